This design comes from an exercise in tuning for small area, a short achievable clock period and few clock cycles per item on the open sky130 flow, not from production work.
Where RTL was checked, it was by simulation tests only, not by an equivalence proof against the original.
The runs stand in the order in which they began. Some may have run side by side, so a run need not build on the results above it, and the first need not be the original design.
The series may have gaps, and a smaller design here may also do less where the tests do not look.
The RTL of runs 5, 6 and 15 to 19 was laid out without a check of its function.
Power figures rest on the tool's default switching activity, not on a simulated workload.

[design/flow/config.mk]
export PLATFORM = sky130hd
export DESIGN_NAME = touch_pad_baseline_and_detect_unit
export DESIGN_NICKNAME = touch_pad_baseline_and_detect_unit
export VERILOG_FILES = /design/flow/design.v
export SDC_FILE = /design/flow/constraint.sdc
export NUM_CORES = 4
export LEC_CHECK = 0
export CAP_MARGIN = 20
export CORE_MARGIN = 2
export CORE_UTILIZATION = 40
export SLEW_MARGIN = 20
[design/flow/constraint.sdc]
create_clock -name core_clock -period 8.0 [get_ports {clk}]
set_input_delay 1.6000 -clock core_clock [delete_from_list [all_inputs] [get_ports {clk}]]
set_output_delay 1.6000 -clock core_clock [all_outputs]
set_load 0.01 [all_outputs]
[design/flow/design.v]
package tpbd_pkg;
	localparam int PADDR_W = 4;
	localparam int PDATA_W = 32;
	localparam logic [1:0] REG_REPEAT_MODE    = 2'd0;
	localparam logic [1:0] REG_GATE_THRESHOLD = 2'd1;
	localparam logic [1:0] REG_MAX_COUNT      = 2'd2;
	localparam logic        RST_REPEAT_MODE    = 1'b0;
	localparam logic [15:0] RST_GATE_THRESHOLD = 16'd100;
	localparam logic [15:0] RST_MAX_COUNT      = 16'hFFFF;
	localparam logic ACTION_CAL  = 1'b0;
	localparam logic ACTION_SCAN = 1'b1;
	localparam logic KIND_CAL    = 1'b0;
	localparam logic KIND_SCAN   = 1'b1;
	localparam logic [2:0] SCAN_NORMAL  = 3'd3;
	localparam logic [2:0] SCAN_REPEAT  = 3'd6;
	localparam logic [1:0] LOCKOUT_LOAD = 2'd3;
	localparam logic [1:0] TS_IDLE = 2'd0;
	localparam logic [1:0] TS_CALC = 2'd1;
	localparam logic [1:0] TS_EMIT = 2'd2;
	localparam logic [2:0] CS_IDLE  = 3'd0;
	localparam logic [2:0] CS_PIVOT = 3'd1;
	localparam logic [2:0] CS_CMP   = 3'd2;
	localparam logic [2:0] CS_ACCUM = 3'd3;
	localparam logic [2:0] CS_DIV   = 3'd4;
endpackage
import tpbd_pkg::*;
module tpbd_trim_mean #(
	parameter int CAL_SAMPLES   = 10,
	parameter int TRIM_EACH_END = 2,
	parameter int SAMPLE_W      = 16
) (
	input  logic                               clk,
	input  logic                               arst_n,
	input  logic                               wr_en,
	input  logic [$clog2(CAL_SAMPLES)-1:0]     wr_addr,
	input  logic [SAMPLE_W-1:0]                wr_data,
	input  logic                               start,
	output logic                               done,
	output logic [SAMPLE_W-1:0]                mean
);
	localparam int AW       = $clog2(CAL_SAMPLES);
	localparam int KW       = $clog2(CAL_SAMPLES + 1);
	localparam int TRIM_EFF = (2 * TRIM_EACH_END >= CAL_SAMPLES) ?
		(CAL_SAMPLES - 1) / 2 : TRIM_EACH_END;
	localparam int KEPT     = CAL_SAMPLES - 2 * TRIM_EFF;
	localparam int SUM_W    = SAMPLE_W + $clog2(CAL_SAMPLES);
	localparam int RL       = $clog2(KEPT);
	localparam int MW       = SUM_W + 2;
	localparam int PW       = SUM_W + MW;
	localparam logic [MW-1:0] RECIP = MW'(((64'd1 << (SUM_W + RL)) +
		64'(KEPT) - 64'd1) / 64'(KEPT));
	logic [SAMPLE_W-1:0] mem [CAL_SAMPLES];
	logic [SAMPLE_W-1:0] rd_data_q;
	logic [AW-1:0]       rd_addr;
	logic [2:0]          state_q, state_nx;
	logic [AW-1:0]       pivot_idx_q;
	logic [KW-1:0]       cmp_cnt_q;
	logic [SAMPLE_W-1:0] pivot_q;
	logic [AW-1:0]       rank_q;
	logic [SUM_W-1:0]    sum_q;
	logic                done_q;
	logic                cmp_last;
	logic                pivot_last;
	logic                below;
	logic                in_window;
	logic [PW-1:0]       prod;
	always_ff @(posedge clk) begin
		if (wr_en) begin
			mem[wr_addr] <= wr_data;
		end
		rd_data_q <= mem[rd_addr];
	end
	assign cmp_last   = (cmp_cnt_q == KW'(CAL_SAMPLES));
	assign pivot_last = (pivot_idx_q == AW'(CAL_SAMPLES - 1));
	assign below = (rd_data_q < pivot_q) ||
		((rd_data_q == pivot_q) && (KW'(pivot_idx_q) >= cmp_cnt_q));
	assign in_window = (rank_q >= AW'(TRIM_EFF)) &&
		(rank_q <= AW'(CAL_SAMPLES - 1 - TRIM_EFF));
	assign prod = PW'(sum_q) * PW'(RECIP);
	always_comb begin
		state_nx = state_q;
		unique case (state_q)
			CS_IDLE: begin
				if (start) begin
					state_nx = CS_PIVOT;
				end
			end
			CS_PIVOT: state_nx = CS_CMP;
			CS_CMP: begin
				if (cmp_last) begin
					state_nx = CS_ACCUM;
				end
			end
			CS_ACCUM: state_nx = pivot_last ? CS_DIV : CS_PIVOT;
			CS_DIV:   state_nx = CS_IDLE;
			default:  state_nx = CS_IDLE;
		endcase
	end
	always_comb begin
		rd_addr = '0;
		unique case (state_q)
			CS_PIVOT: rd_addr = pivot_idx_q;
			CS_CMP:   rd_addr = cmp_last ? '0 : cmp_cnt_q[AW-1:0];
			default:  rd_addr = '0;
		endcase
	end
	always_ff @(posedge clk or negedge arst_n) begin
		if (!arst_n) begin
			state_q <= CS_IDLE;
			done_q  <= 1'b0;
		end else begin
			state_q <= state_nx;
			done_q  <= (state_q == CS_DIV);
		end
	end
	always_ff @(posedge clk) begin
		unique case (state_q)
			CS_IDLE: begin
				pivot_idx_q <= '0;
				sum_q       <= '0;
			end
			CS_PIVOT: begin
				cmp_cnt_q <= '0;
				rank_q    <= '0;
			end
			CS_CMP: begin
				if (cmp_cnt_q == '0) begin
					pivot_q <= rd_data_q;
				end else if (below) begin
					rank_q <= rank_q + AW'(1);
				end
				if (!cmp_last) begin
					cmp_cnt_q <= cmp_cnt_q + KW'(1);
				end
			end
			CS_ACCUM: begin
				if (in_window) begin
					sum_q <= sum_q + SUM_W'(pivot_q);
				end
				pivot_idx_q <= pivot_idx_q + AW'(1);
			end
			CS_DIV: begin
				sum_q <= SUM_W'(prod >> (SUM_W + RL));
			end
			default: begin
				sum_q <= sum_q;
			end
		endcase
	end
	assign done = done_q;
	assign mean = sum_q[SAMPLE_W-1:0];
endmodule
import tpbd_pkg::*;
module touch_pad_baseline_and_detect_unit #(
	parameter int CAL_SAMPLES   = 10,
	parameter int TRIM_EACH_END = 2,
	parameter int COUNT_WIDTH   = 16
) (
	input  logic                           clk,
	input  logic                           arst_n,
	input  logic                           in_valid,
	output logic                           in_stall,
	input  logic                           action,
	input  logic [15:0]                    charge_count,
	output logic                           out_valid,
	input  logic                           out_stall,
	output logic                           result_kind,
	output logic                           pressed,
	output logic [15:0]                    baseline_value,
	output logic                           cal_error,
	input  logic                           psel,
	input  logic                           penable,
	input  logic                           pwrite,
	input  logic [tpbd_pkg::PADDR_W-1:0]   paddr,
	input  logic [tpbd_pkg::PDATA_W-1:0]   pwdata,
	output logic [tpbd_pkg::PDATA_W-1:0]   prdata,
	output logic                           pready
);
	localparam int SW = (COUNT_WIDTH < 16) ? COUNT_WIDTH : 16;
	localparam int AW = $clog2(CAL_SAMPLES);
	logic        repeat_mode_q;
	logic [15:0] gate_threshold_q;
	logic [15:0] max_count_q;
	logic        cfg_wr;
	logic [1:0]  cfg_idx;
	logic [1:0]      state_q, state_nx;
	logic [SW-1:0]   baseline_q;
	logic [AW-1:0]   cal_index_q;
	logic [SW-1:0]   scan_max_q;
	logic [2:0]      scan_index_q;
	logic [1:0]      lockout_q;
	logic            kind_q;
	logic            pend_pressed_q;
	logic            out_valid_q;
	logic            out_kind_q;
	logic            out_pressed_q;
	logic [15:0]     out_baseline_q;
	logic            out_cal_error_q;
	logic            in_acc;
	logic            cal_acc;
	logic            scan_acc;
	logic            cal_last;
	logic            calc_start;
	logic            calc_done;
	logic [SW-1:0]   calc_mean;
	logic            emit_fire;
	logic [SW-1:0]   sample;
	logic [2:0]      scan_needed;
	logic [2:0]      scan_idx_nx;
	logic [SW-1:0]   scan_max_nx;
	logic            scan_done;
	logic [1:0]      lock_cur;
	logic [1:0]      lock_hit;
	logic [1:0]      lock_nx;
	logic            over_gate;
	assign pready  = 1'b1;
	assign cfg_wr  = psel && penable && pwrite && pready;
	assign cfg_idx = paddr[3:2];
	always_ff @(posedge clk or negedge arst_n) begin
		if (!arst_n) begin
			repeat_mode_q    <= RST_REPEAT_MODE;
			gate_threshold_q <= RST_GATE_THRESHOLD;
			max_count_q      <= RST_MAX_COUNT;
		end else if (cfg_wr) begin
			unique case (cfg_idx)
				REG_REPEAT_MODE:    repeat_mode_q    <= pwdata[0];
				REG_GATE_THRESHOLD: gate_threshold_q <= pwdata[15:0];
				REG_MAX_COUNT:      max_count_q      <= pwdata[15:0];
				default:            repeat_mode_q    <= repeat_mode_q;
			endcase
		end
	end
	always_comb begin
		unique case (cfg_idx)
			REG_REPEAT_MODE:    prdata = PDATA_W'(repeat_mode_q);
			REG_GATE_THRESHOLD: prdata = PDATA_W'(gate_threshold_q);
			REG_MAX_COUNT:      prdata = PDATA_W'(max_count_q);
			default:            prdata = '0;
		endcase
	end
	assign in_acc   = in_valid && !in_stall;
	assign cal_acc  = in_acc && (action == ACTION_CAL);
	assign scan_acc = in_acc && (action == ACTION_SCAN);
	assign sample   = charge_count[SW-1:0];
	assign cal_last = (cal_index_q == AW'(CAL_SAMPLES - 1));
	assign scan_needed = repeat_mode_q ? SCAN_REPEAT : SCAN_NORMAL;
	assign scan_idx_nx = scan_index_q + 3'd1;
	assign scan_max_nx = (sample > scan_max_q) ? sample : scan_max_q;
	assign scan_done   = (scan_idx_nx >= scan_needed);
	assign over_gate   = 17'(scan_max_nx) > (17'(baseline_q) + 17'(gate_threshold_q));
	assign lock_cur    = repeat_mode_q ? 2'd0 : lockout_q;
	assign lock_hit    = over_gate ? LOCKOUT_LOAD : lock_cur;
	assign lock_nx     = (lock_hit != 2'd0) ? lock_hit - 2'd1 : 2'd0;
	always_comb begin
		state_nx = state_q;
		unique case (state_q)
			TS_IDLE: begin
				if (cal_acc && cal_last) begin
					state_nx = TS_CALC;
				end else if (scan_acc && scan_done) begin
					state_nx = TS_EMIT;
				end
			end
			TS_CALC: begin
				if (calc_done) begin
					state_nx = TS_EMIT;
				end
			end
			TS_EMIT: begin
				if (!out_valid_q || !out_stall) begin
					state_nx = TS_IDLE;
				end
			end
			default: state_nx = TS_IDLE;
		endcase
	end
	always_comb begin
		in_stall   = 1'b1;
		calc_start = 1'b0;
		emit_fire  = 1'b0;
		unique case (state_q)
			TS_IDLE: begin
				in_stall   = 1'b0;
				calc_start = cal_acc && cal_last;
			end
			TS_EMIT: emit_fire = !out_valid_q || !out_stall;
			default: in_stall = 1'b1;
		endcase
	end
	tpbd_trim_mean #(
		.CAL_SAMPLES   (CAL_SAMPLES),
		.TRIM_EACH_END (TRIM_EACH_END),
		.SAMPLE_W      (SW)
	) u_trim_mean (
		.clk     (clk),
		.arst_n  (arst_n),
		.wr_en   (cal_acc),
		.wr_addr (cal_index_q),
		.wr_data (sample),
		.start   (calc_start),
		.done    (calc_done),
		.mean    (calc_mean)
	);
	always_ff @(posedge clk or negedge arst_n) begin
		if (!arst_n) begin
			state_q      <= TS_IDLE;
			baseline_q   <= '0;
			cal_index_q  <= '0;
			scan_max_q   <= '0;
			scan_index_q <= '0;
			lockout_q    <= '0;
			out_valid_q  <= 1'b0;
		end else begin
			state_q <= state_nx;
			if (cal_acc) begin
				cal_index_q <= cal_last ? '0 : cal_index_q + AW'(1);
			end
			if (scan_acc) begin
				if (scan_done) begin
					scan_max_q   <= '0;
					scan_index_q <= '0;
					lockout_q    <= lock_nx;
				end else begin
					scan_max_q   <= scan_max_nx;
					scan_index_q <= scan_idx_nx;
				end
			end
			if (calc_done) begin
				baseline_q <= calc_mean;
			end
			if (emit_fire) begin
				out_valid_q <= 1'b1;
			end else if (!out_stall) begin
				out_valid_q <= 1'b0;
			end
		end
	end
	always_ff @(posedge clk) begin
		if (cal_acc) begin
			kind_q <= KIND_CAL;
		end else if (scan_acc) begin
			kind_q         <= KIND_SCAN;
			pend_pressed_q <= over_gate && (lock_cur == 2'd0);
		end
		if (emit_fire) begin
			out_kind_q      <= kind_q;
			out_pressed_q   <= (kind_q == KIND_SCAN) && pend_pressed_q;
			out_baseline_q  <= 16'(baseline_q);
			out_cal_error_q <= (kind_q == KIND_CAL) &&
				(16'(baseline_q) > {1'b0, max_count_q[15:1]});
		end
	end
	assign out_valid      = out_valid_q;
	assign result_kind    = out_kind_q;
	assign pressed        = out_pressed_q;
	assign baseline_value = out_baseline_q;
	assign cal_error      = out_cal_error_q;
endmodule
[design/flow/run.sh]
#!/bin/bash
# synth_recipe.tcl (not shown) runs the flow's synth.tcl, then flattens the netlist and writes it again
# the make line also repeats each setting of config.mk as NAME=value (left out here)
make -C /OpenROAD-flow-scripts/flow DESIGN_CONFIG=/design/flow/config.mk WORK_HOME=/design/flow/orfs CLKGATE_MAP_FILE= SYNTH_SCRIPT=/design/flow/synth_recipe.tcl finish
==> results of run 1 <==
==> worst reg2reg max path: stages, from the launching register on <==
cell,delay (ns)
edfxtp_1,0.83
ha_1,0.46
ha_1,0.34
fa_1,0.42
fa_1,0.58
fa_1,0.44
fa_1,0.55
inv_1,0.05
fa_1,0.50
inv_1,0.04
ha_1,0.30
nand3_2,0.08
or3_4,0.41
o22ai_2,0.18
a2bb2oi_2,0.32
o2111ai_2,0.23
a211oi_2,0.39
nor3_1,0.13
o21a_1,0.19
or3_1,0.34
==> worst min-delay path by stage <==
| stage | slack [ns] | end | from | cells after the start |
|---|---|---|---|---|
| floorplan | 0.41 | u_trim_mean.pivot_q[0] | u_trim_mean.rd_data_q[0] | 0 |
| global placement | 0.42 | u_trim_mean.pivot_q[7] | u_trim_mean.rd_data_q[7] | 0 |
| detailed placement | 0.42 | u_trim_mean.pivot_q[10] | u_trim_mean.rd_data_q[10] | 0 |
| CTS | 0.43 | u_trim_mean.pivot_q[4] | u_trim_mean.rd_data_q[4] | 0 |
| global route | 0.43 | u_trim_mean.pivot_q[4] | u_trim_mean.rd_data_q[4] | 0 |
| finish | 0.43 | u_trim_mean.pivot_q[4] | u_trim_mean.rd_data_q[4] | 0 |
==> flip-flops by register name (all words and copies together), names as in the netlist, 2 cells and up <==
signal / cells
out_baseline_q: 16
lockout_q: 2
u_trim_mean.rd_data_q: 16
u_trim_mean.pivot_q: 16
max_count_q: 16
scan_index_q: 3
u_trim_mean.rank_q: 4
scan_max_q: 16
u_trim_mean.state_q: 3
baseline_q: 16
u_trim_mean.pivot_idx_q: 4
cal_index_q: 4
gate_threshold_q: 16
u_trim_mean.mem: 160
u_trim_mean.cmp_cnt_q: 4
state_q: 2
u_trim_mean.sum_q: 20
==> through the flow <==
step	hold slack (ns)	area (sq um)	worst slack (ns)	instances	util, %
floorplan	0.4082	22810	1.748	2075	-
global placement	0.4201	24470	0.9732	2864	43.48
detailed placement	0.4244	24470	0.9321	2864	43.48
CTS	0.4317	25620	0.9173	2928	45.53
global route	0.4327	25640	0.6772	2929	45.57
finish	0.4253	25640	0.9500	2929	45.57
==> layout make-up <==
cell class	count	area, sq um	area share, %
tap	756	945.9	3.689
timing repair buffer	106	996.0	3.884
inverter	308	1156	4.508
multi-input combinational	1369	12150	47.39
clock inverter	19	222.7	0.8685
sequential	326	9238	36.02
clock buffer	45	933.4	3.640
==> cells by family after synthesis <==
| family | synth area share [%] |
|---|---|
| compound gates | 10.25 |
| xor+xnor | 2.155 |
| fa+ha+maj | 28.32 |
| buf+inv | 6.735 |
| flops | 40.59 |
| mux | 1.858 |
| other cells | 0.03300 |
| simple gates | 10.05 |
==> metal layers <==
layer	track usage [%]	routed length (microns)	up-vias
li1	-	-	7298
met1	24.92	24450	7536
met2	32.63	26740	299
met3	2.072	2074	83
met4	5.102	1331	0
met5	0	0	-
==> cell usage after synthesis (all sizes together) (33+ instances only) <==
cell type | count | share of area (%)
nand2 | 213 | 3.5
nor2 | 55 | 0.91
nand3 | 53 | 1.2
a21oi | 65 | 1.4
buf | 33 | 1.0
fa | 137 | 12
a22o | 37 | 1.4
edfxtp | 228 | 30
dfrtp | 62 | 6.8
o21ai | 79 | 1.7
a21o | 33 | 1.1
ha | 296 | 16
clkbuf | 39 | 0.64
mux2 | 34 | 1.7
inv | 308 | 5.1
==> results.txt, run 1 <==
status=complete, no violations; DP Wirelength=between 40000 and 50000 microns; number of DRC markers in iteration 0=979; number of diodes=0; Post-Syn Area per Cell=11.05 sq um; initial core utilization=40.44%; reg-to-reg critical path endpoint=u_trim_mean.sum_q[17]; critical path depth=19; Hold WC Path Type=register to register; commonest non-fill, non-tap cells in the layout=inv_1, ha_1, edfxtp_1; final-report max-slew violation count=0; YS warnings=2; cts bufs inserted=35; setup bufs post-CTS=0; Crit path max-delay family=adder cells; post-synth cell types=79; CTS sink cnt=~330; Die Y=between 200 and 250 microns; commonest non-fill, non-tap cell in the layout=inv_1; die width=242.5 microns; largest net degree at the start of global routing=65; io pins=114; clock tree buffer depth=3; CTS tree=done; RSZ-0062 raised after global routing=no; vias in the first global route=around 16k; clk_skew=0.02655 ns; most frequent CP cell=fa_1; post-CTS resize count=0; Setup Viol. Count Final=0; root buffer selected by CTS=clkbuf_16; vias per cell=5.195; critical path class=register to register; drt total wl=54600 microns; routed len/inst=18.64 microns; Reg2Reg Launch Point=u_trim_mean.sum_q[8]; GP Congestion=0.9128; Slowest Stage Delay on Critical Path=0.83 ns; fmax=between 0.1 and 0.15 GHz; Period minus WS final=7.050 ns; Synth Flop Type=edfxtp_1; Total GRT Usage=18.80%; critical path endpoint=u_trim_mean.sum_q[17]; Slew @ Worst Pin=1.055 ns; Crit Path Max Fanout=9; synthesized cell area=22760 sq um; initial antenna violation count=0; Port-buffer cells=between 70 and 80; Post-synth EDFFs=228; gr ovfl total=0; Worst EP required=8.28 ns; critical path cell sequence=ha_1 -> ha_1 -> fa_1 -> fa_1 -> fa_1 -> fa_1 -> inv_1 -> fa_1 -> inv_1 -> ha_1 -> nand3_2 -> or3_4 -> o22ai_2 -> a2bb2oi_2 -> o2111ai_2 -> a211oi_2 -> nor3_1 -> o21a_1 -> or3_1; crit path from=u_trim_mean.sum_q[8]; Seq cells post-synth=326; max_cap viols=0; core area=56280 sq um; Via Count=15.22k; first-pass GRT wire length=87570 microns; worst reg-to-reg path cell count=19; share of flip-flops with an asynchronous set or reset=24.85%; CTS Hold Bufs=0; CP Data Arrival Time=between 7 and 8 ns; Pre-Repair DR Iteration Count=5; Startpoint Class=register; cell count after synthesis=2060; TNS Setup=0 ns; drt drc=0; Worst slew margin=29.62%; sequential fraction of the synthesis area=40.59%; H-tree depth=2; Final Hold Viols=0; R2R setup slack=0.95 ns; Worst path slowest cell=edfxtp_1; share of cells above drive strength 1=under 10%; Skew-Pair Late Insertion Delay=0.54 ns; DIE AREA=58820 sq um; worst path bufs/invs=2; row count=87; Final Cycle Share=88.13%; CTS clk-pin slew, worst paths=0.07 ns; CP endpoint kind=register; Filler Cell Count=5219; Detail Route Antenna Nets=0; fin nets=2639; area delta synth->final=12.68%
Testbench counts, summed over its fixed seeds: cycles 15,304, results 1,600.
Power of run 1 is not shown: default switching activity piles up to over one toggle a cycle in this logic, so the estimate is an artifact.
==> inputs of run 2 (changes only) <==
==> design/flow/design.v (replaced) <==
package tpbd_pkg;
	localparam int PADDR_W = 4;
	localparam int PDATA_W = 32;
	localparam logic [1:0] REG_REPEAT_MODE    = 2'd0;
	localparam logic [1:0] REG_GATE_THRESHOLD = 2'd1;
	localparam logic [1:0] REG_MAX_COUNT      = 2'd2;
	localparam logic        RST_REPEAT_MODE    = 1'b0;
	localparam logic [15:0] RST_GATE_THRESHOLD = 16'd100;
	localparam logic [15:0] RST_MAX_COUNT      = 16'hFFFF;
	localparam logic ACTION_CAL  = 1'b0;
	localparam logic ACTION_SCAN = 1'b1;
	localparam logic KIND_CAL    = 1'b0;
	localparam logic KIND_SCAN   = 1'b1;
	localparam logic [2:0] SCAN_NORMAL  = 3'd3;
	localparam logic [2:0] SCAN_REPEAT  = 3'd6;
	localparam logic [1:0] LOCKOUT_LOAD = 2'd3;
	localparam logic [1:0] TS_IDLE = 2'd0;
	localparam logic [1:0] TS_CALC = 2'd1;
	localparam logic [1:0] TS_EMIT = 2'd2;
	localparam logic [2:0] CS_IDLE  = 3'd0;
	localparam logic [2:0] CS_PIVOT = 3'd1;
	localparam logic [2:0] CS_CMP   = 3'd2;
	localparam logic [2:0] CS_ACCUM = 3'd3;
	localparam logic [2:0] CS_DIV   = 3'd4;
endpackage
import tpbd_pkg::*;
module tpbd_trim_mean #(
	parameter int SAMPLE_W = 16,
	parameter int SUM_W    = 19
) (
	input  logic                clk,
	input  logic                arst_n,
	input  logic                wr_en,      
	input  logic                wr_first,   
	input  logic                wr_mid,     
	input  logic                wr_load,    
	input  logic [SAMPLE_W-1:0] wr_data,
	output logic [SUM_W-1:0]    sum
);
	logic [SAMPLE_W-1:0] lo1_q, lo2_q, hi1_q, hi2_q;
	logic [SAMPLE_W-1:0] add_q;
	logic                add_v_q, add_ld_q;
	logic [SUM_W-1:0]    sum_q;
	logic lt1, lt2, gt1, gt2;
	assign lt1 = wr_data < lo1_q;
	assign lt2 = wr_data < lo2_q;
	assign gt1 = wr_data > hi1_q;
	assign gt2 = wr_data > hi2_q;
	always_ff @(posedge clk) begin
		if (wr_en) begin
			if (wr_first) begin
				lo1_q <= wr_data;
				lo2_q <= '1;
				hi1_q <= wr_data;
				hi2_q <= '0;
			end else begin
				if (lt1) begin
					lo1_q <= wr_data;
					lo2_q <= lo1_q;
				end else if (lt2) begin
					lo2_q <= wr_data;
				end
				if (gt1) begin
					hi1_q <= wr_data;
					hi2_q <= hi1_q;
				end else if (gt2) begin
					hi2_q <= wr_data;
				end
			end
		end
		add_q <= lt2 ? lo2_q : (gt2 ? hi2_q : wr_data);
		if (add_v_q) begin
			sum_q <= (add_ld_q ? '0 : sum_q) + SUM_W'(add_q);
		end
	end
	always_ff @(posedge clk or negedge arst_n) begin
		if (!arst_n) begin
			add_v_q  <= 1'b0;
			add_ld_q <= 1'b0;
		end else begin
			add_v_q  <= wr_en && wr_mid;
			add_ld_q <= wr_en && wr_load;
		end
	end
	assign sum = sum_q;
endmodule
import tpbd_pkg::*;
module touch_pad_baseline_and_detect_unit #(
	parameter int CAL_SAMPLES   = 10,
	parameter int TRIM_EACH_END = 2,
	parameter int COUNT_WIDTH   = 16
) (
	input  logic                           clk,
	input  logic                           arst_n,
	input  logic                           in_valid,
	output logic                           in_stall,
	input  logic                           action,
	input  logic [15:0]                    charge_count,
	output logic                           out_valid,
	input  logic                           out_stall,
	output logic                           result_kind,
	output logic                           pressed,
	output logic [15:0]                    baseline_value,
	output logic                           cal_error,
	input  logic                           psel,
	input  logic                           penable,
	input  logic                           pwrite,
	input  logic [tpbd_pkg::PADDR_W-1:0]   paddr,
	input  logic [tpbd_pkg::PDATA_W-1:0]   pwdata,
	output logic [tpbd_pkg::PDATA_W-1:0]   prdata,
	output logic                           pready
);
	localparam int SUM_W = 19;
	function automatic logic [9:0] div3_8(input logic [1:0] r_in, input logic [7:0] b);
		logic [1:0] r;
		logic [7:0] q;
		r = r_in;
		for (int i = 7; i >= 0; i--) begin
			q[i] = r[1] | (r[0] & b[i]);
			r    = b[i] ? {r[1], ~(r[1] | r[0])} : {r[0], r[1]};
		end
		div3_8 = {r, q};
	endfunction
	logic        rep_q, rep_n;
	logic [15:0] gate_q;
	logic [15:0] maxc_q;
	logic [15:0] rd_q;
	logic        cfg_wr;
	assign pready = 1'b1;
	assign cfg_wr = psel && penable && pwrite;
	always_ff @(posedge clk or negedge arst_n) begin
		if (!arst_n) begin
			rep_q  <= RST_REPEAT_MODE;
			gate_q <= RST_GATE_THRESHOLD;
			maxc_q <= RST_MAX_COUNT;
		end else if (cfg_wr) begin
			unique case (paddr[3:2])
				REG_REPEAT_MODE:    rep_q  <= pwdata[0];
				REG_GATE_THRESHOLD: gate_q <= pwdata[15:0];
				REG_MAX_COUNT:      maxc_q <= pwdata[15:0];
				default:            rep_q  <= rep_q;
			endcase
		end
	end
	assign rep_n = (cfg_wr && paddr[3:2] == REG_REPEAT_MODE) ? pwdata[0] : rep_q;
	always_ff @(posedge clk) begin
		unique case (paddr[3:2])
			REG_REPEAT_MODE:    rd_q <= {15'd0, rep_q};
			REG_GATE_THRESHOLD: rd_q <= gate_q;
			REG_MAX_COUNT:      rd_q <= maxc_q;
			default:            rd_q <= '0;
		endcase
	end
	assign prdata = {16'd0, rd_q};
	logic [3:0]  cal_idx_q, cal_idx_n;
	logic [2:0]  scnt_q, scnt_n;
	logic [15:0] peak_q;
	logic [1:0]  lock_q;
	logic [15:0] base_q;
	logic [1:0]  rem_q;
	logic        d1_q, d2_q, d3_q, d4_q;
	logic        ev_q, ev_n;
	logic        pv_q, pv_n, ppress_q, ppress_n;
	logic        ov_q, ov_n;
	logic        okind_q, okind_n, opress_q, opress_n, ocerr_q, ocerr_n;
	logic        stall_q, stall_n;
	logic        in_acc, cal_acc, scan_acc, cal_last;
	logic [2:0]  scnt_inc;
	logic        scan_done;
	logic        take_v;
	logic [SUM_W-1:0] sum;
	assign in_acc   = in_valid && !stall_q;
	assign cal_acc  = in_acc && (action == ACTION_CAL);
	assign scan_acc = in_acc && (action == ACTION_SCAN);
	assign cal_last = (cal_idx_q == 4'd9);
	assign cal_idx_n = cal_acc ? (cal_last ? 4'd0 : cal_idx_q + 4'd1) : cal_idx_q;
	assign scnt_inc  = scnt_q + 3'd1;
	assign scan_done = scnt_inc >= (rep_q ? SCAN_REPEAT : SCAN_NORMAL);
	assign scnt_n    = scan_acc ? (scan_done ? 3'd0 : scnt_inc) : scnt_q;
	assign ev_n      = scan_acc && scan_done;
	assign take_v    = (scnt_q == 3'd0) || (charge_count > peak_q);
	tpbd_trim_mean #(
		.SAMPLE_W (16),
		.SUM_W    (SUM_W)
	) u_trim_mean (
		.clk      (clk),
		.arst_n   (arst_n),
		.wr_en    (cal_acc),
		.wr_first (cal_idx_q == 4'd0),
		.wr_mid   (cal_idx_q[3] || cal_idx_q[2]),
		.wr_load  (cal_idx_q == 4'd4),
		.wr_data  (charge_count),
		.sum      (sum)
	);
	logic [16:0] ea, eb, ec, es, ecy;
	logic [17:0] esum;
	logic        over, press;
	logic [1:0]  lock_cur, lock_hit;
	assign ea   = {1'b0, base_q};
	assign eb   = {1'b0, gate_q};
	assign ec   = {1'b1, ~peak_q};
	assign es   = ea ^ eb ^ ec;
	assign ecy  = (ea & eb) | (ea & ec) | (eb & ec);
	assign esum = {1'b0, es} + {ecy, 1'b1};
	assign over = !esum[17];
	assign lock_cur = rep_q ? 2'd0 : lock_q;
	assign press    = over && (lock_cur == 2'd0);
	assign lock_hit = over ? LOCKOUT_LOAD : lock_cur;
	logic free, cerr;
	assign free = !ov_q || !out_stall;
	assign cerr = base_q > {1'b0, maxc_q[15:1]};
	always_comb begin
		ov_n     = ov_q && out_stall;
		okind_n  = okind_q;
		opress_n = opress_q;
		ocerr_n  = ocerr_q;
		pv_n     = pv_q;
		ppress_n = ppress_q;
		if (d4_q) begin
			ov_n     = 1'b1;
			okind_n  = KIND_CAL;
			opress_n = 1'b0;
			ocerr_n  = cerr;
			if (ev_q) begin
				pv_n     = 1'b1;
				ppress_n = press;
			end
		end else if (pv_q && free) begin
			ov_n     = 1'b1;
			okind_n  = KIND_SCAN;
			opress_n = ppress_q;
			ocerr_n  = 1'b0;
			pv_n     = 1'b0;
		end else if (ev_q && free) begin
			ov_n     = 1'b1;
			okind_n  = KIND_SCAN;
			opress_n = press;
			ocerr_n  = 1'b0;
		end else if (ev_q) begin
			pv_n     = 1'b1;
			ppress_n = press;
		end
	end
	logic [9:0] div_hi, div_lo;
	assign div_hi = div3_8(sum[18:17], sum[16:9]);
	assign div_lo = div3_8(rem_q, sum[8:1]);
	logic cal_last_n, scan_can_n;
	assign cal_last_n = (cal_idx_n == 4'd9);
	assign scan_can_n = (scnt_n + 3'd1) >= (rep_n ? SCAN_REPEAT : SCAN_NORMAL);
	assign stall_n = (cal_last_n && (ov_n || pv_n || ev_n || (cal_acc && cal_last) ||
		d1_q || d2_q || d3_q)) ||
		(scan_can_n && (pv_n || ev_n || (cal_acc && cal_last) || d1_q));
	always_ff @(posedge clk or negedge arst_n) begin
		if (!arst_n) begin
			cal_idx_q <= '0;
			scnt_q    <= '0;
			lock_q    <= '0;
			base_q    <= '0;
			d1_q      <= 1'b0;
			d2_q      <= 1'b0;
			d3_q      <= 1'b0;
			d4_q      <= 1'b0;
			ev_q      <= 1'b0;
			pv_q      <= 1'b0;
			ov_q      <= 1'b0;
			stall_q   <= 1'b0;
		end else begin
			cal_idx_q <= cal_idx_n;
			scnt_q    <= scnt_n;
			d1_q      <= cal_acc && cal_last;
			d2_q      <= d1_q;
			d3_q      <= d2_q;
			d4_q      <= d3_q;
			ev_q      <= ev_n;
			pv_q      <= pv_n;
			ov_q      <= ov_n;
			stall_q   <= stall_n;
			if (ev_q) begin
				lock_q <= (lock_hit != 2'd0) ? lock_hit - 2'd1 : 2'd0;
			end
			if (d2_q) begin
				base_q[15:8] <= div_hi[7:0];
			end
			if (d3_q) begin
				base_q[7:0] <= div_lo[7:0];
			end
		end
	end
	always_ff @(posedge clk) begin
		if (d2_q) begin
			rem_q <= div_hi[9:8];
		end
		if (scan_acc && take_v) begin
			peak_q <= charge_count;
		end
		okind_q  <= okind_n;
		opress_q <= opress_n;
		ocerr_q  <= ocerr_n;
		ppress_q <= ppress_n;
	end
	assign in_stall       = stall_q;
	assign out_valid      = ov_q;
	assign result_kind    = okind_q;
	assign pressed        = opress_q;
	assign baseline_value = base_q;
	assign cal_error      = ocerr_q;
endmodule
==> run 2 against run 1 <==
Setup slack gained 2.0 ns; first-iteration DRC count shrank 60%; synthesized cell count shrank 34%; area after synthesis shrank 41%; sequential share of layout area grew 0.13 points; worst hold slack lost 0.013 ns; count of clock-buffer cells in the layout shrank 11; still clean; global-route usage shrank 2.4 points; critical endpoint is now u_trim_mean.lo2_q[15]; clock skew shrank 0.016 ns.
==> results.txt, run 2 <==
CTS Hold Bufs=0 (unchanged); Synth top cells by count=inv_1, ha_1, edfxtp_1; root buffer selected by CTS=clkbuf_16; Final Hold Viols=0 (unchanged); setup bufs post-CTS=0 (unchanged); final std cells w/o fill=1865 (-36%); io pins=114 (unchanged); gr ovfl total=0 (unchanged); clk_skew=0.01101 ns (-0.01554 ns); most numerous cell in the Yosys netlist=inv_1; Worst EP required=8.14 ns (-0.14 ns); Pre-Repair DR Iteration Count=5 (unchanged); clock tree buffer depth=3 (unchanged); sequential fraction of the synthesis area=41.19% (+0.60 points); max reg flops=19 (-88%); Seq cells post-synth=205 (-37%); vias in the first global route=9363 (-41%); die width=186.7 microns (-23%); CP endpoint kind=register; Skew-Pair Late Insertion Delay=0.52 ns (-0.02 ns); Via Count=9534 (-37%); Filler Cell Count=3070 (-41%); max_cap viols=0 (unchanged); most frequent CP cell=a21o_1; Largest Register=u_trim_mean.sum_q; DIE AREA=34860 sq um (-41%); largest net degree at the start of global routing=69 (+6.2%); routed len/inst=15.31 microns (-18%); VDD IR max=0.0001481 V; Slowest Stage Delay on Critical Path=0.76 ns (-0.07 ns); share of cells above drive strength 1=6.676% (-1.2 points); drt drc=0 (unchanged); cts bufs inserted=24 (-31%); synthesized cell area=13350 sq um (-41%); GP Congestion=0.8229 (-9.8%); DP Wirelength=21480 microns (-47%); static leakage=6.851 nW; Startpoint Class=primary input; RSZ-0062 raised after global routing=no; TNS Setup=0 ns (unchanged); final-report max-slew violation count=0 (unchanged); Crit Path Max Fanout=17 (+8); Setup Viol. Count Final=0 (unchanged); Detail Route Antenna Nets=0 (unchanged); post-route core utilization=46.51% (+0.94 points); critical path class=primary input to register; YS warnings=2 (unchanged); post-synth cell types=86 (+8.9%); drt total wl=28550 microns (-48%); crit path from=charge_count[1]; fmax=0.1975 GHz (+39%); Pwr Density=322.3 nW/um^2; Post-Syn Area per Cell=9.839 sq um (-11%); H-tree depth=1 (-1); Total GRT Usage=16.36% (-2.4 points); Post-synth EDFFs=103 (-55%); Hold Path Origin=d1_q; synth top area cells=edfxtp_1, ha_1, dfrtp_1, mux2i_1, dfxtp_1; Die Y=186.7 microns (-23%); status=complete, no violations; share of flip-flops with an asynchronous set or reset=33.17% (+8.3 points); largest area contributor in the synthesized netlist=edfxtp_1; Period minus WS final=5.063 ns (-1.987 ns); Worst slew margin=29.10% (-0.52 points); dpl cells=1821 (-36%); number of DRC markers in iteration 0=395 (-60%); Final Cycle Share=63.29% (-25 points); cell count after synthesis=1357 (-34%); first-pass GRT wire length=47420 microns (-46%); commonest non-fill, non-tap cell in the layout=inv_1; Port-buffer cells=78 (unchanged); Reg2Reg Launch Point=u_trim_mean.lo2_q[1]; CTS tree=done; Synth top area share=23.17% (-6.9 points); commonest non-fill, non-tap cells in the layout=inv_1, ha_1, edfxtp_1; CP Data Arrival Time=5.20 ns (-2.13 ns); row count=66 (-24%); CTS sink cnt=205 (-37%); CTS clk-pin slew, worst paths=0.06 ns (about the same); Worst path slowest cell=clkdlybuf4s50_1; fin nets=1613 (-39%); core area=32700 sq um (-42%); Synth Flop Type=edfxtp_1; area delta synth->final=13.91%; critical path cell sequence=clkdlybuf4s50_1 -> ha_1 -> a21o_1 -> a21o_1 -> a21o_1 -> a21o_1 -> a2111oi_2 -> o221a_2 -> o31a_1; initial antenna violation count=0 (unchanged); Hold WC Path Type=register to register; initial core utilization=40.83% (+0.39 points); number of diodes=0 (unchanged); Slew @ Worst Pin=1.063 ns (+0.008955 ns); vias per cell=5.112 (-1.6%); post-CTS resize count=0 (unchanged)
run 2: per-stage QoR:
stage	cell area, sq um	total power (W)	setup WS [ns]	hold slack (ns)
2_1_floorplan	13410	0.003269	3.566	0.3519
3_3_place_gp	14380	0.003760	2.347	0.3895
3_5_place_dp	14380	0.003814	2.322	0.3908
4_1_cts	15200	0.004955	2.842	0.4187
5_1_grt	15210	0.005306	2.660	0.4540
6_report	15210	0.004901	2.937	0.4126
run 2: worst paths after layout:
| path | endpoint | slack (ns) | depth (start not counted) |
|---|---|---|---|
| setup / recovery | u_trim_mean.lo2_q[15] | 2.94 | 9 |
| hold / removal | d2_q | 0.41 | 0 |
| setup reg to reg | u_trim_mean.lo2_q[15] | 4.45 | 9 |
| hold reg to reg | d2_q | 0.41 | 0 |
| max in group asynchronous | gate_q[12] | 6.17 | 2 |
| min in group asynchronous | rep_q | 1.28 | 2 |
run 2: cell families after synthesis:
family          after synthesis  share of synthesized area (%)
fa+ha+maj                   148                          14.83
other cells                   2                        0.05625
simple gates                324                          12.07
mux                          80                          6.082
buf+inv                     254                          8.340
xor+xnor                     26                          1.706
flops                       205                          41.19
compound gates              318                          15.73
run 2: layout make-up:
| class | count | area (sq um) | area share [%] |
|---|---|---|---|
| clock buffers | 34 | 733.2 | 4.821 |
| clock inverters | 10 | 86.33 | 0.5677 |
| inverters | 173 | 649.4 | 4.270 |
| multi-input cells | 913 | 6837 | 44.95 |
| flip-flops and latches | 205 | 5499 | 36.16 |
| well taps | 442 | 553.0 | 3.636 |
| repair buffers | 88 | 850.8 | 5.594 |
run 2: layer usage:
layer | up-vias | track usage (%) | part of all wire, %
met1 | 4454 | 22.78 | 49
li1 | 4867 | - | -
met4 | 0 | 3.846 | 1.9
met3 | 35 | 2.050 | 4.0
met2 | 178 | 27.14 | 46
met5 | - | 0 | 0
run 2: where the power goes:
part	internal, W	switching [W]	total (W)
Combinational	0.000956	0.00109	0.00205
Sequential	0.00143	0.000310	0.00174
Clock	0.000673	0.000442	0.00111
Total	0.00306	0.00184	0.00490
run 2: critical path: cells and delay by family:
kind	cells	cell delay, ns
buffers and inverters	1	0.76
AO/OA/AOI/OAI	7	2.50
adder cells (fa/ha/maj)	1	0.32
Testbench counts for the RTL of run 2, summed over its fixed seeds: cycles 5,264, results 1,600.
==> inputs of run 3 (changes only) <==
--- a/design/flow/config.mk
+++ b/design/flow/config.mk
@@ -5,7 +5,9 @@
 export SDC_FILE = /design/flow/constraint.sdc
 export NUM_CORES = 4
 export LEC_CHECK = 0
+export ABC_AREA = 1
 export CAP_MARGIN = 20
 export CORE_MARGIN = 2
 export CORE_UTILIZATION = 40
+export SETUP_SLACK_MARGIN = 5
 export SLEW_MARGIN = 20
==> run 3 against run 2 <==
Critical path depth up 3; maximum frequency up 59%; count of clock-buffer cells in the layout up 1; sequential cell count unchanged; worst hold slack worse by 0.0033 ns; power down 3.2%; first-iteration DRC count up 32%; combinational power about the same; area after synthesis down 9.1%; clock skew down 0.0026 ns; setup slack better by 1.9 ns.
==> results.txt, run 3 <==
status=complete, no violations; cts bufs inserted=24 (unchanged); Post-synth EDFFs=103 (unchanged); fmax=0.3138 GHz (+59%); clock tree buffer depth=3 (unchanged); Slew @ Worst Pin=0.8957 ns (-0.1678 ns); CTS clk-pin slew, worst paths=0.06 ns (about the same); Worst slew margin=40.28% (+11 points); Clock power frac=23.2% (+0.5 points); Largest Register=u_trim_mean.sum_q; static leakage=7.384 nW (+7.8%); CTS sink cnt=205 (unchanged); most numerous cell in the Yosys netlist=inv_1; Setup Viol. Count Final=0 (unchanged); post-synth cell types=58 (-33%); dpl cells=1788 (-1.8%); Comb pwr share=43.6% (+1.8 points); H-tree depth=1 (unchanged); commonest non-fill, non-tap cell in the layout=inv_1; row count=63 (-4.5%); core area=29800 sq um (-8.9%); Switch Pwr=0.001798 W (-2.5%); Pint=0.002949 W (-3.5%); drt total wl=31300 microns (+9.6%); routed len/inst=16.31 microns (+6.6%); Via Count=9683 (+1.6%); DIE AREA=31760 sq um (-8.9%); commonest non-fill, non-tap cells in the layout=inv_1, nand2_1, ha_1; fin nets=1719 (+6.6%); vias per cell=5.046 (-1.3%); Crit Path Max Fanout=6 (-11); CP endpoint kind=register; TNS Setup=0 ns (unchanged); final-report max-slew violation count=0 (unchanged); Synth top area share=25.48% (+2.3 points); Detail Route Antenna Nets=0 (unchanged); vias in the first global route=9346 (-0.18%); max reg flops=19 (unchanged); Pwr Density=297.5 nW/um^2 (-7.7%); Port-buffer cells=78 (unchanged); worst reg-to-reg path cell count=16 (+7); Period minus WS final=3.187 ns (-1.876 ns); gr ovfl total=0 (unchanged); largest net degree at the start of global routing=69 (unchanged); Synth top cells by count=inv_1, nand2_1, ha_1; die width=178.2 microns (-4.6%); cell count after synthesis=1345 (-0.88%); CTS tree=done; initial antenna violation count=0 (unchanged); Post-Syn Area per Cell=9.025 sq um (-8.3%); number of DRC markers in iteration 0=522 (+32%); drt drc=0 (unchanged); number of diodes=0 (unchanged); Worst EP required=8.23 ns (+0.09 ns); root buffer selected by CTS=clkbuf_16; YS warnings=2 (unchanged); largest area contributor in the synthesized netlist=edfxtp_1; sequential fraction of the synthesis area=45.30% (+4.1 points); share of flip-flops with an asynchronous set or reset=33.17% (unchanged); Final Cycle Share=39.84% (-23 points); post-route core utilization=53.54% (+7.0 points); Die Y=178.2 microns (-4.6%); Switching Share=37.88% (+0.24 points); share of power burned in registers=33.2% (-2.3 points); Total GRT Usage=19.17% (+2.8 points); VDD IR max=0.0001884 V (+27%); Final Hold Viols=0 (unchanged); io pins=114 (unchanged); overall power=0.004747 W (-3.2%); synth top area cells=edfxtp_1, ha_1, dfrtp_1, inv_1, nand2_1; CP Data Arrival Time=3.42 ns (-1.78 ns); Skew-Pair Late Insertion Delay=0.52 ns (about the same); synthesized cell area=12140 sq um (-9.1%); Seq cells post-synth=205 (unchanged); area delta synth->final=31.43%; initial core utilization=40.74% (-0.088 points); DP Wirelength=21070 microns (-1.9%); Synth Flop Type=edfxtp_1; hold-critical path depth=0 (unchanged); Startpoint Class=primary input; share of cells above drive strength 1=20.99% (+14 points); Pre-Repair DR Iteration Count=6 (+1); Hold WC Path Type=register to register; RSZ-0062 raised after global routing=yes; first-pass GRT wire length=47690 microns (+0.58%); clk_skew=0.008365 ns (-0.002641 ns); critical path class=primary input to register; GP Congestion=0.8117 (-1.4%); final std cells w/o fill=1919 (+2.9%); max_cap viols=0 (unchanged)
==> run 3: cell types whose count changed in the layout (fill, tap and decap cells not counted), sizes merged, moves of 39 or more <==
cell,change
mux2i,-71
inv,+79
a21oi,+39
buf,+90
nand2,+125
clkdlybuf4s50,-43
==> run 3: cell type report <==
class | count | area (sq um)
Timing Repair Buffer | 163 | 1735
Clock inverter | 9 | 72.57
Clock buffer | 35 | 734.5
Fill cell | 2636 | 13840
Sequential cell | 205 | 5508
Inverter | 255 | 1007
Multi-Input combinational cell | 859 | 6374
Timing Repair inverter | 3 | 35.03
Tap cell | 390 | 488.0
==> run 3: final timing paths <==
kind | startpoint | to | slack (ns)
hold / removal | d1_q | d2_q | 0.41
hold reg to reg | d1_q | d2_q | 0.41
min in group asynchronous | arst_n | gate_q[3] | 1.28
max in group asynchronous | arst_n | u_trim_mean.add_ld_q | 6.02
setup reg to reg | scnt_q[0] | stall_q | 5.10
setup / recovery | charge_count[3] | u_trim_mean.hi2_q[6] | 4.81
==> run 3: cells by family after synthesis <==
| kind of cell | count (synthesis) | share of synthesized area (%) |
|---|---|---|
| AND/OR/NAND/NOR | 389 | 13.95 |
| XOR/XNOR | 18 | 1.299 |
| other | 2 | 0.06187 |
| adder cells (fa/ha/maj) | 148 | 16.31 |
| AO/OA/AOI/OAI | 284 | 13.31 |
| flip-flops | 205 | 45.30 |
| buffers and inverters | 299 | 9.781 |
==> run 3: power by group through the flow <==
stage	sequential, W	clock, W	combinational (W)
3_3_place_gp	0.00160	0	0.00174
3_5_place_dp	0.00161	0	0.00179
2_1_floorplan	0.00157	0	0.00133
6_report	0.00158	0.00110	0.00207
5_1_grt	0.00160	0.00117	0.00236
4_1_cts	0.00158	0.00113	0.00196
==> run 3: per-stage QoR <==
stage | hold slack (ns) | setup WS, ns | cell area (sq um)
4_1_cts | 0.4036 | 4.864 | 15370
6_report | 0.4093 | 4.813 | 15950
3_5_place_dp | 0.3870 | 2.935 | 13490
5_1_grt | 0.4183 | 4.728 | 15950
3_3_place_gp | 0.3878 | 3.025 | 13490
2_1_floorplan | 0.3752 | 4.570 | 12510
==> run 3: repair_timing <==
| action | in CTS | in global routing |
|---|---|---|
| hold buffers | 0 | 0 |
| setup endpoints to repair | 173 | 138 |
| setup buffers | 59 | 16 |
| cloned | 9 | 3 |
| gates resized for setup | 221 | 94 |
| pin swaps | 36 | 43 |
==> run 3: routing by layer <==
| layer | up-vias | wire length [microns] | track usage, % |
|---|---|---|---|
| li1 | 4830 | - | - |
| met1 | 4544 | 13910 | 25.24 |
| met2 | 239 | 14960 | 33.41 |
| met3 | 70 | 1270 | 2.131 |
| met4 | 0 | 1155 | 5.386 |
| met5 | - | 0 | 0 |
==> run 3: critical path, stage by stage <==
cell and delay (ns):
buf_8 0.10, buf_12 0.13, ha_4 0.27, nand3_2 0.07
o211ai_1 0.17, nand2_1 0.07, o211ai_1 0.15, nand2_1 0.17
o2111ai_4 0.14, nand2_8 0.12, a31oi_4 0.24, buf_6 0.17
==> inputs of run 4 (changes only) <==
--- a/design/flow/config.mk
+++ b/design/flow/config.mk
@@ -5,7 +5,6 @@
 export SDC_FILE = /design/flow/constraint.sdc
 export NUM_CORES = 4
 export LEC_CHECK = 0
-export ABC_AREA = 1
 export CAP_MARGIN = 20
 export CORE_MARGIN = 2
 export CORE_UTILIZATION = 40
==> run 4 against run 3 <==
Clock power hardly changed; highest routed layer unchanged; critical endpoint is now u_trim_mean.hi2_q[9]; critical path type unchanged; largest cell class unchanged; worst hold slack worse by 0.00066 ns; global-route usage is 0.57 points lower; via count is 5.8% higher; power is 11% higher; sequential share of layout area is 2.5 points lower; final cell count is 3.0% higher.
==> results.txt, run 4 <==
commonest non-fill, non-tap cell in the layout=inv_1; sequential fraction of the synthesis area=41.19% (-4.1 points); initial antenna violation count=0 (unchanged); Pwr Density=307.5 nW/um^2 (+3.4%); reg-to-reg critical path endpoint=u_trim_mean.sum_q[17]; largest net degree at the start of global routing=69 (unchanged); Hold WC Path Type=register to register; Final Hold Viols=0 (unchanged); GP Congestion=0.8198 (+1.0%); static leakage=7.765 nW (+5.2%); row count=66 (+4.8%); Synth Flop Type=edfxtp_1; post-synth cell types=86 (+48%); share of flip-flops with an asynchronous set or reset=33.17% (unchanged); Synth top area share=23.17% (-2.3 points); Pre-Repair DR Iteration Count=8 (+2); Largest Register=u_trim_mean.sum_q; H-tree depth=1 (unchanged); routed len/inst=16.82 microns (+3.1%); main combinational cell family by area after synthesis=compound AO/OA/AOI/OAI gates; Skew-Pair Late Insertion Delay=0.53 ns (about the same); Worst path slowest cell=ha_4; most numerous cell in the Yosys netlist=inv_1; vias in the first global route=10.08k (+7.8%); VDD IR max=0.0001974 V (+4.8%); fin nets=1724 (+0.29%); Post-Syn Area per Cell=9.839 sq um (+9.0%); CTS Hold Bufs=0 (unchanged); max reg flops=19 (unchanged); R2R setup slack=5.02 ns (-0.08 ns); YS warnings=2 (unchanged); hold slack=0.4087 ns (-0.0006590 ns); status=complete, no violations; worst path bufs/invs=4 (+1); Total GRT Usage=18.61% (-0.57 points); Hold Path Origin=d1_q; post-synthesis mux area share=6.082% (+6.1 points); fmax=0.3038 GHz (-3.2%); vias per cell=5.186 (+2.8%); Worst EP required=8.25 ns (+0.02 ns); synthesized cell area=13350 sq um (+10%); commonest non-fill, non-tap cells in the layout=inv_1, ha_1, edfxtp_1; TNS Setup=0 ns (unchanged); CTS tree=done; Worst slew margin=41.75% (+1.5 points); overall power=0.005288 W (+11%); largest area contributor in the synthesized netlist=edfxtp_1; CTS clk-pin slew, worst paths=0.06 ns (about the same); Crit path max-delay family=buffers and inverters; Setup Viol. Count Final=0 (unchanged); DIE AREA=34860 sq um (+9.8%); Via Count=10.25k (+5.8%); Startpoint Class=primary input; cell count after synthesis=1357 (+0.89%); cts bufs inserted=24 (unchanged); clock tree buffer depth=3 (unchanged); CTS sink cnt=205 (unchanged); post-synthesis xor/xnor area fraction=1.706% (+0.41 points); drt total wl=33230 microns (+6.2%); CP endpoint kind=register; RSZ-0062 raised after global routing=yes; Detail Route Antenna Nets=0 (unchanged); synth top area cells=edfxtp_1, ha_1, dfrtp_1, mux2i_1, dfxtp_1; Slew @ Worst Pin=0.8737 ns (-0.02203 ns); core area=32700 sq um (+9.8%); final-report max-slew violation count=0 (unchanged); Seq cells post-synth=205 (unchanged); first-pass GRT wire length=53100 microns (+11%); number of diodes=0 (unchanged); initial core utilization=40.83% (+0.088 points); Die Y=186.7 microns (+4.8%); Post-synth EDFFs=103 (unchanged); area delta synth->final=28.80%; Period minus WS final=3.291 ns (+0.1040 ns); DP Wirelength=21850 microns (+3.7%); Hold EP=d2_q; critical path cell sequence=buf_12 -> ha_4 -> nand4_1 -> nor2_2 -> a211oi_2 -> nor3b_2 -> o31ai_2 -> a31oi_2 -> buf_6 -> nor2_4 -> buf_6 -> a21oi_4 -> clkbuf_16; share of cells above drive strength 1=20.08% (-0.92 points); post-synthesis adder-cell area fraction=14.83% (-1.5 points); CP Data Arrival Time=3.54 ns (+0.12 ns); post-synthesis compound-gate area fraction=15.73% (+2.4 points); most frequent CP cell=buf_6; Port-buffer cells=78 (unchanged); drt drc=0 (unchanged); io pins=114 (unchanged); hold-critical path depth=0 (unchanged); critical path class=primary input to register; Crit Path Max Fanout=11 (+5); clk_skew=0.01485 ns (+0.006487 ns); Synth top cells by count=inv_1, ha_1, edfxtp_1; number of DRC markers in iteration 0=480 (-8.0%); Slowest Stage Delay on Critical Path=0.26 ns (about the same); worst reg-to-reg path cell count=12 (-4); gr ovfl total=0 (unchanged); max_cap viols=0 (unchanged); root buffer selected by CTS=clkbuf_16; simple-gate area share of the yosys netlist=12.07% (-1.9 points); Final Cycle Share=41.14% (+1.3 points); Reg2Reg Launch Point=u_trim_mean.add_ld_q; post-placement cell area=14600 sq um (+8.3%); final instance area=17200 sq um (+7.8%); die width=186.7 microns (+4.8%)
run 4: cell types whose count changed after synthesis, sizes merged, moves of 23 or more:
cell,previous run,this run
a21oi,105,66
nor2b,0,33
mux2i,0,71
nand2,214,92
nand3,40,9
a21o,2,36
inv,254,172
buf,18,50
nand2b,0,23
run 4: power by group:
group | switching (W) | internal [W] | leakage, nW
clock network | 0.000447 | 0.000654 | 0.380
registers | 0.000278 | 0.00143 | 2.04
logic | 0.00129 | 0.00119 | 5.34
run 4: per-layer routing:
metal / global-route usage (%) / vias up / part of all wire, %
met2: 31.84 / 238 / 48
met5: 0 / - / 0
met1: 24.08 / 4845 / 45
li1: - / 5104 / -
met4: 5.891 / 0 / 3.2
met3: 2.990 / 61 / 4.3
run 4: repair_timing:
action,in CTS,in global routing
endpoints found under the setup margin,181,147
pin swaps,49,45
gates cloned,11,0
setup buffers,64,34
gates resized for setup,214,63
run 4: worst max-delay path by stage:
stage	from	end	slack (ns)	depth (start not counted)
global placement	charge_count[1]	u_trim_mean.lo2_q[13]	2.78	9
finish	charge_count[4]	u_trim_mean.hi2_q[9]	4.71	13
global route	charge_count[2]	u_trim_mean.hi2_q[9]	4.64	13
detailed placement	charge_count[1]	u_trim_mean.lo2_q[14]	2.77	9
CTS	charge_count[12]	u_trim_mean.hi2_q[12]	4.71	13
floorplan	charge_count[3]	u_trim_mean.hi2_q[0]	4.34	11
run 4: kinds of logic after synthesis:
| family | Yosys count |
|---|---|
| xor gates and xnor gates | 26 |
| DFF | 205 |
| adders and majority gates | 148 |
| and+or+nand+nor | 324 |
| AOI/OAI and AO/OA | 318 |
| buffers and inverters | 254 |
| muxes | 80 |
| other | 2 |
run 4: area by class of cell:
class	count	area [sq um]
Clock buffer	37	721.9
Clock inverter	7	68.82
Fill cell	2896	15500
Inverter	173	650.6
Multi-Input combinational cell	915	7517
Sequential cell	205	5510
Tap cell	442	553.0
Timing Repair Buffer	197	2175
run 4: stage by stage:
stage          setup slack [ns]  cells  utilization [%]
3_3_place_gp              2.781   1823            44.66
5_1_grt                   4.640   1976            52.59
6_report                  4.709   1976            52.59
4_1_cts                   4.714   1942            50.92
2_1_floorplan             4.339   1372                -
3_5_place_dp              2.773   1823            44.66
==> inputs of run 5 (changes only) <==
--- a/design/flow/design.v
+++ b/design/flow/design.v
@@ -24,6 +24,29 @@
 	localparam logic [2:0] CS_DIV   = 3'd4;
 endpackage
 import tpbd_pkg::*;
+module tpbd_gt #(
+	parameter int W = 16
+) (
+	input  logic [W-1:0] a,
+	input  logic [W-1:0] b,
+	output logic         gt
+);
+	logic [W-1:0] g [$clog2(W)+1];
+	logic [W-1:0] l [$clog2(W)+1];
+	assign g[0] = a & ~b;
+	assign l[0] = ~a & b;
+	for (genvar k = 0; k < $clog2(W); k++) begin : g_lvl
+		for (genvar i = 0; i < (W >> (k + 1)); i++) begin : g_node
+			assign g[k+1][i] = g[k][2*i+1] | (~l[k][2*i+1] & g[k][2*i]);
+			assign l[k+1][i] = l[k][2*i+1] | (~g[k][2*i+1] & l[k][2*i]);
+		end
+		if ((W >> (k + 1)) < W) begin : g_pad
+			assign g[k+1][W-1:(W >> (k + 1))] = '0;
+			assign l[k+1][W-1:(W >> (k + 1))] = '0;
+		end
+	end
+	assign gt = g[$clog2(W)][0];
+endmodule
 module tpbd_trim_mean #(
 	parameter int SAMPLE_W = 16,
 	parameter int SUM_W    = 19
@@ -42,10 +65,10 @@
 	logic                add_v_q, add_ld_q;
 	logic [SUM_W-1:0]    sum_q;
 	logic lt1, lt2, gt1, gt2;
-	assign lt1 = wr_data < lo1_q;
-	assign lt2 = wr_data < lo2_q;
-	assign gt1 = wr_data > hi1_q;
-	assign gt2 = wr_data > hi2_q;
+	tpbd_gt #(.W(SAMPLE_W)) u_lt1 (.a(lo1_q),   .b(wr_data), .gt(lt1));
+	tpbd_gt #(.W(SAMPLE_W)) u_lt2 (.a(lo2_q),   .b(wr_data), .gt(lt2));
+	tpbd_gt #(.W(SAMPLE_W)) u_gt1 (.a(wr_data), .b(hi1_q),   .gt(gt1));
+	tpbd_gt #(.W(SAMPLE_W)) u_gt2 (.a(wr_data), .b(hi2_q),   .gt(gt2));
 	always_ff @(posedge clk) begin
 		if (wr_en) begin
 			if (wr_first) begin
@@ -154,21 +177,12 @@
 	assign prdata = {16'd0, rd_q};
 	logic [3:0]  cal_idx_q, cal_idx_n;
 	logic [2:0]  scnt_q, scnt_n;
-	logic [15:0] peak_q;
-	logic [1:0]  lock_q;
-	logic [15:0] base_q;
-	logic [1:0]  rem_q;
-	logic        d1_q, d2_q, d3_q, d4_q;
-	logic        ev_q, ev_n;
-	logic        pv_q, pv_n, ppress_q, ppress_n;
-	logic        ov_q, ov_n;
-	logic        okind_q, okind_n, opress_q, opress_n, ocerr_q, ocerr_n;
 	logic        stall_q, stall_n;
+	logic        ic_q, is_q;           
+	logic [15:0] id_q;                 
 	logic        in_acc, cal_acc, scan_acc, cal_last;
 	logic [2:0]  scnt_inc;
 	logic        scan_done;
-	logic        take_v;
-	logic [SUM_W-1:0] sum;
 	assign in_acc   = in_valid && !stall_q;
 	assign cal_acc  = in_acc && (action == ACTION_CAL);
 	assign scan_acc = in_acc && (action == ACTION_SCAN);
@@ -177,21 +191,53 @@
 	assign scnt_inc  = scnt_q + 3'd1;
 	assign scan_done = scnt_inc >= (rep_q ? SCAN_REPEAT : SCAN_NORMAL);
 	assign scnt_n    = scan_acc ? (scan_done ? 3'd0 : scnt_inc) : scnt_q;
-	assign ev_n      = scan_acc && scan_done;
-	assign take_v    = (scnt_q == 3'd0) || (charge_count > peak_q);
+	always_ff @(posedge clk) begin
+		id_q <= charge_count;
+	end
+	logic        w_cal_first, w_cal_mid, w_cal_load, w_cal_last;
+	logic        w_scan_first, w_scan_done;
+	logic [SUM_W-1:0] sum;
+	logic        pk_gt;
+	logic [15:0] peak_q;
+	assign w_cal_first  = (cal_idx_q == 4'd1);
+	assign w_cal_load   = (cal_idx_q == 4'd5);
+	assign w_cal_last   = (cal_idx_q == 4'd0);
+	assign w_cal_mid    = w_cal_last || (cal_idx_q >= 4'd5);
+	assign w_scan_done  = (scnt_q == 3'd0);
+	assign w_scan_first = (scnt_q == 3'd1);
 	tpbd_trim_mean #(
 		.SAMPLE_W (16),
 		.SUM_W    (SUM_W)
 	) u_trim_mean (
 		.clk      (clk),
 		.arst_n   (arst_n),
-		.wr_en    (cal_acc),
-		.wr_first (cal_idx_q == 4'd0),
-		.wr_mid   (cal_idx_q[3] || cal_idx_q[2]),
-		.wr_load  (cal_idx_q == 4'd4),
-		.wr_data  (charge_count),
+		.wr_en    (ic_q),
+		.wr_first (w_cal_first),
+		.wr_mid   (w_cal_mid),
+		.wr_load  (w_cal_load),
+		.wr_data  (id_q),
 		.sum      (sum)
 	);
+	tpbd_gt #(.W(16)) u_pk (.a(id_q), .b(peak_q), .gt(pk_gt));
+	always_ff @(posedge clk) begin
+		if (is_q && (w_scan_first || pk_gt)) begin
+			peak_q <= id_q;
+		end
+	end
+	logic        da, d1_q, d2_q, d3_q, d4_q;
+	logic [15:0] base_q;
+	logic [1:0]  rem_q;
+	logic [9:0]  div_hi, div_lo;
+	logic        ev_q;
+	logic [1:0]  lock_q;
+	assign da = ic_q && w_cal_last;
+	assign div_hi = div3_8(sum[18:17], sum[16:9]);
+	assign div_lo = div3_8(rem_q, sum[8:1]);
+	always_ff @(posedge clk) begin
+		if (d2_q) begin
+			rem_q <= div_hi[9:8];
+		end
+	end
 	logic [16:0] ea, eb, ec, es, ecy;
 	logic [17:0] esum;
 	logic        over, press;
@@ -206,54 +252,67 @@
 	assign lock_cur = rep_q ? 2'd0 : lock_q;
 	assign press    = over && (lock_cur == 2'd0);
 	assign lock_hit = over ? LOCKOUT_LOAD : lock_cur;
-	logic free, cerr;
+	logic ov_q, ov_n;
+	logic okind_q, okind_n, opress_q, opress_n, ocerr_q, ocerr_n;
+	logic p0v_q, p0v_n, p0_q, p0_n, p1v_q, p1v_n, p1_q, p1_n;
+	logic free, cerr, pop, push;
+	tpbd_gt #(.W(16)) u_cerr (.a(base_q), .b({1'b0, maxc_q[15:1]}), .gt(cerr));
 	assign free = !ov_q || !out_stall;
-	assign cerr = base_q > {1'b0, maxc_q[15:1]};
+	assign pop  = !d4_q && free && p0v_q;
+	assign push = ev_q && (d4_q || !free || p0v_q);
 	always_comb begin
 		ov_n     = ov_q && out_stall;
 		okind_n  = okind_q;
 		opress_n = opress_q;
 		ocerr_n  = ocerr_q;
-		pv_n     = pv_q;
-		ppress_n = ppress_q;
 		if (d4_q) begin
 			ov_n     = 1'b1;
 			okind_n  = KIND_CAL;
 			opress_n = 1'b0;
 			ocerr_n  = cerr;
-			if (ev_q) begin
-				pv_n     = 1'b1;
-				ppress_n = press;
-			end
-		end else if (pv_q && free) begin
-			ov_n     = 1'b1;
-			okind_n  = KIND_SCAN;
-			opress_n = ppress_q;
-			ocerr_n  = 1'b0;
-			pv_n     = 1'b0;
-		end else if (ev_q && free) begin
+		end else if (free && (p0v_q || ev_q)) begin
 			ov_n     = 1'b1;
 			okind_n  = KIND_SCAN;
-			opress_n = press;
+			opress_n = p0v_q ? p0_q : press;
 			ocerr_n  = 1'b0;
-		end else if (ev_q) begin
-			pv_n     = 1'b1;
-			ppress_n = press;
 		end
 	end
-	logic [9:0] div_hi, div_lo;
-	assign div_hi = div3_8(sum[18:17], sum[16:9]);
-	assign div_lo = div3_8(rem_q, sum[8:1]);
-	logic cal_last_n, scan_can_n;
+	always_comb begin
+		p0v_n = p0v_q;
+		p0_n  = p0_q;
+		p1v_n = p1v_q;
+		p1_n  = p1_q;
+		if (pop) begin
+			p0v_n = p1v_q;
+			p0_n  = p1_q;
+			p1v_n = 1'b0;
+		end
+		if (push) begin
+			if (!p0v_n) begin
+				p0v_n = 1'b1;
+				p0_n  = press;
+			end else begin
+				p1v_n = 1'b1;
+				p1_n  = press;
+			end
+		end
+	end
+	logic cal_last_n, scan_can_n, sd_n, ev_n;
+	logic [1:0] nq_n;
+	assign sd_n       = scan_acc && scan_done;
+	assign ev_n       = is_q && w_scan_done;
+	assign nq_n       = 2'(p0v_n) + 2'(p1v_n) + 2'(ev_n) + 2'(sd_n);
 	assign cal_last_n = (cal_idx_n == 4'd9);
 	assign scan_can_n = (scnt_n + 3'd1) >= (rep_n ? SCAN_REPEAT : SCAN_NORMAL);
-	assign stall_n = (cal_last_n && (ov_n || pv_n || ev_n || (cal_acc && cal_last) ||
-		d1_q || d2_q || d3_q)) ||
-		(scan_can_n && (pv_n || ev_n || (cal_acc && cal_last) || d1_q));
+	assign stall_n = (cal_last_n && (ov_n || p0v_n || ev_n || sd_n)) ||
+		(scan_can_n && ((cal_acc && cal_last) || da || (nq_n >= 2'd2)));
 	always_ff @(posedge clk or negedge arst_n) begin
 		if (!arst_n) begin
 			cal_idx_q <= '0;
 			scnt_q    <= '0;
+			stall_q   <= 1'b0;
+			ic_q      <= 1'b0;
+			is_q      <= 1'b0;
 			lock_q    <= '0;
 			base_q    <= '0;
 			d1_q      <= 1'b0;
@@ -261,20 +320,23 @@
 			d3_q      <= 1'b0;
 			d4_q      <= 1'b0;
 			ev_q      <= 1'b0;
-			pv_q      <= 1'b0;
+			p0v_q     <= 1'b0;
+			p1v_q     <= 1'b0;
 			ov_q      <= 1'b0;
-			stall_q   <= 1'b0;
 		end else begin
 			cal_idx_q <= cal_idx_n;
 			scnt_q    <= scnt_n;
-			d1_q      <= cal_acc && cal_last;
+			stall_q   <= stall_n;
+			ic_q      <= cal_acc;
+			is_q      <= scan_acc;
+			d1_q      <= da;
 			d2_q      <= d1_q;
 			d3_q      <= d2_q;
 			d4_q      <= d3_q;
 			ev_q      <= ev_n;
-			pv_q      <= pv_n;
+			p0v_q     <= p0v_n;
+			p1v_q     <= p1v_n;
 			ov_q      <= ov_n;
-			stall_q   <= stall_n;
 			if (ev_q) begin
 				lock_q <= (lock_hit != 2'd0) ? lock_hit - 2'd1 : 2'd0;
 			end
@@ -287,16 +349,11 @@
 		end
 	end
 	always_ff @(posedge clk) begin
-		if (d2_q) begin
-			rem_q <= div_hi[9:8];
-		end
-		if (scan_acc && take_v) begin
-			peak_q <= charge_count;
-		end
 		okind_q  <= okind_n;
 		opress_q <= opress_n;
 		ocerr_q  <= ocerr_n;
-		ppress_q <= ppress_n;
+		p0_q     <= p0_n;
+		p1_q     <= p1_n;
 	end
 	assign in_stall       = stall_q;
 	assign out_valid      = ov_q;
--- a/design/flow/config.mk
+++ b/design/flow/config.mk
@@ -5,6 +5,7 @@
 export SDC_FILE = /design/flow/constraint.sdc
 export NUM_CORES = 4
 export LEC_CHECK = 0
+export ABC_AREA = 1
 export CAP_MARGIN = 20
 export CORE_MARGIN = 2
 export CORE_UTILIZATION = 40
==> run 5 against run 4 <==
Routed wire length fell by 16%; first-iteration DRC count rose by 20%; power fell by 0.92%; sequential power rose by 6%; sequential share of layout area rose by 8.7 points; setup slack improved by 0.30 ns; combinational power fell by about 10%; worst hold slack got worse by 0.049 ns; highest routed layer unchanged.
==> results.txt, run 5 <==
number of DRC markers in iteration 0=574 (+20%); Worst EP required=8.40 ns (+0.15 ns); max_cap viols=0 (unchanged); fin nets=1666 (-3.4%); status=complete, no violations; H-tree depth=1 (unchanged); Die Y=180.0 microns (-3.6%); post-route core utilization=47.61% (-5.0 points); TNS Setup=0 ns (unchanged); clock tree buffer depth=3 (unchanged); DIE AREA=32390 sq um (-7.1%); commonest non-fill, non-tap cell in the layout=inv_1; Switch Pwr=0.002048 W (+1.8%); YS warnings=5 (+3); post-synth cell types=59 (-31%); Comb pwr share=42.3% (-4.6 points); Detail Route Antenna Nets=0 (unchanged); CTS clk-pin slew, worst paths=0.06 ns (about the same); io pins=114 (unchanged); drt drc=0 (unchanged); Port-buffer cells=78 (unchanged); final std cells w/o fill=1965 (-0.56%); Seq cells post-synth=225 (+9.8%); dpl cells=1900 (+4.2%); largest area contributor in the synthesized netlist=edfxtp_1; final instance area=14530 sq um (-16%); initial core utilization=40.60% (-0.23 points); Slew @ Worst Pin=0.9943 ns (+0.1206 ns); die width=180.0 microns (-3.6%); Pwr Density=360.7 nW/um^2 (+17%); Reg2Reg Launch Point=u_trim_mean.add_ld_q; Post-synth EDFFs=103 (unchanged); hold-critical path depth=0 (unchanged); Period minus WS final=2.993 ns (-0.2979 ns); cell count after synthesis=1461 (+7.7%); sequential fraction of the synthesis area=47.75% (+6.6 points); share of cells above drive strength 1=10.64% (-9.4 points); CP endpoint kind=register; VDD IR max=0.0001651 V (-16%); R2R setup slack=5.18 ns (+0.16 ns); area delta synth->final=17.28%; row count=64 (-3.0%); fmax=0.3341 GHz (+10%); clk_skew=0.006508 ns (-0.008344 ns); CTS tree=done; Total GRT Usage=16.96% (-1.7 points); root buffer selected by CTS=clkbuf_16; vias in the first global route=9179 (-8.9%); Setup Viol. Count Final=0 (unchanged); synth top area cells=edfxtp_1, dfrtp_1, dfxtp_1, inv_1, nand2_1; Startpoint Class=primary input; Hold EP=d2_q; Hold WC Path Type=register to register; CTS sink cnt=225 (+9.8%); gr ovfl total=0 (unchanged); Largest Register=u_trim_mean.sum_q; drt total wl=27840 microns (-16%); Clock power frac=22.9% (+2.1 points); static leakage=6.645 nW (-14%); share of power burned in registers=34.8% (+2.5 points); Final Cycle Share=37.42% (-3.7 points); largest net degree at the start of global routing=72 (+4.3%); Crit Path Max Fanout=3 (-8); share of flip-flops with an asynchronous set or reset=31.56% (-1.6 points); Switching Share=39.09% (+1.0 points); DP Wirelength=21180 microns (-3.1%); Synth top cells by count=inv_1, nand2_1, nor2_1; final-report max-slew violation count=0 (unchanged); Synth Flop Type=edfxtp_1; max reg flops=19 (unchanged); Worst slew margin=33.56% (-8.2 points); Pre-Repair DR Iteration Count=5 (-3); Filler Cell Count=2901 (+0.17%); reg-to-reg critical path endpoint=u_trim_mean.sum_q[18]; Via Count=9758 (-4.8%); FF/Latch Area=5922 sq um (+7.5%); Post-Syn Area per Cell=8.478 sq um (-14%); critical path class=primary input to register; CP Data Arrival Time=3.40 ns (-0.14 ns); GP Congestion=0.8702 (+6.1%); Synth top area share=24.97% (+1.8 points); post-placement cell area=13460 sq um (-7.9%); Hold Path Origin=d1_q; core area=30510 sq um (-6.7%); overall power=0.005240 W (-0.92%); synthesized cell area=12390 sq um (-7.2%); commonest non-fill, non-tap cells in the layout=inv_1, nand2_1, nor2_1; footprint of the multi-input gates=5361 sq um (-29%); Pint=0.003192 W (-2.6%); initial antenna violation count=0 (unchanged); Skew-Pair Late Insertion Delay=0.53 ns (about the same); cts bufs inserted=26 (+8.3%); first-pass GRT wire length=45220 microns (-15%); worst reg-to-reg path cell count=14 (+2); routed len/inst=14.17 microns (-16%); RSZ-0062 raised after global routing=yes; vias per cell=4.966 (-4.2%); most numerous cell in the Yosys netlist=inv_1; number of diodes=0 (unchanged); Final Hold Viols=0 (unchanged)
==> run 5: routing by layer <==
layer / GRT usage, % / vias up / wire [microns]
met4: 4.976 / 0 / 813
met2: 28.95 / 210 / 13020
li1: - / 5018 / -
met5: 0 / - / 0
met1: 22.42 / 4487 / 12860
met3: 2.391 / 43 / 1147
==> run 5: worst max-delay path by stage <==
stage                        start        end  slack [ns]
after floorplan           in_valid    stall_q        4.86
after CTS                 in_valid    stall_q        4.86
after global routing      paddr[3]  maxc_q[9]        4.84
final                       action    stall_q        5.01
after detailed placement    action    stall_q        4.08
after global placement      action    stall_q        4.12
==> run 5: cells by family (layout without fill, tap and decap cells) <==
group	count (synthesis)	in the layout	share of synthesized area, %
and+or+nand+nor	527	527	18.37
AOI/OAI and AO/OA	320	321	15.17
buffers and inverters	310	402	10.36
DFF	225	225	47.75
adders and majority gates	57	57	6.849
xor gates and xnor gates	19	19	1.344
other	2	17	0.06063
muxes	1	1	0.09091
==> run 5: power groups by stage <==
| stage | Clock (W) | Sequential (W) | Combinational [W] |
|---|---|---|---|
| finish | 0.00120 | 0.00182 | 0.00222 |
| CTS | 0.00123 | 0.00182 | 0.00221 |
| global placement | 0 | 0.00185 | 0.00211 |
| detailed placement | 0 | 0.00186 | 0.00218 |
| global route | 0.00128 | 0.00186 | 0.00253 |
| floorplan | 0 | 0.00180 | 0.00164 |
==> run 5: layout make-up <==
cell class	count	area share, %
well taps	396	3.411
repair buffers	97	6.253
clock inverters	9	0.8097
flip-flops and latches	225	40.77
clock buffers	39	5.168
multi-input cells	942	36.91
inverters	257	6.684
==> run 5: critical path, stage by stage <==
cell and delay [ns]:
clkdlybuf4s15_1 0.23, inv_2 0.06, nor3_4 0.21, inv_2 0.09
nor2_4 0.14, nand2_2 0.08, o21ai_4 0.08, ha_2 0.20
xor2_1 0.15, ha_1 0.25, o211a_1 0.12, o32ai_2 0.09
o21ai_1 0.10
==> run 5: timing repair <==
action | in CTS | in global routing
hold buffers | 0 | 0
endpoints found under the setup margin | 90 | 85
setup buffers | 12 | 4
gates cloned | 1 | 0
resized for setup | 36 | 23
pin swaps | 7 | 17
==> run 5: per-stage QoR <==
stage,hold slack [ns],setup WS [ns]
global route,0.3664,4.837
CTS,0.3661,4.855
global placement,0.3353,4.122
detailed placement,0.3413,4.083
floorplan,0.3312,4.856
finish,0.3601,5.007
==> inputs of run 6 (changes only) <==
--- a/design/flow/config.mk
+++ b/design/flow/config.mk
@@ -9,5 +9,4 @@
 export CAP_MARGIN = 20
 export CORE_MARGIN = 2
 export CORE_UTILIZATION = 40
-export SETUP_SLACK_MARGIN = 5
 export SLEW_MARGIN = 20
==> run 6 against run 5 <==
Critical path depth stayed put; via count is 1.2% lower; die area stayed put; setup slack worse by 0.63 ns; critical path type unchanged; critical endpoint unchanged; largest cell class unchanged.
==> results.txt, run 6 <==
worst reg-to-reg path cell count=10 (-4); root buffer selected by CTS=clkbuf_16; DP Wirelength=21000 microns (-0.86%); H-tree depth=1 (unchanged); hold slack=0.3617 ns (+0.001612 ns); sequential fraction of the synthesis area=47.75% (unchanged); Port-buffer cells=78 (unchanged); Startpoint Class=primary input; Synth top cells by count=inv_1, nand2_1, nor2_1; VDD IR max=0.0001900 V (+15%); synthesized cell area=12390 sq um (unchanged); Period minus WS final=3.625 ns (+0.6312 ns); status=complete, no violations; static leakage=6.420 nW (-3.4%); vias in the first global route=9299 (+1.3%); Worst path slowest cell=clkdlybuf4s50_1; Worst slew margin=34.68% (+1.1 points); CP endpoint kind=register; YS warnings=5 (unchanged); gr ovfl total=0 (unchanged); setup bufs post-CTS=0 (-12); first-pass GRT wire length=45220 microns (unchanged); Total GRT Usage=16.77% (-0.18 points); clk_skew=0.01043 ns (+0.003925 ns); TNS Setup=0 ns (unchanged); core area=30510 sq um (unchanged); Post-synth EDFFs=103 (unchanged); Final Cycle Share=45.31% (+7.9 points); commonest non-fill, non-tap cells in the layout=inv_1, nand2_1, nor2_1; Pwr Density=354.2 nW/um^2 (-1.8%); overall power=0.005020 W (-4.2%); GP Congestion=0.8307 (-4.5%); Switching Share=38.94% (-0.15 points); initial core utilization=40.60% (unchanged); post-CTS resize count=0 (-100%); row count=64 (unchanged); Pre-Repair DR Iteration Count=5 (unchanged); vias per cell=4.959 (-0.13%); clock tree buffer depth=3 (unchanged); share of flip-flops with an asynchronous set or reset=31.56% (unchanged); reg-to-reg critical path endpoint=u_trim_mean.hi2_q[15]; io pins=114 (unchanged); final-report max-slew violation count=0 (unchanged); max reg flops=19 (unchanged); share of power burned in registers=36.5% (+1.7 points); Post-Syn Area per Cell=8.478 sq um (unchanged); drt total wl=26960 microns (-3.2%); Clock power frac=21.3% (-1.6 points); RSZ-0062 raised after global routing=no; largest area contributor in the synthesized netlist=edfxtp_1; CP Data Arrival Time=4.02 ns (+0.62 ns); number of DRC markers in iteration 0=543 (-5.4%); die width=180.0 microns (unchanged); most numerous cell in the Yosys netlist=inv_1; drt drc=0 (unchanged); initial antenna violation count=0 (unchanged); number of diodes=0 (unchanged); synth top area cells=edfxtp_1, dfrtp_1, dfxtp_1, inv_1, nand2_1; hold-critical path depth=0 (unchanged); cts bufs inserted=25 (-3.8%); slack of the critical path=4.375 ns (-0.6312 ns); Synth Flop Type=edfxtp_1; Reg2Reg Launch Point=id_q[12]; Detail Route Antenna Nets=0 (unchanged); final instance area=14170 sq um (-2.5%); fin nets=1647 (-1.1%); Die Y=180.0 microns (unchanged); Setup Viol. Count Final=0 (unchanged); Comb pwr share=42.3% (about the same); Worst EP required=8.40 ns (about the same); post-synth cell types=59 (unchanged); max_cap viols=0 (unchanged); Seq cells post-synth=225 (unchanged); Hold WC Path Type=register to register; Pint=0.003065 W (-4.0%); Hold EP=d2_q; R2R setup slack=4.85 ns (-0.33 ns); CTS tree=done; Slew @ Worst Pin=0.9774 ns (-0.01683 ns); Crit Path Max Fanout=4 (+1); critical path class=primary input to register; DIE AREA=32390 sq um (unchanged); dpl ws=3.808 ns (-0.2750 ns); Skew-Pair Late Insertion Delay=0.52 ns (about the same); Slowest Stage Delay on Critical Path=0.51 ns (+0.26 ns); commonest non-fill, non-tap cell in the layout=inv_1; fmax=0.2759 GHz (-17%); area delta synth->final=14.41%; Final Hold Viols=0 (unchanged); post-placement cell area=13410 sq um (-0.31%); share of cells above drive strength 1=7.429% (-3.2 points); largest net degree at the start of global routing=72 (unchanged); routed len/inst=13.87 microns (-2.1%); CTS sink cnt=225 (unchanged); Switch Pwr=0.001955 W (-4.6%); CTS Hold Bufs=0 (unchanged); Synth top area share=24.97% (unchanged); Hold Path Origin=d1_q; cell count after synthesis=1461 (unchanged); critical path cell sequence=clkdlybuf4s50_1 -> inv_1 -> nor3_1 -> inv_1 -> nor2_1 -> nand2_1 -> o21ai_0 -> ha_1 -> xor2_1 -> ha_1 -> o211a_1 -> o32ai_1 -> o21ai_1; Via Count=9641 (-1.2%); CTS clk-pin slew, worst paths=0.06 ns (about the same); Largest Register=u_trim_mean.sum_q
[run 6: changes by cell type in the layout (fill, tap and decap cells not counted), sizes merged, moves of 2 or more]
| cell | change |
|---|---|
| clkinv | +2 |
| dlymetal6s2s | -4 |
| bufinv | -2 |
| buf | -17 |
| dlygate4sd2 | -21 |
| clkbuf | -4 |
| clkdlybuf4s50 | +26 |
[run 6: per-stage QoR]
stage | util (%) | std cells
after floorplan | - | 1476
after global placement | 43.97 | 1899
after detailed placement | 43.97 | 1899
after CTS | 46.44 | 1944
after global routing | 46.44 | 1944
final | 46.44 | 1944
[run 6: power by group through the flow]
| stage | Clock, W | Sequential (W) | Combinational, W |
|---|---|---|---|
| after global placement | 0 | 0.00184 | 0.00208 |
| final | 0.00107 | 0.00183 | 0.00212 |
| after CTS | 0.00110 | 0.00183 | 0.00215 |
| after floorplan | 0 | 0.00180 | 0.00163 |
| after global routing | 0.00114 | 0.00187 | 0.00247 |
| after detailed placement | 0 | 0.00185 | 0.00214 |
[run 6: how the worst max path moves through the flow]
stage / from / end / slack, ns / cells after the start
floorplan: in_valid / stall_q / 4.66 / 12
global placement: action / stall_q / 3.88 / 13
detailed placement: action / stall_q / 3.81 / 13
CTS: action / stall_q / 4.38 / 13
global route: action / stall_q / 4.08 / 13
finish: action / stall_q / 4.38 / 13
[run 6: metal layers]
metal	up-vias	wire (microns)	track usage (%)
met3	35	1093	2.087
li1	4974	-	-
met1	4424	12690	22.48
met5	-	0	0
met2	208	12580	28.78
met4	0	599	4.260
[run 6: final cells by class]
cell class	count	area [sq um]
timing repair buffer	80	793.3
clock buffer	35	683.2
clock inverter	10	72.57
multi-input combinational	941	5244
inverter	257	967.2
sequential	225	5914
fill	2961	16340
tap	396	495.5
[run 6: worst max-delay path: cells and delay by family]
| kind | cells | cell delay (ns) |
|---|---|---|
| buffers and inverters | 3 | 0.71 |
| AND/OR/NAND/NOR | 3 | 0.66 |
| adder cells (fa/ha/maj) | 2 | 0.46 |
| AO/OA/AOI/OAI | 4 | 0.44 |
| XOR/XNOR | 1 | 0.14 |
[run 6: kinds of logic after synthesis]
logic type | synth area share (%)
other | 0.06063
multiplexers | 0.09091
adder cells (fa/ha/maj) | 6.849
AO/OA/AOI/OAI | 15.17
XOR/XNOR | 1.344
AND/OR/NAND/NOR | 18.37
buffers and inverters | 10.36
flip-flops | 47.75
==> inputs of run 7 (changes only) <==
--- a/design/flow/design.v
+++ b/design/flow/design.v
@@ -144,28 +144,36 @@
 		end
 		div3_8 = {r, q};
 	endfunction
-	logic        rep_q, rep_n;
+	logic        rep_q;
 	logic [15:0] gate_q;
 	logic [15:0] maxc_q;
 	logic [15:0] rd_q;
-	logic        cfg_wr;
-	assign pready = 1'b1;
-	assign cfg_wr = psel && penable && pwrite;
+	logic [2:0]  we_q;
+	logic        cfg_acc;
+	assign pready  = 1'b1;
+	assign cfg_acc = psel && penable;
+	always_ff @(posedge clk) begin
+		we_q[0] <= psel && !penable && pwrite && (paddr[3:2] == REG_REPEAT_MODE);
+		we_q[1] <= psel && !penable && pwrite && (paddr[3:2] == REG_GATE_THRESHOLD);
+		we_q[2] <= psel && !penable && pwrite && (paddr[3:2] == REG_MAX_COUNT);
+	end
 	always_ff @(posedge clk or negedge arst_n) begin
 		if (!arst_n) begin
 			rep_q  <= RST_REPEAT_MODE;
 			gate_q <= RST_GATE_THRESHOLD;
 			maxc_q <= RST_MAX_COUNT;
-		end else if (cfg_wr) begin
-			unique case (paddr[3:2])
-				REG_REPEAT_MODE:    rep_q  <= pwdata[0];
-				REG_GATE_THRESHOLD: gate_q <= pwdata[15:0];
-				REG_MAX_COUNT:      maxc_q <= pwdata[15:0];
-				default:            rep_q  <= rep_q;
-			endcase
+		end else begin
+			if (cfg_acc && we_q[0]) begin
+				rep_q <= pwdata[0];
+			end
+			if (cfg_acc && we_q[1]) begin
+				gate_q <= pwdata[15:0];
+			end
+			if (cfg_acc && we_q[2]) begin
+				maxc_q <= pwdata[15:0];
+			end
 		end
 	end
-	assign rep_n = (cfg_wr && paddr[3:2] == REG_REPEAT_MODE) ? pwdata[0] : rep_q;
 	always_ff @(posedge clk) begin
 		unique case (paddr[3:2])
 			REG_REPEAT_MODE:    rd_q <= {15'd0, rep_q};
@@ -297,15 +305,54 @@
 			end
 		end
 	end
-	logic cal_last_n, scan_can_n, sd_n, ev_n;
-	logic [1:0] nq_n;
-	assign sd_n       = scan_acc && scan_done;
-	assign ev_n       = is_q && w_scan_done;
-	assign nq_n       = 2'(p0v_n) + 2'(p1v_n) + 2'(ev_n) + 2'(sd_n);
-	assign cal_last_n = (cal_idx_n == 4'd9);
-	assign scan_can_n = (scnt_n + 3'd1) >= (rep_n ? SCAN_REPEAT : SCAN_NORMAL);
-	assign stall_n = (cal_last_n && (ov_n || p0v_n || ev_n || sd_n)) ||
-		(scan_can_n && ((cal_acc && cal_last) || da || (nq_n >= 2'd2)));
+	function automatic logic stall_f(
+		input logic       acc,
+		input logic       act,
+		input logic       os,
+		input logic [3:0] cidx,
+		input logic [2:0] cnt,
+		input logic       rep,
+		input logic       ov,
+		input logic       p0v,
+		input logic       p1v,
+		input logic       ev,
+		input logic       d4,
+		input logic       dwait,
+		input logic       evn
+	);
+		logic       c_acc, s_acc, c_last, s_done, s_can, sd, fr, ovn, pp, ps, p0n, p1n;
+		logic [2:0] need, cn;
+		logic [1:0] nq;
+		need   = rep ? SCAN_REPEAT : SCAN_NORMAL;
+		c_acc  = acc && !act;
+		s_acc  = acc && act;
+		c_last = c_acc ? (cidx == 4'd8) : (cidx == 4'd9);
+		s_done = (cnt + 3'd1) >= need;
+		cn     = s_acc ? (s_done ? 3'd0 : cnt + 3'd1) : cnt;
+		s_can  = (cn + 3'd1) >= need;
+		sd     = s_acc && s_done;
+		fr     = !ov || !os;
+		ovn    = d4 || (fr && (p0v || ev)) || (ov && os);
+		pp     = !d4 && fr && p0v;
+		ps     = ev && (d4 || !fr || p0v);
+		p0n    = pp ? p1v : p0v;
+		p1n    = pp ? 1'b0 : p1v;
+		if (ps) begin
+			if (!p0n) p0n = 1'b1;
+			else      p1n = 1'b1;
+		end
+		nq      = 2'(p0n) + 2'(p1n) + 2'(evn) + 2'(sd);
+		stall_f = (c_last && (ovn || p0n || evn || sd)) ||
+			(s_can && ((c_acc && (cidx == 4'd9)) || dwait || (nq >= 2'd2)));
+	endfunction
+	logic [7:0] stall_c;
+	logic       ev_n;
+	assign ev_n = is_q && w_scan_done;
+	for (genvar c = 0; c < 8; c++) begin : g_stall
+		assign stall_c[c] = stall_f(c[2], c[1], c[0], cal_idx_q, scnt_q, rep_q,
+			ov_q, p0v_q, p1v_q, ev_q, d4_q, da, ev_n);
+	end
+	assign stall_n = stall_c[{in_acc, action, out_stall}];
 	always_ff @(posedge clk or negedge arst_n) begin
 		if (!arst_n) begin
 			cal_idx_q <= '0;
==> design/flow/flow/run.sh (new file) <==
#!/bin/bash
set -euo pipefail
MARGIN=${MARGIN:-5.6}
bash standard.sh SETUP_SLACK_MARGIN=$MARGIN finish > make_finish.log 2>&1
==> design/flow/standard.sh (new file) <==
#!/bin/bash
# synth_recipe.tcl (not shown) runs the flow's synth.tcl, then flattens the netlist and writes it again
# the make line also repeats each setting of config.mk as NAME=value (left out here)
make -C /OpenROAD-flow-scripts/flow DESIGN_CONFIG=/design/flow/config.mk WORK_HOME=/design/flow/orfs CLKGATE_MAP_FILE= SYNTH_SCRIPT=/design/flow/synth_recipe.tcl "${@:-finish}"
removed: design/flow/run.sh
==> run 7 against run 6 <==
Highest routed layer unchanged; first-iteration DRC count increased by 37%; register-to-register slack improved by 0.49 ns; worst hold slack got worse by 0.015 ns; combinational power increased by 45%; power increased by 23%; non-clock buffer count increased by 82; largest cell class unchanged; clock power increased by 19%.
==> results.txt, run 7 <==
core area=29870 sq um (-2.1%); vias in the first global route=9550 (+2.7%); Synth top area share=25.32% (+0.35 points); commonest non-fill, non-tap cell in the layout=nand2_1; YS warnings=5 (unchanged); synthesized cell area=12210 sq um (-1.4%); Crit Path Max Fanout=2 (-2); hold slack=0.3470 ns (-0.01469 ns); gr ovfl total=0 (unchanged); overall power=0.006190 W (+23%); static leakage=6.825 nW (+6.3%); Detail Route Antenna Nets=0 (unchanged); RSZ-0062 raised after global routing=yes; post-route core utilization=52.50% (+6.1 points); max_cap viols=0 (unchanged); share of flip-flops with an asynchronous set or reset=31.14% (-0.42 points); root buffer selected by CTS=clkbuf_16; post-synth cell types=54 (-8.5%); Post-Syn Area per Cell=8.482 sq um (about the same); DP Wirelength=20410 microns (-2.8%); first-pass GRT wire length=46370 microns (+2.5%); most numerous cell in the Yosys netlist=nand2_1; H-tree depth=1 (unchanged); number of diodes=0 (unchanged); Worst slew margin=37.87% (+3.2 points); max reg flops=19 (unchanged); Worst path slowest cell=dfrtp_1; share of cells above drive strength 1=22.63% (+15 points); Slowest Stage Delay on Critical Path=0.37 ns (-0.14 ns); Largest Register=u_trim_mean.sum_q; GP Congestion=0.8343 (+0.43%); final-report max-slew violation count=0 (unchanged); Synth top cells by count=nand2_1, inv_1, nor2_1; clk_skew=0.007549 ns (-0.002885 ns); critical path class=register to output pin; CP Data Arrival Time=1.16 ns (-2.86 ns); largest area contributor in the synthesized netlist=edfxtp_1; Final Cycle Share=34.51% (-11 points); slack of the critical path=5.239 ns (+0.8635 ns); Post-synth EDFFs=103 (unchanged); status=complete, no violations; Period minus WS final=2.761 ns (-0.8635 ns); Seq cells post-synth=228 (+1.3%); Skew-Pair Late Insertion Delay=0.53 ns (about the same); drt drc=0 (unchanged); Synth Flop Type=edfxtp_1; Die Y=178.7 microns (-0.68%); number of DRC markers in iteration 0=744 (+37%); Pwr Density=394.7 nW/um^2 (+11%); io pins=114 (unchanged); VDD IR max=0.0002060 V (+8.4%); Worst EP required=6.40 ns (-2.00 ns); Hold WC Path Type=register to register; fin nets=1724 (+4.7%); fmax=0.3622 GHz (+31%); critical path cell sequence=buf_4 -> buf_6; synth top area cells=edfxtp_1, dfrtp_1, dfxtp_1, nand2_1, inv_1; commonest non-fill, non-tap cells in the layout=nand2_1, inv_1, nor2_1; row count=63 (-1.6%); CTS sink cnt=228 (+1.3%); Pre-Repair DR Iteration Count=5 (unchanged); CTS tree=done; CP endpoint kind=output pin; die width=178.7 microns (-0.68%); Final Hold Viols=0 (unchanged); area delta synth->final=28.41%; initial core utilization=40.88% (+0.29 points); cts bufs inserted=27 (+8.0%); Slew @ Worst Pin=0.9320 ns (-0.04545 ns); drt total wl=30010 microns (+11%); vias per cell=5.041 (+1.6%); Port-buffer cells=78 (unchanged); clock tree buffer depth=3 (unchanged); Startpoint Class=register; Setup Viol. Count Final=0 (unchanged); dpl ws=4.402 ns (+0.5944 ns); Via Count=10.16k (+5.4%); largest net degree at the start of global routing=72 (unchanged); TNS Setup=0 ns (unchanged); sequential fraction of the synthesis area=48.91% (+1.2 points); DIE AREA=31950 sq um (-1.4%); CTS clk-pin slew, worst paths=0.06 ns (about the same); cell count after synthesis=1440 (-1.4%); routed len/inst=14.89 microns (+7.4%); initial antenna violation count=0 (unchanged); Total GRT Usage=17.98% (+1.2 points)
[run 7: critical path: cells and delay by family, from the launching register on]
family	cells	cell delay, ns
flops	1	0.37
buf+inv	2	0.25
[run 7: where the power goes]
part	internal (W)	switching, W
logic	0.00135	0.00172
clock network	0.000781	0.000484
registers	0.00163	0.000223
total	0.00376	0.00243
[run 7: cell families (layout without fill, tap and decap cells)]
group                    count (synthesis)  after routing  synth area share (%)
adder cells (fa/ha/maj)                 58             58                 7.109
buffers and inverters                  284            452                 9.486
AND/OR/NAND/NOR                        485            488                 15.91
XOR/XNOR                                20             20                 1.434
flip-flops                             228            228                 48.91
multiplexers                             1              1               0.09219
AO/OA/AOI/OAI                          362            362                 16.99
other                                    2             17               0.06149
[run 7: metrics by stage]
step	instances	area (sq um)
after detailed placement	1876	13380
after global routing	2016	15680
after global placement	1876	13380
after CTS	1981	15000
after floorplan	1455	12380
final	2016	15680
[run 7: layout make-up]
| cell class | count | area (sq um) |
|---|---|---|
| repair inverters | 5 | 37.54 |
| multi-input cells | 946 | 5877 |
| flip-flops and latches | 228 | 6018 |
| clock buffers | 38 | 788.3 |
| well taps | 390 | 488.0 |
| inverters | 236 | 923.4 |
| repair buffers | 162 | 1414 |
| clock inverters | 11 | 137.6 |
| fillers | 2661 | 14190 |
[run 7: per-layer routing]
metal  vias up  GRT usage (%)  share of wire [%]
met5         -              0                  0
met1      4718          24.62                 46
met3        54          2.205                4.5
met2       258          30.23                 46
li1       5133              -                  -
met4         0          4.641                2.9
[run 7: final timing paths]
kind / slack [ns] / cells past startpoint / end / startpoint
worst max-delay path: 5.24 / 2 / baseline_value[4] / base_q[4]
worst min-delay path: 0.35 / 0 / d2_q / d1_q
worst max register to register: 5.34 / 13 / lock_q[1] / base_q[15]
worst min register to register: 0.35 / 0 / d2_q / d1_q
max in group asynchronous: 6.10 / 1 / u_trim_mean.add_ld_q / arst_n
min in group asynchronous: 1.21 / 1 / p0v_q / arst_n
[run 7: timing repair]
action                                 in CTS  in global routing
setup endpoints to repair                 233                209
gates cloned                                2                  7
endpoints found under the hold margin       0                  0
gates resized for setup                   262                109
setup buffers                              54                 28
pin swaps                                  59                 40
hold buffers                                0                  0
Testbench counts for the RTL of run 7, summed over its fixed seeds: cycles 5,272, results 1,600.
==> inputs of run 8 (changes only) <==
==> design/flow/run.sh (new file) <==
#!/bin/bash
# synth_recipe.tcl (not shown) runs the flow's synth.tcl, then flattens the netlist and writes it again
# the make line also repeats each setting of config.mk as NAME=value (left out here)
make -C /OpenROAD-flow-scripts/flow DESIGN_CONFIG=/design/flow/config.mk WORK_HOME=/design/flow/orfs CLKGATE_MAP_FILE= SYNTH_SCRIPT=/design/flow/synth_recipe.tcl finish
--- a/design/flow/config.mk
+++ b/design/flow/config.mk
@@ -9,4 +9,5 @@
 export CAP_MARGIN = 20
 export CORE_MARGIN = 2
 export CORE_UTILIZATION = 40
+export SETUP_SLACK_MARGIN = 5
 export SLEW_MARGIN = 20
removed: design/flow/flow/run.sh
removed: design/flow/standard.sh
==> run 8 against run 7 <==
Worst hold slack gained 0.0037 ns; combinational power down 26%; non-clock buffer count down 60; critical path depth shrank 1; count of clock-buffer cells in the layout rose by 2; via count decreased by 5.2%; die area did not move; final area is 8.2% lower; first-iteration DRC count shrank 1.7%; power is 15% lower; sequential cell count did not move; largest cell class unchanged.
==> results.txt, run 8 <==
status=complete, no violations; Skew-Pair Late Insertion Delay=0.52 ns (about the same); Comb pwr share=43.4% (-6.3 points); post-synth cell types=54 (unchanged); number of DRC markers in iteration 0=731 (-1.7%); synth top area cells=edfxtp_1, dfrtp_1, dfxtp_1, nand2_1, inv_1; vias per cell=4.956 (-1.7%); Final Hold Viols=0 (unchanged); Hold WC Path Type=register to register; Switching Share=39.03% (-0.21 points); Pre-Repair DR Iteration Count=5 (unchanged); clk_skew=0.007859 ns (+0.0003106 ns); hold-critical path depth=0 (unchanged); drt drc=0 (unchanged); Total GRT Usage=16.97% (-1.0 points); fmax=0.3377 GHz (-6.8%); Final Cycle Share=37.01% (+2.5 points); Detail Route Antenna Nets=0 (unchanged); drt total wl=27050 microns (-9.9%); TNS Setup=0 ns (unchanged); Pwr Density=364.9 nW/um^2 (-7.5%); vias in the first global route=9195 (-3.7%); Filler Cell Count=2885 (+8.4%); row count=63 (unchanged); initial antenna violation count=0 (unchanged); GP Congestion=0.8688 (+4.1%); Synth top area share=25.32% (unchanged); final-report max-slew violation count=0 (unchanged); commonest non-fill, non-tap cells in the layout=nand2_1, inv_1, nor2_1; synthesized cell area=12210 sq um (unchanged); Period minus WS final=2.961 ns (+0.2002 ns); dpl cells=1878 (+0.11%); Hold Path Origin=d1_q; Synth Flop Type=edfxtp_1; R2R setup slack=5.11 ns (-0.23 ns); final instance area=14400 sq um (-8.2%); VDD IR max=0.0001500 V (-27%); Setup Viol. Count Final=0 (unchanged); Startpoint Class=register; Reg2Reg Launch Point=u_trim_mean.add_ld_q; RSZ-0062 raised after global routing=no; CTS sink cnt=228 (unchanged); CTS clk-pin slew, worst paths=0.06 ns (about the same); Seq cells post-synth=228 (unchanged); DIE AREA=31950 sq um (unchanged); Worst slew margin=38.08% (+0.21 points); Slowest Stage Delay on Critical Path=0.53 ns (+0.16 ns); initial core utilization=40.88% (unchanged); critical path cell sequence=clkdlybuf4s50_1; share of cells above drive strength 1=8.167% (-14 points); YS warnings=5 (unchanged); largest area contributor in the synthesized netlist=edfxtp_1; cell count after synthesis=1440 (unchanged); critical path class=register to output pin; clock tree buffer depth=3 (unchanged); final std cells w/o fill=1945 (-3.5%); Post-synth EDFFs=103 (unchanged); reg-to-reg critical path endpoint=u_trim_mean.sum_q[14]; die width=178.7 microns (unchanged); Pint=0.003203 W (-15%); share of power burned in registers=35.0% (+5.1 points); Port-buffer cells=78 (unchanged); worst reg-to-reg path cell count=13 (unchanged); Via Count=9639 (-5.2%); Worst path slowest cell=clkdlybuf4s50_1; most numerous cell in the Yosys netlist=nand2_1; routed len/inst=13.91 microns (-6.6%); H-tree depth=1 (unchanged); fin nets=1655 (-4.0%); cts bufs inserted=25 (-7.4%); largest net degree at the start of global routing=72 (unchanged); first-pass GRT wire length=43990 microns (-5.1%); DP Wirelength=20240 microns (-0.81%); Slew @ Worst Pin=0.9288 ns (-0.003191 ns); max_cap viols=0 (unchanged); Switch Pwr=0.002051 W (-16%); root buffer selected by CTS=clkbuf_16; CP Data Arrival Time=1.36 ns (+0.20 ns); CP endpoint kind=output pin; io pins=114 (unchanged); static leakage=6.401 nW (-6.2%); Hold EP=d2_q; FF/Latch Area=5986 sq um (-0.54%); Clock power frac=21.6% (+1.2 points); post-placement cell area=13300 sq um (-0.58%); core area=29870 sq um (unchanged); worst path bufs/invs=1 (-1); Die Y=178.7 microns (unchanged); Crit Path Max Fanout=1 (-1); Post-Syn Area per Cell=8.482 sq um (unchanged); commonest non-fill, non-tap cell in the layout=nand2_1; Largest Register=u_trim_mean.sum_q; number of diodes=0 (unchanged); share of flip-flops with an asynchronous set or reset=31.14% (unchanged); Worst EP required=6.40 ns (about the same); Crit path max-delay family=buffers and inverters; Synth top cells by count=nand2_1, inv_1, nor2_1; area delta synth->final=17.88%; gr ovfl total=0 (unchanged); sequential fraction of the synthesis area=48.91% (unchanged); max reg flops=19 (unchanged); footprint of the multi-input gates=5246 sq um (-11%); CTS tree=done
==> run 8: logic make-up (layout without fill, tap and decap cells) <==
family | after synthesis | count (layout) | synth area share [%]
AO/OA/AOI/OAI | 362 | 362 | 16.99
XOR/XNOR | 20 | 20 | 1.434
adder cells (fa/ha/maj) | 58 | 58 | 7.109
buffers and inverters | 284 | 384 | 9.486
flip-flops | 228 | 228 | 48.91
multiplexers | 1 | 1 | 0.09219
other | 2 | 17 | 0.06149
AND/OR/NAND/NOR | 485 | 485 | 15.91
==> run 8: final cells by class <==
type	instances	share of cell area, %
Sequential cell	228	41.57
Multi-Input combinational cell	943	36.44
Timing Repair Buffer	102	6.648
Inverter	236	6.248
Clock buffer	40	5.301
Tap cell	390	3.389
Clock inverter	5	0.3476
Timing Repair inverter	1	0.05214
==> run 8: worst max-delay path by stage <==
stage	startpoint	endpoint	cells past startpoint
3_5_place_dp	penable	maxc_q[6]	3
2_1_floorplan	u_trim_mean.add_ld_q	u_trim_mean.sum_q[14]	15
4_1_cts	u_trim_mean.add_ld_q	u_trim_mean.sum_q[14]	13
6_report	rd_q[14]	prdata[14]	1
5_1_grt	u_trim_mean.add_ld_q	u_trim_mean.sum_q[14]	13
3_3_place_gp	psel	maxc_q[9]	3
==> run 8: per-layer routing <==
metal | vias to the layer above | GRT usage [%] | share of wire, %
met5 | - | 0 | 0
met1 | 4413 | 23.36 | 48
met3 | 50 | 2.184 | 4.1
met4 | 0 | 5.183 | 3.0
met2 | 200 | 27.93 | 45
li1 | 4976 | - | -
==> run 8: stage by stage <==
| step | utilization, % | setup WS [ns] | hold WS, ns | total power, W |
|---|---|---|---|---|
| after floorplan | - | 5.002 | 0.3312 | 0.003441 |
| after global placement | 44.51 | 4.518 | 0.3340 | 0.003951 |
| after detailed placement | 44.51 | 4.468 | 0.3356 | 0.004020 |
| after CTS | 47.37 | 4.883 | 0.3547 | 0.005185 |
| after global routing | 48.19 | 4.984 | 0.3607 | 0.005734 |
| final | 48.19 | 5.039 | 0.3507 | 0.005254 |
==> run 8: what timing repair did <==
| action | 4_1_cts | 5_1_grt |
|---|---|---|
| gates cloned | 0 | 1 |
| resized for setup | 30 | 39 |
| setup buffers | 6 | 15 |
| hold buffers | 0 | 0 |
| pin swaps | 1 | 11 |
| endpoints found under the hold margin | 0 | 0 |
| endpoints found under the setup margin | 64 | 102 |
==> run 8: power groups by stage <==
stage	Clock, W	Combinational [W]	Sequential [W]
2_1_floorplan	0	0.00162	0.00182
6_report	0.00113	0.00228	0.00184
3_5_place_dp	0	0.00215	0.00187
5_1_grt	0.00121	0.00264	0.00188
4_1_cts	0.00117	0.00218	0.00184
3_3_place_gp	0	0.00209	0.00186
==> inputs of run 9 (changes only) <==
--- a/design/flow/config.mk
+++ b/design/flow/config.mk
@@ -9,5 +9,6 @@
 export CAP_MARGIN = 20
 export CORE_MARGIN = 2
 export CORE_UTILIZATION = 40
+export CTS_BUF_LIST = sky130_fd_sc_hd__clkbuf_4 sky130_fd_sc_hd__clkbuf_8
 export SETUP_SLACK_MARGIN = 5
 export SLEW_MARGIN = 20
==> run 9 against run 8 <==
Final cell count is 1.2% higher; clock power grew 4%; non-clock buffer count shrank 4; critical endpoint is now u_trim_mean.sum_q[14].
==> results.txt, run 9 <==
core area=29870 sq um (unchanged); Period minus WS final=3.034 ns (+0.07322 ns); CTS Hold Bufs=0 (unchanged); post-synth cell types=54 (unchanged); H-tree depth=2 (+1); area delta synth->final=18.12%; reg-to-reg critical path endpoint=u_trim_mean.sum_q[14]; Filler Cell Count=2888 (+0.10%); drt total wl=27040 microns (about the same); max reg flops=19 (unchanged); cell count after synthesis=1440 (unchanged); share of flip-flops with an asynchronous set or reset=31.14% (unchanged); largest net degree at the start of global routing=72 (unchanged); DIE AREA=31950 sq um (unchanged); status=complete, no violations; critical path class=register to register; Reg2Reg Launch Point=u_trim_mean.add_ld_q; Largest Register=u_trim_mean.sum_q; DP Wirelength=20240 microns (unchanged); Slew @ Worst Pin=0.9282 ns (-0.0005381 ns); vias in the first global route=9234 (+0.42%); RSZ-0062 raised after global routing=yes; Startpoint Class=register; Crit path max-delay family=adder cells; CTS clk-pin slew, worst paths=0.06 ns (about the same); number of DRC markers in iteration 0=633 (-13%); Switch Pwr=0.002055 W (+0.19%); Die Y=178.7 microns (unchanged); CP endpoint kind=register; first-pass GRT wire length=44150 microns (+0.35%); share of power burned in registers=35.1% (about the same); hold slack=0.3487 ns (-0.001982 ns); drt drc=0 (unchanged); Synth Flop Type=edfxtp_1; share of cells above drive strength 1=9.379% (+1.2 points); CP Data Arrival Time=3.30 ns (+1.94 ns); CTS sink cnt=228 (unchanged); VDD IR max=0.0001613 V (+7.5%); Worst slew margin=38.12% (about the same); GP Congestion=0.8688 (unchanged); Comb pwr share=42.6% (-0.8 points); initial core utilization=40.88% (unchanged); Slowest Stage Delay on Critical Path=0.56 ns (+0.03 ns); Worst EP required=8.27 ns (+1.87 ns); Synth top area share=25.32% (unchanged); Hold WC Path Type=register to register; die width=178.7 microns (unchanged); number of diodes=0 (unchanged); Worst path slowest cell=dfrtp_4; Switching Share=39.15% (+0.12 points); Total GRT Usage=17.12% (+0.16 points); Pwr Density=363.8 nW/um^2 (-0.32%); Skew-Pair Late Insertion Delay=0.52 ns (about the same); TNS Setup=0 ns (unchanged); Port-buffer cells=78 (unchanged); static leakage=6.514 nW (+1.8%); most frequent CP cell=nor2_1; sequential fraction of the synthesis area=48.91% (unchanged); worst path bufs/invs=1 (unchanged); commonest non-fill, non-tap cell in the layout=nand2_1; Hold EP=d2_q; vias per cell=4.935 (-0.42%); synth top area cells=edfxtp_1, dfrtp_1, dfxtp_1, nand2_1, inv_1; max_cap viols=0 (unchanged); Setup Viol. Count Final=0 (unchanged); Crit Path Max Fanout=15 (+14); Via Count=9712 (+0.76%); Synth top cells by count=nand2_1, inv_1, nor2_1; Final Cycle Share=37.93% (+0.92 points); Post-Syn Area per Cell=8.482 sq um (unchanged); worst reg-to-reg path cell count=13 (unchanged); fin nets=1667 (+0.73%); R2R setup slack=4.97 ns (-0.14 ns); cts bufs inserted=41 (+64%); most numerous cell in the Yosys netlist=nand2_1; synthesized cell area=12210 sq um (unchanged); row count=63 (unchanged); routed len/inst=13.74 microns (-1.2%); io pins=114 (unchanged); Seq cells post-synth=228 (unchanged); Pre-Repair DR Iteration Count=5 (unchanged); clock tree buffer depth=3 (unchanged); gr ovfl total=0 (unchanged); Final Hold Viols=0 (unchanged); commonest non-fill, non-tap cells in the layout=nand2_1, inv_1, nor2_1; largest area contributor in the synthesized netlist=edfxtp_1; final-report max-slew violation count=0 (unchanged); Post-synth EDFFs=103 (unchanged); hold-critical path depth=0 (unchanged); initial antenna violation count=0 (unchanged); Hold Path Origin=d1_q; critical path cell sequence=nor2_1 -> ha_1 -> inv_1 -> fa_1 -> nor3_1 -> nor2_1 -> o21ai_2 -> a21boi_0 -> o21ai_1 -> a21oi_1 -> nor2_1 -> nor2_1 -> xnor2_1; Detail Route Antenna Nets=0 (unchanged); CTS tree=done; fmax=0.3296 GHz (-2.4%); root buffer selected by CTS=clkbuf_8; clk_skew=0.01886 ns (+0.01100 ns); Clock power frac=22.4% (+0.8 points); Pint=0.003194 W (-0.30%); YS warnings=5 (unchanged)
run 9: cell counts after synthesis:
Identical to the previous run, type by type.
run 9: logic make-up after synthesis:
group / count (synthesis) / synth area share (%)
compound gates: 362 / 16.99
xor+xnor: 20 / 1.434
fa+ha+maj: 58 / 7.109
buf+inv: 284 / 9.486
flops: 228 / 48.91
mux: 1 / 0.09219
other cells: 2 / 0.06149
simple gates: 485 / 15.91
run 9: repair_timing:
action                                  in CTS  in global routing
gates resized for setup                     30                 33
pin swaps                                    1                  3
endpoints found under the setup margin      63                104
setup buffers                                6                 11
hold endpoints to repair                     0                  0
cloned                                       0                  1
run 9: power by group through the flow:
stage / sequential [W] / clock, W / combinational [W]
floorplan: 0.00182 / 0 / 0.00162
global placement: 0.00186 / 0 / 0.00209
detailed placement: 0.00187 / 0 / 0.00215
CTS: 0.00184 / 0.00121 / 0.00217
global route: 0.00188 / 0.00126 / 0.00259
finish: 0.00184 / 0.00117 / 0.00223
run 9: final cells by class:
type                       instances  area (sq um)  area share [%]
timing repair buffer              98         939.7           6.513
tap                              390         488.0           3.382
timing repair inverter             1         7.507         0.05203
clock inverter                     7         82.58          0.5724
clock buffer                      65         807.0           5.594
inverter                         236         895.9           6.209
multi-input combinational        943          5223           36.20
sequential                       228          5984           41.48
run 9: through the flow:
stage	worst slack (ns)	cells	area (sq um)	utilization (%)	total power, W
floorplan	5.002	1455	12270	-	0.003441
global placement	4.518	1878	13300	44.51	0.003951
detailed placement	4.468	1878	13300	44.51	0.004020
CTS	4.827	1956	14230	47.63	0.005218
global route	4.846	1968	14430	48.29	0.005736
finish	4.966	1968	14430	48.29	0.005249
run 9: worst max path at each step:
stage / from / end / slack (ns) / cells past startpoint
floorplan: u_trim_mean.add_ld_q / u_trim_mean.sum_q[14] / 5.00 / 15
global placement: psel / maxc_q[9] / 4.52 / 3
detailed placement: penable / maxc_q[6] / 4.47 / 3
CTS: u_trim_mean.add_ld_q / u_trim_mean.sum_q[14] / 4.83 / 13
global route: u_trim_mean.add_ld_q / u_trim_mean.sum_q[14] / 4.85 / 13
finish: u_trim_mean.add_ld_q / u_trim_mean.sum_q[14] / 4.97 / 13
run 9: routing by layer:
layer	vias to the layer above	global-route usage, %	part of all wire, %
li1	5013	-	-
met1	4452	23.66	49
met2	202	27.80	44
met3	45	2.735	4.6
met4	0	4.980	2.1
met5	-	0	0
==> inputs of run 10 (changes only) <==
==> design/flow/flow/run.sh (new file) <==
#!/bin/bash
# The standard layout (standard synthesis unchanged); every port still
# gets a buffer, but a plain buf_2 rather than the delay cell the resizer
# picks by default.
set -euo pipefail
bash standard.sh 'BUFFER_PORTS_ARGS=-buffer_cell sky130_fd_sc_hd__buf_2' finish > make_finish.log 2>&1
==> design/flow/standard.sh (new file) <==
#!/bin/bash
# synth_recipe.tcl (not shown) runs the flow's synth.tcl, then flattens the netlist and writes it again
# the make line also repeats each setting of config.mk as NAME=value (left out here)
make -C /OpenROAD-flow-scripts/flow DESIGN_CONFIG=/design/flow/config.mk WORK_HOME=/design/flow/orfs CLKGATE_MAP_FILE= SYNTH_SCRIPT=/design/flow/synth_recipe.tcl "${@:-finish}"
removed: design/flow/run.sh
==> run 10 against run 9 <==
Die area stayed put; setup slack better by 0.073 ns; sequential share of layout area rose by 1.4 points; area after synthesis unchanged; global-route usage rose by 0.092 points; worst hold slack improved by 0.021 ns; clock skew increased by 0.0040 ns; sequential cell count unchanged; critical path type unchanged; critical endpoint unchanged.
==> results.txt, run 10 <==
drt total wl=26630 microns (-1.5%); Switch Pwr=0.002054 W (about the same); CP endpoint kind=register; most frequent CP cell=nor2_1; CTS sink cnt=228 (unchanged); Worst slew margin=37.22% (-0.89 points); initial antenna violation count=0 (unchanged); Skew-Pair Late Insertion Delay=0.54 ns (+0.02 ns); Seq cells post-synth=228 (unchanged); post-synth cell types=54 (unchanged); Die Y=178.7 microns (unchanged); final-report max-slew violation count=0 (unchanged); CTS clk-pin slew, worst paths=0.07 ns (about the same); drt drc=0 (unchanged); Pre-Repair DR Iteration Count=5 (unchanged); overall power=0.005154 W (-1.8%); Post-Syn Area per Cell=8.482 sq um (unchanged); max_cap viols=0 (unchanged); routed len/inst=13.55 microns (-1.4%); critical path class=register to register; number of diodes=0 (unchanged); Crit Path Max Fanout=10 (-5); largest area contributor in the synthesized netlist=edfxtp_1; io pins=114 (unchanged); commonest non-fill, non-tap cell in the layout=nand2_1; Total GRT Usage=17.22% (+0.092 points); most numerous cell in the Yosys netlist=nand2_1; Worst EP required=8.28 ns (about the same); Port-buffer cells=78 (unchanged); Pwr Density=369.1 nW/um^2 (+1.5%); VDD IR max=0.0001481 V (-8.1%); hold slack=0.3693 ns (+0.02053 ns); largest net degree at the start of global routing=72 (unchanged); number of DRC markers in iteration 0=545 (-14%); Slowest Stage Delay on Critical Path=0.54 ns (-0.02 ns); DIE AREA=31950 sq um (unchanged); Synth top area share=25.32% (unchanged); DP Wirelength=20070 microns (-0.85%); cell count after synthesis=1440 (unchanged); worst path bufs/invs=1 (unchanged); first-pass GRT wire length=44350 microns (+0.45%); die width=178.7 microns (unchanged); Switching Share=39.84% (+0.69 points); root buffer selected by CTS=clkbuf_8; Final Cycle Share=37.02% (-0.91 points); Worst path slowest cell=dfrtp_4; share of power burned in registers=35.7% (+0.6 points); critical path cell sequence=nor2_1 -> ha_2 -> inv_1 -> fa_2 -> nor3_1 -> nor2_1 -> o21ai_2 -> a21boi_1 -> o21ai_1 -> a21oi_1 -> nor2_1 -> nor2_1 -> xnor2_1; clk_skew=0.02283 ns (+0.003968 ns); dpl cells=1878 (unchanged); Clock power frac=22.2% (-0.2 points); YS warnings=5 (unchanged); synthesized cell area=12210 sq um (unchanged); share of flip-flops with an asynchronous set or reset=31.14% (unchanged); Largest Register=u_trim_mean.sum_q; H-tree depth=2 (unchanged); Final Hold Viols=0 (unchanged); TNS Setup=0 ns (unchanged); Detail Route Antenna Nets=0 (unchanged); vias in the first global route=9253 (+0.21%); Hold WC Path Type=register to register; synth top area cells=edfxtp_1, dfrtp_1, dfxtp_1, nand2_1, inv_1; fin nets=1660 (-0.42%); Synth top cells by count=nand2_1, inv_1, nor2_1; static leakage=6.290 nW (-3.4%); row count=63 (unchanged); final std cells w/o fill=1965 (-0.15%); core area=29870 sq um (unchanged); max reg flops=19 (unchanged); CP Data Arrival Time=3.24 ns (-0.06 ns); Synth Flop Type=edfxtp_1; Period minus WS final=2.961 ns (-0.07320 ns); Slew @ Worst Pin=0.9416 ns (+0.01339 ns); GP Congestion=0.8246 (-5.1%); clock tree buffer depth=3 (unchanged); area delta synth->final=14.32%; post-route core utilization=46.74% (-1.6 points); initial core utilization=40.88% (unchanged); Setup Viol. Count Final=0 (unchanged); cts bufs inserted=41 (unchanged); RSZ-0062 raised after global routing=no; vias per cell=4.938 (about the same); share of cells above drive strength 1=14.29% (+4.9 points); Filler Cell Count=2937 (+1.7%); CTS tree=done; Pint=0.003101 W (-2.9%); gr ovfl total=0 (unchanged); commonest non-fill, non-tap cells in the layout=nand2_1, inv_1, nor2_1; status=complete, no violations; Via Count=9704 (-0.082%); Comb pwr share=42.1% (-0.5 points); sequential fraction of the synthesis area=48.91% (unchanged); Post-synth EDFFs=103 (unchanged); Startpoint Class=register; Crit path max-delay family=compound AO/OA/AOI/OAI gates; fmax=0.3377 GHz (+2.5%)
[run 10: cell counts after synthesis]
Identical to the previous run, type by type.
[run 10: power groups by stage]
stage | Combinational (W) | Clock, W | Sequential (W)
floorplan | 0.00162 | 0 | 0.00182
global placement | 0.00203 | 0 | 0.00186
detailed placement | 0.00209 | 0 | 0.00186
CTS | 0.00212 | 0.00118 | 0.00184
global route | 0.00251 | 0.00123 | 0.00188
finish | 0.00217 | 0.00114 | 0.00184
[run 10: layout make-up]
cell class / instances / area (sq um) / area share [%]
sequential: 228 / 5984 / 42.86
multi-input combinational: 943 / 5216 / 37.36
inverter: 236 / 897.1 / 6.425
clock buffer: 63 / 779.5 / 5.582
timing repair buffer: 91 / 490.5 / 3.513
tap: 390 / 488.0 / 3.495
clock inverter: 13 / 100.1 / 0.7168
timing repair inverter: 1 / 7.507 / 0.05376
[run 10: stage by stage]
stage          setup WS (ns)  cell area, sq um
2_1_floorplan          5.002             12270
3_3_place_gp           4.640             12910
3_5_place_dp           4.583             12910
4_1_cts                4.901             13820
5_1_grt                5.012             13960
6_report               5.039             13960
[run 10: timing repair]
item / 4_1_cts / 5_1_grt
pin swaps: 1 / 4
gates cloned: 0 / 1
gates resized for setup: 8 / 25
hold buffers: 0 / 0
hold endpoints to repair: 0 / 0
setup buffers: 1 / 9
endpoints found under the setup margin: 42 / 96
[run 10: worst reg2reg max path, delay by kind of cell (launching register included)]
kind / cells / cell delay [ns]
adders and majority gates: 2 / 0.63
xor gates and xnor gates: 1 / 0.12
AOI/OAI and AO/OA: 4 / 0.68
buffers and inverters: 1 / 0.11
and+or+nand+nor: 5 / 0.64
DFF: 1 / 0.54
[run 10: path summary, 6_finish.rpt]
kind | from | to | slack [ns] | depth (start not counted)
hold reg to reg | d1_q | d2_q | 0.37 | 0
setup reg to reg | u_trim_mean.add_ld_q | u_trim_mean.sum_q[14] | 5.04 | 13
hold / removal | d1_q | d2_q | 0.37 | 0
min in group asynchronous | arst_n | d2_q | 1.22 | 1
max in group asynchronous | arst_n | u_trim_mean.add_ld_q | 6.08 | 1
setup / recovery | u_trim_mean.add_ld_q | u_trim_mean.sum_q[14] | 5.04 | 13
[run 10: kinds of logic (layout without fill, tap and decap cells)]
family,after synthesis,count (layout),synth area share (%)
adder cells (fa/ha/maj),58,58,7.109
multiplexers,1,1,0.09219
buffers and inverters,284,404,9.486
flip-flops,228,228,48.91
AND/OR/NAND/NOR,485,485,15.91
AO/OA/AOI/OAI,362,362,16.99
XOR/XNOR,20,20,1.434
other,2,17,0.06149
[run 10: routing by layer]
| layer | track usage [%] | part of all wire, % | up-vias |
|---|---|---|---|
| li1 | - | - | 5011 |
| met2 | 28.07 | 45 | 214 |
| met1 | 23.81 | 49 | 4432 |
| met5 | 0 | 0 | - |
| met3 | 2.735 | 4.7 | 47 |
| met4 | 4.709 | 1.8 | 0 |
==> inputs of run 11 (changes only) <==
==> design/flow/run.sh (new file) <==
#!/bin/bash
# synth_recipe.tcl (not shown) runs the flow's synth.tcl, then flattens the netlist and writes it again
# the make line also repeats each setting of config.mk as NAME=value (left out here)
make -C /OpenROAD-flow-scripts/flow DESIGN_CONFIG=/design/flow/config.mk WORK_HOME=/design/flow/orfs CLKGATE_MAP_FILE= SYNTH_SCRIPT=/design/flow/synth_recipe.tcl finish
--- a/design/flow/config.mk
+++ b/design/flow/config.mk
@@ -9,6 +9,7 @@
 export CAP_MARGIN = 20
 export CORE_MARGIN = 2
 export CORE_UTILIZATION = 40
-export CTS_BUF_LIST = sky130_fd_sc_hd__clkbuf_4 sky130_fd_sc_hd__clkbuf_8
+export CTS_CLUSTER_DIAMETER = 100
+export CTS_CLUSTER_SIZE = 24
 export SETUP_SLACK_MARGIN = 5
 export SLEW_MARGIN = 20
removed: design/flow/flow/run.sh
removed: design/flow/standard.sh
==> run 11 against run 10 <==
Still clean; area after synthesis stayed put; critical path depth is 12 lower; final area is 0.11% lower; sequential cell count stayed put; count of clock-buffer cells in the layout is 44 lower; first-iteration DRC count is 15% higher; clock power is 39% lower; register-to-register slack better by 0.11 ns; largest cell class unchanged.
==> results.txt, run 11 <==
main combinational cell family by area after synthesis=compound AO/OA/AOI/OAI gates; TNS Setup=0 ns (unchanged); CTS clk-pin slew, worst paths=0.10 ns (+0.03 ns); DIE AREA=31950 sq um (unchanged); Worst EP required=6.40 ns (-1.88 ns); status=complete, no violations; Largest Register=u_trim_mean.sum_q; Pint=0.002835 W (-8.6%); worst path bufs/invs=1 (unchanged); drt drc=0 (unchanged); area delta synth->final=14.20%; Final Hold Viols=0 (unchanged); post-synthesis mux area share=0.09219% (unchanged); post-synthesis compound-gate area fraction=16.99% (unchanged); Worst slew margin=37.44% (+0.22 points); footprint of the multi-input gates=5231 sq um (+0.29%); commonest non-fill, non-tap cell in the layout=nand2_1; root buffer selected by CTS=clkbuf_16; cts bufs inserted=13 (-68%); Port-buffer cells=78 (unchanged); VDD IR max=0.0001645 V (+11%); clock tree buffer depth=3 (unchanged); Worst path slowest cell=clkdlybuf4s50_1; CP Data Arrival Time=1.34 ns (-1.90 ns); commonest non-fill, non-tap cells in the layout=nand2_1, inv_1, nor2_1; Via Count=9547 (-1.6%); fin nets=1646 (-0.84%); Die Y=178.7 microns (unchanged); share of flip-flops with an asynchronous set or reset=31.14% (unchanged); vias in the first global route=9025 (-2.5%); CTS Hold Bufs=0 (unchanged); first-pass GRT wire length=43470 microns (-2.0%); post-route core utilization=46.69% (-0.050 points); die width=178.7 microns (unchanged); post-synthesis xor/xnor area fraction=1.434% (unchanged); Synth top area share=25.32% (unchanged); cell count after synthesis=1440 (unchanged); synth top area cells=edfxtp_1, dfrtp_1, dfxtp_1, nand2_1, inv_1; FF/Latch Area=5983 sq um (about the same); Skew-Pair Late Insertion Delay=0.49 ns (-0.05 ns); RSZ-0062 raised after global routing=yes; synthesized cell area=12210 sq um (unchanged); Hold WC Path Type=register to register; Switching Share=40.98% (+1.1 points); crit path from=rd_q[14]; Switch Pwr=0.001968 W (-4.2%); largest area contributor in the synthesized netlist=edfxtp_1; Synth top cells by count=nand2_1, inv_1, nor2_1; Crit path max-delay family=buffers and inverters; CTS tree=done; largest net degree at the start of global routing=72 (unchanged); clk_skew=0.01627 ns (-0.006557 ns); CP endpoint kind=output pin; Slowest Stage Delay on Critical Path=0.53 ns (about the same); Post-Syn Area per Cell=8.482 sq um (unchanged); GP Congestion=0.8688 (+5.4%); R2R setup slack=5.15 ns (+0.11 ns); Pre-Repair DR Iteration Count=5 (unchanged); Clock power frac=14.4% (-7.8 points); Pwr Density=344.3 nW/um^2 (-6.7%); initial core utilization=40.88% (unchanged); most numerous cell in the Yosys netlist=nand2_1; CTS sink cnt=228 (unchanged); core area=29870 sq um (unchanged); Seq cells post-synth=228 (unchanged); static leakage=6.120 nW (-2.7%); max reg flops=19 (unchanged); YS warnings=5 (unchanged); Reg2Reg Launch Point=u_trim_mean.add_ld_q; vias per cell=4.962 (+0.48%); Crit Path Max Fanout=1 (-9); routed len/inst=13.86 microns (+2.2%); share of power burned in registers=38.1% (+2.4 points); Post-synth EDFFs=103 (unchanged); number of diodes=0 (unchanged); Hold EP=d2_q; initial antenna violation count=0 (unchanged); post-synth cell types=54 (unchanged); Comb pwr share=47.5% (+5.4 points); drt total wl=26660 microns (+0.11%); fmax=0.3397 GHz (+0.60%); final-report max-slew violation count=0 (unchanged); Period minus WS final=2.944 ns (-0.01752 ns); worst reg-to-reg path cell count=13 (unchanged); post-synthesis adder-cell area fraction=7.109% (unchanged); Final Cycle Share=36.80% (-0.22 points); Startpoint Class=register; Hold Path Origin=d1_q; number of DRC markers in iteration 0=629 (+15%); DP Wirelength=20240 microns (+0.86%); H-tree depth=1 (-1); row count=63 (unchanged); critical path cell sequence=clkdlybuf4s50_1; sequential fraction of the synthesis area=48.91% (unchanged); critical path class=register to output pin; max_cap viols=0 (unchanged); reg-to-reg critical path endpoint=u_trim_mean.sum_q[14]; io pins=114 (unchanged); Detail Route Antenna Nets=0 (unchanged); hold-critical path depth=0 (unchanged); Total GRT Usage=16.81% (-0.41 points); simple-gate area share of the yosys netlist=15.91% (unchanged); Synth Flop Type=edfxtp_1; share of cells above drive strength 1=6.714% (-7.6 points); Slew @ Worst Pin=0.9384 ns (-0.003288 ns); Setup Viol. Count Final=0 (unchanged); gr ovfl total=0 (unchanged); Filler Cell Count=2928 (-0.31%)
[run 11: cell counts after synthesis]
No cell type changed its count.
[run 11: through the flow]
stage	hold WS [ns]	power, W	std cells	worst slack, ns	cell area, sq um
2_1_floorplan	0.3312	0.003441	1455	5.002	12270
3_3_place_gp	0.3340	0.003951	1878	4.518	13300
3_5_place_dp	0.3356	0.004020	1878	4.468	13300
4_1_cts	0.3588	0.004750	1910	4.950	13740
5_1_grt	0.3645	0.005278	1924	4.975	13950
6_report	0.3552	0.004803	1924	5.056	13950
[run 11: what timing repair did]
| item | 4_1_cts | 5_1_grt |
|---|---|---|
| pin swaps | 1 | 4 |
| setup endpoints to repair | 65 | 99 |
| endpoints found under the hold margin | 0 | 0 |
| cloned | 0 | 1 |
| gates resized for setup | 26 | 30 |
| setup buffers | 11 | 13 |
[run 11: how the worst max path moves through the flow]
stage	end	cells past startpoint
floorplan	u_trim_mean.sum_q[14]	15
finish	prdata[14]	1
CTS	u_trim_mean.sum_q[14]	13
detailed placement	maxc_q[6]	3
global route	stall_q	15
global placement	maxc_q[9]	3
[run 11: power groups by stage]
stage                     sequential, W  combinational [W]  clock [W]
after floorplan                 0.00182            0.00162          0
after global placement          0.00186            0.00209          0
after detailed placement        0.00187            0.00215          0
after CTS                       0.00183            0.00220   0.000719
after global routing            0.00187            0.00265   0.000760
final                           0.00183            0.00228   0.000690
[run 11: layout make-up]
type | instances | share of cell area (%)
inverter | 236 | 6.423
timing repair buffer | 105 | 6.997
tap | 390 | 3.498
clock inverter | 2 | 0.1076
multi-input combinational | 943 | 37.50
clock buffer | 19 | 2.521
sequential | 228 | 42.90
timing repair inverter | 1 | 0.05382
[run 11: kinds of logic (layout without fill, tap and decap cells)]
| group | after synthesis | after routing |
|---|---|---|
| AO/OA/AOI/OAI | 362 | 362 |
| multiplexers | 1 | 1 |
| buffers and inverters | 284 | 363 |
| adder cells (fa/ha/maj) | 58 | 58 |
| AND/OR/NAND/NOR | 485 | 485 |
| flip-flops | 228 | 228 |
| other | 2 | 17 |
| XOR/XNOR | 20 | 20 |
[run 11: metal layers]
| layer | routed length, microns | track usage [%] |
|---|---|---|
| met5 | 0 | 0 |
| met4 | 617 | 4.404 |
| met3 | 1017 | 1.654 |
| met2 | 11960 | 27.72 |
| met1 | 13060 | 23.71 |
==> inputs of run 12 (changes only) <==
==> design/flow/flow/run.sh (new file) <==
#!/bin/bash
# The standard layout (standard synthesis unchanged); every port still
# gets a buffer, but a plain buf_2 rather than the delay cell the resizer
# picks by default.
set -euo pipefail
bash standard.sh 'BUFFER_PORTS_ARGS=-buffer_cell sky130_fd_sc_hd__buf_2' finish > make_finish.log 2>&1
==> design/flow/standard.sh (new file) <==
#!/bin/bash
# synth_recipe.tcl (not shown) runs the flow's synth.tcl, then flattens the netlist and writes it again
# the make line also repeats each setting of config.mk as NAME=value (left out here)
make -C /OpenROAD-flow-scripts/flow DESIGN_CONFIG=/design/flow/config.mk WORK_HOME=/design/flow/orfs CLKGATE_MAP_FILE= SYNTH_SCRIPT=/design/flow/synth_recipe.tcl "${@:-finish}"
removed: design/flow/run.sh
==> run 12 against run 11 <==
Still clean on timing, DRC and antenna; count of clock-buffer cells in the layout decreased by 1; critical path depth increased by 12; sequential share of layout area increased by 1.6 points; worst hold slack improved by 0.0031 ns; final cell count decreased by 0.78%; core utilization decreased by 1.6 points; non-clock buffer count decreased by 15; sequential cell count unchanged; first-iteration DRC count decreased by 16%; global-route usage about the same; synthesized cell count unchanged; clock skew increased by 0.00053 ns; largest power group unchanged.
==> results.txt, run 12 <==
fin nets=1631 (-0.91%); Largest Register=u_trim_mean.sum_q; Die Y=178.7 microns (unchanged); Synth Flop Type=edfxtp_1; Worst slew margin=37.77% (+0.33 points); DIE AREA=31950 sq um (unchanged); commonest non-fill, non-tap cell in the layout=nand2_1; vias per cell=4.950 (-0.25%); root buffer selected by CTS=clkbuf_16; GP Congestion=0.8246 (-5.1%); TNS Setup=0 ns (unchanged); DP Wirelength=20070 microns (-0.85%); Pre-Repair DR Iteration Count=5 (unchanged); largest net degree at the start of global routing=72 (unchanged); synthesized cell area=12210 sq um (unchanged); worst path bufs/invs=1 (unchanged); Setup Viol. Count Final=0 (unchanged); Post-Syn Area per Cell=8.482 sq um (unchanged); sequential fraction of the synthesis area=48.91% (unchanged); Synth top cells by count=nand2_1, inv_1, nor2_1; CP Data Arrival Time=3.21 ns (+1.87 ns); share of cells above drive strength 1=11.06% (+4.3 points); RSZ-0062 raised after global routing=no; max_cap viols=0 (unchanged); H-tree depth=1 (unchanged); die width=178.7 microns (unchanged); crit path from=u_trim_mean.add_ld_q; reg-to-reg critical path endpoint=u_trim_mean.sum_q[14]; overall power=0.004697 W (-2.2%); post-synth cell types=54 (unchanged); core area=29870 sq um (unchanged); R2R setup slack=5.02 ns (-0.13 ns); Crit path max-delay family=compound AO/OA/AOI/OAI gates; YS warnings=5 (unchanged); area delta synth->final=10.21%; Seq cells post-synth=228 (unchanged); CTS tree=done; most frequent CP cell=nor2_1; Final Hold Viols=0 (unchanged); Port-buffer cells=78 (unchanged); Post-synth EDFFs=103 (unchanged); Filler Cell Count=2960 (+1.1%); fmax=0.3361 GHz (-1.1%); Detail Route Antenna Nets=0 (unchanged); io pins=114 (unchanged); clk_skew=0.01680 ns (+0.0005269 ns); first-pass GRT wire length=43440 microns (about the same); Crit Path Max Fanout=3 (+2); initial core utilization=40.88% (unchanged); Startpoint Class=register; Skew-Pair Late Insertion Delay=0.48 ns (about the same); cell count after synthesis=1440 (unchanged); Slew @ Worst Pin=0.9334 ns (-0.004944 ns); static leakage=6.003 nW (-1.9%); final-report max-slew violation count=0 (unchanged); share of flip-flops with an asynchronous set or reset=31.14% (unchanged); clock tree buffer depth=3 (unchanged); Worst EP required=8.23 ns (+1.83 ns); max reg flops=19 (unchanged); VDD IR max=0.0001486 V (-9.6%); drt drc=0 (unchanged); CTS clk-pin slew, worst paths=0.09 ns (about the same); Period minus WS final=2.975 ns (+0.03143 ns); Total GRT Usage=16.82% (about the same); Final Cycle Share=37.19% (+0.39 points); number of diodes=0 (unchanged); critical path depth=13 (+12); cts bufs inserted=13 (unchanged); most numerous cell in the Yosys netlist=nand2_1; CTS sink cnt=228 (unchanged); Pwr Density=348.9 nW/um^2 (+1.3%); footprint of the multi-input gates=5225 sq um (-0.12%); CP endpoint kind=register; Reg2Reg Launch Point=u_trim_mean.add_ld_q; routed len/inst=13.72 microns (-0.97%); vias in the first global route=8972 (-0.59%); Slowest Stage Delay on Critical Path=0.53 ns (about the same); worst reg-to-reg path cell count=13 (unchanged); Hold WC Path Type=register to register; gr ovfl total=0 (unchanged); critical path class=register to register; Synth top area share=25.32% (unchanged); synth top area cells=edfxtp_1, dfrtp_1, dfxtp_1, nand2_1, inv_1; Via Count=9449 (-1.0%); row count=63 (unchanged); drt total wl=26190 microns (-1.7%); critical path endpoint=u_trim_mean.sum_q[14]; initial antenna violation count=0 (unchanged); CTS Hold Bufs=0 (unchanged); Worst path slowest cell=dfrtp_4; largest area contributor in the synthesized netlist=edfxtp_1; FF/Latch Area=5987 sq um (about the same); status=complete, no violations; critical path cell sequence=nor2_1 -> ha_2 -> inv_1 -> fa_2 -> nor3_1 -> nor2_1 -> o21ai_2 -> a21boi_0 -> o21ai_1 -> a21oi_1 -> nor2_1 -> nor2_1 -> xnor2_1; commonest non-fill, non-tap cells in the layout=nand2_1, inv_1, nor2_1; number of DRC markers in iteration 0=527 (-16%)
run 12: cell counts after synthesis:
No cell type changed its count.
run 12: how the worst min path moves through the flow:
stage,cells past startpoint,start,to,slack [ns]
after floorplan,0,d1_q,d2_q,0.33
after global placement,0,d1_q,d2_q,0.33
after detailed placement,0,d1_q,d2_q,0.34
after CTS,0,d1_q,d2_q,0.36
after global routing,0,d1_q,d2_q,0.37
final,0,d1_q,d2_q,0.36
run 12: through the flow:
| step | setup slack (ns) | util, % | hold WS [ns] | cell area (sq um) | std cells |
|---|---|---|---|---|---|
| 2_1_floorplan | 5.002 | - | 0.3312 | 12270 | 1455 |
| 3_3_place_gp | 4.640 | 43.22 | 0.3341 | 12910 | 1878 |
| 3_5_place_dp | 4.583 | 43.22 | 0.3394 | 12910 | 1878 |
| 4_1_cts | 4.971 | 44.60 | 0.3605 | 13320 | 1903 |
| 5_1_grt | 4.994 | 45.06 | 0.3697 | 13460 | 1909 |
| 6_report | 5.025 | 45.06 | 0.3583 | 13460 | 1909 |
run 12: layout make-up:
| cell class | instances | share of cell area [%] |
|---|---|---|
| clock buffers | 18 | 2.556 |
| clock inverters | 3 | 0.1301 |
| inverters | 236 | 6.664 |
| multi-input cells | 943 | 38.81 |
| flip-flops and latches | 228 | 44.47 |
| well taps | 390 | 3.625 |
| repair buffers | 90 | 3.681 |
| repair inverters | 1 | 0.05577 |
run 12: report_power, final:
part | internal, W | switching [W]
Sequential | 0.00162 | 0.000214
Combinational | 0.000819 | 0.00135
Clock | 0.000307 | 0.000381
Total | 0.00275 | 0.00195
run 12: what timing repair did:
item,in CTS,in global routing
gates resized for setup,9,27
setup buffers,4,5
setup endpoints to repair,53,94
cloned,0,1
pin swaps,2,3
run 12: logic make-up (layout without fill, tap and decap cells):
| family | Yosys count | in the layout | share of synthesized area (%) |
|---|---|---|---|
| xor+xnor | 20 | 20 | 1.434 |
| mux | 1 | 1 | 0.09219 |
| other cells | 2 | 17 | 0.06149 |
| flops | 228 | 228 | 48.91 |
| compound gates | 362 | 362 | 16.99 |
| simple gates | 485 | 485 | 15.91 |
| fa+ha+maj | 58 | 58 | 7.109 |
| buf+inv | 284 | 348 | 9.486 |
run 12: layer usage:
metal / vias to the layer above / track usage, % / wire length [microns]
met5: - / 0 / 0
met4: 0 / 2.608 / 300
met3: 17 / 1.908 / 1046
met2: 163 / 28.36 / 11920
met1: 4344 / 23.77 / 12930
li1: 4925 / - / -
==> inputs of run 13 (changes only) <==
--- a/design/flow/design.v
+++ b/design/flow/design.v
@@ -31,21 +31,24 @@
 	input  logic [W-1:0] b,
 	output logic         gt
 );
-	logic [W-1:0] g [$clog2(W)+1];
-	logic [W-1:0] l [$clog2(W)+1];
-	assign g[0] = a & ~b;
-	assign l[0] = ~a & b;
-	for (genvar k = 0; k < $clog2(W); k++) begin : g_lvl
-		for (genvar i = 0; i < (W >> (k + 1)); i++) begin : g_node
+	localparam int L = $clog2(W);
+	localparam int P = 1 << L;
+	logic [P-1:0] ap, bp;
+	logic [P-1:0] g [L+1];
+	logic [P-1:0] l [L+1];
+	assign ap   = a;
+	assign bp   = b;
+	assign g[0] = ap & ~bp;
+	assign l[0] = ~ap & bp;
+	for (genvar k = 0; k < L; k++) begin : g_lvl
+		for (genvar i = 0; i < (P >> (k + 1)); i++) begin : g_node
 			assign g[k+1][i] = g[k][2*i+1] | (~l[k][2*i+1] & g[k][2*i]);
 			assign l[k+1][i] = l[k][2*i+1] | (~g[k][2*i+1] & l[k][2*i]);
 		end
-		if ((W >> (k + 1)) < W) begin : g_pad
-			assign g[k+1][W-1:(W >> (k + 1))] = '0;
-			assign l[k+1][W-1:(W >> (k + 1))] = '0;
-		end
+		assign g[k+1][P-1:(P >> (k + 1))] = '0;
+		assign l[k+1][P-1:(P >> (k + 1))] = '0;
 	end
-	assign gt = g[$clog2(W)][0];
+	assign gt = g[L][0];
 endmodule
 module tpbd_trim_mean #(
 	parameter int SAMPLE_W = 16,
@@ -56,13 +59,12 @@
 	input  logic                wr_en,      
 	input  logic                wr_first,   
 	input  logic                wr_mid,     
-	input  logic                wr_load,    
+	input  logic                wr_clear,   
 	input  logic [SAMPLE_W-1:0] wr_data,
 	output logic [SUM_W-1:0]    sum
 );
 	logic [SAMPLE_W-1:0] lo1_q, lo2_q, hi1_q, hi2_q;
 	logic [SAMPLE_W-1:0] add_q;
-	logic                add_v_q, add_ld_q;
 	logic [SUM_W-1:0]    sum_q;
 	logic lt1, lt2, gt1, gt2;
 	tpbd_gt #(.W(SAMPLE_W)) u_lt1 (.a(lo1_q),   .b(wr_data), .gt(lt1));
@@ -91,19 +93,8 @@
 				end
 			end
 		end
-		add_q <= lt2 ? lo2_q : (gt2 ? hi2_q : wr_data);
-		if (add_v_q) begin
-			sum_q <= (add_ld_q ? '0 : sum_q) + SUM_W'(add_q);
-		end
-	end
-	always_ff @(posedge clk or negedge arst_n) begin
-		if (!arst_n) begin
-			add_v_q  <= 1'b0;
-			add_ld_q <= 1'b0;
-		end else begin
-			add_v_q  <= wr_en && wr_mid;
-			add_ld_q <= wr_en && wr_load;
-		end
+		add_q <= (wr_en && wr_mid) ? (lt2 ? lo2_q : (gt2 ? hi2_q : wr_data)) : '0;
+		sum_q <= (wr_en && wr_clear) ? '0 : sum_q + SUM_W'(add_q);
 	end
 	assign sum = sum_q;
 endmodule
@@ -202,13 +193,13 @@
 	always_ff @(posedge clk) begin
 		id_q <= charge_count;
 	end
-	logic        w_cal_first, w_cal_mid, w_cal_load, w_cal_last;
+	logic        w_cal_first, w_cal_mid, w_cal_clear, w_cal_last;
 	logic        w_scan_first, w_scan_done;
 	logic [SUM_W-1:0] sum;
 	logic        pk_gt;
 	logic [15:0] peak_q;
 	assign w_cal_first  = (cal_idx_q == 4'd1);
-	assign w_cal_load   = (cal_idx_q == 4'd5);
+	assign w_cal_clear  = (cal_idx_q == 4'd4);
 	assign w_cal_last   = (cal_idx_q == 4'd0);
 	assign w_cal_mid    = w_cal_last || (cal_idx_q >= 4'd5);
 	assign w_scan_done  = (scnt_q == 3'd0);
@@ -222,7 +213,7 @@
 		.wr_en    (ic_q),
 		.wr_first (w_cal_first),
 		.wr_mid   (w_cal_mid),
-		.wr_load  (w_cal_load),
+		.wr_clear (w_cal_clear),
 		.wr_data  (id_q),
 		.sum      (sum)
 	);
@@ -247,16 +238,15 @@
 		end
 	end
 	logic [16:0] ea, eb, ec, es, ecy;
-	logic [17:0] esum;
-	logic        over, press;
+	logic        ecarry, over, press;
 	logic [1:0]  lock_cur, lock_hit;
 	assign ea   = {1'b0, base_q};
 	assign eb   = {1'b0, gate_q};
 	assign ec   = {1'b1, ~peak_q};
 	assign es   = ea ^ eb ^ ec;
 	assign ecy  = (ea & eb) | (ea & ec) | (eb & ec);
-	assign esum = {1'b0, es} + {ecy, 1'b1};
-	assign over = !esum[17];
+	tpbd_gt #(.W(17)) u_over (.a(es), .b(~{ecy[15:0], 1'b1}), .gt(ecarry));
+	assign over = !ecarry;
 	assign lock_cur = rep_q ? 2'd0 : lock_q;
 	assign press    = over && (lock_cur == 2'd0);
 	assign lock_hit = over ? LOCKOUT_LOAD : lock_cur;
==> design/flow/run.sh (new file) <==
#!/bin/bash
# synth_recipe.tcl (not shown) runs the flow's synth.tcl, then flattens the netlist and writes it again
# the make line also repeats each setting of config.mk as NAME=value (left out here)
make -C /OpenROAD-flow-scripts/flow DESIGN_CONFIG=/design/flow/config.mk WORK_HOME=/design/flow/orfs CLKGATE_MAP_FILE= SYNTH_SCRIPT=/design/flow/synth_recipe.tcl finish
removed: design/flow/flow/run.sh
removed: design/flow/standard.sh
==> run 13 against run 12 <==
Still clean; non-clock buffer count increased by 10; area after synthesis decreased by 1.0%; combinational power decreased by 12%; worst hold slack improved by 0.0025 ns; final area increased by 2.0%; final cell count increased by 2.6%; sequential cell count decreased by 2; sequential power decreased by 8%; sequential share of layout area decreased by 2.6 points; critical endpoint is now prdata[4]; highest routed layer unchanged.
==> results.txt, run 13 <==
Crit Path Max Fanout=1 (-2); row count=63 (unchanged); GP Congestion=0.8513 (+3.2%); Crit path max-delay family=buffers and inverters; gr ovfl total=0 (unchanged); largest area contributor in the synthesized netlist=edfxtp_1; CTS sink cnt=226 (-0.88%); cell count after synthesis=1485 (+3.1%); fmax=0.3403 GHz (+1.2%); status=complete, no violations; Period minus WS final=2.939 ns (-0.03633 ns); Slowest Stage Delay on Critical Path=0.53 ns (about the same); commonest non-fill, non-tap cell in the layout=nand2_1; Synth top area share=20.87% (-4.5 points); Die Y=177.8 microns (-0.51%); Hold WC Path Type=register to register; area delta synth->final=13.61%; H-tree depth=1 (unchanged); first-pass GRT wire length=44550 microns (+2.5%); final instance area=13730 sq um (+2.0%); Clock power frac=16.2% (+1.5 points); routed len/inst=13.71 microns (about the same); Synth top cells by count=nand2_1, inv_1, o21ai_0; CP Data Arrival Time=1.34 ns (-1.87 ns); post-synth cell types=54 (unchanged); synthesized cell area=12090 sq um (-1.0%); max_cap viols=0 (unchanged); die width=177.8 microns (-0.51%); Synth Flop Type=edfxtp_1; share of flip-flops with an asynchronous set or reset=30.53% (-0.61 points); Comb pwr share=44.6% (-1.6 points); Post-synth EDFFs=84 (-18%); sequential fraction of the synthesis area=47.44% (-1.5 points); overall power=0.004311 W (-8.2%); number of diodes=0 (unchanged); critical path class=register to output pin; static leakage=6.170 nW (+2.8%); Setup Viol. Count Final=0 (unchanged); cts bufs inserted=13 (unchanged); Switching Share=40.42% (-1.1 points); dpl cells=1919 (+2.2%); Post-Syn Area per Cell=8.139 sq um (-4.0%); most numerous cell in the Yosys netlist=nand2_1; final-report max-slew violation count=0 (unchanged); DP Wirelength=20490 microns (+2.1%); post-placement cell area=13130 sq um (+1.7%); vias in the first global route=9354 (+4.3%); DIE AREA=31620 sq um (-1.0%); Pint=0.002569 W (-6.6%); fin nets=1666 (+2.1%); final std cells w/o fill=1959 (+2.6%); Seq cells post-synth=226 (-0.88%); drt total wl=26860 microns (+2.6%); Total GRT Usage=17.31% (+0.48 points); Final Hold Viols=0 (unchanged); clk_skew=0.02033 ns (+0.003526 ns); Switch Pwr=0.001743 W (-11%); TNS Setup=0 ns (unchanged); drt drc=0 (unchanged); CTS tree=done; initial antenna violation count=0 (unchanged); Worst path slowest cell=clkdlybuf4s50_1; Port-buffer cells=78 (unchanged); Startpoint Class=register; number of DRC markers in iteration 0=772 (+46%); RSZ-0062 raised after global routing=no; share of power burned in registers=39.2% (about the same); max reg flops=19 (unchanged); Skew-Pair Late Insertion Delay=0.48 ns (about the same); FF/Latch Area=5744 sq um (-4.1%); Final Cycle Share=36.73% (-0.45 points); initial core utilization=40.67% (-0.21 points); commonest non-fill, non-tap cells in the layout=nand2_1, inv_1, o21ai_0; Detail Route Antenna Nets=0 (unchanged); VDD IR max=0.0001470 V (-1.1%); Slew @ Worst Pin=0.9541 ns (+0.02068 ns); Worst slew margin=36.24% (-1.5 points); Worst EP required=6.40 ns (-1.83 ns); Filler Cell Count=2916 (-1.5%); vias per cell=4.992 (+0.86%); io pins=114 (unchanged); footprint of the multi-input gates=5281 sq um (+1.1%); Largest Register=u_trim_mean.sum_q; critical path cell sequence=clkdlybuf4s50_1; worst path bufs/invs=1 (unchanged); Pwr Density=314.0 nW/um^2 (-10%); largest net degree at the start of global routing=70 (-2.8%); core area=29720 sq um (-0.53%); share of cells above drive strength 1=7.457% (-3.6 points); synth top area cells=edfxtp_1, dfxtp_1, dfrtp_1, nand2_1, o21ai_0; CTS clk-pin slew, worst paths=0.10 ns (about the same); YS warnings=8 (+3); root buffer selected by CTS=clkbuf_16; CP endpoint kind=output pin; Pre-Repair DR Iteration Count=5 (unchanged); clock tree buffer depth=3 (unchanged); CTS Hold Bufs=0 (unchanged); Via Count=9780 (+3.5%)
[run 13: changes by cell type after synthesis, moves of 9 or more]
cell | before | now
a21oi_1 | 76 | 91
dfxtp_1 | 54 | 73
edfxtp_1 | 103 | 84
ha_1 | 39 | 24
nand2_1 | 234 | 257
nand3_1 | 36 | 48
nor2_1 | 176 | 156
o21ai_0 | 151 | 181
o22ai_1 | 30 | 14
or2_2 | 0 | 9
xor2_1 | 12 | 3
[run 13: logic make-up (layout without fill, tap and decap cells)]
logic type | Yosys count | in the layout | share of synthesized area (%)
AND/OR/NAND/NOR | 517 | 517 | 17.70
XOR/XNOR | 4 | 4 | 0.2899
flip-flops | 226 | 226 | 47.44
multiplexers | 1 | 1 | 0.09316
other | 2 | 17 | 0.06213
buffers and inverters | 290 | 359 | 9.948
adder cells (fa/ha/maj) | 43 | 43 | 5.631
AO/OA/AOI/OAI | 402 | 402 | 18.83
[run 13: worst reg2reg max path: stages (launching register included)]
cell and delay (ns):
dfxtp_1 0.53, clkinv_2 0.26, nor2_1 0.13, o21ai_0 0.09, o21ai_1 0.37, a21oi_1 0.08
nor2_1 0.21, o31ai_4 0.10, buf_4 0.25, o21ai_1 0.26, o21ai_1 0.11, buf_4 0.22
[run 13: power groups by stage]
stage          logic [W]  registers (W)  clock network, W
2_1_floorplan    0.00136        0.00169                 0
3_3_place_gp     0.00175        0.00173                 0
3_5_place_dp     0.00179        0.00174                 0
4_1_cts          0.00190        0.00169          0.000722
5_1_grt          0.00223        0.00173          0.000765
6_report         0.00192        0.00169          0.000697
[run 13: layout make-up]
type,instances,share of cell area [%]
flip-flops and latches,226,41.83
multi-input cells,984,38.46
repair buffers,100,6.852
inverters,238,6.579
well taps,390,3.554
clock buffers,19,2.606
clock inverters,2,0.1185
[run 13: layer usage]
metal	vias up	GRT usage, %	part of all wire (%)	wire, microns
met5	-	0	0	0
met4	0	4.235	2.0	544
met3	34	1.757	4.1	1107
met2	208	29.18	46	12310
met1	4447	23.88	48	12900
li1	5091	-	-	-
[run 13: path summary, 6_finish.rpt]
check	to	startpoint	slack [ns]	cells past startpoint
worst max-delay path	prdata[4]	rd_q[4]	5.06	1
worst min-delay path	d2_q	d1_q	0.36	0
worst max register to register	u_trim_mean.lo2_q[0]	id_q[12]	5.13	11
worst min register to register	d2_q	d1_q	0.36	0
max in group asynchronous	scnt_q[0]	arst_n	6.08	1
min in group asynchronous	gate_q[1]	arst_n	1.22	1
[run 13: metrics by stage]
stage / utilization (%) / worst slack [ns] / hold WS (ns)
2_1_floorplan: - / 5.157 / 0.3312
3_3_place_gp: 44.20 / 4.521 / 0.3347
3_5_place_dp: 44.20 / 4.435 / 0.3379
4_1_cts: 45.87 / 5.006 / 0.3623
5_1_grt: 46.21 / 4.997 / 0.3747
6_report: 46.21 / 5.061 / 0.3607
[run 13: timing repair]
action,4_1_cts,5_1_grt
resized for setup,34,23
setup buffers,13,6
setup endpoints to repair,59,75
pin swaps,1,5
Testbench counts for the RTL of run 13, summed over its fixed seeds: cycles 5,272, results 1,600.
==> inputs of run 14 (changes only) <==
==> design/flow/flow/run.sh (new file) <==
#!/bin/bash
# The standard layout with the standard synthesis unchanged. Two changes
# to how the layout is made: every port still gets a buffer, but a plain
# buf_2 rather than the delay cell the resizer picks by default; and the
# setup repair aims a little further below the clock period.
set -euo pipefail
bash standard.sh 'BUFFER_PORTS_ARGS=-buffer_cell sky130_fd_sc_hd__buf_2' SETUP_SLACK_MARGIN=5.3 finish > make_finish.log 2>&1
==> design/flow/standard.sh (new file) <==
#!/bin/bash
# synth_recipe.tcl (not shown) runs the flow's synth.tcl, then flattens the netlist and writes it again
# the make line also repeats each setting of config.mk as NAME=value (left out here)
make -C /OpenROAD-flow-scripts/flow DESIGN_CONFIG=/design/flow/config.mk WORK_HOME=/design/flow/orfs CLKGATE_MAP_FILE= SYNTH_SCRIPT=/design/flow/synth_recipe.tcl "${@:-finish}"
--- a/design/flow/config.mk
+++ b/design/flow/config.mk
@@ -11,5 +11,4 @@
 export CORE_UTILIZATION = 40
 export CTS_CLUSTER_DIAMETER = 100
 export CTS_CLUSTER_SIZE = 24
-export SETUP_SLACK_MARGIN = 5
 export SLEW_MARGIN = 20
removed: design/flow/run.sh
==> run 14 against run 13 <==
Still clean on timing, DRC and antenna; clock power barely moved; area after synthesis stayed put; via count grew 1.4%; setup slack better by 0.25 ns; register-to-register slack improved by 0.20 ns; sequential power about the same; highest routed layer unchanged.
==> results.txt, run 14 <==
status=complete, no violations; Switch Pwr=0.001785 W (+2.4%); Final Cycle Share=33.63% (-3.1 points); Setup Viol. Count Final=0 (unchanged); reg-to-reg critical path endpoint=stall_q; sequential fraction of the synthesis area=47.44% (unchanged); H-tree depth=1 (unchanged); Pwr Density=322.9 nW/um^2 (+2.8%); largest area contributor in the synthesized netlist=edfxtp_1; CTS sink cnt=226 (unchanged); max reg flops=19 (unchanged); Post-Syn Area per Cell=8.139 sq um (unchanged); vias per cell=5.048 (+1.1%); FF/Latch Area=5757 sq um (+0.22%); Slew @ Worst Pin=0.9656 ns (+0.01148 ns); VDD IR max=0.0001878 V (+28%); Synth Flop Type=edfxtp_1; Final Hold Viols=0 (unchanged); commonest non-fill, non-tap cell in the layout=nand2_1; GP Congestion=0.8660 (+1.7%); Total GRT Usage=17.31% (about the same); CP endpoint kind=output pin; fmax=0.3716 GHz (+9.2%); Worst EP required=6.40 ns (about the same); first-pass GRT wire length=44410 microns (-0.31%); critical path cell sequence=buf_2; initial antenna violation count=0 (unchanged); Largest Register=u_trim_mean.sum_q; Seq cells post-synth=226 (unchanged); Worst slew margin=35.47% (-0.77 points); initial core utilization=40.67% (unchanged); Synth top area share=20.87% (unchanged); Synth top cells by count=nand2_1, inv_1, o21ai_0; R2R setup slack=5.33 ns (+0.20 ns); share of flip-flops with an asynchronous set or reset=30.53% (unchanged); routed len/inst=13.84 microns (+0.94%); Skew-Pair Late Insertion Delay=0.48 ns (about the same); hold-critical path depth=0 (unchanged); synth top area cells=edfxtp_1, dfxtp_1, dfrtp_1, nand2_1, o21ai_0; Die Y=177.8 microns (unchanged); post-synth cell types=54 (unchanged); Reg2Reg Launch Point=scnt_q[0]; Pre-Repair DR Iteration Count=5 (unchanged); YS warnings=8 (unchanged); root buffer selected by CTS=clkbuf_16; io pins=114 (unchanged); Crit Path Max Fanout=4 (+3); cell count after synthesis=1485 (unchanged); TNS Setup=0 ns (unchanged); synthesized cell area=12090 sq um (unchanged); DIE AREA=31620 sq um (unchanged); CTS clk-pin slew, worst paths=0.10 ns (about the same); max_cap viols=0 (unchanged); clock tree buffer depth=3 (unchanged); worst reg-to-reg path cell count=15 (+4); number of DRC markers in iteration 0=677 (-12%); drt total wl=27190 microns (+1.2%); Port-buffer cells=78 (unchanged); fin nets=1671 (+0.30%); Pint=0.002581 W (+0.47%); Post-synth EDFFs=84 (unchanged); share of cells above drive strength 1=14.04% (+6.6 points); Hold Path Origin=d1_q; footprint of the multi-input gates=5365 sq um (+1.6%); Detail Route Antenna Nets=0 (unchanged); share of power burned in registers=38.9% (-0.3 points); CTS Hold Bufs=0 (unchanged); area delta synth->final=11.85%; Worst path slowest cell=dfrtp_1; CTS tree=done; static leakage=6.110 nW (-0.98%); cts bufs inserted=13 (unchanged); DP Wirelength=20680 microns (+0.93%); core area=29720 sq um (unchanged); RSZ-0062 raised after global routing=yes; die width=177.8 microns (unchanged); number of diodes=0 (unchanged); drt drc=0 (unchanged); CP Data Arrival Time=1.09 ns (-0.25 ns); row count=63 (unchanged); Period minus WS final=2.691 ns (-0.2480 ns); worst path bufs/invs=1 (unchanged); Startpoint Class=register; Clock power frac=15.9% (-0.3 points); gr ovfl total=0 (unchanged); largest net degree at the start of global routing=70 (unchanged); Hold WC Path Type=register to register; Hold EP=d2_q; Filler Cell Count=2929 (+0.45%); final-report max-slew violation count=0 (unchanged); commonest non-fill, non-tap cells in the layout=nand2_1, inv_1, o21ai_0; clk_skew=0.02507 ns (+0.004745 ns); Via Count=9915 (+1.4%); vias in the first global route=9309 (-0.48%); Comb pwr share=45.2% (+0.6 points); Crit path max-delay family=flip-flops; critical path class=register to output pin; most numerous cell in the Yosys netlist=nand2_1; Slowest Stage Delay on Critical Path=0.45 ns (-0.08 ns); overall power=0.004365 W (+1.3%); Switching Share=40.88% (+0.46 points)
run 14: cell counts after synthesis:
No cell type changed its count.
run 14: worst register-to-register path, stage by stage (launching register included):
cell and delay [ns]:
dfrtp_2 0.45, ha_4 0.18, xor2_4 0.17, ha_4 0.23, a31oi_4 0.23, inv_4 0.08, nor2_4 0.11, ha_1 0.16
xnor2_1 0.12, ha_1 0.26, a31oi_2 0.17, a31oi_1 0.07, o21ai_1 0.12, o21ai_1 0.08, nand2_1 0.06, o211ai_1 0.08
run 14: worst max-delay path by stage:
stage                     startpoint              endpoint  slack [ns]  cells past startpoint
after global routing       scnt_q[0]               stall_q        5.18                     15
after CTS                  scnt_q[0]               stall_q        5.14                     15
after global placement      id_q[12]  u_trim_mean.lo1_q[1]        4.79                     10
after floorplan            scnt_q[0]               stall_q        5.20                     15
after detailed placement   scnt_q[0]               stall_q        4.77                     15
final                      base_q[8]     baseline_value[8]        5.31                      1
run 14: cell type report:
type                    instances  share of cell area, %
multi-input cells             984                  39.69
clock buffers                  20                  2.601
clock inverters                 1                 0.1203
repair buffers                105                  4.646
well taps                     390                  3.609
inverters                     238                  6.756
flip-flops and latches        226                  42.58
run 14: per-stage QoR:
| step | setup slack [ns] | hold slack, ns | cells | area (sq um) | utilization (%) |
|---|---|---|---|---|---|
| floorplan | 5.205 | 0.3312 | 1500 | 12150 | - |
| global placement | 4.790 | 0.3384 | 1920 | 12760 | 42.94 |
| detailed placement | 4.767 | 0.3403 | 1920 | 12760 | 42.94 |
| CTS | 5.138 | 0.3686 | 1955 | 13290 | 44.72 |
| global route | 5.180 | 0.3802 | 1964 | 13520 | 45.49 |
| finish | 5.309 | 0.3667 | 1964 | 13520 | 45.49 |
run 14: cell families (layout without fill, tap and decap cells):
group	Yosys count	after routing	synth area share, %
muxes	1	1	0.09316
and+or+nand+nor	517	517	17.70
xor gates and xnor gates	4	4	0.2899
other	2	17	0.06213
DFF	226	226	47.44
AOI/OAI and AO/OA	402	402	18.83
buffers and inverters	290	364	9.948
adders and majority gates	43	43	5.631
run 14: per-layer routing:
layer	global-route usage (%)	wire (microns)	up-vias
li1	-	-	5091
met1	24.05	13260	4573
met2	28.89	12260	214
met3	1.821	1037	37
met4	4.269	626	0
met5	0.4808	0	-
run 14: power by group through the flow:
stage	Combinational (W)	Clock (W)	Sequential, W
global route	0.00229	0.000765	0.00173
CTS	0.00189	0.000719	0.00169
global placement	0.00169	0	0.00173
detailed placement	0.00175	0	0.00173
finish	0.00197	0.000695	0.00170
floorplan	0.00137	0	0.00169
run 14: repair_timing:
action / in CTS / in global routing
resized for setup: 28 / 39
setup endpoints to repair: 95 / 91
endpoints found under the hold margin: 0 / 0
setup buffers: 14 / 9
pin swaps: 5 / 13
==> inputs of run 15 (changes only) <==
--- a/design/flow/design.v
+++ b/design/flow/design.v
@@ -174,22 +174,20 @@
 		endcase
 	end
 	assign prdata = {16'd0, rd_q};
-	logic [3:0]  cal_idx_q, cal_idx_n;
-	logic [2:0]  scnt_q, scnt_n;
+	logic [4:0]  cj_q, cj_n;           
+	logic [4:0]  st_q, st_n;           
 	logic        stall_q, stall_n;
 	logic        ic_q, is_q;           
 	logic [15:0] id_q;                 
 	logic        in_acc, cal_acc, scan_acc, cal_last;
-	logic [2:0]  scnt_inc;
 	logic        scan_done;
 	assign in_acc   = in_valid && !stall_q;
 	assign cal_acc  = in_acc && (action == ACTION_CAL);
 	assign scan_acc = in_acc && (action == ACTION_SCAN);
-	assign cal_last = (cal_idx_q == 4'd9);
-	assign cal_idx_n = cal_acc ? (cal_last ? 4'd0 : cal_idx_q + 4'd1) : cal_idx_q;
-	assign scnt_inc  = scnt_q + 3'd1;
-	assign scan_done = scnt_inc >= (rep_q ? SCAN_REPEAT : SCAN_NORMAL);
-	assign scnt_n    = scan_acc ? (scan_done ? 3'd0 : scnt_inc) : scnt_q;
+	assign cal_last = !cj_q[3] && cj_q[4];
+	assign cj_n     = cal_acc ? {cj_q[3:0], !cj_q[4]} : cj_q;
+	assign scan_done = rep_q ? st_q[4] : st_q[1];
+	assign st_n      = scan_acc ? (scan_done ? 5'd0 : {st_q[3:0], 1'b1}) : st_q;
 	always_ff @(posedge clk) begin
 		id_q <= charge_count;
 	end
@@ -198,12 +196,12 @@
 	logic [SUM_W-1:0] sum;
 	logic        pk_gt;
 	logic [15:0] peak_q;
-	assign w_cal_first  = (cal_idx_q == 4'd1);
-	assign w_cal_clear  = (cal_idx_q == 4'd4);
-	assign w_cal_last   = (cal_idx_q == 4'd0);
-	assign w_cal_mid    = w_cal_last || (cal_idx_q >= 4'd5);
-	assign w_scan_done  = (scnt_q == 3'd0);
-	assign w_scan_first = (scnt_q == 3'd1);
+	assign w_cal_first  = cj_q[0] && !cj_q[1];
+	assign w_cal_clear  = cj_q[3] && !cj_q[4];
+	assign w_cal_last   = !cj_q[4] && !cj_q[0];
+	assign w_cal_mid    = cj_q[4] || !cj_q[0];
+	assign w_scan_done  = !st_q[0];
+	assign w_scan_first = st_q[0] && !st_q[1];
 	tpbd_trim_mean #(
 		.SAMPLE_W (16),
 		.SUM_W    (SUM_W)
@@ -296,30 +294,27 @@
 		end
 	end
 	function automatic logic stall_f(
-		input logic       acc,
-		input logic       act,
-		input logic       os,
-		input logic [3:0] cidx,
-		input logic [2:0] cnt,
-		input logic       rep,
-		input logic       ov,
-		input logic       p0v,
-		input logic       p1v,
-		input logic       ev,
-		input logic       d4,
-		input logic       dwait,
-		input logic       evn
+		input logic acc,
+		input logic act,
+		input logic os,
+		input logic c8,       
+		input logic c9,       
+		input logic s_done,   
+		input logic s_next,   
+		input logic ov,
+		input logic p0v,
+		input logic p1v,
+		input logic ev,
+		input logic d4,
+		input logic dwait,
+		input logic evn
 	);
-		logic       c_acc, s_acc, c_last, s_done, s_can, sd, fr, ovn, pp, ps, p0n, p1n;
-		logic [2:0] need, cn;
+		logic       c_acc, s_acc, c_last, s_can, sd, fr, ovn, pp, ps, p0n, p1n;
 		logic [1:0] nq;
-		need   = rep ? SCAN_REPEAT : SCAN_NORMAL;
 		c_acc  = acc && !act;
 		s_acc  = acc && act;
-		c_last = c_acc ? (cidx == 4'd8) : (cidx == 4'd9);
-		s_done = (cnt + 3'd1) >= need;
-		cn     = s_acc ? (s_done ? 3'd0 : cnt + 3'd1) : cnt;
-		s_can  = (cn + 3'd1) >= need;
+		c_last = c_acc ? c8 : c9;
+		s_can  = s_acc ? (!s_done && s_next) : s_done;
 		sd     = s_acc && s_done;
 		fr     = !ov || !os;
 		ovn    = d4 || (fr && (p0v || ev)) || (ov && os);
@@ -333,20 +328,21 @@
 		end
 		nq      = 2'(p0n) + 2'(p1n) + 2'(evn) + 2'(sd);
 		stall_f = (c_last && (ovn || p0n || evn || sd)) ||
-			(s_can && ((c_acc && (cidx == 4'd9)) || dwait || (nq >= 2'd2)));
+			(s_can && ((c_acc && c9) || dwait || (nq >= 2'd2)));
 	endfunction
 	logic [7:0] stall_c;
 	logic       ev_n;
 	assign ev_n = is_q && w_scan_done;
 	for (genvar c = 0; c < 8; c++) begin : g_stall
-		assign stall_c[c] = stall_f(c[2], c[1], c[0], cal_idx_q, scnt_q, rep_q,
+		assign stall_c[c] = stall_f(c[2], c[1], c[0], cj_q[4] && cj_q[3] && !cj_q[2],
+			cal_last, scan_done, rep_q ? st_q[3] : st_q[0],
 			ov_q, p0v_q, p1v_q, ev_q, d4_q, da, ev_n);
 	end
 	assign stall_n = stall_c[{in_acc, action, out_stall}];
 	always_ff @(posedge clk or negedge arst_n) begin
 		if (!arst_n) begin
-			cal_idx_q <= '0;
-			scnt_q    <= '0;
+			cj_q      <= '0;
+			st_q      <= '0;
 			stall_q   <= 1'b0;
 			ic_q      <= 1'b0;
 			is_q      <= 1'b0;
@@ -361,8 +357,8 @@
 			p1v_q     <= 1'b0;
 			ov_q      <= 1'b0;
 		end else begin
-			cal_idx_q <= cal_idx_n;
-			scnt_q    <= scnt_n;
+			cj_q      <= cj_n;
+			st_q      <= st_n;
 			stall_q   <= stall_n;
 			ic_q      <= cal_acc;
 			is_q      <= scan_acc;
==> design/flow/flow/run.sh (replaced) <==
#!/bin/bash
# The standard layout with the standard synthesis unchanged. Two changes
# to how the layout is made: every port still gets a buffer, but a plain
# buf_2 rather than the delay cell the resizer picks by default; and the
# setup repair aims a little further below the clock period.
set -euo pipefail
bash standard.sh 'BUFFER_PORTS_ARGS=-buffer_cell sky130_fd_sc_hd__buf_2' SETUP_SLACK_MARGIN=5.4 finish > make_finish.log 2>&1
==> run 15 against run 14 <==
Still clean; clock skew increased by 0.0022 ns; count of clock-buffer cells in the layout increased by 1; synthesized cell count increased by 1.5%; routed wire length increased by 11%; final area increased by 3.0%; clock power increased by 12%; global-route usage increased by 1.6 points; setup slack got worse by 0.039 ns; first-iteration DRC count increased by 7.5%; critical path type unchanged; critical endpoint is now baseline_value[0]; largest power group unchanged.
==> results.txt, run 15 <==
Pre-Repair DR Iteration Count=6 (+1); critical path cell sequence=buf_6 -> buf_6; Setup Viol. Count Final=0 (unchanged); cell count after synthesis=1507 (+1.5%); drt total wl=30130 microns (+11%); post-route core utilization=46.74% (+1.2 points); TNS Setup=0 ns (unchanged); static leakage=6.317 nW (+3.4%); area delta synth->final=14.25%; critical path class=register to output pin; CTS clk-pin slew, worst paths=0.10 ns (about the same); core area=29800 sq um (+0.27%); Synth Flop Type=edfxtp_1; fmax=0.3663 GHz (-1.4%); Total GRT Usage=18.88% (+1.6 points); clock tree buffer depth=3 (unchanged); Slowest Stage Delay on Critical Path=0.42 ns (-0.03 ns); largest area contributor in the synthesized netlist=edfxtp_1; Synth top area share=20.69% (-0.18 points); most numerous cell in the Yosys netlist=nand2_1; fin nets=1701 (+1.8%); share of power burned in registers=38.5% (-0.4 points); Comb pwr share=45.0% (-0.2 points); Via Count=10.35k (+4.4%); initial core utilization=40.91% (+0.24 points); Final Hold Viols=0 (unchanged); Worst slew margin=36.32% (+0.85 points); gr ovfl total=0 (unchanged); share of flip-flops with an asynchronous set or reset=31.44% (+0.91 points); initial antenna violation count=0 (unchanged); RSZ-0062 raised after global routing=yes; Skew-Pair Late Insertion Delay=0.49 ns (about the same); Seq cells post-synth=229 (+1.3%); Post-synth EDFFs=84 (unchanged); root buffer selected by CTS=clkbuf_16; Worst EP required=6.40 ns (about the same); Pint=0.002763 W (+7.0%); max_cap viols=0 (unchanged); Switch Pwr=0.001977 W (+11%); synthesized cell area=12190 sq um (+0.86%); max reg flops=19 (unchanged); post-synth cell types=55 (+1.9%); routed len/inst=15.04 microns (+8.6%); CP endpoint kind=output pin; commonest non-fill, non-tap cell in the layout=nand2_1; Port-buffer cells=78 (unchanged); Clock power frac=16.5% (+0.6 points); Startpoint Class=register; hold slack=0.3599 ns (-0.006834 ns); status=complete, no violations; number of diodes=0 (unchanged); VDD IR max=0.0001925 V (+2.5%); Pwr Density=340.3 nW/um^2 (+5.4%); drt drc=0 (unchanged); Slew @ Worst Pin=0.9552 ns (-0.01036 ns); CTS tree=done; Switching Share=41.72% (+0.83 points); clk_skew=0.02723 ns (+0.002160 ns); CP Data Arrival Time=1.13 ns (+0.04 ns); DP Wirelength=22460 microns (+8.6%); YS warnings=8 (unchanged); largest net degree at the start of global routing=73 (+4.3%); row count=63 (unchanged); Crit Path Max Fanout=2 (-2); first-pass GRT wire length=48100 microns (+8.3%); Post-Syn Area per Cell=8.089 sq um (-0.61%); CTS sink cnt=229 (+1.3%); DIE AREA=31890 sq um (+0.84%); Largest Register=u_trim_mean.sum_q; synth top area cells=edfxtp_1, dfxtp_1, dfrtp_1, nand2_1, inv_1; final-report max-slew violation count=0 (unchanged); Die Y=178.6 microns (+0.42%); Final Cycle Share=34.13% (+0.49 points); H-tree depth=1 (unchanged); most frequent CP cell=buf_6; cts bufs inserted=14 (+1); CTS Hold Bufs=0 (unchanged); vias in the first global route=9619 (+3.3%); vias per cell=5.164 (+2.3%); commonest non-fill, non-tap cells in the layout=nand2_1, inv_1, nor2_1; Detail Route Antenna Nets=0 (unchanged); number of DRC markers in iteration 0=728 (+7.5%); die width=178.6 microns (+0.42%); Period minus WS final=2.730 ns (+0.03930 ns); GP Congestion=0.8659 (about the same); Synth top cells by count=nand2_1, inv_1, nor2_1; share of cells above drive strength 1=15.86% (+1.8 points); Hold WC Path Type=register to register; io pins=114 (unchanged); sequential fraction of the synthesis area=47.65% (+0.21 points); Worst path slowest cell=dfrtp_2
## run 15: path summary, 6_finish.rpt
check,from,cells after the start,slack (ns),to
hold / removal,d1_q,0,0.36,d2_q
min in group asynchronous,arst_n,1,1.25,gate_q[10]
hold reg to reg,d1_q,0,0.36,d2_q
max in group asynchronous,arst_n,1,6.07,base_q[0]
setup / recovery,base_q[0],2,5.27,baseline_value[0]
setup reg to reg,base_q[3],12,5.47,p0_q
## run 15: power groups by stage
stage	Sequential (W)	Clock, W	Combinational, W
3_3_place_gp	0.00186	0	0.00185
2_1_floorplan	0.00179	0	0.00148
5_1_grt	0.00186	0.000846	0.00245
6_report	0.00183	0.000780	0.00213
4_1_cts	0.00182	0.000806	0.00204
3_5_place_dp	0.00187	0	0.00190
## run 15: logic make-up (layout without fill, tap and decap cells)
family | count (synthesis) | in the layout | share of synthesized area, %
simple gates | 598 | 599 | 21.30
compound gates | 355 | 356 | 16.36
buf+inv | 285 | 375 | 9.607
flops | 229 | 229 | 47.65
fa+ha+maj | 35 | 35 | 4.762
other cells | 2 | 17 | 0.06161
mux | 2 | 2 | 0.1847
xor+xnor | 1 | 1 | 0.07186
## run 15: per-stage QoR
stage,total power (W),cells,setup slack [ns],instance area [sq um]
after detailed placement,0.003763,1938,4.759,12860
after global routing,0.005163,2004,5.237,13930
after floorplan,0.003275,1522,5.468,12250
after CTS,0.004665,1982,5.321,13610
after global placement,0.003704,1938,4.831,12860
final,0.004740,2004,5.270,13930
## run 15: layout make-up
class	count	area, sq um
Multi-Input combinational cell	1010	5433
Timing Repair Buffer	122	824.5
Clock inverter	3	37.54
Inverter	229	885.9
Sequential cell	229	5841
Clock buffer	21	417.9
Tap cell	390	488.0
Fill cell	2900	15870
## run 15: metal layers
| layer | global-route usage (%) | part of all wire (%) | vias up | wire length (microns) |
|---|---|---|---|---|
| met4 | 4.912 | 2.5 | 0 | 767 |
| met3 | 1.748 | 4.4 | 47 | 1334 |
| li1 | - | - | 5220 | - |
| met2 | 32.85 | 48 | 286 | 14440 |
| met1 | 25.22 | 45 | 4795 | 13590 |
| met5 | 0 | 0 | - | 0 |
## run 15: worst max-delay path: cells and delay by family, from the launching register on
kind | cells | cell delay (ns)
buffers and inverters | 2 | 0.23
flip-flops | 1 | 0.42
## run 15: timing repair
| action | 4_1_cts | 5_1_grt |
|---|---|---|
| cloned | 1 | 1 |
| gates resized for setup | 35 | 44 |
| pin swaps | 2 | 5 |
| endpoints found under the setup margin | 140 | 146 |
| setup buffers | 19 | 21 |
| endpoints found under the hold margin | 0 | 0 |
==> inputs of run 16 (changes only) <==
--- a/design/flow/design.v
+++ b/design/flow/design.v
@@ -61,35 +61,46 @@
 	input  logic                wr_mid,     
 	input  logic                wr_clear,   
 	input  logic [SAMPLE_W-1:0] wr_data,
+	input  logic                alt_sel,    
+	input  logic [SAMPLE_W-1:0] alt_b,
+	output logic                alt_gt,     
 	output logic [SUM_W-1:0]    sum
 );
 	logic [SAMPLE_W-1:0] lo1_q, lo2_q, hi1_q, hi2_q;
+	logic                lo2v_q, hi2v_q;    
 	logic [SAMPLE_W-1:0] add_q;
 	logic [SUM_W-1:0]    sum_q;
-	logic lt1, lt2, gt1, gt2;
+	logic lt1, lt2, gt1, gt2, c_lt2, c_gt2;
 	tpbd_gt #(.W(SAMPLE_W)) u_lt1 (.a(lo1_q),   .b(wr_data), .gt(lt1));
-	tpbd_gt #(.W(SAMPLE_W)) u_lt2 (.a(lo2_q),   .b(wr_data), .gt(lt2));
-	tpbd_gt #(.W(SAMPLE_W)) u_gt1 (.a(wr_data), .b(hi1_q),   .gt(gt1));
-	tpbd_gt #(.W(SAMPLE_W)) u_gt2 (.a(wr_data), .b(hi2_q),   .gt(gt2));
+	tpbd_gt #(.W(SAMPLE_W)) u_lt2 (.a(lo2_q),   .b(wr_data), .gt(c_lt2));
+	tpbd_gt #(.W(SAMPLE_W)) u_gt1 (.a(wr_data), .b(alt_sel ? alt_b : hi1_q), .gt(gt1));
+	tpbd_gt #(.W(SAMPLE_W)) u_gt2 (.a(wr_data), .b(hi2_q),   .gt(c_gt2));
+	assign alt_gt = gt1;
+	assign lt2    = !lo2v_q || c_lt2;
+	assign gt2    = !hi2v_q || c_gt2;
 	always_ff @(posedge clk) begin
 		if (wr_en) begin
 			if (wr_first) begin
-				lo1_q <= wr_data;
-				lo2_q <= '1;
-				hi1_q <= wr_data;
-				hi2_q <= '0;
+				lo1_q  <= wr_data;
+				lo2v_q <= 1'b0;
+				hi1_q  <= wr_data;
+				hi2v_q <= 1'b0;
 			end else begin
 				if (lt1) begin
-					lo1_q <= wr_data;
-					lo2_q <= lo1_q;
+					lo1_q  <= wr_data;
+					lo2_q  <= lo1_q;
+					lo2v_q <= 1'b1;
 				end else if (lt2) begin
-					lo2_q <= wr_data;
+					lo2_q  <= wr_data;
+					lo2v_q <= 1'b1;
 				end
 				if (gt1) begin
-					hi1_q <= wr_data;
-					hi2_q <= hi1_q;
+					hi1_q  <= wr_data;
+					hi2_q  <= hi1_q;
+					hi2v_q <= 1'b1;
 				end else if (gt2) begin
-					hi2_q <= wr_data;
+					hi2_q  <= wr_data;
+					hi2v_q <= 1'b1;
 				end
 			end
 		end
@@ -213,9 +224,11 @@
 		.wr_mid   (w_cal_mid),
 		.wr_clear (w_cal_clear),
 		.wr_data  (id_q),
+		.alt_sel  (!ic_q),
+		.alt_b    (peak_q),
+		.alt_gt   (pk_gt),
 		.sum      (sum)
 	);
-	tpbd_gt #(.W(16)) u_pk (.a(id_q), .b(peak_q), .gt(pk_gt));
 	always_ff @(posedge clk) begin
 		if (is_q && (w_scan_first || pk_gt)) begin
 			peak_q <= id_q;
==> design/flow/flow/run.sh (replaced) <==
#!/bin/bash
# The standard layout with the standard synthesis unchanged. Two changes
# to how the layout is made: every port still gets a buffer, but a plain
# buf_2 rather than the delay cell the resizer picks by default; and the
# setup repair aims a little further below the clock period.
set -euo pipefail
bash standard.sh 'BUFFER_PORTS_ARGS=-buffer_cell sky130_fd_sc_hd__buf_2' SETUP_SLACK_MARGIN=5.3 finish > make_finish.log 2>&1
--- a/design/flow/config.mk
+++ b/design/flow/config.mk
@@ -5,7 +5,7 @@
 export SDC_FILE = /design/flow/constraint.sdc
 export NUM_CORES = 4
 export LEC_CHECK = 0
-export ABC_AREA = 1
+export ABC_AREA = 0
 export CAP_MARGIN = 20
 export CORE_MARGIN = 2
 export CORE_UTILIZATION = 40
==> run 16 against run 15 <==
Still clean; register-to-register slack got worse by 0.52 ns; power fell by 1.5%; final area rose by 8.9%; clock power fell by about 10%; die area rose by 2.2%; synthesized cell count fell by 20%; worst hold slack improved by 0.044 ns; sequential share of layout area fell by 2.7 points; largest power group unchanged; highest routed layer is now met5.
==> results.txt, run 16 <==
share of flip-flops with an asynchronous set or reset=31.17% (-0.27 points); dpl ws=4.492 ns (-0.2664 ns); clock tree buffer depth=3 (unchanged); commonest non-fill, non-tap cells in the layout=edfxtp_1, buf_2, nand2_1; YS warnings=8 (unchanged); Worst EP required=8.43 ns (+2.03 ns); overall power=0.004670 W (-1.5%); vias in the first global route=9233 (-4.0%); Via Count=9865 (-4.7%); drt total wl=32330 microns (+7.3%); largest net degree at the start of global routing=73 (unchanged); core area=30670 sq um (+2.9%); Total GRT Usage=18.92% (+0.038 points); Skew-Pair Late Insertion Delay=0.50 ns (about the same); CTS tree=done; Crit Path Max Fanout=3 (+1); clk_skew=0.02673 ns (-0.0004954 ns); fin nets=1433 (-16%); Final Cycle Share=38.18% (+4.1 points); die width=180.6 microns (+1.1%); root buffer selected by CTS=clkbuf_16; Pwr Density=307.9 nW/um^2 (-9.5%); DP Wirelength=21340 microns (-4.9%); row count=64 (+1.6%); Synth Flop Type=edfxtp_1; H-tree depth=1 (unchanged); Pre-Repair DR Iteration Count=5 (-1); Synth top cells by count=edfxtp_1, a21oi_1, inv_1; DIE AREA=32600 sq um (+2.2%); routed len/inst=18.57 microns (+24%); Hold WC Path Type=register to register; TNS Setup=0 ns (unchanged); Seq cells post-synth=231 (+0.87%); Worst slew margin=37.58% (+1.3 points); VDD IR max=0.0002176 V (+13%); static leakage=5.992 nW (-5.2%); critical path class=register to register; sequential fraction of the synthesis area=47.07% (-0.58 points); first-pass GRT wire length=50180 microns (+4.3%); cell count after synthesis=1202 (-20%); RSZ-0062 raised after global routing=yes; gr ovfl total=0 (unchanged); Post-Syn Area per Cell=10.37 sq um (+28%); status=complete, no violations; share of cells above drive strength 1=32.19% (+16 points); hold slack=0.4040 ns (+0.04414 ns); synth top area cells=edfxtp_1, dfxtp_1, dfrtp_1, mux2_2, dfstp_2; CP Data Arrival Time=3.48 ns (+2.35 ns); max_cap viols=0 (unchanged); initial antenna violation count=1 (+1); Die Y=180.6 microns (+1.1%); Post-synth EDFFs=86 (+2.4%); number of DRC markers in iteration 0=746 (+2.5%); max reg flops=19 (unchanged); GP Congestion=0.8663 (about the same); largest area contributor in the synthesized netlist=edfxtp_1; io pins=114 (unchanged); CP endpoint kind=register; Filler Cell Count=2783 (-4.0%); Largest Register=u_trim_mean.sum_q; Slew @ Worst Pin=0.9343 ns (-0.02092 ns); Detail Route Antenna Nets=0 (unchanged); Startpoint Class=register; slack of the critical path=4.946 ns (-0.3243 ns); drt drc=0 (unchanged); Final Hold Viols=0 (unchanged); Synth top area share=20.71% (about the same); Period minus WS final=3.054 ns (+0.3243 ns); fmax=0.3274 GHz (-11%); CTS Hold Bufs=0 (unchanged); area delta synth->final=21.62%; footprint of the multi-input gates=6723 sq um (+24%); number of diodes=0 (unchanged); commonest non-fill, non-tap cell in the layout=edfxtp_1; post-synth cell types=81 (+47%); cts bufs inserted=13 (-1); initial core utilization=40.66% (-0.26 points); final-report max-slew violation count=0 (unchanged); Port-buffer cells=78 (unchanged); CTS sink cnt=231 (+0.87%); Setup Viol. Count Final=0 (unchanged); synthesized cell area=12470 sq um (+2.3%); vias per cell=5.666 (+9.7%); most numerous cell in the Yosys netlist=edfxtp_1; FF/Latch Area=5946 sq um (+1.8%); CTS clk-pin slew, worst paths=0.10 ns (about the same)
-- run 16: changes by cell type after synthesis, moves of 20 or more --
cell      change
nand3_1      -78
maj3_1       +31
nand2_1     -194
mux2i_1      +38
nor2b_1      +37
mux2_2       +62
inv_1       -142
a22o_1       +20
nor2_1       -81
o21ai_0      -80
nand2b_1     +24
-- run 16: metal layers --
metal  global-route usage (%)  vias up  wire length (microns)
met4                    4.581        2                    588
met1                    26.03     4908                  14850
met2                    31.19      253                  15380
met3                    3.153       37                   1498
met5                        0        -                     13
li1                         -     4665                      -
-- run 16: per-stage QoR --
step                utilization [%]  cells  area (sq um)
floorplan                         -   1217         12590
global placement              42.90   1629         13160
detailed placement            42.91   1629         13160
CTS                           47.65   1713         14610
global route                  49.45   1741         15170
finish                        49.45   1741         15170
-- run 16: repair_timing --
item                       in CTS  in global routing
setup endpoints to repair     151                150
gates cloned                   10                  3
resized for setup             132                 74
setup buffers                  52                 25
pin swaps                      25                 43
-- run 16: power breakdown --
group	leakage [nW]	total, W	internal, W	switching, W
sequential	2.26	0.00184	0.00151	0.000332
clock	0.180	0.000701	0.000310	0.000390
combinational	3.55	0.00213	0.000997	0.00113
total	5.99	0.00467	0.00282	0.00185
-- run 16: worst max-delay path: stages, from the launching register on --
cell	delay (ns)
edfxtp_1	0.52
fa_1	0.58
nand2_1	0.12
a221oi_4	0.30
buf_4	0.16
nor4_2	0.03
a22oi_2	0.18
a22oi_2	0.12
a2111oi_2	0.25
o31ai_1	0.12
buf_4	0.17
o311a_1	0.28
nor3_1	0.12
-- run 16: final timing paths --
check	cells past startpoint	slack, ns	end	start
setup / recovery	12	4.95	opress_q	peak_q[9]
hold / removal	0	0.40	d2_q	d1_q
setup reg to reg	12	4.95	opress_q	peak_q[9]
hold reg to reg	0	0.40	d2_q	d1_q
max in group asynchronous	1	6.10	base_q[14]	arst_n
min in group asynchronous	1	1.21	stall_q	arst_n
-- run 16: cell families after synthesis --
group | count (synthesis) | share of synthesized area, %
compound gates | 327 | 17.61
xor+xnor | 14 | 0.9834
fa+ha+maj | 71 | 7.596
buf+inv | 146 | 5.228
flops | 231 | 47.07
mux | 107 | 9.372
other cells | 2 | 0.06023
simple gates | 304 | 12.08
-- run 16: layout make-up --
cell class              instances  share of cell area (%)
multi-input cells             848                   44.33
flip-flops and latches        231                   39.20
repair buffers                166                   8.770
well taps                     396                   3.267
clock buffers                  19                   2.294
inverters                      78                   2.005
clock inverters                 3                  0.1320
==> inputs of run 17 (changes only) <==
--- a/design/flow/config.mk
+++ b/design/flow/config.mk
@@ -5,7 +5,7 @@
 export SDC_FILE = /design/flow/constraint.sdc
 export NUM_CORES = 4
 export LEC_CHECK = 0
-export ABC_AREA = 0
+export ABC_AREA = 1
 export CAP_MARGIN = 20
 export CORE_MARGIN = 2
 export CORE_UTILIZATION = 40
==> run 17 against run 16 <==
Setup slack better by 0.37 ns; combinational power shrank 15%; clock skew barely moved; final cell count increased by 10%; global-route usage rose by 0.72 points; clock power about the same.
==> results.txt, run 17 <==
max reg flops=19 (unchanged); Setup Viol. Count Final=0 (unchanged); worst path bufs/invs=1 (-1); Detail Route Antenna Nets=0 (unchanged); footprint of the multi-input gates=5258 sq um (-22%); number of DRC markers in iteration 0=808 (+8.3%); Hold WC Path Type=register to register; io pins=114 (unchanged); Comb pwr share=42.3% (-3.2 points); Worst path slowest cell=dfrtp_1; Post-synth EDFFs=86 (unchanged); final-report max-slew violation count=0 (unchanged); Worst slew margin=34.48% (-3.1 points); Worst EP required=6.40 ns (-2.03 ns); number of diodes=0 (unchanged); DP Wirelength=22380 microns (+4.9%); share of power burned in registers=41.2% (+1.7 points); core area=29560 sq um (-3.6%); cts bufs inserted=13 (unchanged); VDD IR max=0.0001449 V (-33%); first-pass GRT wire length=48220 microns (-3.9%); synthesized cell area=11980 sq um (-3.9%); root buffer selected by CTS=clkbuf_16; Crit Path Max Fanout=6 (+3); vias in the first global route=9154 (-0.86%); CTS tree=done; fmax=0.3722 GHz (+14%); Slowest Stage Delay on Critical Path=0.44 ns (-0.14 ns); row count=63 (-1.6%); Crit path max-delay family=flip-flops; Total GRT Usage=19.65% (+0.72 points); largest area contributor in the synthesized netlist=edfxtp_1; drt drc=0 (unchanged); Post-Syn Area per Cell=8.349 sq um (-20%); clock tree buffer depth=3 (unchanged); gr ovfl total=0 (unchanged); Port-buffer cells=78 (unchanged); Skew-Pair Late Insertion Delay=0.50 ns (about the same); post-synth cell types=58 (-28%); routed len/inst=16.11 microns (-13%); most numerous cell in the Yosys netlist=nand2_1; Startpoint Class=register; Pre-Repair DR Iteration Count=5 (unchanged); status=complete, no violations; largest net degree at the start of global routing=73 (unchanged); clk_skew=0.02693 ns (+0.0001919 ns); post-placement cell area=12620 sq um (-4.1%); dpl ws=4.618 ns (+0.1256 ns); Seq cells post-synth=231 (unchanged); YS warnings=8 (unchanged); Filler Cell Count=2912 (+4.6%); commonest non-fill, non-tap cells in the layout=nand2_1, inv_1, nor2_1; GP Congestion=0.8374 (-3.3%); Largest Register=u_trim_mean.sum_q; initial antenna violation count=0 (-1); die width=177.1 microns (-1.9%); CTS Hold Bufs=0 (unchanged); area delta synth->final=12.55%; Slew @ Worst Pin=0.9829 ns (+0.04858 ns); Final Cycle Share=33.58% (-4.6 points); Period minus WS final=2.687 ns (-0.3678 ns); max_cap viols=0 (unchanged); fin nets=1620 (+13%); static leakage=5.918 nW (-1.2%); TNS Setup=0 ns (unchanged); Via Count=9915 (+0.51%); synth top area cells=edfxtp_1, dfxtp_1, dfrtp_1, nand2_1, o21ai_0; critical path cell sequence=buf_2; FF/Latch Area=5881 sq um (-1.1%); Pwr Density=316.2 nW/um^2 (+2.7%); critical path class=register to output pin; CTS sink cnt=231 (unchanged); Pint=0.002503 W (-11%); CTS clk-pin slew, worst paths=0.10 ns (about the same); Final Hold Viols=0 (unchanged); RSZ-0062 raised after global routing=yes; Die Y=177.1 microns (-1.9%); CP Data Arrival Time=1.09 ns (-2.39 ns); CP endpoint kind=output pin; share of cells above drive strength 1=15.67% (-17 points); cell count after synthesis=1435 (+19%); post-route core utilization=45.62% (-3.8 points); DIE AREA=31350 sq um (-3.8%); Clock power frac=16.5% (+1.5 points); initial core utilization=40.53% (-0.12 points); Switch Pwr=0.001760 W (-4.9%); Switching Share=41.29% (+1.6 points); H-tree depth=1 (unchanged); vias per cell=5.159 (-9.0%); share of flip-flops with an asynchronous set or reset=31.17% (unchanged); Synth top cells by count=nand2_1, inv_1, nor2_1; Synth top area share=21.55% (+0.84 points); final instance area=13490 sq um (-11%); commonest non-fill, non-tap cell in the layout=nand2_1; drt total wl=30960 microns (-4.2%); slack of the critical path=5.313 ns (+0.3678 ns); Synth Flop Type=edfxtp_1; sequential fraction of the synthesis area=48.99% (+1.9 points)
## run 17: metrics by stage
step / std cells / total power, W / hold WS, ns
after CTS: 1907 / 0.004195 / 0.3773
after detailed placement: 1871 / 0.003418 / 0.3397
final: 1922 / 0.004264 / 0.3771
after global placement: 1871 / 0.003378 / 0.3356
after floorplan: 1450 / 0.002978 / 0.3312
after global routing: 1922 / 0.004622 / 0.4002
## run 17: worst paths after layout
kind,from,to,slack [ns],depth (start not counted)
max,ov_q,out_valid,5.31,1
min,d1_q,d2_q,0.38,0
max reg2reg,ic_q,peak_q[2],5.41,13
min reg2reg,d1_q,d2_q,0.38,0
max in group asynchronous,arst_n,base_q[1],6.08,1
min in group asynchronous,arst_n,gate_q[0],1.24,1
## run 17: cells by family after synthesis
group / Yosys count / synth area share, %
and+or+nand+nor: 578 / 20.10
AOI/OAI and AO/OA: 343 / 16.81
buffers and inverters: 241 / 8.730
DFF: 231 / 48.99
adders and majority gates: 35 / 4.845
muxes: 5 / 0.4595
other: 2 / 0.06268
## run 17: cell type report
class                      count  share of cell area [%]
tap                          390                   3.618
timing repair buffer         108                   5.483
sequential                   231                   43.61
multi-input combinational    980                   38.99
inverter                     191                   5.558
clock buffer                  19                   2.579
clock inverter                 3                  0.1670
## run 17: repair_timing
| item | in CTS | in global routing |
|---|---|---|
| pin swaps | 0 | 2 |
| resized for setup | 22 | 32 |
| setup buffers | 13 | 12 |
| gates cloned | 1 | 3 |
| endpoints found under the setup margin | 105 | 107 |
## run 17: worst register-to-register path, stage by stage (launching register included)
cell and delay, ns:
dfrtp_2 0.44, buf_12 0.16, inv_8 0.13, nand2_1 0.07, nand2_1 0.08, nor2_1 0.06
o31ai_1 0.32, o21a_1 0.17, nor2_2 0.05, nor2_4 0.30, nand3_2 0.13, nand2_2 0.10
clkinvlp_4 0.15, clkbuf_16 0.20
## run 17: power groups by stage
stage | Sequential, W | Combinational [W] | Clock, W
2_1_floorplan | 0.00171 | 0.00126 | 0
3_3_place_gp | 0.00178 | 0.00160 | 0
3_5_place_dp | 0.00179 | 0.00163 | 0
4_1_cts | 0.00176 | 0.00172 | 0.000723
5_1_grt | 0.00179 | 0.00207 | 0.000763
6_report | 0.00176 | 0.00180 | 0.000704
## run 17: routing by layer
layer | part of all wire, % | global-route usage [%] | wire (microns)
met3 | 4.8 | 2.534 | 1490
met5 | 0 | 0 | 0
met2 | 47 | 32.65 | 14400
met1 | 46 | 26.50 | 14130
met4 | 3.0 | 6.474 | 937
==> inputs of run 18 (changes only) <==
==> design/flow/flow/run.sh (replaced) <==
#!/bin/bash
# The standard layout with the standard synthesis unchanged. Two changes
# to how the layout is made: every port still gets a buffer, but a plain
# buf_2 rather than the delay cell the resizer picks by default; and the
# setup repair aims a little further below the clock period.
set -euo pipefail
bash standard.sh 'BUFFER_PORTS_ARGS=-buffer_cell sky130_fd_sc_hd__buf_2' SETUP_SLACK_MARGIN=5.2 finish > make_finish.log 2>&1
==> run 18 against run 17 <==
Count of clock-buffer cells in the layout did not move; first-iteration DRC count fell by 1.1%; area after synthesis did not move; via count fell by 1.5%; highest routed layer unchanged.
==> results.txt, run 18 <==
Worst slew margin=32.05% (-2.4 points); Comb pwr share=40.6% (-1.7 points); CP Data Arrival Time=1.17 ns (+0.08 ns); Slowest Stage Delay on Critical Path=0.50 ns (+0.06 ns); Largest Register=u_trim_mean.sum_q; Slew @ Worst Pin=1.019 ns (+0.03641 ns); share of flip-flops with an asynchronous set or reset=31.17% (unchanged); root buffer selected by CTS=clkbuf_16; Port-buffer cells=78 (unchanged); Die Y=177.1 microns (unchanged); initial core utilization=40.53% (unchanged); slack of the critical path=5.229 ns (-0.08473 ns); vias in the first global route=9074 (-0.87%); CTS clk-pin slew, worst paths=0.10 ns (about the same); DP Wirelength=22380 microns (unchanged); routed len/inst=15.71 microns (-2.4%); met2 Resource Use GR=31.99% (-0.66 points); met3 usage=2.448% (-0.086 points); final-report max-slew violation count=0 (unchanged); Period minus WS final=2.771 ns (+0.08473 ns); H-tree depth=1 (unchanged); GP Congestion=0.8374 (unchanged); R2R setup slack=5.32 ns (-0.09 ns); DIE AREA=31350 sq um (unchanged); Post-Syn Area per Cell=8.349 sq um (unchanged); footprint of the multi-input gates=5196 sq um (-1.2%); Final Cycle Share=34.64% (+1.1 points); Filler Cell Count=2937 (+0.86%); hold slack=0.3772 ns (+0.0001260 ns); VDD IR max=0.0001439 V (-0.72%); Pwr Density=313.6 nW/um^2 (-0.82%); Detail Route Antenna Nets=0 (unchanged); dpl cells=1871 (unchanged); synthesized cell area=11980 sq um (unchanged); number of diodes=0 (unchanged); Synth top cells by count=nand2_1, inv_1, nor2_1; CTS tree=done; share of power burned in registers=42.5% (+1.3 points); core area=29560 sq um (unchanged); Crit Path Max Fanout=4 (-2); drt total wl=29970 microns (-3.2%); io pins=114 (unchanged); final std cells w/o fill=1907 (-0.78%); Worst EP required=6.40 ns (about the same); CTS Hold Bufs=0 (unchanged); Top Usage Layer GRT=met2; TNS Setup=0 ns (unchanged); post-synth cell types=58 (unchanged); commonest non-fill, non-tap cell in the layout=nand2_1; Hold WC Path Type=register to register; vias per cell=5.122 (-0.72%); status=complete, no violations; commonest non-fill, non-tap cells in the layout=nand2_1, inv_1, nor2_1; Pint=0.002441 W (-2.5%); Switch Pwr=0.001709 W (-2.9%); area delta synth->final=10.46%; FF/Latch Area=5874 sq um (-0.11%); Startpoint Class=register; Worst path slowest cell=dfrtp_1; routing usage on met1=26.34% (-0.16 points); cell count after synthesis=1435 (unchanged); fin nets=1605 (-0.93%); initial antenna violation count=0 (unchanged); sequential fraction of the synthesis area=48.99% (unchanged); largest area contributor in the synthesized netlist=edfxtp_1; RSZ-0062 raised after global routing=no; Switching Share=41.17% (-0.12 points); row count=63 (unchanged); CP endpoint kind=output pin; first-pass GRT wire length=47540 microns (-1.4%); critical path class=register to output pin; gr ovfl total=0 (unchanged); Clock power frac=16.9% (+0.4 points); share of cells above drive strength 1=14.04% (-1.6 points); max_cap viols=0 (unchanged); worst path bufs/invs=1 (unchanged); drt drc=0 (unchanged); Post-synth EDFFs=86 (unchanged); synth top area cells=edfxtp_1, dfxtp_1, dfrtp_1, nand2_1, o21ai_0; Final Hold Viols=0 (unchanged); max reg flops=19 (unchanged); Skew-Pair Late Insertion Delay=0.50 ns (about the same); clk_skew=0.02725 ns (+0.0003243 ns); cts bufs inserted=13 (unchanged); die width=177.1 microns (unchanged); YS warnings=8 (unchanged); CTS sink cnt=231 (unchanged); dpl ws=4.618 ns (unchanged); Seq cells post-synth=231 (unchanged); most numerous cell in the Yosys netlist=nand2_1; static leakage=5.821 nW (-1.6%); Setup Viol. Count Final=0 (unchanged); Total GRT Usage=19.28% (-0.36 points); largest net degree at the start of global routing=73 (unchanged); Pre-Repair DR Iteration Count=5 (unchanged); Synth top area share=21.55% (unchanged); clock tree buffer depth=3 (unchanged); Synth Flop Type=edfxtp_1; Crit path max-delay family=flip-flops; fmax=0.3608 GHz (-3.1%); number of DRC markers in iteration 0=799 (-1.1%); Via Count=9767 (-1.5%); critical path cell sequence=buf_2
[run 18: cell types whose count changed in the layout (fill, tap and decap cells not counted), moves of 3 or more]
cell,before,now
buf_2,73,77
buf_4,22,13
buf_6,7,0
dfrtp_1,47,50
dfrtp_2,6,3
o21ai_0,140,143
o21ai_1,21,18
[run 18: through the flow]
| step | util [%] | power [W] | area (sq um) |
|---|---|---|---|
| 6_report | 44.77 | 0.004150 | 13240 |
| 5_1_grt | 44.77 | 0.004516 | 13240 |
| 4_1_cts | 44.33 | 0.004147 | 13110 |
| 3_5_place_dp | 42.68 | 0.003418 | 12620 |
| 3_3_place_gp | 42.68 | 0.003378 | 12620 |
| 2_1_floorplan | - | 0.002978 | 12040 |
[run 18: power by group through the flow]
| stage | combinational [W] | clock, W | sequential (W) |
|---|---|---|---|
| 2_1_floorplan | 0.00126 | 0 | 0.00171 |
| 3_3_place_gp | 0.00160 | 0 | 0.00178 |
| 3_5_place_dp | 0.00163 | 0 | 0.00179 |
| 4_1_cts | 0.00166 | 0.000723 | 0.00176 |
| 5_1_grt | 0.00195 | 0.000764 | 0.00180 |
| 6_report | 0.00168 | 0.000701 | 0.00177 |
[run 18: path summary, 6_finish.rpt]
check                           from              endpoint  depth (start not counted)
min in group asynchronous     arst_n             gate_q[0]                          1
min                             d1_q                  d2_q                          0
max in group asynchronous     arst_n             base_q[0]                          1
min reg2reg                     d1_q                  d2_q                          0
max                        base_q[2]     baseline_value[2]                          1
max reg2reg                     ic_q  u_trim_mean.hi1_q[5]                         14
[run 18: layout make-up]
| class | count | share of cell area, % |
|---|---|---|
| clock buffers | 19 | 2.628 |
| clock inverters | 3 | 0.1702 |
| inverters | 191 | 5.615 |
| multi-input cells | 979 | 39.26 |
| flip-flops and latches | 231 | 44.38 |
| well taps | 390 | 3.687 |
| repair buffers | 94 | 4.254 |
[run 18: per-layer routing]
metal | part of all wire [%] | vias to the layer above
met4 | 2.9 | 0
met5 | 0 | -
li1 | - | 4901
met3 | 4.5 | 47
met2 | 46 | 221
met1 | 47 | 4598
[run 18: repair_timing]
action / CTS / global route
setup buffers: 7 / 6
cloned: 0 / 1
setup endpoints to repair: 92 / 102
resized for setup: 10 / 17
[run 18: cell families after synthesis]
family / Yosys count / synth area share, %
multiplexers: 5 / 0.4595
buffers and inverters: 241 / 8.730
other: 2 / 0.06268
flip-flops: 231 / 48.99
adder cells (fa/ha/maj): 35 / 4.845
AND/OR/NAND/NOR: 578 / 20.10
AO/OA/AOI/OAI: 343 / 16.81
==> inputs of run 19 (changes only) <==
==> design/flow/flow/run.sh (replaced) <==
#!/bin/bash
# The standard layout with the standard synthesis unchanged. Two changes
# to how the layout is made: every port still gets a buffer, but a plain
# buf_2 rather than the delay cell the resizer picks by default; and the
# setup repair aims a little further below the clock period.
set -euo pipefail
bash standard.sh 'BUFFER_PORTS_ARGS=-buffer_cell sky130_fd_sc_hd__buf_2' SETUP_SLACK_MARGIN=5.45 finish > make_finish.log 2>&1
==> run 19 against run 18 <==
Largest power group is now combinational logic; sequential share of layout area down 1.5 points; worst hold slack worse by 0.020 ns; critical path depth up 1; clock power about the same; non-clock buffer count up 26; global-route usage up 0.19 points; highest routed layer unchanged; register-to-register slack about the same; setup slack better by 0.037 ns; sequential cell count unchanged.
==> results.txt, run 19 <==
status=complete, no violations; commonest non-fill, non-tap cell in the layout=nand2_1; Worst EP required=6.40 ns (about the same); final-report max-slew violation count=0 (unchanged); cell count after synthesis=1435 (unchanged); sequential fraction of the synthesis area=48.99% (unchanged); Switching Share=41.11% (-0.067 points); max_cap viols=0 (unchanged); drt drc=0 (unchanged); most numerous cell in the Yosys netlist=nand2_1; post-synth cell types=58 (unchanged); Pwr Density=316.8 nW/um^2 (+1.0%); CTS clk-pin slew, worst paths=0.10 ns (about the same); TNS Setup=0 ns (unchanged); CTS tree=done; CP endpoint kind=output pin; number of DRC markers in iteration 0=695 (-13%); DP Wirelength=22510 microns (+0.59%); Slew @ Worst Pin=0.9720 ns (-0.04729 ns); drt total wl=31510 microns (+5.2%); Reg2Reg Launch Point=ic_q; Post-synth EDFFs=86 (unchanged); post-placement cell area=12620 sq um (about the same); DIE AREA=31350 sq um (unchanged); Hold WC Path Type=register to register; CTS sink cnt=231 (unchanged); Worst path slowest cell=dfrtp_2; Skew-Pair Late Insertion Delay=0.49 ns (about the same); Period minus WS final=2.734 ns (-0.03742 ns); Pint=0.002567 W (+5.1%); final std cells w/o fill=1934 (+1.4%); clock tree buffer depth=3 (unchanged); reg-to-reg critical path endpoint=u_trim_mean.hi2_q[0]; synth top area cells=edfxtp_1, dfxtp_1, dfrtp_1, nand2_1, o21ai_0; Port-buffer cells=78 (unchanged); largest area contributor in the synthesized netlist=edfxtp_1; core area=29560 sq um (unchanged); Die Y=177.1 microns (unchanged); Final Cycle Share=34.17% (-0.47 points); Via Count=9891 (+1.3%); area delta synth->final=14.83%; Synth Flop Type=edfxtp_1; vias per cell=5.114 (-0.14%); fmax=0.3658 GHz (+1.4%); R2R setup slack=5.33 ns (about the same); critical path class=register to output pin; Startpoint Class=register; worst reg-to-reg path cell count=15 (+1); RSZ-0062 raised after global routing=yes; static leakage=6.023 nW (+3.5%); Hold EP=d2_q; vias in the first global route=8976 (-1.1%); dpl cells=1871 (unchanged); fin nets=1633 (+1.7%); overall power=0.004358 W (+5.0%); Synth top cells by count=nand2_1, inv_1, nor2_1; Setup Viol. Count Final=0 (unchanged); Pre-Repair DR Iteration Count=6 (+1); most frequent CP cell=buf_6; Clock power frac=16.1% (-0.8 points); root buffer selected by CTS=clkbuf_16; final instance area=13760 sq um (+4.0%); largest net degree at the start of global routing=73 (unchanged); Crit path max-delay family=flip-flops; H-tree depth=1 (unchanged); die width=177.1 microns (unchanged); initial antenna violation count=0 (unchanged); Total GRT Usage=19.47% (+0.19 points); Synth top area share=21.55% (unchanged); Crit Path Max Fanout=2 (-2); Slowest Stage Delay on Critical Path=0.42 ns (-0.08 ns); share of cells above drive strength 1=17.88% (+3.8 points); clk_skew=0.01603 ns (-0.01122 ns); cts bufs inserted=13 (unchanged); max reg flops=19 (unchanged); critical path cell sequence=buf_6 -> buf_6; commonest non-fill, non-tap cells in the layout=nand2_1, inv_1, nor2_1; Hold Path Origin=d1_q; Detail Route Antenna Nets=0 (unchanged); Post-Syn Area per Cell=8.349 sq um (unchanged); CTS Hold Bufs=0 (unchanged); io pins=114 (unchanged); Switch Pwr=0.001792 W (+4.8%); first-pass GRT wire length=47550 microns (about the same); Worst slew margin=35.20% (+3.2 points); synthesized cell area=11980 sq um (unchanged); Final Hold Viols=0 (unchanged); number of diodes=0 (unchanged); row count=63 (unchanged); hold-critical path depth=0 (unchanged); Comb pwr share=43.6% (+3.0 points); share of power burned in registers=40.3% (-2.2 points); share of flip-flops with an asynchronous set or reset=31.17% (unchanged); CP Data Arrival Time=1.13 ns (-0.04 ns); routed len/inst=16.29 microns (+3.7%); YS warnings=8 (unchanged); gr ovfl total=0 (unchanged); worst path bufs/invs=2 (+1); initial core utilization=40.53% (unchanged); GP Congestion=0.8499 (+1.5%); Seq cells post-synth=231 (unchanged); VDD IR max=0.0002392 V (+66%); Largest Register=u_trim_mean.sum_q
## run 19: changes by cell type in the layout (fill, tap and decap cells not counted), sizes merged
cell      change
clkinvlp      -1
buf          +23
nand2         +2
clkbuf        +3
inv           -3
clkinv        +3
## run 19: timing repair
| item | 4_1_cts | 5_1_grt |
|---|---|---|
| setup buffers | 20 | 16 |
| cloned | 1 | 5 |
| pin swaps | 0 | 10 |
| resized for setup | 40 | 66 |
| endpoints found under the setup margin | 184 | 143 |
## run 19: final cells by class
| class | count | area [sq um] |
|---|---|---|
| fillers | 2891 | 15800 |
| flip-flops and latches | 231 | 5903 |
| multi-input cells | 981 | 5321 |
| repair buffers | 120 | 933.4 |
| inverters | 191 | 752.0 |
| well taps | 390 | 488.0 |
| clock buffers | 19 | 347.8 |
| clock inverters | 2 | 12.51 |
## run 19: through the flow
stage	hold WS (ns)	utilization, %	setup WS (ns)
global route	0.3775	46.54	5.242
CTS	0.3593	45.07	5.304
global placement	0.3344	42.69	4.590
floorplan	0.3312	-	5.455
detailed placement	0.3365	42.69	4.588
finish	0.3573	46.54	5.266
## run 19: cells by family after synthesis
family / after synthesis / share of synthesized area, %
AOI/OAI and AO/OA: 343 / 16.81
DFF: 231 / 48.99
muxes: 5 / 0.4595
other: 2 / 0.06268
and+or+nand+nor: 578 / 20.10
buffers and inverters: 241 / 8.730
adders and majority gates: 35 / 4.845
## run 19: layer usage
| layer | routed length [microns] | GRT usage [%] | up-vias |
|---|---|---|---|
| li1 | - | - | 4965 |
| met1 | 13950 | 26.25 | 4583 |
| met2 | 14480 | 31.24 | 276 |
| met3 | 1821 | 3.479 | 67 |
| met4 | 1258 | 7.335 | 0 |
| met5 | 0 | 0 | - |
## run 19: worst max path at each step
stage / startpoint / endpoint / slack (ns) / cells past startpoint
3_3_place_gp: id_q[2] / u_trim_mean.hi2_q[15] / 4.59 / 11
5_1_grt: base_q[1] / baseline_value[1] / 5.24 / 2
4_1_cts: base_q[0] / baseline_value[0] / 5.30 / 1
2_1_floorplan: in_valid / stall_q / 5.45 / 10
6_report: base_q[1] / baseline_value[1] / 5.27 / 2
3_5_place_dp: id_q[2] / u_trim_mean.hi2_q[15] / 4.59 / 11
## run 19: power by group through the flow
stage,Clock (W),Combinational (W),Sequential (W)
after floorplan,0,0.00126,0.00171
after global placement,0,0.00159,0.00178
after detailed placement,0,0.00163,0.00179
after CTS,0.000720,0.00177,0.00176
after global routing,0.000762,0.00215,0.00179
final,0.000702,0.00190,0.00176
==> inputs of run 20 (changes only) <==
--- a/design/flow/design.v
+++ b/design/flow/design.v
@@ -150,30 +150,21 @@
 	logic [15:0] gate_q;
 	logic [15:0] maxc_q;
 	logic [15:0] rd_q;
-	logic [2:0]  we_q;
-	logic        cfg_acc;
-	assign pready  = 1'b1;
-	assign cfg_acc = psel && penable;
-	always_ff @(posedge clk) begin
-		we_q[0] <= psel && !penable && pwrite && (paddr[3:2] == REG_REPEAT_MODE);
-		we_q[1] <= psel && !penable && pwrite && (paddr[3:2] == REG_GATE_THRESHOLD);
-		we_q[2] <= psel && !penable && pwrite && (paddr[3:2] == REG_MAX_COUNT);
-	end
+	logic        cfg_wr;
+	assign pready = 1'b1;
+	assign cfg_wr = psel && penable && pwrite;
 	always_ff @(posedge clk or negedge arst_n) begin
 		if (!arst_n) begin
 			rep_q  <= RST_REPEAT_MODE;
 			gate_q <= RST_GATE_THRESHOLD;
 			maxc_q <= RST_MAX_COUNT;
-		end else begin
-			if (cfg_acc && we_q[0]) begin
-				rep_q <= pwdata[0];
-			end
-			if (cfg_acc && we_q[1]) begin
-				gate_q <= pwdata[15:0];
-			end
-			if (cfg_acc && we_q[2]) begin
-				maxc_q <= pwdata[15:0];
-			end
+		end else if (cfg_wr) begin
+			unique case (paddr[3:2])
+				REG_REPEAT_MODE:    rep_q  <= pwdata[0];
+				REG_GATE_THRESHOLD: gate_q <= pwdata[15:0];
+				REG_MAX_COUNT:      maxc_q <= pwdata[15:0];
+				default:            rep_q  <= rep_q;
+			endcase
 		end
 	end
 	always_ff @(posedge clk) begin
==> design/flow/flow/run.sh (replaced) <==
#!/bin/bash
# The standard layout with the standard synthesis unchanged. Two changes
# to how the layout is made: every port still gets a buffer, but a plain
# buf_2 rather than the delay cell the resizer picks by default; and the
# setup repair aims a little further below the clock period.
set -euo pipefail
bash standard.sh 'BUFFER_PORTS_ARGS=-buffer_cell sky130_fd_sc_hd__buf_2' SETUP_SLACK_MARGIN=5.3 finish > make_finish.log 2>&1
==> run 20 against run 19 <==
Still clean on timing, DRC and antenna; maximum frequency is 2.3% higher; sequential cell count down 3; critical path depth down 1; sequential power about the same; core utilization is 0.73 points lower; synthesized cell count shrank 1.0%; first-iteration DRC count grew 9.9%; clock power grew 0.7%; register-to-register slack improved by 0.12 ns; largest power group unchanged; highest routed layer unchanged.
==> results.txt, run 20 <==
status=complete, no violations; max reg flops=19 (unchanged); number of diodes=0 (unchanged); vias per cell=5.014 (-2.0%); synthesized cell area=11740 sq um (-2.0%); post-synth cell types=55 (-5.2%); cell count after synthesis=1420 (-1.0%); RSZ-0062 raised after global routing=yes; clk_skew=0.02456 ns (+0.008535 ns); most numerous cell in the Yosys netlist=nand2_1; number of DRC markers in iteration 0=764 (+9.9%); Synth top cells by count=nand2_1, inv_1, nor2_1; H-tree depth=1 (unchanged); DP Wirelength=20010 microns (-11%); DIE AREA=30730 sq um (-2.0%); largest area contributor in the synthesized netlist=edfxtp_1; Crit path max-delay family=flip-flops; Slowest Stage Delay on Critical Path=0.44 ns (+0.02 ns); core area=28780 sq um (-2.6%); share of cells above drive strength 1=13.91% (-4.0 points); critical path cell sequence=buf_2; Pre-Repair DR Iteration Count=5 (-1); vias in the first global route=8747 (-2.6%); row count=62 (-1.6%); fin nets=1605 (-1.7%); Period minus WS final=2.673 ns (-0.06094 ns); Startpoint Class=register; sequential fraction of the synthesis area=49.49% (+0.50 points); TNS Setup=0 ns (unchanged); hold slack=0.3606 ns (+0.003260 ns); Total GRT Usage=17.44% (-2.0 points); cts bufs inserted=13 (unchanged); worst path bufs/invs=1 (-1); Synth top area share=22.00% (+0.45 points); Die Y=175.3 microns (-0.99%); Switch Pwr=0.001777 W (-0.82%); Synth Flop Type=edfxtp_1; Final Cycle Share=33.41% (-0.76 points); largest net degree at the start of global routing=73 (unchanged); Comb pwr share=42.8% (-0.8 points); Worst slew margin=37.07% (+1.9 points); static leakage=5.875 nW (-2.5%); die width=175.3 microns (-0.99%); final instance area=13180 sq um (-4.2%); final-report max-slew violation count=0 (unchanged); VDD IR max=0.0001279 V (-47%); Post-synth EDFFs=86 (unchanged); synth top area cells=edfxtp_1, dfxtp_1, dfrtp_1, nand2_1, o21ai_0; CTS Hold Bufs=0 (unchanged); Final Hold Viols=0 (unchanged); Largest Register=u_trim_mean.sum_q; initial core utilization=40.79% (+0.25 points); Setup Viol. Count Final=0 (unchanged); Via Count=9531 (-3.6%); drt drc=0 (unchanged); footprint of the multi-input gates=5144 sq um (-3.3%); Seq cells post-synth=228 (-1.3%); max_cap viols=0 (unchanged); routed len/inst=14.40 microns (-12%); first-pass GRT wire length=43590 microns (-8.3%); Post-Syn Area per Cell=8.267 sq um (-0.99%); FF/Latch Area=5822 sq um (-1.4%); critical path class=register to output pin; commonest non-fill, non-tap cell in the layout=nand2_1; Pint=0.002542 W (-0.98%); YS warnings=8 (unchanged); Detail Route Antenna Nets=0 (unchanged); CTS sink cnt=228 (-1.3%); clock tree buffer depth=3 (unchanged); Filler Cell Count=2881 (-0.35%); share of flip-flops with an asynchronous set or reset=31.58% (+0.41 points); initial antenna violation count=0 (unchanged); Clock power frac=16.4% (+0.3 points); CTS clk-pin slew, worst paths=0.09 ns (about the same); Port-buffer cells=78 (unchanged); drt total wl=27370 microns (-13%); CP Data Arrival Time=1.07 ns (-0.06 ns); CP endpoint kind=output pin; fmax=0.3741 GHz (+2.3%); share of power burned in registers=40.8% (+0.5 points); Slew @ Worst Pin=0.9439 ns (-0.02805 ns); commonest non-fill, non-tap cells in the layout=nand2_1, inv_1, nor2_1; Switching Share=41.14% (about the same); overall power=0.004319 W (-0.91%); Worst EP required=6.40 ns (about the same); Pwr Density=327.6 nW/um^2 (+3.4%); area delta synth->final=12.31%; Hold WC Path Type=register to register; Skew-Pair Late Insertion Delay=0.50 ns (about the same); Crit Path Max Fanout=3 (+1); GP Congestion=0.8396 (-1.2%); Worst path slowest cell=dfrtp_1; gr ovfl total=0 (unchanged); post-placement cell area=12400 sq um (-1.7%); CTS tree=done; io pins=114 (unchanged); root buffer selected by CTS=clkbuf_16
run 20: cell count changes in the layout (fill, tap and decap cells not counted), moves of 7 or more:
cell	previous run	this run
dfxtp_2	17	4
buf_2	63	75
nand3_1	66	51
o21ai_2	19	4
dfxtp_1	55	66
inv_1	171	163
buf_4	29	22
nand2_1	302	324
buf_6	20	3
o22ai_1	23	30
o21ai_1	27	36
run 20: layout make-up:
class,instances,share of cell area [%]
multi-input combinational,979,39.01
clock inverter,3,0.1708
inverter,184,5.334
tap,384,3.644
timing repair buffer,104,4.963
sequential,228,44.16
clock buffer,19,2.714
run 20: path summary, 6_finish.rpt:
kind,start,to,slack [ns],cells after the start
setup / recovery,base_q[3],baseline_value[3],5.33,1
hold / removal,d1_q,d2_q,0.36,0
setup reg to reg,ic_q,u_trim_mean.hi1_q[0],5.45,13
hold reg to reg,d1_q,d2_q,0.36,0
max in group asynchronous,arst_n,ic_q,6.04,1
min in group asynchronous,arst_n,base_q[8],1.21,1
run 20: cells by family (layout without fill, tap and decap cells):
group / after synthesis / count (layout) / share of synthesized area [%]
xor+xnor: 3 / 3 / 0.2239
buf+inv: 232 / 310 / 8.314
flops: 228 / 228 / 49.49
simple gates: 583 / 587 / 20.39
compound gates: 332 / 332 / 16.13
other cells: 2 / 17 / 0.06398
fa+ha+maj: 35 / 35 / 4.946
mux: 5 / 5 / 0.4477
run 20: what timing repair did:
action,CTS,global route
hold endpoints to repair,0,0
resized for setup,19,23
endpoints found under the setup margin,130,109
setup buffers,14,10
pin swaps,2,7
gates cloned,1,3
run 20: metrics by stage:
| step | std cells | worst slack [ns] | util (%) |
|---|---|---|---|
| after detailed placement | 1851 | 3.938 | 43.10 |
| after global placement | 1851 | 3.901 | 43.10 |
| after global routing | 1901 | 5.283 | 45.81 |
| after floorplan | 1435 | 5.360 | - |
| final | 1901 | 5.327 | 45.81 |
| after CTS | 1888 | 5.303 | 45.15 |
run 20: per-layer routing:
| layer | global-route usage, % | routed length, microns |
|---|---|---|
| met5 | 0 | 0 |
| met4 | 4.028 | 519 |
| met3 | 2.100 | 1299 |
| met2 | 28.33 | 12320 |
| met1 | 24.98 | 13230 |
run 20: power groups by stage:
stage	Combinational [W]	Sequential, W	Clock [W]
detailed placement	0.00172	0.00180	0
floorplan	0.00132	0.00174	0
finish	0.00185	0.00176	0.000707
CTS	0.00180	0.00176	0.000727
global placement	0.00167	0.00179	0
global route	0.00212	0.00180	0.000768
Testbench counts for the RTL of run 20, summed over its fixed seeds: cycles 5,272, results 1,600.
==> inputs of run 21 (changes only) <==
--- a/design/flow/config.mk
+++ b/design/flow/config.mk
@@ -8,7 +8,7 @@
 export ABC_AREA = 1
 export CAP_MARGIN = 20
 export CORE_MARGIN = 2
-export CORE_UTILIZATION = 40
+export CORE_UTILIZATION = 55
 export CTS_CLUSTER_DIAMETER = 100
 export CTS_CLUSTER_SIZE = 24
 export SLEW_MARGIN = 20
==> run 21 against run 20 <==
Combinational power about the same; global-route usage up 6.0 points; maximum frequency barely moved; sequential power is essentially flat; die area shrank 27%; worst hold slack worse by 0.0012 ns.
==> results.txt, run 21 <==
status=complete, no violations; Skew-Pair Late Insertion Delay=0.49 ns (about the same); sequential fraction of the synthesis area=49.49% (unchanged); cts bufs inserted=13 (unchanged); die width=150.1 microns (-14%); H-tree depth=1 (unchanged); initial core utilization=56.02% (+15 points); vias in the first global route=8776 (+0.33%); CP endpoint kind=output pin; Die Y=150.1 microns (-14%); io pins=114 (unchanged); Startpoint Class=register; Pwr Density=327.4 nW/um^2 (about the same); Total GRT Usage=23.46% (+6.0 points); CTS sink cnt=228 (unchanged); root buffer selected by CTS=clkbuf_16; VDD IR max=0.0002168 V (+70%); CTS clk-pin slew, worst paths=0.09 ns (about the same); Worst path slowest cell=dfrtp_1; largest net degree at the start of global routing=73 (unchanged); share of cells above drive strength 1=13.86% (-0.048 points); fin nets=1604 (-0.062%); Filler Cell Count=1868 (-35%); Detail Route Antenna Nets=0 (unchanged); hold slack=0.3594 ns (-0.001213 ns); worst path bufs/invs=1 (unchanged); Final Hold Viols=0 (unchanged); Hold WC Path Type=register to register; Synth top area share=22.00% (unchanged); Slew @ Worst Pin=0.9335 ns (-0.01049 ns); CP Data Arrival Time=1.07 ns (about the same); FF/Latch Area=5818 sq um (about the same); Post-Syn Area per Cell=8.267 sq um (unchanged); GP Congestion=0.8290 (-1.3%); clock tree buffer depth=3 (unchanged); critical path depth=1 (unchanged); first-pass GRT wire length=42610 microns (-2.2%); max_cap viols=0 (unchanged); post-synth cell types=55 (unchanged); footprint of the multi-input gates=5179 sq um (+0.68%); Worst slew margin=37.77% (+0.70 points); fmax=0.3739 GHz (about the same); dpl ws=4.364 ns (+0.4265 ns); worst reg-to-reg path cell count=12 (-1); Synth top cells by count=nand2_1, inv_1, nor2_1; Synth Flop Type=edfxtp_1; hold-critical path depth=0 (unchanged); post-route core utilization=62.49% (+17 points); largest area contributor in the synthesized netlist=edfxtp_1; DP Wirelength=19170 microns (-4.2%); YS warnings=8 (unchanged); Seq cells post-synth=228 (unchanged); Setup Viol. Count Final=0 (unchanged); Port-buffer cells=78 (unchanged); critical path cell sequence=buf_2; core area=20960 sq um (-27%); vias per cell=5.394 (+7.6%); initial antenna violation count=0 (unchanged); commonest non-fill, non-tap cells in the layout=nand2_1, inv_1, nor2_1; Post-synth EDFFs=86 (unchanged); number of DRC markers in iteration 0=644 (-16%); max reg flops=19 (unchanged); overall power=0.004287 W (-0.74%); most numerous cell in the Yosys netlist=nand2_1; Final Cycle Share=33.43% (about the same); drt total wl=26860 microns (-1.9%); synth top area cells=edfxtp_1, dfxtp_1, dfrtp_1, nand2_1, o21ai_0; Crit path max-delay family=flip-flops; row count=53 (-15%); Largest Register=u_trim_mean.sum_q; final-report max-slew violation count=0 (unchanged); Via Count=9656 (+1.3%); RSZ-0062 raised after global routing=yes; gr ovfl total=0 (unchanged); slack of the critical path=5.325 ns (-0.001830 ns); Period minus WS final=2.675 ns (+0.001830 ns); CTS tree=done; area delta synth->final=11.54%; DIE AREA=22530 sq um (-27%); TNS Setup=0 ns (unchanged); number of diodes=0 (unchanged); commonest non-fill, non-tap cell in the layout=nand2_1; Worst EP required=6.40 ns (about the same); clk_skew=0.02675 ns (+0.002182 ns); synthesized cell area=11740 sq um (unchanged); critical path class=register to output pin; CTS Hold Bufs=0 (unchanged); share of flip-flops with an asynchronous set or reset=31.58% (unchanged); routed len/inst=15.00 microns (+4.2%); drt drc=0 (unchanged); Pre-Repair DR Iteration Count=5 (unchanged); cell count after synthesis=1420 (unchanged); Crit Path Max Fanout=4 (+1); Slowest Stage Delay on Critical Path=0.43 ns (about the same); static leakage=5.870 nW (about the same)
[run 21: changes by cell type in the layout (fill, tap and decap cells not counted), moves of 2 or more]
cell | before | now
clkbuf_1 | 5 | 7
o21ai_0 | 128 | 126
buf_12 | 4 | 7
inv_6 | 3 | 1
buf_6 | 3 | 0
buf_4 | 22 | 17
o21ai_1 | 36 | 38
buf_2 | 75 | 77
inv_1 | 163 | 161
[run 21: cells by family after synthesis]
group / share of synthesized area [%]
other: 0.06398
xor gates and xnor gates: 0.2239
buffers and inverters: 8.314
adders and majority gates: 4.946
AOI/OAI and AO/OA: 16.13
and+or+nand+nor: 20.39
muxes: 0.4477
DFF: 49.49
[run 21: final timing paths]
kind | from | to | slack [ns]
hold / removal | d1_q | d2_q | 0.36
setup / recovery | base_q[8] | baseline_value[8] | 5.33
hold reg to reg | d1_q | d2_q | 0.36
max in group asynchronous | arst_n | ic_q | 6.08
setup reg to reg | ic_q | u_trim_mean.hi2_q[9] | 5.45
min in group asynchronous | arst_n | gate_q[9] | 1.21
[run 21: metal layers]
layer / GRT usage (%) / up-vias / routed length (microns)
met5: 0 / - / 0
met4: 6.226 / 0 / 584
met3: 2.424 / 28 / 1140
met2: 39.36 / 232 / 12800
met1: 32.74 / 4490 / 12340
li1: - / 4906 / -
[run 21: where the power goes]
group / switching, W / internal [W]
clock network: 0.000386 / 0.000311
registers: 0.000223 / 0.00153
logic: 0.00115 / 0.000684
[run 21: layout make-up]
type                       instances  share of cell area (%)
clock buffer                      20                   2.685
clock inverter                     1                  0.1242
inverter                         184                   5.399
multi-input combinational        980                   39.55
sequential                       228                   44.43
tap                              275                   2.628
timing repair buffer             102                   5.179
[run 21: through the flow]
| stage | instances | instance area, sq um |
|---|---|---|
| floorplan | 1435 | 11800 |
| global placement | 1743 | 12270 |
| detailed placement | 1743 | 12270 |
| CTS | 1778 | 12870 |
| global route | 1790 | 13090 |
| finish | 1790 | 13090 |
[run 21: what timing repair did]
item | in CTS | in global routing
resized for setup | 19 | 30
setup buffers | 13 | 7
pin swaps | 1 | 7
endpoints found under the setup margin | 135 | 128
gates cloned | 1 | 5
==> inputs of run 22 (changes only) <==
==> design/flow/flow/run.sh (replaced) <==
#!/bin/bash
# The standard layout with the standard synthesis unchanged. Changes to
# how the layout is made: every port still gets a buffer, but plain buf_1
# (inputs) and buf_2 (outputs) rather than the delay cell the resizer picks by
# default (flow/ports.tcl, run just before global placement in place of the
# standard port buffering); and the setup repair aims a little further below
# the clock period.
set -euo pipefail
bash standard.sh DONT_BUFFER_PORTS=1 "PRE_GLOBAL_PLACE_TCL=$PWD/flow/ports.tcl" SETUP_SLACK_MARGIN=5.3 finish > make_finish.log 2>&1
==> design/flow/flow/ports.tcl (new file) <==
# Port buffers: every input and output port gets one buffer, as in the
# standard flow; inputs get buf_1 (they have timing to spare), outputs buf_2.
buffer_ports -inputs -buffer_cell sky130_fd_sc_hd__buf_1
buffer_ports -outputs -buffer_cell sky130_fd_sc_hd__buf_2
--- a/design/flow/config.mk
+++ b/design/flow/config.mk
@@ -8,7 +8,7 @@
 export ABC_AREA = 1
 export CAP_MARGIN = 20
 export CORE_MARGIN = 2
-export CORE_UTILIZATION = 55
+export CORE_UTILIZATION = 40
 export CTS_CLUSTER_DIAMETER = 100
 export CTS_CLUSTER_SIZE = 24
 export SLEW_MARGIN = 20
==> run 22 against run 21 <==
Worst hold slack better by 0.013 ns; maximum frequency is 2.0% higher; still clean on timing, DRC and antenna; combinational power is 9% lower; setup slack better by 0.052 ns; clock power hardly changed; global-route usage is 6.5 points lower; final area is 2.9% lower; largest cell class unchanged.
==> results.txt, run 22 <==
DIE AREA=30730 sq um (+36%); vias in the first global route=8361 (-4.7%); Detail Route Antenna Nets=0 (unchanged); Synth top area share=22.00% (unchanged); CTS clk-pin slew, worst paths=0.10 ns (about the same); clk_skew=0.02158 ns (-0.005161 ns); status=complete, no violations; Pwr Density=328.4 nW/um^2 (+0.31%); cell count after synthesis=1420 (unchanged); root buffer selected by CTS=clkbuf_16; Worst slew margin=44.66% (+6.9 points); Slew @ Worst Pin=0.8256 ns (-0.1079 ns); CP Data Arrival Time=1.02 ns (-0.05 ns); final instance area=12720 sq um (-2.9%); overall power=0.004176 W (-2.6%); RSZ-0062 raised after global routing=yes; commonest non-fill, non-tap cell in the layout=nand2_1; Skew-Pair Late Insertion Delay=0.48 ns (about the same); area delta synth->final=8.324%; post-synth cell types=55 (unchanged); routed len/inst=14.75 microns (-1.7%); post-synthesis compound-gate area fraction=16.13% (unchanged); number of diodes=0 (unchanged); Worst EP required=6.40 ns (about the same); Final Cycle Share=32.78% (-0.66 points); final std cells w/o fill=1818 (+1.6%); Die Y=175.3 microns (+17%); row count=62 (+17%); Period minus WS final=2.622 ns (-0.05245 ns); Pre-Repair DR Iteration Count=5 (unchanged); Post-synth EDFFs=86 (unchanged); Post-Syn Area per Cell=8.267 sq um (unchanged); commonest non-fill, non-tap cells in the layout=nand2_1, inv_1, nor2_1; max_cap viols=0 (unchanged); Hold WC Path Type=register to register; TNS Setup=0 ns (unchanged); synth top area cells=edfxtp_1, dfxtp_1, dfrtp_1, nand2_1, o21ai_0; fmax=0.3813 GHz (+2.0%); YS warnings=8 (unchanged); fin nets=1523 (-5.0%); core area=28780 sq um (+37%); io pins=114 (unchanged); number of DRC markers in iteration 0=719 (+12%); synthesized cell area=11740 sq um (unchanged); Seq cells post-synth=228 (unchanged); critical path class=register to output pin; static leakage=5.513 nW (-6.1%); GP Congestion=0.8244 (-0.55%); Synth top cells by count=nand2_1, inv_1, nor2_1; CTS Hold Bufs=0 (unchanged); H-tree depth=1 (unchanged); cts bufs inserted=13 (unchanged); CP endpoint kind=output pin; post-synthesis xor/xnor area fraction=0.2238% (unchanged); clock tree buffer depth=3 (unchanged); main combinational cell family by area after synthesis=simple AND/OR/NAND/NOR gates; gr ovfl total=0 (unchanged); simple-gate area share of the yosys netlist=20.39% (unchanged); CTS tree=done; share of cells above drive strength 1=8.926% (-4.9 points); Final Hold Viols=0 (unchanged); initial core utilization=40.79% (-15 points); largest area contributor in the synthesized netlist=edfxtp_1; max reg flops=19 (unchanged); post-synthesis mux area share=0.4477% (unchanged); post-placement cell area=12010 sq um (-2.2%); share of flip-flops with an asynchronous set or reset=31.58% (unchanged); Largest Register=u_trim_mean.sum_q; post-synthesis adder-cell area fraction=4.946% (unchanged); sequential fraction of the synthesis area=49.49% (unchanged); die width=175.3 microns (+17%); Startpoint Class=register; Port-buffer cells=78 (unchanged); most numerous cell in the Yosys netlist=nand2_1; largest net degree at the start of global routing=73 (unchanged); DP Wirelength=19540 microns (+1.9%); Synth Flop Type=edfxtp_1; Crit Path Max Fanout=5 (+1); vias per cell=5.086 (-5.7%); CTS sink cnt=228 (unchanged); Total GRT Usage=16.93% (-6.5 points); final-report max-slew violation count=0 (unchanged); initial antenna violation count=0 (unchanged); dpl cells=1773 (+1.7%); Setup Viol. Count Final=0 (unchanged); first-pass GRT wire length=42190 microns (-0.99%); Via Count=9246 (-4.2%); VDD IR max=0.0002136 V (-1.5%); drt total wl=26810 microns (-0.18%); drt drc=0 (unchanged)
run 22: changes by cell type in the layout (fill, tap and decap cells not counted), sizes merged:
cell,before,now
buf,101,22
clkbuf,21,20
clkinv,3,4
clkinvlp,3,2
nand2,344,343
run 22: layer usage:
metal / up-vias / track usage (%) / part of all wire [%]
li1: 4733 / - / -
met4: 0 / 3.576 / 1.7
met3: 31 / 2.576 / 5.4
met2: 218 / 27.23 / 45
met1: 4264 / 24.27 / 48
met5: - / 0 / 0
run 22: kinds of logic after synthesis:
kind of cell             after synthesis
adder cells (fa/ha/maj)               35
flip-flops                           228
buffers and inverters                232
XOR/XNOR                               3
AO/OA/AOI/OAI                        332
multiplexers                           5
AND/OR/NAND/NOR                      583
other                                  2
run 22: final cells by class:
| type | instances | area (sq um) |
|---|---|---|
| Fill cell | 2821 | 16060 |
| Tap cell | 384 | 480.5 |
| Multi-Input combinational cell | 979 | 5154 |
| Sequential cell | 228 | 5818 |
| Clock buffer | 20 | 351.6 |
| Clock inverter | 1 | 16.27 |
| Inverter | 184 | 705.7 |
| Timing Repair Buffer | 22 | 190.2 |
run 22: final timing paths:
kind,startpoint,slack (ns),to,depth (start not counted)
worst max-delay path,base_q[15],5.38,baseline_value[15],0
max in group asynchronous,arst_n,6.98,maxc_q[0],0
worst max register to register,u_trim_mean.add_q[0],5.47,u_trim_mean.sum_q[14],17
worst min-delay path,d1_q,0.37,d2_q,0
min in group asynchronous,arst_n,0.80,base_q[13],0
worst min register to register,d1_q,0.37,d2_q,0
run 22: through the flow:
step | utilization, % | hold WS [ns] | worst slack, ns
floorplan | - | 0.3312 | 5.360
global placement | 41.73 | 0.3342 | 3.978
detailed placement | 41.73 | 0.3497 | 3.987
finish | 44.18 | 0.3722 | 5.378
global route | 44.18 | 0.3914 | 5.216
CTS | 43.59 | 0.3726 | 5.309
run 22: power by group:
part | switching, W | total, W | internal, W
combinational | 0.00106 | 0.00167 | 0.000611
clock | 0.000383 | 0.000694 | 0.000311
sequential | 0.000284 | 0.00182 | 0.00153
run 22: what timing repair did:
item                       CTS  global route
pin swaps                    1             6
setup endpoints to repair  115            92
setup buffers               11             9
gates cloned                 1             3
resized for setup           15            26
run 22: worst reg2reg max path: stages (launching register included):
cell	delay (ns)
dfxtp_1	0.33
ha_2	0.22
inv_1	0.07
fa_1	0.42
inv_1	0.07
nand3_1	0.07
nand2_2	0.10
a31oi_2	0.12
o21ai_2	0.26
nand3_1	0.10
nand2_1	0.09
nand2_1	0.05
inv_1	0.07
nand2_1	0.08
o21bai_1	0.21
nand2_1	0.07
nand2_1	0.06
nor2_1	0.04
==> inputs of run 23 (changes only) <==
==> design/flow/flow/run.sh (replaced) <==
#!/bin/bash
# The standard layout with the standard synthesis unchanged. Two changes
# to how the layout is made: every port still gets a buffer, but a plain
# buf_2 rather than the delay cell the resizer picks by default; and the
# setup repair aims a little further below the clock period.
set -euo pipefail
bash standard.sh 'BUFFER_PORTS_ARGS=-buffer_cell sky130_fd_sc_hd__buf_2' SETUP_SLACK_MARGIN=5.3 finish > make_finish.log 2>&1
--- a/design/flow/config.mk
+++ b/design/flow/config.mk
@@ -8,7 +8,8 @@
 export ABC_AREA = 1
 export CAP_MARGIN = 20
 export CORE_MARGIN = 2
-export CORE_UTILIZATION = 40
+export CORE_UTILIZATION = 50
 export CTS_CLUSTER_DIAMETER = 100
 export CTS_CLUSTER_SIZE = 24
+export GPL_ROUTABILITY_DRIVEN = 0
 export SLEW_MARGIN = 20
removed: design/flow/flow/ports.tcl
==> run 23 against run 22 <==
Critical path type unchanged; sequential power shrank 3%; critical path depth is 1 higher; worst hold slack got worse by 0.015 ns; maximum frequency shrank 2.1%; highest routed layer unchanged; still clean on timing, DRC and antenna.
==> results.txt, run 23 <==
Total GRT Usage=21.60% (+4.7 points); gr ovfl total=0 (unchanged); Die Y=157.2 microns (-10%); final-report max-slew violation count=0 (unchanged); CTS clk-pin slew, worst paths=0.10 ns (about the same); final std cells w/o fill=1834 (+0.88%); Slew @ Worst Pin=0.9472 ns (+0.1216 ns); core area=23260 sq um (-19%); first-pass GRT wire length=42610 microns (+0.98%); Detail Route Antenna Nets=0 (unchanged); status=complete, no violations; largest net degree at the start of global routing=73 (unchanged); VDD IR max=0.0001767 V (-17%); TNS Setup=0 ns (unchanged); crit path from=base_q[6]; YS warnings=8 (unchanged); Via Count=9601 (+3.8%); CTS tree=done; Final Cycle Share=33.48% (+0.70 points); critical path cell sequence=buf_2; Hold Path Origin=d1_q; Slowest Stage Delay on Critical Path=0.43 ns; share of flip-flops with an asynchronous set or reset=31.58% (unchanged); RSZ-0062 raised after global routing=yes; Setup Viol. Count Final=0 (unchanged); Synth Flop Type=edfxtp_1; routed len/inst=14.75 microns (about the same); Crit path max-delay family=flip-flops; Period minus WS final=2.678 ns (+0.05586 ns); io pins=114 (unchanged); Crit Path Max Fanout=4 (-1); Pre-Repair DR Iteration Count=5 (unchanged); fin nets=1603 (+5.3%); vias in the first global route=8495 (+1.6%); worst path bufs/invs=1; Final Hold Viols=0 (unchanged); Worst slew margin=36.85% (-7.8 points); root buffer selected by CTS=clkbuf_16; drt drc=0 (unchanged); row count=56 (-9.7%); fmax=0.3734 GHz (-2.1%); CTS sink cnt=228 (unchanged); Worst path slowest cell=dfrtp_1; number of DRC markers in iteration 0=697 (-3.1%); vias per cell=5.235 (+2.9%); cell count after synthesis=1420 (unchanged); Post-Syn Area per Cell=8.267 sq um (unchanged); dpl cells=1786 (+0.73%); CP endpoint kind=output pin; Hold WC Path Type=register to register; number of diodes=0 (unchanged); synth top area cells=edfxtp_1, dfxtp_1, dfrtp_1, nand2_1, o21ai_0; Worst EP required=6.40 ns (about the same); Startpoint Class=register; critical path class=register to output pin; sequential fraction of the synthesis area=49.49% (unchanged); Reg2Reg Launch Point=ic_q; max reg flops=19 (unchanged); most numerous cell in the Yosys netlist=nand2_1; static leakage=5.860 nW (+6.3%); cts bufs inserted=13 (unchanged); Largest Register=u_trim_mean.sum_q; synthesized cell area=11740 sq um (unchanged); DP Wirelength=19530 microns (about the same); Synth top area share=22.00% (unchanged); Skew-Pair Late Insertion Delay=0.50 ns (+0.02 ns); hold slack=0.3572 ns (-0.01501 ns); Synth top cells by count=nand2_1, inv_1, nor2_1; Pwr Density=329.2 nW/um^2 (+0.25%); die width=157.2 microns (-10%); H-tree depth=1 (unchanged); clock tree buffer depth=3 (unchanged); area delta synth->final=11.34%; clk_skew=0.02005 ns (-0.001534 ns); Seq cells post-synth=228 (unchanged); drt total wl=27060 microns (+0.92%); Post-synth EDFFs=86 (unchanged); post-synth cell types=55 (unchanged); initial antenna violation count=0 (unchanged); commonest non-fill, non-tap cells in the layout=nand2_1, inv_1, nor2_1; Port-buffer cells=78 (unchanged); max_cap viols=0 (unchanged); initial core utilization=50.46% (+9.7 points); share of cells above drive strength 1=13.73% (+4.8 points); overall power=0.004303 W (+3.0%); largest area contributor in the synthesized netlist=edfxtp_1; DIE AREA=24720 sq um (-20%); commonest non-fill, non-tap cell in the layout=nand2_1; CP Data Arrival Time=1.08 ns (+0.06 ns)
==> run 23: cell counts after synthesis <==
No cell type changed its count.
==> run 23: final timing paths <==
path,slack [ns],cells after the start,endpoint
max,5.32,1,baseline_value[6]
min,0.36,0,d2_q
max reg2reg,5.41,12,u_trim_mean.hi1_q[10]
min reg2reg,0.36,0,d2_q
max in group asynchronous,6.04,1,ic_q
min in group asynchronous,1.22,1,gate_q[11]
==> run 23: final cells by class <==
class | count | area [sq um]
multi-input cells | 979 | 5150
flip-flops and latches | 228 | 5819
well taps | 319 | 399.1
fillers | 2178 | 10190
clock inverters | 3 | 21.27
clock buffers | 19 | 369.1
repair buffers | 102 | 610.6
inverters | 184 | 700.7
==> run 23: timing repair <==
action                                  CTS  global route
cloned                                    1             3
endpoints found under the setup margin  129            93
hold buffers                              0             0
pin swaps                                 1             7
setup buffers                            13             9
gates resized for setup                  18            25
==> run 23: layer usage <==
metal,global-route usage [%],routed length (microns)
met5,0,0
met4,5.195,572
met3,2.175,1053
met2,35.97,12480
met1,30.53,12950
==> run 23: cell families after synthesis <==
group / after synthesis / synth area share [%]
muxes: 5 / 0.4477
AOI/OAI and AO/OA: 332 / 16.13
and+or+nand+nor: 583 / 20.39
other: 2 / 0.06398
adders and majority gates: 35 / 4.946
DFF: 228 / 49.49
xor gates and xnor gates: 3 / 0.2239
buffers and inverters: 232 / 8.314
==> run 23: where the power goes <==
part,internal [W],switching (W),leakage (nW)
sequential,0.00153,0.000229,2.22
combinational,0.000681,0.00114,3.45
clock,0.000329,0.000392,0.187
total,0.00254,0.00176,5.86
==> run 23: stage by stage <==
step           cell area [sq um]  worst slack (ns)  utilization, %
6_report                   13070             5.322           56.19
5_1_grt                    13070             5.292           56.19
4_1_cts                    12900             5.303           55.46
3_5_place_dp               12320             3.853           52.97
3_3_place_gp               12320             3.889           52.97
2_1_floorplan              11800             5.360               -
==> inputs of run 24 (changes only) <==
--- a/design/flow/config.mk
+++ b/design/flow/config.mk
@@ -8,8 +8,7 @@
 export ABC_AREA = 1
 export CAP_MARGIN = 20
 export CORE_MARGIN = 2
-export CORE_UTILIZATION = 50
-export CTS_CLUSTER_DIAMETER = 100
-export CTS_CLUSTER_SIZE = 24
-export GPL_ROUTABILITY_DRIVEN = 0
+export CORE_UTILIZATION = 40
+export CTS_CLUSTER_DIAMETER = 120
+export CTS_CLUSTER_SIZE = 30
 export SLEW_MARGIN = 20
==> run 24 against run 23 <==
Final cell count increased by 3.5%; sequential cell count stayed put; clock power fell by 11%; combinational power hardly changed.
==> results.txt, run 24 <==
status=complete, no violations; main combinational cell family by area after synthesis=simple AND/OR/NAND/NOR gates; Setup Viol. Count Final=0 (unchanged); post-route core utilization=45.67% (-11 points); Via Count=9593 (-0.083%); Detail Route Antenna Nets=0 (unchanged); number of diodes=0 (unchanged); die width=175.3 microns (+12%); CP endpoint kind=output pin; share of cells above drive strength 1=13.94% (+0.21 points); DIE AREA=30730 sq um (+24%); footprint of the multi-input gates=5161 sq um (+0.22%); CTS clk-pin slew, worst paths=0.12 ns (+0.02 ns); post-synthesis mux area share=0.4477% (unchanged); Filler Cell Count=2877 (+32%); critical path cell sequence=buf_2; VDD IR max=0.0001834 V (+3.8%); largest area contributor in the synthesized netlist=edfxtp_1; post-synthesis xor/xnor area fraction=0.2238% (unchanged); static leakage=5.849 nW (-0.19%); post-synthesis compound-gate area fraction=16.13% (unchanged); Final Hold Viols=0 (unchanged); gr ovfl total=0 (unchanged); FF/Latch Area=5822 sq um (about the same); Seq cells post-synth=228 (unchanged); worst path bufs/invs=1 (unchanged); CTS sink cnt=228 (unchanged); hold-critical path depth=0 (unchanged); simple-gate area share of the yosys netlist=20.39% (unchanged); max_cap viols=0 (unchanged); H-tree depth=1 (unchanged); sequential fraction of the synthesis area=49.49% (unchanged); Synth top area share=22.00% (unchanged); root buffer selected by CTS=clkbuf_16; clk_skew=0.01881 ns (-0.001241 ns); vias in the first global route=8714 (+2.6%); synth top area cells=edfxtp_1, dfxtp_1, dfrtp_1, nand2_1, o21ai_0; YS warnings=8 (unchanged); Die Y=175.3 microns (+12%); Period minus WS final=2.672 ns (-0.006660 ns); first-pass GRT wire length=43430 microns (+1.9%); clock tree buffer depth=3 (unchanged); share of flip-flops with an asynchronous set or reset=31.58% (unchanged); Synth Flop Type=edfxtp_1; Port-buffer cells=78 (unchanged); RSZ-0062 raised after global routing=yes; fin nets=1605 (+0.12%); Reg2Reg Launch Point=base_q[14]; vias per cell=5.054 (-3.5%); core area=28780 sq um (+24%); Worst EP required=6.40 ns (about the same); largest net degree at the start of global routing=73 (unchanged); drt total wl=27320 microns (+0.96%); Slowest Stage Delay on Critical Path=0.44 ns (about the same); initial antenna violation count=0 (unchanged); Largest Register=u_trim_mean.sum_q; final std cells w/o fill=1898 (+3.5%); Skew-Pair Late Insertion Delay=0.48 ns (-0.02 ns); fmax=0.3743 GHz (+0.25%); Hold Path Origin=d1_q; worst reg-to-reg path cell count=12 (unchanged); initial core utilization=40.79% (-9.7 points); number of DRC markers in iteration 0=694 (-0.43%); area delta synth->final=11.96%; io pins=114 (unchanged); Crit Path Max Fanout=3 (-1); cell count after synthesis=1420 (unchanged); Final Cycle Share=33.39% (-0.083 points); Worst slew margin=36.51% (-0.34 points); final-report max-slew violation count=0 (unchanged); Hold EP=d2_q; commonest non-fill, non-tap cells in the layout=nand2_1, inv_1, nor2_1; Crit path max-delay family=flip-flops; dpl cells=1851 (+3.6%); Post-Syn Area per Cell=8.267 sq um (unchanged); GP Congestion=0.8396; Post-synth EDFFs=86 (unchanged); post-synthesis adder-cell area fraction=4.946% (unchanged); most numerous cell in the Yosys netlist=nand2_1; R2R setup slack=5.45 ns (+0.04 ns); reg-to-reg critical path endpoint=opress_q; Hold WC Path Type=register to register; drt drc=0 (unchanged); CTS tree=done; cts bufs inserted=11 (-2); routed len/inst=14.39 microns (-2.4%); critical path class=register to output pin; Total GRT Usage=17.33% (-4.3 points); synthesized cell area=11740 sq um (unchanged); commonest non-fill, non-tap cell in the layout=nand2_1; Startpoint Class=register; Pwr Density=323.3 nW/um^2 (-1.8%); max reg flops=19 (unchanged); Pre-Repair DR Iteration Count=5 (unchanged); hold slack=0.3649 ns (+0.007705 ns); Slew @ Worst Pin=0.9524 ns (+0.005152 ns); CP Data Arrival Time=1.07 ns (about the same); row count=62 (+11%); TNS Setup=0 ns (unchanged); overall power=0.004249 W (-1.2%); post-synth cell types=55 (unchanged); Worst path slowest cell=dfrtp_1; Synth top cells by count=nand2_1, inv_1, nor2_1; DP Wirelength=20010 microns (+2.4%)
## run 24: changes by cell type in the layout (fill, tap and decap cells not counted), sizes merged
cell      change
clkinvlp      -1
clkbuf        -4
buf           +4
## run 24: final cells by class
cell class | count | area share, %
flip-flops and latches | 228 | 44.30
inverters | 184 | 5.350
multi-input cells | 979 | 39.27
clock inverters | 2 | 0.09520
well taps | 384 | 3.656
repair buffers | 106 | 5.046
clock buffers | 15 | 2.285
## run 24: kinds of logic (layout without fill, tap and decap cells)
kind of cell	Yosys count	in the layout
compound gates	332	332
xor+xnor	3	3
fa+ha+maj	35	35
buf+inv	232	307
flops	228	228
mux	5	5
other cells	2	17
simple gates	583	587
## run 24: timing repair
action | in CTS | in global routing
setup endpoints to repair | 129 | 107
gates cloned | 1 | 3
pin swaps | 2 | 7
setup buffers | 16 | 10
hold buffers | 0 | 0
resized for setup | 19 | 24
## run 24: how the worst max path moves through the flow
stage / end / cells past startpoint / slack, ns / start
after floorplan: stall_q / 10 / 5.36 / in_valid
after global placement: u_trim_mean.hi1_q[11] / 13 / 3.90 / ic_q
after detailed placement: u_trim_mean.hi1_q[0] / 13 / 3.94 / ic_q
after CTS: maxc_q[8] / 6 / 5.30 / paddr[2]
after global routing: baseline_value[13] / 1 / 5.28 / base_q[13]
final: baseline_value[3] / 1 / 5.33 / base_q[3]
## run 24: report_power, final
part | internal, W | total (W) | switching [W]
clock | 0.000270 | 0.000639 | 0.000369
combinational | 0.000688 | 0.00185 | 0.00116
sequential | 0.00153 | 0.00176 | 0.000229
## run 24: per-layer routing
metal  track usage, %  wire length (microns)
met2            28.40                  12380
met3            1.970                   1195
met5                0                      0
met4            3.403                    460
met1            24.94                  13280
## run 24: stage by stage
step | setup slack (ns) | area, sq um
final | 5.329 | 13140
after global routing | 5.285 | 13140
after global placement | 3.901 | 12400
after CTS | 5.303 | 12940
after detailed placement | 3.938 | 12400
after floorplan | 5.360 | 11800

==> static timing again, ports no longer ideal <==
Ports are ideal in the flow. The routed layouts listed here were re-timed in OpenROAD.
Step 1 assumes that a clkbuf_16 drives the clock port and a buf_2 every other input.
Step 2 also shifts input and output timing later by t, the mid clock arrival at the registers, as if the neighbouring blocks saw the same clock.
a / b / c = no drivers / after step 1 / after step 2; a / b = the first two.
run	t, ns	setup WS [ns]	slew violations	capacitance violations	pins driven straight from the clock port
run 1	0.576	0.950 / 0.950 / 0.950	0 / 0	0 / 0	1
run 2	0.558	2.937 / 2.952 / 2.394	0 / 0	0 / 0	1
run 3	0.564	4.813 / 4.796 / 4.233	0 / 0	0 / 0	1
run 4	0.571	4.709 / 4.704 / 4.133	0 / 0	0 / 0	1
run 5	0.573	5.007 / 4.979 / 4.457	0 / 0	0 / 0	1
run 6	0.567	4.375 / 4.402 / 3.836	0 / 0	0 / 0	1
run 7	0.574	5.239 / 5.192 / 5.115	0 / 0	0 / 0	1
run 8	0.566	5.039 / 4.987 / 4.689	0 / 0	0 / 0	1
run 9	0.559	4.966 / 4.966 / 4.685	0 / 0	0 / 0	1
run 10	0.574	5.039 / 5.039 / 5.039	0 / 0	0 / 0	1
run 11	0.526	5.056 / 5.008 / 4.692	0 / 0	0 / 0	1
run 12	0.522	5.025 / 5.025 / 5.025	0 / 0	0 / 0	1
run 13	0.518	5.061 / 5.016 / 4.692	0 / 0	0 / 0	1
run 14	0.514	5.309 / 5.263 / 5.220	0 / 0	0 / 0	1
run 15	0.528	5.270 / 5.222 / 5.181	0 / 0	0 / 0	1
run 16	0.534	4.946 / 4.946 / 4.946	0 / 0	0 / 0	1
run 17	0.536	5.313 / 5.263 / 5.037	0 / 0	0 / 0	1
run 18	0.536	5.229 / 5.179 / 5.004	0 / 0	0 / 0	1
run 19	0.530	5.266 / 5.219 / 5.162	0 / 0	0 / 0	1
run 20	0.537	5.327 / 5.275 / 4.935	0 / 0	0 / 0	1
run 21	0.527	5.325 / 5.278 / 4.979	0 / 0	0 / 0	1
run 22	0.522	5.378 / 5.330 / 4.864	0 / 73	0 / 1	1
run 23	0.537	5.322 / 5.273 / 4.899	0 / 0	0 / 0	1
run 24	0.512	5.329 / 5.284 / 4.939	0 / 0	0 / 0	1
After both steps setup and hold are still met in every run listed. With drivers on, slew violations rise in run 22. The drivers bring new capacitance violations in run 22. For run 3, which loses most, drivers alone change the setup slack by -0.017 ns; drivers and shift together by -0.580 ns.
